This design comes from an exercise in tuning for small area on the open sky130 flow, not from production work.
Where RTL was checked, it was by simulation tests only, not by an equivalence proof against the original.
The runs stand in the order in which they began. Some may have run side by side, so a run need not build on the results above it, and the first need not be the original design.
Some runs may be left out. An edit can pass the tests and still lose a function that they never use.
No functional check of the RTL was part of runs 3 to 8 and 15.
Power and IR drop assume default switching activity.

### flow/design.v
`default_nettype none
package strassenPkg;
    localparam int matDim      = 4;
    localparam int halfDim     = 2;                
    localparam int elemWidth   = 4;
    localparam int resultWidth = 12;
    localparam int addrWidth   = 4;                
    localparam int idxWidth    = $clog2(matDim);   
    typedef logic [elemWidth-1:0]   elemT;
    typedef logic [resultWidth-1:0] resultT;
    typedef elemT   operandMatT [matDim][matDim];
    typedef resultT resultMatT  [matDim][matDim];
    typedef resultT quadT       [halfDim][halfDim];
    localparam logic [3:0] modeBrute    = 4'd2;
    localparam logic [3:0] modeStrassen = 4'd4;
    typedef enum logic [3:0] {
        stIdle  = 4'd0,
        stCheck = 4'd1,
        stSel2  = 4'd2,
        stBrute = 4'd3,
        stSel4  = 4'd4,
        stSlice = 4'd6,
        stCalc1 = 4'd7,
        stCalc2 = 4'd8,
        stComb1 = 4'd9,
        stComb2 = 4'd10,
        stLoadC = 4'd11,
        stDone  = 4'd12
    } stateT;
endpackage
`default_nettype wire
`timescale 1ns/1ns
`default_nettype none
module strassenProducts (
    input  wire logic [strassenPkg::halfDim-1:0][strassenPkg::halfDim-1:0][strassenPkg::resultWidth-1:0] pSum1,
    input  wire logic [strassenPkg::halfDim-1:0][strassenPkg::halfDim-1:0][strassenPkg::resultWidth-1:0] pSum2,
    input  wire logic [strassenPkg::halfDim-1:0][strassenPkg::halfDim-1:0][strassenPkg::resultWidth-1:0] qSum,
    input  wire logic [strassenPkg::halfDim-1:0][strassenPkg::halfDim-1:0][strassenPkg::resultWidth-1:0] rDiff,
    input  wire logic [strassenPkg::halfDim-1:0][strassenPkg::halfDim-1:0][strassenPkg::resultWidth-1:0] sDiff,
    input  wire logic [strassenPkg::halfDim-1:0][strassenPkg::halfDim-1:0][strassenPkg::resultWidth-1:0] tSum,
    input  wire logic [strassenPkg::halfDim-1:0][strassenPkg::halfDim-1:0][strassenPkg::resultWidth-1:0] uDiff,
    input  wire logic [strassenPkg::halfDim-1:0][strassenPkg::halfDim-1:0][strassenPkg::resultWidth-1:0] uSum,
    input  wire logic [strassenPkg::halfDim-1:0][strassenPkg::halfDim-1:0][strassenPkg::resultWidth-1:0] vDiff,
    input  wire logic [strassenPkg::halfDim-1:0][strassenPkg::halfDim-1:0][strassenPkg::resultWidth-1:0] vSum,
    input  wire logic [strassenPkg::halfDim-1:0][strassenPkg::halfDim-1:0][strassenPkg::resultWidth-1:0] a11,
    input  wire logic [strassenPkg::halfDim-1:0][strassenPkg::halfDim-1:0][strassenPkg::resultWidth-1:0] a22,
    input  wire logic [strassenPkg::halfDim-1:0][strassenPkg::halfDim-1:0][strassenPkg::resultWidth-1:0] b11,
    input  wire logic [strassenPkg::halfDim-1:0][strassenPkg::halfDim-1:0][strassenPkg::resultWidth-1:0] b22,
    output logic [strassenPkg::halfDim-1:0][strassenPkg::halfDim-1:0][strassenPkg::resultWidth-1:0]      prodP,
    output logic [strassenPkg::halfDim-1:0][strassenPkg::halfDim-1:0][strassenPkg::resultWidth-1:0]      prodQ,
    output logic [strassenPkg::halfDim-1:0][strassenPkg::halfDim-1:0][strassenPkg::resultWidth-1:0]      prodR,
    output logic [strassenPkg::halfDim-1:0][strassenPkg::halfDim-1:0][strassenPkg::resultWidth-1:0]      prodS,
    output logic [strassenPkg::halfDim-1:0][strassenPkg::halfDim-1:0][strassenPkg::resultWidth-1:0]      prodT,
    output logic [strassenPkg::halfDim-1:0][strassenPkg::halfDim-1:0][strassenPkg::resultWidth-1:0]      prodU,
    output logic [strassenPkg::halfDim-1:0][strassenPkg::halfDim-1:0][strassenPkg::resultWidth-1:0]      prodV
);
    always_comb begin
        for (int i = 0; i < strassenPkg::halfDim; i++) begin
            for (int j = 0; j < strassenPkg::halfDim; j++) begin
                prodP[i][j] = '0;
                prodQ[i][j] = '0;
                prodR[i][j] = '0;
                prodS[i][j] = '0;
                prodT[i][j] = '0;
                prodU[i][j] = '0;
                prodV[i][j] = '0;
                for (int k = 0; k < strassenPkg::halfDim; k++) begin
                    prodP[i][j] += pSum1[i][k] * pSum2[k][j];
                    prodQ[i][j] += qSum[i][k] * b11[k][j];
                    prodR[i][j] += a11[i][k] * rDiff[k][j];
                    prodS[i][j] += a22[i][k] * sDiff[k][j];
                    prodT[i][j] += tSum[i][k] * b22[k][j];     
                    prodU[i][j] += uDiff[i][k] * uSum[k][j];   
                    prodV[i][j] += vDiff[i][k] * vSum[k][j];   
                end
            end
        end
    end
endmodule
`default_nettype wire
`timescale 1ns/1ns
`default_nettype none
module strassenDatapath (
    input  wire logic                    clk,
    input  wire logic                    reset,
    input  wire logic                    clearAll,
    input  wire logic                    ldBrute,
    input  wire logic                    ldSlice,
    input  wire logic                    ldCalc1,
    input  wire logic                    ldCalc2,
    input  wire logic                    ldComb1,
    input  wire logic                    ldComb2,
    input  wire logic [strassenPkg::matDim-1:0][strassenPkg::matDim-1:0][strassenPkg::elemWidth-1:0] opA,
    input  wire logic [strassenPkg::matDim-1:0][strassenPkg::matDim-1:0][strassenPkg::elemWidth-1:0] opB,
    output logic [strassenPkg::matDim-1:0][strassenPkg::matDim-1:0][strassenPkg::resultWidth-1:0]       result
);
    localparam int h = strassenPkg::halfDim;
    logic [strassenPkg::halfDim-1:0][strassenPkg::halfDim-1:0][strassenPkg::resultWidth-1:0] a11, a12, a21, a22, b11, b12, b21, b22;
    logic [strassenPkg::halfDim-1:0][strassenPkg::halfDim-1:0][strassenPkg::resultWidth-1:0] pSum1, pSum2, qSum, rDiff, sDiff, tSum, uDiff, uSum, vDiff, vSum;
    logic [strassenPkg::halfDim-1:0][strassenPkg::halfDim-1:0][strassenPkg::resultWidth-1:0] prodP, prodQ, prodR, prodS, prodT, prodU, prodV;
    logic [strassenPkg::halfDim-1:0][strassenPkg::halfDim-1:0][strassenPkg::resultWidth-1:0] pReg, qReg, rReg, sReg, tReg, uReg, vReg;
    logic [strassenPkg::halfDim-1:0][strassenPkg::halfDim-1:0][strassenPkg::resultWidth-1:0] c11, c12, c21, c22;
    strassenProducts i_strassenProducts (
        .pSum1 (pSum1), .pSum2 (pSum2), .qSum (qSum), .rDiff (rDiff), .sDiff (sDiff),
        .tSum  (tSum),  .uDiff (uDiff), .uSum (uSum), .vDiff (vDiff), .vSum  (vSum),
        .a11   (a11),   .a22   (a22),   .b11  (b11),  .b22   (b22),
        .prodP (prodP), .prodQ (prodQ), .prodR (prodR), .prodS (prodS),
        .prodT (prodT), .prodU (prodU), .prodV (prodV)
    );
    always_ff @(posedge clk) begin
        for (int i = 0; i < h; i++) begin
            for (int j = 0; j < h; j++) begin
                if (clearAll) begin
                    a11[i][j] <= '0; a12[i][j] <= '0; a21[i][j] <= '0; a22[i][j] <= '0;
                    b11[i][j] <= '0; b12[i][j] <= '0; b21[i][j] <= '0; b22[i][j] <= '0;
                    pSum1[i][j] <= '0; pSum2[i][j] <= '0; qSum[i][j] <= '0;
                    rDiff[i][j] <= '0; sDiff[i][j] <= '0; tSum[i][j] <= '0;
                    uDiff[i][j] <= '0; uSum[i][j]  <= '0; vDiff[i][j] <= '0;
                    vSum[i][j]  <= '0;
                    pReg[i][j] <= '0; qReg[i][j] <= '0; rReg[i][j] <= '0; sReg[i][j] <= '0;
                    tReg[i][j] <= '0; uReg[i][j] <= '0; vReg[i][j] <= '0;
                    c11[i][j] <= '0; c12[i][j] <= '0; c21[i][j] <= '0; c22[i][j] <= '0;
                end else begin
                    if (ldSlice) begin
                        a11[i][j] <= strassenPkg::resultT'(opA[i][j]);
                        a12[i][j] <= strassenPkg::resultT'(opA[i][j+h]);
                        a21[i][j] <= strassenPkg::resultT'(opA[i+h][j]);
                        a22[i][j] <= strassenPkg::resultT'(opA[i+h][j+h]);
                        b11[i][j] <= strassenPkg::resultT'(opB[i][j]);
                        b12[i][j] <= strassenPkg::resultT'(opB[i][j+h]);
                        b21[i][j] <= strassenPkg::resultT'(opB[i+h][j]);
                        b22[i][j] <= strassenPkg::resultT'(opB[i+h][j+h]);
                    end
                    if (ldCalc1) begin
                        pSum1[i][j] <= a11[i][j] + a22[i][j];
                        pSum2[i][j] <= b11[i][j] + b22[i][j];
                        qSum[i][j]  <= a21[i][j] + a22[i][j];
                        rDiff[i][j] <= b12[i][j] - b22[i][j];
                        sDiff[i][j] <= b21[i][j] - b11[i][j];
                        tSum[i][j]  <= a11[i][j] + a12[i][j];
                        uDiff[i][j] <= a21[i][j] - a11[i][j];
                        uSum[i][j]  <= b11[i][j] + b12[i][j];
                        vDiff[i][j] <= a12[i][j] - a22[i][j];
                        vSum[i][j]  <= b21[i][j] + b22[i][j];
                    end
                    if (ldCalc2) begin
                        pReg[i][j] <= prodP[i][j]; qReg[i][j] <= prodQ[i][j];
                        rReg[i][j] <= prodR[i][j]; sReg[i][j] <= prodS[i][j];
                        tReg[i][j] <= prodT[i][j]; uReg[i][j] <= prodU[i][j];
                        vReg[i][j] <= prodV[i][j];
                    end
                    if (ldComb1) begin
                        c11[i][j] <= pReg[i][j] + sReg[i][j] - tReg[i][j] + vReg[i][j];
                        c12[i][j] <= rReg[i][j] + tReg[i][j];
                        c21[i][j] <= qReg[i][j] + sReg[i][j];
                        c22[i][j] <= pReg[i][j] + rReg[i][j] - qReg[i][j] + uReg[i][j];
                    end
                end
            end
        end
    end
    always_ff @(posedge clk or posedge reset) begin
        if (reset) begin
            result <= '0;
        end else if (clearAll) begin
            result <= '0;
        end else begin
            for (int i = 0; i < h; i++) begin
                for (int j = 0; j < h; j++) begin
                    if (ldBrute) begin
                        result[i][j] <= strassenPkg::resultT'(opA[i][0]) * strassenPkg::resultT'(opB[0][j])
                                      + strassenPkg::resultT'(opA[i][1]) * strassenPkg::resultT'(opB[1][j]);
                    end else if (ldComb2) begin
                        result[i][j]     <= c11[i][j];
                        result[i][j+h]   <= c12[i][j];
                        result[i+h][j]   <= c21[i][j];
                        result[i+h][j+h] <= c22[i][j];
                    end
                end
            end
        end
    end
endmodule
`default_nettype wire
`timescale 1ns/1ns
`default_nettype none
module strassenControl (
    input  wire logic          clk,
    input  wire logic          reset,
    input  wire logic          start,
    input  wire logic [3:0]    mode,
    output logic               done,
    output logic               ldOperands,
    output logic               ldBrute,
    output logic               ldSlice,
    output logic               ldCalc1,
    output logic               ldCalc2,
    output logic               ldComb1,
    output logic               ldComb2,
    output logic               writeResult,
    output logic               clearAll,
    output logic [2:0]         activeSize,
    output strassenPkg::stateT state
);
    strassenPkg::stateT nextState;
    logic [2:0] sizeReg;   
    always_ff @(posedge clk or posedge reset) begin
        if (reset) begin
            state   <= strassenPkg::stIdle;
            sizeReg <= '0;
        end else begin
            state <= nextState;
            if (state == strassenPkg::stCheck) begin
                if (mode == strassenPkg::modeBrute)
                    sizeReg <= 3'(strassenPkg::halfDim);
                else if (mode == strassenPkg::modeStrassen)
                    sizeReg <= 3'(strassenPkg::matDim);
            end
        end
    end
    always_comb begin
        nextState = state;
        case (state)
            strassenPkg::stIdle:  if (start) nextState = strassenPkg::stCheck;
            strassenPkg::stCheck: begin
                if (mode == strassenPkg::modeBrute)
                    nextState = strassenPkg::stSel2;
                else if (mode == strassenPkg::modeStrassen)
                    nextState = strassenPkg::stSel4;
            end
            strassenPkg::stSel2:  nextState = strassenPkg::stBrute;
            strassenPkg::stBrute: nextState = strassenPkg::stLoadC;
            strassenPkg::stSel4:  nextState = strassenPkg::stSlice;
            strassenPkg::stSlice: nextState = strassenPkg::stCalc1;
            strassenPkg::stCalc1: nextState = strassenPkg::stCalc2;
            strassenPkg::stCalc2: nextState = strassenPkg::stComb1;
            strassenPkg::stComb1: nextState = strassenPkg::stComb2;
            strassenPkg::stComb2: nextState = strassenPkg::stLoadC;
            strassenPkg::stLoadC: nextState = strassenPkg::stDone;
            strassenPkg::stDone:  nextState = strassenPkg::stIdle;
            default:              nextState = strassenPkg::stIdle;
        endcase
    end
    assign clearAll    = (state == strassenPkg::stIdle);
    assign ldOperands  = (state == strassenPkg::stSel2) || (state == strassenPkg::stSel4);
    assign ldBrute     = (state == strassenPkg::stBrute);
    assign ldSlice     = (state == strassenPkg::stSlice);
    assign ldCalc1     = (state == strassenPkg::stCalc1);
    assign ldCalc2     = (state == strassenPkg::stCalc2);
    assign ldComb1     = (state == strassenPkg::stComb1);
    assign ldComb2     = (state == strassenPkg::stComb2);
    assign writeResult = (state == strassenPkg::stLoadC);
    assign done        = (state == strassenPkg::stDone);
    assign activeSize = (state == strassenPkg::stIdle || state == strassenPkg::stCheck) ?
                        3'd0 : sizeReg;
endmodule
`default_nettype wire
`timescale 1ns/1ns
`default_nettype none
module matrixMemory (
    input  wire logic                               clk,
    input  wire logic                               reset,
    input  wire logic                               memWrite,
    input  wire logic                               memSelB,     
    input  wire logic [strassenPkg::idxWidth-1:0]   memRow,
    input  wire logic [strassenPkg::idxWidth-1:0]   memCol,
    input  wire strassenPkg::elemT                  memData,
    input  wire logic                               ldOperands,
    input  wire logic [2:0]                         activeSize,
    input  wire logic                               writeResult,
    input  wire logic [strassenPkg::matDim-1:0][strassenPkg::matDim-1:0][strassenPkg::resultWidth-1:0]             result,
    input  wire logic [strassenPkg::addrWidth-1:0]  resultAddr,
    output logic [strassenPkg::matDim-1:0][strassenPkg::matDim-1:0][strassenPkg::elemWidth-1:0]                 opA,
    output logic [strassenPkg::matDim-1:0][strassenPkg::matDim-1:0][strassenPkg::elemWidth-1:0]                 opB,
    output strassenPkg::resultT                     resultOut
);
    logic [strassenPkg::matDim-1:0][strassenPkg::matDim-1:0][strassenPkg::elemWidth-1:0] memA, memB;
    logic [strassenPkg::matDim-1:0][strassenPkg::matDim-1:0][strassenPkg::resultWidth-1:0]  memC;
    logic [strassenPkg::idxWidth-1:0] readRow, readCol;
    always_ff @(posedge clk) begin
        if (memWrite) begin
            if (memSelB) memB[memRow][memCol] <= memData;
            else         memA[memRow][memCol] <= memData;
        end
    end
    always_ff @(posedge clk) begin
        if (ldOperands) begin
            for (int i = 0; i < strassenPkg::matDim; i++) begin
                for (int j = 0; j < strassenPkg::matDim; j++) begin
                    opA[i][j] <= (i < int'(activeSize) && j < int'(activeSize)) ?
                                 memA[i][j] : '0;
                    opB[i][j] <= (i < int'(activeSize) && j < int'(activeSize)) ?
                                 memB[i][j] : '0;
                end
            end
        end
    end
    always_ff @(posedge clk or posedge reset) begin
        if (reset) begin
            memC <= '0;
        end else if (writeResult) begin
            memC <= result;
        end
    end
    assign readRow   = resultAddr[strassenPkg::addrWidth-1 -: strassenPkg::idxWidth];
    assign readCol   = resultAddr[strassenPkg::idxWidth-1:0];
    assign resultOut = memC[readRow][readCol];
endmodule
`default_nettype wire
`timescale 1ns/1ns
`default_nettype none
module strassenTop (
    input  wire logic                                clk,
    input  wire logic                                reset,
    input  wire logic                                start,
    input  wire logic [3:0]                          mode,
    input  wire logic                                memWrite,
    input  wire logic                                memSelB,
    input  wire logic [strassenPkg::idxWidth-1:0]    memRow,
    input  wire logic [strassenPkg::idxWidth-1:0]    memCol,
    input  wire strassenPkg::elemT                   memData,
    input  wire logic [strassenPkg::addrWidth-1:0]   resultAddr,
    output logic                                     done,
    output strassenPkg::stateT                       state,
    output strassenPkg::resultT                      resultOut
);
    logic ldOperands, ldBrute, ldSlice, ldCalc1, ldCalc2, ldComb1, ldComb2;
    logic writeResult, clearAll;
    logic [2:0] activeSize;
    logic [strassenPkg::matDim-1:0][strassenPkg::matDim-1:0][strassenPkg::elemWidth-1:0] opA, opB;
    logic [strassenPkg::matDim-1:0][strassenPkg::matDim-1:0][strassenPkg::resultWidth-1:0]  result;
    strassenControl i_strassenControl (
        .clk         (clk),
        .reset       (reset),
        .start       (start),
        .mode        (mode),
        .done        (done),
        .ldOperands  (ldOperands),
        .ldBrute     (ldBrute),
        .ldSlice     (ldSlice),
        .ldCalc1     (ldCalc1),
        .ldCalc2     (ldCalc2),
        .ldComb1     (ldComb1),
        .ldComb2     (ldComb2),
        .writeResult (writeResult),
        .clearAll    (clearAll),
        .activeSize  (activeSize),
        .state       (state)
    );
    matrixMemory i_matrixMemory (
        .clk         (clk),
        .reset       (reset),
        .memWrite    (memWrite),
        .memSelB     (memSelB),
        .memRow      (memRow),
        .memCol      (memCol),
        .memData     (memData),
        .ldOperands  (ldOperands),
        .activeSize  (activeSize),
        .writeResult (writeResult),
        .result      (result),
        .resultAddr  (resultAddr),
        .opA         (opA),
        .opB         (opB),
        .resultOut   (resultOut)
    );
    strassenDatapath i_strassenDatapath (
        .clk      (clk),
        .reset    (reset),
        .clearAll (clearAll),
        .ldBrute  (ldBrute),
        .ldSlice  (ldSlice),
        .ldCalc1  (ldCalc1),
        .ldCalc2  (ldCalc2),
        .ldComb1  (ldComb1),
        .ldComb2  (ldComb2),
        .opA      (opA),
        .opB      (opB),
        .result   (result)
    );
endmodule
`default_nettype wire
### flow/run.sh
#!/bin/bash
# synth_recipe.tcl (not shown) runs the flow's synth.tcl, then flattens the netlist and writes it again
# the make line also repeats each setting of config.mk as NAME=value (left out here)
make -C /OpenROAD-flow-scripts/flow DESIGN_CONFIG=/design/flow/config.mk WORK_HOME=/design/flow/orfs CLKGATE_MAP_FILE= SYNTH_SCRIPT=/design/flow/synth_recipe.tcl finish
### flow/config.mk
export PLATFORM = sky130hd
export DESIGN_NAME = strassenTop
export DESIGN_NICKNAME = strassenTop
export VERILOG_FILES = /design/flow/design.v
export SDC_FILE = /design/flow/constraint.sdc
export NUM_CORES = 4
export LEC_CHECK = 0
export CAP_MARGIN = 20
export CORE_MARGIN = 2
export CORE_UTILIZATION = 40
export SLEW_MARGIN = 20
### flow/constraint.sdc
create_clock -name core_clock -period 10.0 [get_ports {clk}]
set_input_delay 2.0000 -clock core_clock [delete_from_list [all_inputs] [get_ports {clk}]]
set_output_delay 2.0000 -clock core_clock [all_outputs]
set_load 0.01 [all_outputs]
==> results of run 1 <==
-- power groups by stage --
stage	clock, mW	sequential [mW]	combinational [mW]
2_1_floorplan	0	9.30	16.4
3_3_place_gp	0	11.6	23.6
3_5_place_dp	0	11.6	23.8
4_1_cts	6.55	11.5	24.0
5_1_grt	6.78	11.7	26.5
6_report	6.48	11.6	24.3
-- Yosys cell counts (all sizes together), types with 163 or more instances --
cell type	n
clkbuf	496
dfxtp	848
nand2	2083
fa	1269
a21o	163
a211oi	168
buf	186
nor2	419
a21oi	1040
inv	2188
and2	1061
mux2	258
xnor2	422
ha	1568
edfxtp	256
dfrtp	390
o21ai	371
-- area by class of cell --
class / count / area [sq um]
timing repair buffer: 160 / 1510
antenna: 14 / 35.0
clock buffer: 228 / 4810
fill: 32600 / 187000
tap: 4366 / 5460
clock inverter: 85 / 847
multi-input combinational: 9967 / 87800
inverter: 2188 / 8220
sequential: 1494 / 34400
-- placed cells by master, fill, tap and decap left out, types with 390 or more instances in the layout --
cell,synthesis,final
a21oi_1,1040,1040
and2_1,1059,1057
ha_1,1568,1566
nor2_1,419,412
nand2_1,2083,2078
dfrtp_1,390,390
dfxtp_1,848,847
xnor2_1,422,422
inv_1,2186,2185
fa_1,1269,1268
-- through the flow --
| step | std cells | util, % | hold WS [ns] |
|---|---|---|---|
| after floorplan | 14300 | - | 0.422 |
| after global placement | 18200 | 41.6 | 0.434 |
| after detailed placement | 18200 | 41.6 | 0.436 |
| after CTS | 18500 | 43.3 | 0.425 |
| after global routing | 18500 | 43.3 | 0.439 |
| final | 18500 | 43.3 | 0.428 |
-- worst max-delay path: stages --
cell	delay [ns]
clkbuf_8	0.45
inv_2	0.28
ha_4	0.24
ha_4	0.82
nand2_1	0.54
o221ai_1	0.36
o22ai_1	0.14
a2111oi_0	0.48
a221o_1	0.22
clkdlybuf4s50_1	0.54
-- registers in the layout, indices dropped and copies added, names as in the netlist, 44 cells and up --
signal and count:
i_strassenDatapath.uReg 48, i_strassenDatapath.result 192, i_strassenDatapath.c21 48, i_matrixMemory.opB 64, i_strassenDatapath.qReg 44, i_strassenDatapath.c12 48, i_matrixMemory.opA 64, i_strassenDatapath.tReg 44
i_strassenDatapath.c11 48, i_strassenDatapath.pReg 48, i_strassenDatapath.c22 48, i_matrixMemory.memC 192, i_matrixMemory.memA 64, i_matrixMemory.memB 64, i_strassenDatapath.sReg 48, i_strassenDatapath.rReg 48
i_strassenDatapath.vReg 48
-- layer usage --
layer / share of wire, % / GRT usage (%)
met5: 0.0097 / 0
met4: 5.6 / 12.1
met3: 7.4 / 4.08
met2: 43 / 37.9
met1: 44 / 34.7
-- path summary, 6_finish.rpt --
path	start	cells after the start	to	slack, ns
max in group asynchronous	reset	4	i_strassenControl.state[0]	6.89
min	i_strassenDatapath.c21[0]	2	i_strassenDatapath.result[96]	0.43
min in group asynchronous	reset	3	i_matrixMemory.memC[35]	1.65
max	resultAddr[0]	10	resultOut[6]	1.90
min reg2reg	i_strassenDatapath.c21[0]	2	i_strassenDatapath.result[96]	0.43
max reg2reg	i_strassenDatapath.pSum2[26]	17	i_strassenDatapath.pReg[9]	4.04
-- cell families after synthesis --
logic type	count (synthesis)	share of synthesized area, %
AOI/OAI and AO/OA	2113	9.44
xor gates and xnor gates	551	3.66
adders and majority gates	2837	33.8
buffers and inverters	2870	8.28
DFF	1494	25.9
muxes	441	4.79
and+or+nand+nor	4025	14.1
==> reports/qor.yml, run 1 <==
clock_network:
  tritoncts: "done"
  postCtsHoldBufs: 0
  cts_setup_buffers: 0
  cts.clk_slew.worst_paths_ns: 0.06
  worstSkewPairLatency_ns: 0.89
  clockBufferDepth: 4
  cts_buffers: 177
  cts_resized: 0
  clock_sinks: 1494
  root_buffer: "clkbuf_16"
  cts_max_level: 4
sta:
  worst_pin_slew_ns: 1.19
  relSlewSlack_pct: 20.3
  rsz0062_at_grt: "false"
  setup_tns_ns: 0
  finalCritPeriodShare_pct: 81.0
  finClkSkew_ns: 0.102
  slew_viol_final: 0
  timing.final.ws_setup_ns: 1.90
  finalHoldViolations: 0
  setup_violations: 0
  post-route-min-period_ns: 8.10
  fmax_mhz: 123
grt:
  grt_pass1_vias: 95200
  antenna_found_initial: 29
  grt_pass1_wl_microns: 631000
  grt_use_total_pct: 25.0
  overflow: 0
  grt_max_degree: 171
placement:
  io_buffers: 37
  dp_slack_ns: 1.87
  dp_hpwl_microns: 337000
  gp_congestion: 0.963
  place_area_sq_um: 137000
synthesis:
  yosys-top-cells-area: "fa_1 19%, ha_1 15%, dfxtp_1 13%, dfrtp_1 7.3%, inv_1 6.2%"
  ys_warn_count: 4
  syn_inst: 14300
  ys_seq_elements: 1494
  synth_edf_count: 256
  syn_avg_cell_area_sq_um: 9.28
  synth_top_area_share_pct: 19.1
  post_synth_num_cell_types: 67
  syn_area_sq_um: 133000
  ys_seq_area_share_pct: 25.9
  yosysTopAreaCell: "fa_1"
  synthFlopType: "dfxtp_1"
  ys_async_sr_fraction_pct: 26.1
pwr:
  pwr-share-clk_pct: 15.3
  pwr-share-comb_pct: 57.3
  leakage_nw: 68.2
  swShare_pct: 50.3
  p_int_mw: 21.0
  power.total_mw: 42.4
  seqPwrFrac_pct: 27.4
  p_per_area_nw_per_um2: 296
  vdd_drop_max_uv: 291
  p_sw_mw: 21.3
worst_setup_path:
  worstSetupPathType: "in2out"
  end_kind: "output pin"
  cp.required_ns: 8.00
  startpoint_type: "input pin"
  cp.arrival_ns: 6.10
  cp_max_fo: 61
cells_and_area:
  drive_gt1_share_pct: 5.97
  area_growth_pct: 7.57
  fin_nets: 16800
  stdcell_area_sq_um: 143000
routing:
  first_pass_iters: 6
  wire_per_inst_microns: 22.9
  via_per_inst: 5.27
  route.vias.total: 97500
  drtIter0Drc: 8252
  wl_microns: 424000
  drtAntennaViolNets: 0
  drc: 0
floorplanning:
  floorplan.initialDensity_pct: 40.2
  rows: 211
  die_w_microns: 581
  die_h_microns: 581
  ios: 38
  core_area_sq_um: 331000
  die-area_sq_um: 337000
outcome:
  status: "finished clean"
run:
  cap_violations: 0
hold_path:
  hold_path.class: "reg2reg"
==> run 2, diff against run 1 <==
==> flow/design.v (replaced) <==
`default_nettype none
package strassenPkg;
    localparam int matDim      = 4;
    localparam int halfDim     = 2;                
    localparam int elemWidth   = 4;
    localparam int resultWidth = 12;
    localparam int addrWidth   = 4;                
    localparam int idxWidth    = $clog2(matDim);   
    typedef logic [elemWidth-1:0]   elemT;
    typedef logic [resultWidth-1:0] resultT;
    typedef elemT   operandMatT [matDim][matDim];
    typedef resultT resultMatT  [matDim][matDim];
    typedef resultT quadT       [halfDim][halfDim];
    localparam logic [3:0] modeBrute    = 4'd2;
    localparam logic [3:0] modeStrassen = 4'd4;
    typedef enum logic [3:0] {
        stIdle  = 4'd0,
        stCheck = 4'd1,
        stSel2  = 4'd2,
        stBrute = 4'd3,
        stSel4  = 4'd4,
        stSlice = 4'd6,
        stCalc1 = 4'd7,
        stCalc2 = 4'd8,
        stComb1 = 4'd9,
        stComb2 = 4'd10,
        stLoadC = 4'd11,
        stDone  = 4'd12
    } stateT;
endpackage
`default_nettype wire
`timescale 1ns/1ns
`default_nettype none
module strassenProducts (
    input  wire logic [strassenPkg::matDim-1:0][strassenPkg::elemWidth-1:0] rowA,
    input  wire logic [strassenPkg::matDim-1:0][strassenPkg::elemWidth-1:0] colB,
    output logic [strassenPkg::resultWidth-1:0] dot
);
    always_comb begin
        dot = '0;
        for (int k = 0; k < strassenPkg::matDim; k++)
            dot += 12'(rowA[k]) * 12'(colB[k]);
    end
endmodule
`default_nettype wire
`timescale 1ns/1ns
`default_nettype none
module strassenDatapath (
    input  wire logic [strassenPkg::matDim-1:0][strassenPkg::matDim-1:0][strassenPkg::elemWidth-1:0] visA,
    input  wire logic [strassenPkg::matDim-1:0][strassenPkg::matDim-1:0][strassenPkg::elemWidth-1:0] visB,
    input  wire logic                                visValid,
    input  wire logic                                vis2,
    input  wire logic [strassenPkg::addrWidth-1:0]   resultAddr,
    output logic [strassenPkg::resultWidth-1:0] resultOut
);
    logic [strassenPkg::idxWidth-1:0] readRow, readCol;
    logic [strassenPkg::matDim-1:0][strassenPkg::elemWidth-1:0] rowA, colB;
    logic [strassenPkg::resultWidth-1:0] dot;
    assign readRow = resultAddr[strassenPkg::addrWidth-1 -: strassenPkg::idxWidth];
    assign readCol = resultAddr[strassenPkg::idxWidth-1:0];
    always_comb begin
        for (int k = 0; k < strassenPkg::matDim; k++) begin
            rowA[k] = (vis2 && k >= strassenPkg::halfDim) ? '0 : visA[readRow][k];
            colB[k] = visB[k][readCol];
        end
    end
    strassenProducts i_strassenProducts (.rowA(rowA), .colB(colB), .dot(dot));
    assign resultOut = (!visValid || (vis2 && (readRow[1] || readCol[1]))) ? '0 : dot;
endmodule
`default_nettype wire
`timescale 1ns/1ns
`default_nettype none
module strassenControl (
    input  wire logic          clk,
    input  wire logic          reset,
    input  wire logic          start,
    input  wire logic [3:0]    mode,
    output logic               done,
    output logic               ldSnap,       
    output logic               ldVis,        
    output logic               sel2,         
    output strassenPkg::stateT state
);
    strassenPkg::stateT nextState;
    always_ff @(posedge clk or posedge reset) begin
        if (reset) state <= strassenPkg::stIdle;
        else       state <= nextState;
    end
    always_comb begin
        nextState = state;
        case (state)
            strassenPkg::stIdle:  if (start) nextState = strassenPkg::stCheck;
            strassenPkg::stCheck: begin
                if (mode == strassenPkg::modeBrute)
                    nextState = strassenPkg::stSel2;
                else if (mode == strassenPkg::modeStrassen)
                    nextState = strassenPkg::stSel4;
            end
            strassenPkg::stSel2:  nextState = strassenPkg::stBrute;
            strassenPkg::stBrute: nextState = strassenPkg::stLoadC;
            strassenPkg::stSel4:  nextState = strassenPkg::stSlice;
            strassenPkg::stSlice: nextState = strassenPkg::stCalc1;
            strassenPkg::stCalc1: nextState = strassenPkg::stCalc2;
            strassenPkg::stCalc2: nextState = strassenPkg::stComb1;
            strassenPkg::stComb1: nextState = strassenPkg::stComb2;
            strassenPkg::stComb2: nextState = strassenPkg::stLoadC;
            strassenPkg::stLoadC: nextState = strassenPkg::stDone;
            strassenPkg::stDone:  nextState = strassenPkg::stIdle;
            default:              nextState = strassenPkg::stIdle;
        endcase
    end
    assign sel2   = (state == strassenPkg::stSel2);
    assign ldSnap = (state == strassenPkg::stSel2) || (state == strassenPkg::stSel4);
    assign ldVis  = (state == strassenPkg::stLoadC);
    assign done   = (state == strassenPkg::stDone);
endmodule
`default_nettype wire
`timescale 1ns/1ns
`default_nettype none
module matrixMemory (
    input  wire logic                               clk,
    input  wire logic                               reset,
    input  wire logic                               memWrite,
    input  wire logic                               memSelB,     
    input  wire logic [strassenPkg::idxWidth-1:0]   memRow,
    input  wire logic [strassenPkg::idxWidth-1:0]   memCol,
    input  wire strassenPkg::elemT                  memData,
    input  wire logic                               ldSnap,
    input  wire logic                               ldVis,
    input  wire logic                               sel2,
    output logic [strassenPkg::matDim-1:0][strassenPkg::matDim-1:0][strassenPkg::elemWidth-1:0] visA,
    output logic [strassenPkg::matDim-1:0][strassenPkg::matDim-1:0][strassenPkg::elemWidth-1:0] visB,
    output logic                                    visValid,    
    output logic                                    vis2         
);
    logic [strassenPkg::matDim-1:0][strassenPkg::matDim-1:0][strassenPkg::elemWidth-1:0] memA, memB;
    logic [strassenPkg::matDim-1:0][strassenPkg::matDim-1:0][strassenPkg::elemWidth-1:0] snapA, snapB;
    logic snap2;
    always_ff @(posedge clk) begin
        if (memWrite) begin
            if (memSelB) memB[memRow][memCol] <= memData;
            else         memA[memRow][memCol] <= memData;
        end
    end
    always_ff @(posedge clk) begin
        if (ldSnap) begin
            snapA <= memA;
            snapB <= memB;
            snap2 <= sel2;
        end
    end
    always_ff @(posedge clk) begin
        if (ldVis) begin
            visA <= snapA;
            visB <= snapB;
            vis2 <= snap2;
        end
    end
    always_ff @(posedge clk or posedge reset) begin
        if (reset)      visValid <= 1'b0;
        else if (ldVis) visValid <= 1'b1;
    end
endmodule
`default_nettype wire
`timescale 1ns/1ns
`default_nettype none
module strassenTop (
    input  wire logic                                clk,
    input  wire logic                                reset,
    input  wire logic                                start,
    input  wire logic [3:0]                          mode,
    input  wire logic                                memWrite,
    input  wire logic                                memSelB,
    input  wire logic [strassenPkg::idxWidth-1:0]    memRow,
    input  wire logic [strassenPkg::idxWidth-1:0]    memCol,
    input  wire strassenPkg::elemT                   memData,
    input  wire logic [strassenPkg::addrWidth-1:0]   resultAddr,
    output logic                                     done,
    output strassenPkg::stateT                       state,
    output strassenPkg::resultT                      resultOut
);
    logic ldSnap, ldVis, sel2, visValid, vis2;
    logic [strassenPkg::matDim-1:0][strassenPkg::matDim-1:0][strassenPkg::elemWidth-1:0] visA, visB;
    strassenControl i_strassenControl (
        .clk    (clk),
        .reset  (reset),
        .start  (start),
        .mode   (mode),
        .done   (done),
        .ldSnap (ldSnap),
        .ldVis  (ldVis),
        .sel2   (sel2),
        .state  (state)
    );
    matrixMemory i_matrixMemory (
        .clk      (clk),
        .reset    (reset),
        .memWrite (memWrite),
        .memSelB  (memSelB),
        .memRow   (memRow),
        .memCol   (memCol),
        .memData  (memData),
        .ldSnap   (ldSnap),
        .ldVis    (ldVis),
        .sel2     (sel2),
        .visA     (visA),
        .visB     (visB),
        .visValid (visValid),
        .vis2     (vis2)
    );
    strassenDatapath i_strassenDatapath (
        .visA       (visA),
        .visB       (visB),
        .visValid   (visValid),
        .vis2       (vis2),
        .resultAddr (resultAddr),
        .resultOut  (resultOut)
    );
endmodule
`default_nettype wire
==> run 2 against run 1 <==
Net effect:
- via count fell by 92%
- routed wire length fell by 93%
- final area fell by 86%
- worst setup slack got worse by 1.7 ns
- die area fell by 87%
- global-route usage fell by 11 points
- cell count fell by 91%
- fmax fell by 17%
- synthesized cell count fell by 93%
- worst hold slack got worse by 0.016 ns
- critical path type unchanged
==> reports/qor.yml, run 2 <==
sta:
  relSlewSlack_pct: 34.3  # +14 points
  finClkSkew_ns: 0.00807  # -0.0936 ns
  finalHoldViolations: 0  # unchanged
  slew_viol_final: 0  # unchanged
  worst_pin_slew_ns: 0.985  # -0.201 ns
  setup_violations: 0  # unchanged
  rsz0062_at_grt: "true"
  fmax_mhz: 102  # -17%
  finalCritPeriodShare_pct: 97.9  # +17 points
  post-route-min-period_ns: 9.79  # +1.69 ns
  whs_ns: 0.412  # -0.0158 ns
clock_network:
  cts_max_level: 2  # -2
  root_buffer: "clkbuf_16"
  clockBufferDepth: 3  # -1
  cts.clk_slew.worst_paths_ns: 0.06  # about the same
  cts_buffers: 41  # -77%
  worstSkewPairLatency_ns: 0.53  # -0.36 ns
  clock_sinks: 391  # -74%
  postCtsHoldBufs: 0  # unchanged
  tritoncts: "done"
routing:
  drc: 0  # unchanged
  drtAntennaViolNets: 0  # unchanged
  via_per_inst: 4.96  # -5.9%
  drtIter0Drc: 478  # -94%
  wire_per_inst_microns: 19.2  # -16%
  first_pass_iters: 5  # -1
  route.vias.total: 8058  # -92%
  wl_microns: 31200  # -93%
cells_and_area:
  mostFrequentLayoutCells: "386 x edfxtp_1, 129 x mux2_2, 67 x buf_4"
  antenna_cells: 0  # -14
  layout_commonest_cell: "edfxtp_1"
  drive_gt1_share_pct: 31.7  # +26 points
  fin_nets: 1165  # -93%
  stdcell_area_sq_um: 19900  # -86%
  final_util_pct: 47.4  # +4.1 points
  area_growth_pct: 17.0
synthesis:
  synthTopCellsByCount: "386 x edfxtp_1, 129 x mux2_2, 69 x inv_1"
  synth_top_area_share_pct: 68.2  # +49 points
  synthXorXnorAreaFrac_pct: 0.456  # -3.2 points
  synth_compound_area_share_pct: 1.79  # -7.6 points
  syn_inst: 937  # -93%
  ys_async_sr_fraction_pct: 1.28  # -25 points
  yosys.area_share.simple_pct: 5.04  # -9.1 points
  yosysTopAreaCell: "edfxtp_1"
  synthFlopType: "edfxtp_1"
  syn_area_sq_um: 17000  # -87%
  post_synth_num_cell_types: 49  # -27%
  synthMuxAreaShare_pct: 12.9  # +8.1 points
  yosysMostFrequentCell: "edfxtp_1"
  syn_avg_cell_area_sq_um: 18.1  # +95%
  ys_warn_count: 4  # unchanged
  synth_edf_count: 386  # +51%
  synth_comb_area_leader: "multiplexers"
  synth_adder_area_share_pct: 8.50  # -25 points
  yosys-top-cells-area: "edfxtp_1 68%, mux2_2 8.5%, fa_1 5.2%, mux4_2 4.0%, ha_1 3.3%"
  ys_seq_elements: 391  # -74%
  ys_seq_area_share_pct: 68.9  # +43 points
worst_setup_path:
  end_kind: "output pin"
  cp.arrival_ns: 7.79  # +1.69 ns
  startpoint_type: "input pin"
  cp_max_fo: 5  # -92%
  worstSetupPathType: "in2out"
  cp.required_ns: 8.00  # about the same
grt:
  grt_max_degree: 71  # -58%
  antenna_found_initial: 0  # -100%
  grt_pass1_wl_microns: 48200  # -92%
  overflow: 0  # unchanged
  grt_pass1_vias: 8220  # -91%
  grt_use_total_pct: 14.4  # -11 points
placement:
  place_area_sq_um: 18500  # -87%
  io_buffers: 36  # -2.7%
  dp_hpwl_microns: 20400  # -94%
  gp_congestion: 0.785  # -18%
outcome:
  status: "finished clean"
floorplanning:
  die-area_sq_um: 44200  # -87%
  rows: 75  # -64%
  ios: 38  # unchanged
  die_w_microns: 210  # -64%
  die_h_microns: 210  # -64%
  floorplan.initialDensity_pct: 40.5  # +0.27 points
  core_area_sq_um: 41900  # -87%
hold_path:
  hold_path.class: "reg2reg"
run:
  cap_violations: 0  # unchanged
==> run 2: path summary, 6_finish.rpt <==
check                           slack (ns)  cells past startpoint                         end                       start
worst min register to register        0.41                      0     i_matrixMemory.visB[18]    i_matrixMemory.snapB[18]
min in group asynchronous             1.68                      2     i_matrixMemory.visValid                       reset
worst min-delay path                  0.41                      0     i_matrixMemory.visB[18]    i_matrixMemory.snapB[18]
worst max register to register        6.87                      4    i_matrixMemory.snapA[16]  i_strassenControl.state[2]
max in group asynchronous             8.15                      2  i_strassenControl.state[1]                       reset
worst max-delay path                  0.21                     24                resultOut[9]               resultAddr[2]
==> run 2: stage by stage <==
| step | setup TNS, ns | setup WS, ns | std cells |
|---|---|---|---|
| after floorplan | 0 | 0.0191 | 937 |
| after global placement | -4.69 | -0.852 | 1548 |
| final | 0 | 0.210 | 1626 |
| after CTS | 0 | 0.0152 | 1627 |
| after global routing | -0.0274 | -0.0274 | 1626 |
| after detailed placement | -5.18 | -0.948 | 1548 |
==> run 2: worst max-delay path, cell delays in order <==
cell      delay [ns]
buf_12          0.11
mux4_2          0.55
nand2_2         0.10
fa_1            0.42
inv_1           0.08
fa_1            0.46
ha_1            0.33
a21oi_2         0.16
nor2b_1         0.07
nor2_1          0.12
xor2_1          0.21
fa_1            0.45
inv_2           0.07
fa_1            0.40
fa_1            0.50
inv_2           0.04
fa_1            0.51
inv_2           0.05
ha_4            0.16
or4_4           0.53
a21oi_2         0.13
o211ai_1        0.09
o31ai_1         0.07
buf_2           0.16
==> run 2: cell families (layout without fill, tap and decap cells) <==
logic type	after synthesis	after routing
XOR/XNOR	8	8
AO/OA/AOI/OAI	39	39
other	1	1
multiplexers	165	165
flip-flops	391	391
AND/OR/NAND/NOR	143	143
adder cells (fa/ha/maj)	89	89
buffers and inverters	101	251
==> run 2: routing by layer <==
layer  part of all wire, %  wire (microns)  vias to the layer above  track usage [%]
li1                      -               -                     3764                -
met1                    45           13900                     4130             19.7
met2                    49           15400                      122             24.4
met3                   4.2            1320                       42             2.07
met4                   1.7             530                        0             3.79
met5                     0               0                        -                0
==> run 2: what timing repair did <==
item | in CTS | in global routing
endpoints found under the setup margin | 8 | 7
setup buffers | 4 | 1
pin swaps | 27 | 29
resized for setup | 42 | 19
endpoints found under the hold margin | 0 | 0
==> run 2: layout make-up <==
class / instances / area, sq um
Fill cell: 3527 / 22100
Sequential cell: 391 / 11700
Multi-Input combinational cell: 445 / 5000
Clock buffer: 51 / 1110
Timing Repair Buffer: 107 / 892
Tap cell: 539 / 674
Inverter: 69 / 259
Clock inverter: 24 / 238
Power of run 2 is not shown: the default activity estimate is doubtful for this run.
==> run 3, diff against run 2 <==
--- a/flow/design.v
+++ b/flow/design.v
@@ -36,9 +36,200 @@
     input  wire logic [strassenPkg::matDim-1:0][strassenPkg::elemWidth-1:0] colB,
-    output logic [strassenPkg::resultWidth-1:0] dot
+    output logic [strassenPkg::resultWidth-1:0]                              dot
 );
-    always_comb begin
-        dot = '0;
-        for (int k = 0; k < strassenPkg::matDim; k++)
-            dot += 12'(rowA[k]) * 12'(colB[k]);
-    end
+    logic pp0_00, pp1_00, pp2_00, pp3_00, pp0_01, pp0_10, pp1_01, pp1_10, pp2_01, pp2_10, pp3_01, pp3_10, pp0_02, pp0_11, pp0_20, pp1_02, pp1_11, pp1_20, pp2_02, pp2_11, pp2_20, pp3_02, pp3_11, pp3_20, pp0_03, pp0_12, pp0_21, pp0_30, pp1_03, pp1_12, pp1_21, pp1_30, pp2_03, pp2_12, pp2_21, pp2_30, pp3_03, pp3_12, pp3_21, pp3_30, pp0_13, pp0_22, pp0_31, pp1_13, pp1_22, pp1_31, pp2_13, pp2_22, pp2_31, pp3_13, pp3_22, pp3_31, pp0_23, pp0_32, pp1_23, pp1_32, pp2_23, pp2_32, pp3_23, pp3_32, pp0_33, pp1_33, pp2_33, pp3_33, fs0, fc0, hs0, hc0, fs1, fc1, fs2, fc2, fs3, fc3, fs4, fc4, hs1, hc1, fs5, fc5, fs6, fc6, fs7, fc7, fs8, fc8, fs9, fc9, fs10, fc10, fs11, fc11, fs12, fc12, fs13, fc13, fs14, fc14, fs15, fc15, fs16, fc16, fs17, fc17, fs18, fc18, fs19, fc19, fs20, fc20, fs21, fc21, fs22, fc22, fs23, fc23, hs2, hc2, fs24, fc24, fs25, fc25, fs26, fc26, fs27, fc27, fs28, fc28, fs29, fc29, fs30, fc30, fs31, fc31, fs32, fc32, fs33, fc33, fs34, fc34, hs3, hc3, fs35, fc35, fs36, fc36, fs37, fc37, fs38, fc38, fs39, fc39, fs40, fc40, fs41, fc41, fs42, fc42, fs43, fc43, hs4, hc4, fs44, fc44, fs45, fc45, fs46, fc46, fs47, fc47, fs48, fc48, fs49, fc49, hs5, hc5, fs50, fc50, fs51, fc51, fs52, fc52, fs53, fc53;
+    assign pp0_00 = rowA[0][0] & colB[0][0];
+    assign pp0_01 = rowA[0][0] & colB[0][1];
+    assign pp0_02 = rowA[0][0] & colB[0][2];
+    assign pp0_03 = rowA[0][0] & colB[0][3];
+    assign pp0_10 = rowA[0][1] & colB[0][0];
+    assign pp0_11 = rowA[0][1] & colB[0][1];
+    assign pp0_12 = rowA[0][1] & colB[0][2];
+    assign pp0_13 = rowA[0][1] & colB[0][3];
+    assign pp0_20 = rowA[0][2] & colB[0][0];
+    assign pp0_21 = rowA[0][2] & colB[0][1];
+    assign pp0_22 = rowA[0][2] & colB[0][2];
+    assign pp0_23 = rowA[0][2] & colB[0][3];
+    assign pp0_30 = rowA[0][3] & colB[0][0];
+    assign pp0_31 = rowA[0][3] & colB[0][1];
+    assign pp0_32 = rowA[0][3] & colB[0][2];
+    assign pp0_33 = rowA[0][3] & colB[0][3];
+    assign pp1_00 = rowA[1][0] & colB[1][0];
+    assign pp1_01 = rowA[1][0] & colB[1][1];
+    assign pp1_02 = rowA[1][0] & colB[1][2];
+    assign pp1_03 = rowA[1][0] & colB[1][3];
+    assign pp1_10 = rowA[1][1] & colB[1][0];
+    assign pp1_11 = rowA[1][1] & colB[1][1];
+    assign pp1_12 = rowA[1][1] & colB[1][2];
+    assign pp1_13 = rowA[1][1] & colB[1][3];
+    assign pp1_20 = rowA[1][2] & colB[1][0];
+    assign pp1_21 = rowA[1][2] & colB[1][1];
+    assign pp1_22 = rowA[1][2] & colB[1][2];
+    assign pp1_23 = rowA[1][2] & colB[1][3];
+    assign pp1_30 = rowA[1][3] & colB[1][0];
+    assign pp1_31 = rowA[1][3] & colB[1][1];
+    assign pp1_32 = rowA[1][3] & colB[1][2];
+    assign pp1_33 = rowA[1][3] & colB[1][3];
+    assign pp2_00 = rowA[2][0] & colB[2][0];
+    assign pp2_01 = rowA[2][0] & colB[2][1];
+    assign pp2_02 = rowA[2][0] & colB[2][2];
+    assign pp2_03 = rowA[2][0] & colB[2][3];
+    assign pp2_10 = rowA[2][1] & colB[2][0];
+    assign pp2_11 = rowA[2][1] & colB[2][1];
+    assign pp2_12 = rowA[2][1] & colB[2][2];
+    assign pp2_13 = rowA[2][1] & colB[2][3];
+    assign pp2_20 = rowA[2][2] & colB[2][0];
+    assign pp2_21 = rowA[2][2] & colB[2][1];
+    assign pp2_22 = rowA[2][2] & colB[2][2];
+    assign pp2_23 = rowA[2][2] & colB[2][3];
+    assign pp2_30 = rowA[2][3] & colB[2][0];
+    assign pp2_31 = rowA[2][3] & colB[2][1];
+    assign pp2_32 = rowA[2][3] & colB[2][2];
+    assign pp2_33 = rowA[2][3] & colB[2][3];
+    assign pp3_00 = rowA[3][0] & colB[3][0];
+    assign pp3_01 = rowA[3][0] & colB[3][1];
+    assign pp3_02 = rowA[3][0] & colB[3][2];
+    assign pp3_03 = rowA[3][0] & colB[3][3];
+    assign pp3_10 = rowA[3][1] & colB[3][0];
+    assign pp3_11 = rowA[3][1] & colB[3][1];
+    assign pp3_12 = rowA[3][1] & colB[3][2];
+    assign pp3_13 = rowA[3][1] & colB[3][3];
+    assign pp3_20 = rowA[3][2] & colB[3][0];
+    assign pp3_21 = rowA[3][2] & colB[3][1];
+    assign pp3_22 = rowA[3][2] & colB[3][2];
+    assign pp3_23 = rowA[3][2] & colB[3][3];
+    assign pp3_30 = rowA[3][3] & colB[3][0];
+    assign pp3_31 = rowA[3][3] & colB[3][1];
+    assign pp3_32 = rowA[3][3] & colB[3][2];
+    assign pp3_33 = rowA[3][3] & colB[3][3];
+    assign fs0 = pp0_00 ^ pp1_00 ^ pp2_00;
+    assign fc0 = (pp0_00 & pp1_00) | (pp0_00 & pp2_00) | (pp1_00 & pp2_00);
+    assign hs0 = pp3_00 ^ fs0;
+    assign hc0 = pp3_00 & fs0;
+    assign fs1 = pp0_01 ^ pp0_10 ^ pp1_01;
+    assign fc1 = (pp0_01 & pp0_10) | (pp0_01 & pp1_01) | (pp0_10 & pp1_01);
+    assign fs2 = pp1_10 ^ pp2_01 ^ pp2_10;
+    assign fc2 = (pp1_10 & pp2_01) | (pp1_10 & pp2_10) | (pp2_01 & pp2_10);
+    assign fs3 = pp3_01 ^ pp3_10 ^ fc0;
+    assign fc3 = (pp3_01 & pp3_10) | (pp3_01 & fc0) | (pp3_10 & fc0);
+    assign fs4 = fs1 ^ fs2 ^ hc0;
+    assign fc4 = (fs1 & fs2) | (fs1 & hc0) | (fs2 & hc0);
+    assign hs1 = fs3 ^ fs4;
+    assign hc1 = fs3 & fs4;
+    assign fs5 = pp0_02 ^ pp0_11 ^ pp0_20;
+    assign fc5 = (pp0_02 & pp0_11) | (pp0_02 & pp0_20) | (pp0_11 & pp0_20);
+    assign fs6 = pp1_02 ^ pp1_11 ^ pp1_20;
+    assign fc6 = (pp1_02 & pp1_11) | (pp1_02 & pp1_20) | (pp1_11 & pp1_20);
+    assign fs7 = pp2_02 ^ pp2_11 ^ pp2_20;
+    assign fc7 = (pp2_02 & pp2_11) | (pp2_02 & pp2_20) | (pp2_11 & pp2_20);
+    assign fs8 = pp3_02 ^ pp3_11 ^ pp3_20;
+    assign fc8 = (pp3_02 & pp3_11) | (pp3_02 & pp3_20) | (pp3_11 & pp3_20);
+    assign fs9 = fc1 ^ fc2 ^ fs5;
+    assign fc9 = (fc1 & fc2) | (fc1 & fs5) | (fc2 & fs5);
+    assign fs10 = fs6 ^ fs7 ^ fs8;
+    assign fc10 = (fs6 & fs7) | (fs6 & fs8) | (fs7 & fs8);
+    assign fs11 = fc3 ^ fs10 ^ fs9;
+    assign fc11 = (fc3 & fs10) | (fc3 & fs9) | (fs10 & fs9);
+    assign fs12 = fc4 ^ fs11 ^ hc1;
+    assign fc12 = (fc4 & fs11) | (fc4 & hc1) | (fs11 & hc1);
+    assign fs13 = pp0_03 ^ pp0_12 ^ pp0_21;
+    assign fc13 = (pp0_03 & pp0_12) | (pp0_03 & pp0_21) | (pp0_12 & pp0_21);
+    assign fs14 = pp0_30 ^ pp1_03 ^ pp1_12;
+    assign fc14 = (pp0_30 & pp1_03) | (pp0_30 & pp1_12) | (pp1_03 & pp1_12);
+    assign fs15 = pp1_21 ^ pp1_30 ^ pp2_03;
+    assign fc15 = (pp1_21 & pp1_30) | (pp1_21 & pp2_03) | (pp1_30 & pp2_03);
+    assign fs16 = pp2_12 ^ pp2_21 ^ pp2_30;
+    assign fc16 = (pp2_12 & pp2_21) | (pp2_12 & pp2_30) | (pp2_21 & pp2_30);
+    assign fs17 = pp3_03 ^ pp3_12 ^ pp3_21;
+    assign fc17 = (pp3_03 & pp3_12) | (pp3_03 & pp3_21) | (pp3_12 & pp3_21);
+    assign fs18 = pp3_30 ^ fc5 ^ fc6;
+    assign fc18 = (pp3_30 & fc5) | (pp3_30 & fc6) | (fc5 & fc6);
+    assign fs19 = fc7 ^ fc8 ^ fs13;
+    assign fc19 = (fc7 & fc8) | (fc7 & fs13) | (fc8 & fs13);
+    assign fs20 = fs14 ^ fs15 ^ fs16;
+    assign fc20 = (fs14 & fs15) | (fs14 & fs16) | (fs15 & fs16);
+    assign fs21 = fs17 ^ fc10 ^ fc9;
+    assign fc21 = (fs17 & fc10) | (fs17 & fc9) | (fc10 & fc9);
+    assign fs22 = fs18 ^ fs19 ^ fs20;
+    assign fc22 = (fs18 & fs19) | (fs18 & fs20) | (fs19 & fs20);
+    assign fs23 = fc11 ^ fs21 ^ fs22;
+    assign fc23 = (fc11 & fs21) | (fc11 & fs22) | (fs21 & fs22);
+    assign hs2 = fc12 ^ fs23;
+    assign hc2 = fc12 & fs23;
+    assign fs24 = pp0_13 ^ pp0_22 ^ pp0_31;
+    assign fc24 = (pp0_13 & pp0_22) | (pp0_13 & pp0_31) | (pp0_22 & pp0_31);
+    assign fs25 = pp1_13 ^ pp1_22 ^ pp1_31;
+    assign fc25 = (pp1_13 & pp1_22) | (pp1_13 & pp1_31) | (pp1_22 & pp1_31);
+    assign fs26 = pp2_13 ^ pp2_22 ^ pp2_31;
+    assign fc26 = (pp2_13 & pp2_22) | (pp2_13 & pp2_31) | (pp2_22 & pp2_31);
+    assign fs27 = pp3_13 ^ pp3_22 ^ pp3_31;
+    assign fc27 = (pp3_13 & pp3_22) | (pp3_13 & pp3_31) | (pp3_22 & pp3_31);
+    assign fs28 = fc13 ^ fc14 ^ fc15;
+    assign fc28 = (fc13 & fc14) | (fc13 & fc15) | (fc14 & fc15);
+    assign fs29 = fc16 ^ fc17 ^ fs24;
+    assign fc29 = (fc16 & fc17) | (fc16 & fs24) | (fc17 & fs24);
+    assign fs30 = fs25 ^ fs26 ^ fs27;
+    assign fc30 = (fs25 & fs26) | (fs25 & fs27) | (fs26 & fs27);
+    assign fs31 = fc18 ^ fc19 ^ fc20;
+    assign fc31 = (fc18 & fc19) | (fc18 & fc20) | (fc19 & fc20);
+    assign fs32 = fs28 ^ fs29 ^ fs30;
+    assign fc32 = (fs28 & fs29) | (fs28 & fs30) | (fs29 & fs30);
+    assign fs33 = fc21 ^ fc22 ^ fs31;
+    assign fc33 = (fc21 & fc22) | (fc21 & fs31) | (fc22 & fs31);
+    assign fs34 = fs32 ^ fc23 ^ fs33;
+    assign fc34 = (fs32 & fc23) | (fs32 & fs33) | (fc23 & fs33);
+    assign hs3 = hc2 ^ fs34;
+    assign hc3 = hc2 & fs34;
+    assign fs35 = pp0_23 ^ pp0_32 ^ pp1_23;
+    assign fc35 = (pp0_23 & pp0_32) | (pp0_23 & pp1_23) | (pp0_32 & pp1_23);
+    assign fs36 = pp1_32 ^ pp2_23 ^ pp2_32;
+    assign fc36 = (pp1_32 & pp2_23) | (pp1_32 & pp2_32) | (pp2_23 & pp2_32);
+    assign fs37 = pp3_23 ^ pp3_32 ^ fc24;
+    assign fc37 = (pp3_23 & pp3_32) | (pp3_23 & fc24) | (pp3_32 & fc24);
+    assign fs38 = fc25 ^ fc26 ^ fc27;
+    assign fc38 = (fc25 & fc26) | (fc25 & fc27) | (fc26 & fc27);
+    assign fs39 = fs35 ^ fs36 ^ fc28;
+    assign fc39 = (fs35 & fs36) | (fs35 & fc28) | (fs36 & fc28);
+    assign fs40 = fc29 ^ fc30 ^ fs37;
+    assign fc40 = (fc29 & fc30) | (fc29 & fs37) | (fc30 & fs37);
+    assign fs41 = fs38 ^ fc31 ^ fc32;
+    assign fc41 = (fs38 & fc31) | (fs38 & fc32) | (fc31 & fc32);
+    assign fs42 = fs39 ^ fs40 ^ fc33;
+    assign fc42 = (fs39 & fs40) | (fs39 & fc33) | (fs40 & fc33);
+    assign fs43 = fs41 ^ fc34 ^ fs42;
+    assign fc43 = (fs41 & fc34) | (fs41 & fs42) | (fc34 & fs42);
+    assign hs4 = hc3 ^ fs43;
+    assign hc4 = hc3 & fs43;
+    assign fs44 = pp0_33 ^ pp1_33 ^ pp2_33;
+    assign fc44 = (pp0_33 & pp1_33) | (pp0_33 & pp2_33) | (pp1_33 & pp2_33);
+    assign fs45 = pp3_33 ^ fc35 ^ fc36;
+    assign fc45 = (pp3_33 & fc35) | (pp3_33 & fc36) | (fc35 & fc36);
+    assign fs46 = fs44 ^ fc37 ^ fc38;
+    assign fc46 = (fs44 & fc37) | (fs44 & fc38) | (fc37 & fc38);
+    assign fs47 = fs45 ^ fc39 ^ fc40;
+    assign fc47 = (fs45 & fc39) | (fs45 & fc40) | (fc39 & fc40);
+    assign fs48 = fs46 ^ fc41 ^ fs47;
+    assign fc48 = (fs46 & fc41) | (fs46 & fs47) | (fc41 & fs47);
+    assign fs49 = fc42 ^ fs48 ^ fc43;
+    assign fc49 = (fc42 & fs48) | (fc42 & fc43) | (fs48 & fc43);
+    assign hs5 = hc4 ^ fs49;
+    assign hc5 = hc4 & fs49;
+    assign fs50 = fc44 ^ fc45 ^ fc46;
+    assign fc50 = (fc44 & fc45) | (fc44 & fc46) | (fc45 & fc46);
+    assign fs51 = fc47 ^ fs50 ^ fc48;
+    assign fc51 = (fc47 & fs50) | (fc47 & fc48) | (fs50 & fc48);
+    assign fs52 = fs51 ^ fc49 ^ hc5;
+    assign fc52 = (fs51 & fc49) | (fs51 & hc5) | (fc49 & hc5);
+    assign fs53 = fc50 ^ fc51 ^ fc52;
+    assign fc53 = (fc50 & fc51) | (fc50 & fc52) | (fc51 & fc52);
+    assign dot[0] = hs0;
+    assign dot[1] = hs1;
+    assign dot[2] = fs12;
+    assign dot[3] = hs2;
+    assign dot[4] = hs3;
+    assign dot[5] = hs4;
+    assign dot[6] = hs5;
+    assign dot[7] = fs52;
+    assign dot[8] = fs53;
+    assign dot[9] = fc53;
+    assign dot[strassenPkg::resultWidth-1:10] = '0;
 endmodule
@@ -138,6 +329,17 @@
     logic snap2;
+    logic [strassenPkg::matDim-1:0][strassenPkg::matDim-1:0] weA, weB;
+    always_comb begin
+        for (int i = 0; i < strassenPkg::matDim; i++) begin
+            for (int j = 0; j < strassenPkg::matDim; j++) begin
+                weA[i][j] = memWrite && !memSelB && memRow == i && memCol == j;
+                weB[i][j] = memWrite &&  memSelB && memRow == i && memCol == j;
+            end
+        end
+    end
     always_ff @(posedge clk) begin
-        if (memWrite) begin
-            if (memSelB) memB[memRow][memCol] <= memData;
-            else         memA[memRow][memCol] <= memData;
+        for (int i = 0; i < strassenPkg::matDim; i++) begin
+            for (int j = 0; j < strassenPkg::matDim; j++) begin
+                if (weA[i][j]) memA[i][j] <= memData;
+                if (weB[i][j]) memB[i][j] <= memData;
+            end
         end
==> run 3 against run 2 <==
Net effect:
- still clean on timing, DRC and antenna
- global-route usage is 0.56 points lower
- first-iteration DRC count increased by 0.84%
- clock skew is 0.0072 ns higher
- synthesized cell count shrank 20%
- cell count fell by 16%
==> reports/qor.yml, run 3 <==
outcome:
  status: "finished clean"
grt:
  antenna_found_initial: 0  # unchanged
  grt_max_degree: 70  # -1.4%
  overflow: 0  # unchanged
  grt_use_total_pct: 13.9  # -0.56 points
  grt_pass1_vias: 6754  # -18%
  grt_pass1_wl_microns: 39500  # -18%
sta:
  fmax_mhz: 102  # +0.20%
  slew_viol_final: 0  # unchanged
  finalHoldViolations: 0  # unchanged
  setup_violations: 0  # unchanged
  post-route-min-period_ns: 9.77  # -0.0191 ns
  worst_pin_slew_ns: 0.941  # -0.0447 ns
  relSlewSlack_pct: 37.3  # +3.0 points
  finalCritPeriodShare_pct: 97.7  # -0.19 points
  rsz0062_at_grt: "false"
  whs_ns: 0.409  # -0.00243 ns
  finClkSkew_ns: 0.0153  # +0.00723 ns
cells_and_area:
  area_growth_pct: 17.3
  antenna_cells: 0  # unchanged
  fin_nets: 948  # -19%
  finalNonFillerCells: 1359  # -16%
  drive_gt1_share_pct: 18.1  # -14 points
  stdcell_area_sq_um: 17400  # -12%
  final_util_pct: 47.6  # +0.23 points
  mostFrequentLayoutCells: "386 x edfxtp_1, 55 x buf_4, 51 x inv_1"
  layout_commonest_cell: "edfxtp_1"
synthesis:
  ys_seq_area_share_pct: 78.8  # +9.9 points
  syn_avg_cell_area_sq_um: 19.9  # +9.7%
  yosysTopAreaCell: "edfxtp_1"
  yosys-top-cells-area: "edfxtp_1 78%, fa_1 7.3%, mux4_2 2.3%, inv_1 1.4%, mux2i_1 1.3%"
  ys_seq_elements: 391  # unchanged
  synthTopCellsByCount: "386 x edfxtp_1, 54 x fa_1, 54 x inv_1"
  ys_warn_count: 3  # -1
  yosysMostFrequentCell: "edfxtp_1"
  syn_inst: 747  # -20%
  synth_top_area_share_pct: 78.0  # +9.8 points
  post_synth_num_cell_types: 36  # -27%
  synth_edf_count: 386  # unchanged
  syn_area_sq_um: 14900  # -13%
  ys_async_sr_fraction_pct: 1.28  # unchanged
  synthFlopType: "edfxtp_1"
hold_path:
  min-delay-start: "i_matrixMemory.snapB[37]"
  worstHoldEndpoint: "i_matrixMemory.visB[37]"
  hold_depth: 0  # unchanged
  hold_path.class: "reg2reg"
worst_setup_path:
  cp_max_fo: 10  # +5
  cp.arrival_ns: 7.77  # -0.02 ns
  r2r_cells: 3  # -1
  end_kind: "output pin"
  cp_top_family: "adder cells"
  cp.required_ns: 8.00  # about the same
  path_cells: "clkdlybuf4s50_1 -> buf_6 -> buf_12 -> mux4_2 -> and2_1 -> fa_1 -> inv_1 -> fa_1 -> fa_1 -> inv_1 -> fa_1 -> fa_2 -> fa_2 -> fa_1 -> ha_2 -> fa_1 -> inv_2 -> fa_1 -> nor2_1 -> buf_2"
  crit_path_frequent_cell: "fa_1"
  reg2reg_to: "i_matrixMemory.visA[35]"
  worstSetupPathType: "in2out"
  path_buf_inv: 7  # +1
  startpoint_type: "input pin"
  rr_startpoint: "i_strassenControl.state[0]"
  reg2reg_slack_ns: 7.28  # +0.41 ns
  slowest_stage: "fa_1"
  slowest_delay_ns: 0.54  # about the same
run:
  cap_violations: 0  # unchanged
placement:
  gp_congestion: 0.826  # +5.2%
  dp_hpwl_microns: 17100  # -16%
  place_area_sq_um: 16100  # -12%
  dp_cells: 1288  # -17%
  io_buffers: 35  # -2.8%
routing:
  via_per_inst: 4.75  # -4.1%
  drc: 0  # unchanged
  route.vias.total: 6460  # -20%
  drtAntennaViolNets: 0  # unchanged
  first_pass_iters: 5  # unchanged
  wl_microns: 26000  # -17%
  wire_per_inst_microns: 19.2  # -0.14%
  drtIter0Drc: 482  # +0.84%
clock_network:
  clock_sinks: 391  # unchanged
  cts_max_level: 2  # unchanged
  clockBufferDepth: 3  # unchanged
  cts_buffers: 37  # -9.8%
  root_buffer: "clkbuf_16"
  cts.clk_slew.worst_paths_ns: 0.06  # about the same
  tritoncts: "done"
  worstSkewPairLatency_ns: 0.53  # about the same
  postCtsHoldBufs: 0  # unchanged
pwr:
  vdd_drop_max_uv: 238
  p_per_area_nw_per_um2: 321
  leakage_nw: 5.98
floorplanning:
  die-area_sq_um: 38700  # -12%
  die_w_microns: 197  # -6.4%
  floorplan.initialDensity_pct: 40.6  # +0.082 points
  ios: 38  # unchanged
  rows: 70  # -6.7%
  die_h_microns: 197  # -6.4%
  core_area_sq_um: 36600  # -13%
[run 3: worst max path at each step]
stage,to,cells after the start,from
6_report,resultOut[8],20,resultAddr[3]
5_1_grt,resultOut[8],20,resultAddr[3]
4_1_cts,resultOut[8],20,resultAddr[3]
3_5_place_dp,resultOut[8],19,resultAddr[2]
3_3_place_gp,resultOut[8],19,resultAddr[2]
2_1_floorplan,resultOut[8],18,resultAddr[2]
[run 3: logic make-up after synthesis]
group	count (synthesis)	share of synthesized area (%)
compound gates	16	0.749
mux	42	4.86
buf+inv	72	2.17
fa+ha+maj	60	7.78
flops	391	78.8
simple gates	164	5.53
xor+xnor	1	0.0589
other cells	1	0.0252
[run 3: what timing repair did]
action                                  CTS  global route
gates resized for setup                  26            11
cloned                                    2             0
setup buffers                             6             0
endpoints found under the setup margin    3             1
pin swaps                                 0             4
[run 3: metrics by stage]
stage	setup slack (ns)	power (mW)	TNS, ns
after floorplan	0.661	3.53	0
after global placement	-0.497	4.33	-0.868
after detailed placement	-0.569	4.35	-1.10
after CTS	0.0287	5.68	0
after global routing	0.00225	6.01	0
final	0.229	5.60	0
[run 3: metal layers]
layer | part of all wire [%] | track usage [%] | up-vias
met2 | 52 | 24.5 | 134
met4 | 1.8 | 4.37 | 0
met3 | 4.1 | 2.29 | 33
met1 | 42 | 17.6 | 3288
li1 | - | - | 3005
met5 | 0 | 0 | -
[run 3: worst register-to-register path, stage by stage, from the launching register on]
cell and delay [ns]:
dfrtp_1 0.60, nand4b_1 0.27, inv_4 0.62, buf_4 0.81
[run 3: report_power, final]
group | switching [mW] | total [mW] | internal (mW)
sequential | 0.0992 | 2.30 | 2.20
clock | 0.551 | 1.31 | 0.763
combinational | 1.03 | 1.99 | 0.957
[run 3: cell type report]
type / instances / area, sq um
Multi-Input combinational cell: 285 / 2870
Clock inverter: 18 / 148
Inverter: 54 / 205
Sequential cell: 391 / 11700
Clock buffer: 45 / 998
Timing Repair Buffer: 98 / 917
Tap cell: 468 / 586
Fill cell: 2997 / 19200
==> run 4, diff against run 3 <==
==> flow/design.v (replaced) <==
`default_nettype none
package strassenPkg;
    localparam int matDim      = 4;
    localparam int halfDim     = 2;                
    localparam int elemWidth   = 4;
    localparam int resultWidth = 12;
    localparam int addrWidth   = 4;                
    localparam int idxWidth    = $clog2(matDim);   
    typedef logic [elemWidth-1:0]   elemT;
    typedef logic [resultWidth-1:0] resultT;
    typedef elemT   operandMatT [matDim][matDim];
    typedef resultT resultMatT  [matDim][matDim];
    typedef resultT quadT       [halfDim][halfDim];
    localparam logic [3:0] modeBrute    = 4'd2;
    localparam logic [3:0] modeStrassen = 4'd4;
    typedef enum logic [3:0] {
        stIdle  = 4'd0,
        stCheck = 4'd1,
        stSel2  = 4'd2,
        stBrute = 4'd3,
        stSel4  = 4'd4,
        stSlice = 4'd6,
        stCalc1 = 4'd7,
        stCalc2 = 4'd8,
        stComb1 = 4'd9,
        stComb2 = 4'd10,
        stLoadC = 4'd11,
        stDone  = 4'd12
    } stateT;
endpackage
`default_nettype wire
`timescale 1ns/1ns
`default_nettype none
module strassenProducts (
    input  wire logic [strassenPkg::matDim-1:0][strassenPkg::elemWidth-1:0] rowA,
    input  wire logic [strassenPkg::matDim-1:0][strassenPkg::elemWidth-1:0] colB,
    output logic [strassenPkg::resultWidth-1:0]                              dot
);
    logic pp0_00, pp1_00, pp2_00, pp3_00, pp0_01, pp0_10, pp1_01, pp1_10, pp2_01, pp2_10, pp3_01, pp3_10, pp0_02, pp0_11, pp0_20, pp1_02, pp1_11, pp1_20, pp2_02, pp2_11, pp2_20, pp3_02, pp3_11, pp3_20, pp0_03, pp0_12, pp0_21, pp0_30, pp1_03, pp1_12, pp1_21, pp1_30, pp2_03, pp2_12, pp2_21, pp2_30, pp3_03, pp3_12, pp3_21, pp3_30, pp0_13, pp0_22, pp0_31, pp1_13, pp1_22, pp1_31, pp2_13, pp2_22, pp2_31, pp3_13, pp3_22, pp3_31, pp0_23, pp0_32, pp1_23, pp1_32, pp2_23, pp2_32, pp3_23, pp3_32, pp0_33, pp1_33, pp2_33, pp3_33, fs0, fc0, hs0, hc0, fs1, fc1, fs2, fc2, fs3, fc3, fs4, fc4, hs1, hc1, fs5, fc5, fs6, fc6, fs7, fc7, fs8, fc8, fs9, fc9, fs10, fc10, fs11, fc11, fs12, fc12, fs13, fc13, fs14, fc14, fs15, fc15, fs16, fc16, fs17, fc17, fs18, fc18, fs19, fc19, fs20, fc20, fs21, fc21, fs22, fc22, fs23, fc23, hs2, hc2, fs24, fc24, fs25, fc25, fs26, fc26, fs27, fc27, fs28, fc28, fs29, fc29, fs30, fc30, fs31, fc31, fs32, fc32, fs33, fc33, fs34, fc34, hs3, hc3, fs35, fc35, fs36, fc36, fs37, fc37, fs38, fc38, fs39, fc39, fs40, fc40, fs41, fc41, fs42, fc42, fs43, fc43, hs4, hc4, fs44, fc44, fs45, fc45, fs46, fc46, fs47, fc47, fs48, fc48, fs49, fc49, hs5, hc5, fs50, fc50, fs51, fc51, fs52, fc52, fs53, fc53;
    assign pp0_00 = ~(rowA[0][0] & colB[0][0]);
    assign pp0_01 = ~(rowA[0][0] & colB[0][1]);
    assign pp0_02 = ~(rowA[0][0] & colB[0][2]);
    assign pp0_03 = ~(rowA[0][0] & colB[0][3]);
    assign pp0_10 = ~(rowA[0][1] & colB[0][0]);
    assign pp0_11 = ~(rowA[0][1] & colB[0][1]);
    assign pp0_12 = ~(rowA[0][1] & colB[0][2]);
    assign pp0_13 = ~(rowA[0][1] & colB[0][3]);
    assign pp0_20 = ~(rowA[0][2] & colB[0][0]);
    assign pp0_21 = ~(rowA[0][2] & colB[0][1]);
    assign pp0_22 = ~(rowA[0][2] & colB[0][2]);
    assign pp0_23 = ~(rowA[0][2] & colB[0][3]);
    assign pp0_30 = ~(rowA[0][3] & colB[0][0]);
    assign pp0_31 = ~(rowA[0][3] & colB[0][1]);
    assign pp0_32 = ~(rowA[0][3] & colB[0][2]);
    assign pp0_33 = ~(rowA[0][3] & colB[0][3]);
    assign pp1_00 = ~(rowA[1][0] & colB[1][0]);
    assign pp1_01 = ~(rowA[1][0] & colB[1][1]);
    assign pp1_02 = ~(rowA[1][0] & colB[1][2]);
    assign pp1_03 = ~(rowA[1][0] & colB[1][3]);
    assign pp1_10 = ~(rowA[1][1] & colB[1][0]);
    assign pp1_11 = ~(rowA[1][1] & colB[1][1]);
    assign pp1_12 = ~(rowA[1][1] & colB[1][2]);
    assign pp1_13 = ~(rowA[1][1] & colB[1][3]);
    assign pp1_20 = ~(rowA[1][2] & colB[1][0]);
    assign pp1_21 = ~(rowA[1][2] & colB[1][1]);
    assign pp1_22 = ~(rowA[1][2] & colB[1][2]);
    assign pp1_23 = ~(rowA[1][2] & colB[1][3]);
    assign pp1_30 = ~(rowA[1][3] & colB[1][0]);
    assign pp1_31 = ~(rowA[1][3] & colB[1][1]);
    assign pp1_32 = ~(rowA[1][3] & colB[1][2]);
    assign pp1_33 = ~(rowA[1][3] & colB[1][3]);
    assign pp2_00 = ~(rowA[2][0] & colB[2][0]);
    assign pp2_01 = ~(rowA[2][0] & colB[2][1]);
    assign pp2_02 = ~(rowA[2][0] & colB[2][2]);
    assign pp2_03 = ~(rowA[2][0] & colB[2][3]);
    assign pp2_10 = ~(rowA[2][1] & colB[2][0]);
    assign pp2_11 = ~(rowA[2][1] & colB[2][1]);
    assign pp2_12 = ~(rowA[2][1] & colB[2][2]);
    assign pp2_13 = ~(rowA[2][1] & colB[2][3]);
    assign pp2_20 = ~(rowA[2][2] & colB[2][0]);
    assign pp2_21 = ~(rowA[2][2] & colB[2][1]);
    assign pp2_22 = ~(rowA[2][2] & colB[2][2]);
    assign pp2_23 = ~(rowA[2][2] & colB[2][3]);
    assign pp2_30 = ~(rowA[2][3] & colB[2][0]);
    assign pp2_31 = ~(rowA[2][3] & colB[2][1]);
    assign pp2_32 = ~(rowA[2][3] & colB[2][2]);
    assign pp2_33 = ~(rowA[2][3] & colB[2][3]);
    assign pp3_00 = ~(rowA[3][0] & colB[3][0]);
    assign pp3_01 = ~(rowA[3][0] & colB[3][1]);
    assign pp3_02 = ~(rowA[3][0] & colB[3][2]);
    assign pp3_03 = ~(rowA[3][0] & colB[3][3]);
    assign pp3_10 = ~(rowA[3][1] & colB[3][0]);
    assign pp3_11 = ~(rowA[3][1] & colB[3][1]);
    assign pp3_12 = ~(rowA[3][1] & colB[3][2]);
    assign pp3_13 = ~(rowA[3][1] & colB[3][3]);
    assign pp3_20 = ~(rowA[3][2] & colB[3][0]);
    assign pp3_21 = ~(rowA[3][2] & colB[3][1]);
    assign pp3_22 = ~(rowA[3][2] & colB[3][2]);
    assign pp3_23 = ~(rowA[3][2] & colB[3][3]);
    assign pp3_30 = ~(rowA[3][3] & colB[3][0]);
    assign pp3_31 = ~(rowA[3][3] & colB[3][1]);
    assign pp3_32 = ~(rowA[3][3] & colB[3][2]);
    assign pp3_33 = ~(rowA[3][3] & colB[3][3]);
    strassenFullAdder i_fa0 (.a(pp0_00), .b(pp1_00), .c(pp2_00), .s(fs0), .co(fc0));
    strassenFullAdder i_ha0 (.a(pp3_00), .b(fs0), .c(1'b1), .s(hs0), .co(hc0));
    strassenFullAdder i_fa1 (.a(pp0_01), .b(pp0_10), .c(pp1_01), .s(fs1), .co(fc1));
    strassenFullAdder i_fa2 (.a(pp1_10), .b(pp2_01), .c(pp2_10), .s(fs2), .co(fc2));
    strassenFullAdder i_fa3 (.a(pp3_01), .b(pp3_10), .c(fc0), .s(fs3), .co(fc3));
    strassenFullAdder i_fa4 (.a(fs1), .b(fs2), .c(hc0), .s(fs4), .co(fc4));
    strassenFullAdder i_ha1 (.a(fs3), .b(fs4), .c(1'b1), .s(hs1), .co(hc1));
    strassenFullAdder i_fa5 (.a(pp0_02), .b(pp0_11), .c(pp0_20), .s(fs5), .co(fc5));
    strassenFullAdder i_fa6 (.a(pp1_02), .b(pp1_11), .c(pp1_20), .s(fs6), .co(fc6));
    strassenFullAdder i_fa7 (.a(pp2_02), .b(pp2_11), .c(pp2_20), .s(fs7), .co(fc7));
    strassenFullAdder i_fa8 (.a(pp3_02), .b(pp3_11), .c(pp3_20), .s(fs8), .co(fc8));
    strassenFullAdder i_fa9 (.a(fc1), .b(fc2), .c(fs5), .s(fs9), .co(fc9));
    strassenFullAdder i_fa10 (.a(fs6), .b(fs7), .c(fs8), .s(fs10), .co(fc10));
    strassenFullAdder i_fa11 (.a(fc3), .b(fs10), .c(fs9), .s(fs11), .co(fc11));
    strassenFullAdder i_fa12 (.a(fc4), .b(fs11), .c(hc1), .s(fs12), .co(fc12));
    strassenFullAdder i_fa13 (.a(pp0_03), .b(pp0_12), .c(pp0_21), .s(fs13), .co(fc13));
    strassenFullAdder i_fa14 (.a(pp0_30), .b(pp1_03), .c(pp1_12), .s(fs14), .co(fc14));
    strassenFullAdder i_fa15 (.a(pp1_21), .b(pp1_30), .c(pp2_03), .s(fs15), .co(fc15));
    strassenFullAdder i_fa16 (.a(pp2_12), .b(pp2_21), .c(pp2_30), .s(fs16), .co(fc16));
    strassenFullAdder i_fa17 (.a(pp3_03), .b(pp3_12), .c(pp3_21), .s(fs17), .co(fc17));
    strassenFullAdder i_fa18 (.a(pp3_30), .b(fc5), .c(fc6), .s(fs18), .co(fc18));
    strassenFullAdder i_fa19 (.a(fc7), .b(fc8), .c(fs13), .s(fs19), .co(fc19));
    strassenFullAdder i_fa20 (.a(fs14), .b(fs15), .c(fs16), .s(fs20), .co(fc20));
    strassenFullAdder i_fa21 (.a(fs17), .b(fc10), .c(fc9), .s(fs21), .co(fc21));
    strassenFullAdder i_fa22 (.a(fs18), .b(fs19), .c(fs20), .s(fs22), .co(fc22));
    strassenFullAdder i_fa23 (.a(fc11), .b(fs21), .c(fs22), .s(fs23), .co(fc23));
    strassenFullAdder i_ha2 (.a(fc12), .b(fs23), .c(1'b1), .s(hs2), .co(hc2));
    strassenFullAdder i_fa24 (.a(pp0_13), .b(pp0_22), .c(pp0_31), .s(fs24), .co(fc24));
    strassenFullAdder i_fa25 (.a(pp1_13), .b(pp1_22), .c(pp1_31), .s(fs25), .co(fc25));
    strassenFullAdder i_fa26 (.a(pp2_13), .b(pp2_22), .c(pp2_31), .s(fs26), .co(fc26));
    strassenFullAdder i_fa27 (.a(pp3_13), .b(pp3_22), .c(pp3_31), .s(fs27), .co(fc27));
    strassenFullAdder i_fa28 (.a(fc13), .b(fc14), .c(fc15), .s(fs28), .co(fc28));
    strassenFullAdder i_fa29 (.a(fc16), .b(fc17), .c(fs24), .s(fs29), .co(fc29));
    strassenFullAdder i_fa30 (.a(fs25), .b(fs26), .c(fs27), .s(fs30), .co(fc30));
    strassenFullAdder i_fa31 (.a(fc18), .b(fc19), .c(fc20), .s(fs31), .co(fc31));
    strassenFullAdder i_fa32 (.a(fs28), .b(fs29), .c(fs30), .s(fs32), .co(fc32));
    strassenFullAdder i_fa33 (.a(fc21), .b(fc22), .c(fs31), .s(fs33), .co(fc33));
    strassenFullAdder i_fa34 (.a(fs32), .b(fc23), .c(fs33), .s(fs34), .co(fc34));
    strassenFullAdder i_ha3 (.a(hc2), .b(fs34), .c(1'b1), .s(hs3), .co(hc3));
    strassenFullAdder i_fa35 (.a(pp0_23), .b(pp0_32), .c(pp1_23), .s(fs35), .co(fc35));
    strassenFullAdder i_fa36 (.a(pp1_32), .b(pp2_23), .c(pp2_32), .s(fs36), .co(fc36));
    strassenFullAdder i_fa37 (.a(pp3_23), .b(pp3_32), .c(fc24), .s(fs37), .co(fc37));
    strassenFullAdder i_fa38 (.a(fc25), .b(fc26), .c(fc27), .s(fs38), .co(fc38));
    strassenFullAdder i_fa39 (.a(fs35), .b(fs36), .c(fc28), .s(fs39), .co(fc39));
    strassenFullAdder i_fa40 (.a(fc29), .b(fc30), .c(fs37), .s(fs40), .co(fc40));
    strassenFullAdder i_fa41 (.a(fs38), .b(fc31), .c(fc32), .s(fs41), .co(fc41));
    strassenFullAdder i_fa42 (.a(fs39), .b(fs40), .c(fc33), .s(fs42), .co(fc42));
    strassenFullAdder i_fa43 (.a(fs41), .b(fc34), .c(fs42), .s(fs43), .co(fc43));
    strassenFullAdder i_ha4 (.a(hc3), .b(fs43), .c(1'b1), .s(hs4), .co(hc4));
    strassenFullAdder i_fa44 (.a(pp0_33), .b(pp1_33), .c(pp2_33), .s(fs44), .co(fc44));
    strassenFullAdder i_fa45 (.a(pp3_33), .b(fc35), .c(fc36), .s(fs45), .co(fc45));
    strassenFullAdder i_fa46 (.a(fs44), .b(fc37), .c(fc38), .s(fs46), .co(fc46));
    strassenFullAdder i_fa47 (.a(fs45), .b(fc39), .c(fc40), .s(fs47), .co(fc47));
    strassenFullAdder i_fa48 (.a(fs46), .b(fc41), .c(fs47), .s(fs48), .co(fc48));
    strassenFullAdder i_fa49 (.a(fc42), .b(fs48), .c(fc43), .s(fs49), .co(fc49));
    strassenFullAdder i_ha5 (.a(hc4), .b(fs49), .c(1'b1), .s(hs5), .co(hc5));
    strassenFullAdder i_fa50 (.a(fc44), .b(fc45), .c(fc46), .s(fs50), .co(fc50));
    strassenFullAdder i_fa51 (.a(fc47), .b(fs50), .c(fc48), .s(fs51), .co(fc51));
    strassenFullAdder i_fa52 (.a(fs51), .b(fc49), .c(hc5), .s(fs52), .co(fc52));
    strassenFullAdder i_fa53 (.a(fc50), .b(fc51), .c(fc52), .s(fs53), .co(fc53));
    assign dot[0] = ~hs0;
    assign dot[1] = ~hs1;
    assign dot[2] = ~fs12;
    assign dot[3] = ~hs2;
    assign dot[4] = ~hs3;
    assign dot[5] = ~hs4;
    assign dot[6] = ~hs5;
    assign dot[7] = ~fs52;
    assign dot[8] = ~fs53;
    assign dot[9] = ~fc53;
    assign dot[strassenPkg::resultWidth-1:10] = '0;
endmodule
module strassenFullAdder (
    input  wire logic a, b, c,
    output logic      s, co
);
    assign s  = a ^ b ^ c;
    assign co = (a & b) | (a & c) | (b & c);
endmodule
`default_nettype wire
`timescale 1ns/1ns
`default_nettype none
module strassenDatapath (
    input  wire logic [strassenPkg::matDim-1:0][strassenPkg::matDim-1:0][strassenPkg::elemWidth-1:0] visA,
    input  wire logic [strassenPkg::matDim-1:0][strassenPkg::matDim-1:0][strassenPkg::elemWidth-1:0] visB,
    input  wire logic                                visValid,
    input  wire logic                                vis2,
    input  wire logic [strassenPkg::addrWidth-1:0]   resultAddr,
    output logic [strassenPkg::resultWidth-1:0] resultOut
);
    logic [strassenPkg::idxWidth-1:0] readRow, readCol;
    logic [strassenPkg::matDim-1:0][strassenPkg::elemWidth-1:0] rowA, colB;
    logic [strassenPkg::resultWidth-1:0] dot;
    assign readRow = resultAddr[strassenPkg::addrWidth-1 -: strassenPkg::idxWidth];
    assign readCol = resultAddr[strassenPkg::idxWidth-1:0];
    always_comb begin
        for (int k = 0; k < strassenPkg::matDim; k++) begin
            rowA[k] = (vis2 && k >= strassenPkg::halfDim) ? '0 : visA[readRow][k];
            colB[k] = visB[k][readCol];
        end
    end
    strassenProducts i_strassenProducts (.rowA(rowA), .colB(colB), .dot(dot));
    assign resultOut = (!visValid || (vis2 && (readRow[1] || readCol[1]))) ? '0 : dot;
endmodule
`default_nettype wire
`timescale 1ns/1ns
`default_nettype none
module strassenControl (
    input  wire logic          clk,
    input  wire logic          reset,
    input  wire logic          start,
    input  wire logic [3:0]    mode,
    output logic               done,
    output logic               ldSnap,       
    output logic               ldVis,        
    output logic               sel2,         
    output strassenPkg::stateT state
);
    strassenPkg::stateT nextState;
    always_ff @(posedge clk or posedge reset) begin
        if (reset) state <= strassenPkg::stIdle;
        else       state <= nextState;
    end
    always_comb begin
        nextState = state;
        case (state)
            strassenPkg::stIdle:  if (start) nextState = strassenPkg::stCheck;
            strassenPkg::stCheck: begin
                if (mode == strassenPkg::modeBrute)
                    nextState = strassenPkg::stSel2;
                else if (mode == strassenPkg::modeStrassen)
                    nextState = strassenPkg::stSel4;
            end
            strassenPkg::stSel2:  nextState = strassenPkg::stBrute;
            strassenPkg::stBrute: nextState = strassenPkg::stLoadC;
            strassenPkg::stSel4:  nextState = strassenPkg::stSlice;
            strassenPkg::stSlice: nextState = strassenPkg::stCalc1;
            strassenPkg::stCalc1: nextState = strassenPkg::stCalc2;
            strassenPkg::stCalc2: nextState = strassenPkg::stComb1;
            strassenPkg::stComb1: nextState = strassenPkg::stComb2;
            strassenPkg::stComb2: nextState = strassenPkg::stLoadC;
            strassenPkg::stLoadC: nextState = strassenPkg::stDone;
            strassenPkg::stDone:  nextState = strassenPkg::stIdle;
            default:              nextState = strassenPkg::stIdle;
        endcase
    end
    assign sel2   = (state == strassenPkg::stSel2);
    assign ldSnap = (state == strassenPkg::stSel2) || (state == strassenPkg::stSel4);
    assign ldVis  = (state == strassenPkg::stLoadC);
    assign done   = (state == strassenPkg::stDone);
endmodule
`default_nettype wire
`timescale 1ns/1ns
`default_nettype none
module matrixMemory (
    input  wire logic                               clk,
    input  wire logic                               reset,
    input  wire logic                               memWrite,
    input  wire logic                               memSelB,     
    input  wire logic [strassenPkg::idxWidth-1:0]   memRow,
    input  wire logic [strassenPkg::idxWidth-1:0]   memCol,
    input  wire strassenPkg::elemT                  memData,
    input  wire logic                               ldSnap,
    input  wire logic                               ldVis,
    input  wire logic                               sel2,
    output logic [strassenPkg::matDim-1:0][strassenPkg::matDim-1:0][strassenPkg::elemWidth-1:0] visA,
    output logic [strassenPkg::matDim-1:0][strassenPkg::matDim-1:0][strassenPkg::elemWidth-1:0] visB,
    output logic                                    visValid,    
    output logic                                    vis2         
);
    logic [strassenPkg::matDim-1:0][strassenPkg::matDim-1:0][strassenPkg::elemWidth-1:0] memA, memB;
    logic [strassenPkg::matDim-1:0][strassenPkg::matDim-1:0][strassenPkg::elemWidth-1:0] snapA, snapB;
    logic snap2;
    logic [strassenPkg::matDim-1:0][strassenPkg::matDim-1:0] weA, weB;
    always_comb begin
        for (int i = 0; i < strassenPkg::matDim; i++) begin
            for (int j = 0; j < strassenPkg::matDim; j++) begin
                weA[i][j] = memWrite && !memSelB && memRow == i && memCol == j;
                weB[i][j] = memWrite &&  memSelB && memRow == i && memCol == j;
            end
        end
    end
    always_ff @(posedge clk) begin
        for (int i = 0; i < strassenPkg::matDim; i++) begin
            for (int j = 0; j < strassenPkg::matDim; j++) begin
                if (weA[i][j]) memA[i][j] <= memData;
                if (weB[i][j]) memB[i][j] <= memData;
            end
        end
    end
    always_ff @(posedge clk) begin
        if (ldSnap) begin
            snapA <= memA;
            snapB <= memB;
            snap2 <= sel2;
        end
    end
    always_ff @(posedge clk) begin
        if (ldVis) begin
            visA <= snapA;
            visB <= snapB;
            vis2 <= snap2;
        end
    end
    always_ff @(posedge clk or posedge reset) begin
        if (reset)      visValid <= 1'b0;
        else if (ldVis) visValid <= 1'b1;
    end
endmodule
`default_nettype wire
`timescale 1ns/1ns
`default_nettype none
module strassenTop (
    input  wire logic                                clk,
    input  wire logic                                reset,
    input  wire logic                                start,
    input  wire logic [3:0]                          mode,
    input  wire logic                                memWrite,
    input  wire logic                                memSelB,
    input  wire logic [strassenPkg::idxWidth-1:0]    memRow,
    input  wire logic [strassenPkg::idxWidth-1:0]    memCol,
    input  wire strassenPkg::elemT                   memData,
    input  wire logic [strassenPkg::addrWidth-1:0]   resultAddr,
    output logic                                     done,
    output strassenPkg::stateT                       state,
    output strassenPkg::resultT                      resultOut
);
    logic ldSnap, ldVis, sel2, visValid, vis2;
    logic [strassenPkg::matDim-1:0][strassenPkg::matDim-1:0][strassenPkg::elemWidth-1:0] visA, visB;
    strassenControl i_strassenControl (
        .clk    (clk),
        .reset  (reset),
        .start  (start),
        .mode   (mode),
        .done   (done),
        .ldSnap (ldSnap),
        .ldVis  (ldVis),
        .sel2   (sel2),
        .state  (state)
    );
    matrixMemory i_matrixMemory (
        .clk      (clk),
        .reset    (reset),
        .memWrite (memWrite),
        .memSelB  (memSelB),
        .memRow   (memRow),
        .memCol   (memCol),
        .memData  (memData),
        .ldSnap   (ldSnap),
        .ldVis    (ldVis),
        .sel2     (sel2),
        .visA     (visA),
        .visB     (visB),
        .visValid (visValid),
        .vis2     (vis2)
    );
    strassenDatapath i_strassenDatapath (
        .visA       (visA),
        .visB       (visB),
        .visValid   (visValid),
        .vis2       (vis2),
        .resultAddr (resultAddr),
        .resultOut  (resultOut)
    );
endmodule
`default_nettype wire
--- a/flow/config.mk
+++ b/flow/config.mk
@@ -11 +11,2 @@
 export SLEW_MARGIN = 20
+export SYNTH_HIERARCHICAL = 1
==> run 4 against run 3 <==
Net effect:
- sequential share of layout area barely moved
- critical path depth decreased by 2
- fmax decreased by 0.46%
- synthesized cell count decreased by 8.6%
- non-clock buffer count shrank 7
- via count shrank 4.7%
- routed wire length down 3.7%
- worst setup slack got worse by 0.045 ns
- die area fell by 1.4%
- area after synthesis down 1.4%
- critical endpoint is now resultOut[9]
- largest cell class unchanged
==> reports/qor.yml, run 4 <==
synthesis:
  ys_async_sr_fraction_pct: 1.28  # unchanged
  yosysTopAreaCell: "edfxtp_1"
  synth_edf_count: 386  # unchanged
  synthTopCellsByCount: "386 x edfxtp_1, 67 x nand2_1, 60 x fa_1"
  syn_area_sq_um: 14700  # -1.4%
  ys_warn_count: 9  # +6
  post_synth_num_cell_types: 40  # +11%
  ys_seq_elements: 391  # unchanged
  syn_inst: 683  # -8.6%
  synthFlopType: "edfxtp_1"
  ys_seq_area_share_pct: 79.9  # +1.1 points
  yosysMostFrequentCell: "edfxtp_1"
  yosys-top-cells-area: "edfxtp_1 79%, fa_1 8.2%, mux4_2 2.0%, mux4_1 2.0%, nand2_1 1.7%"
  synth_top_area_share_pct: 79.1  # +1.1 points
  syn_avg_cell_area_sq_um: 21.5  # +7.9%
clock_network:
  postCtsHoldBufs: 0  # unchanged
  cts.clk_slew.worst_paths_ns: 0.06  # about the same
  cts_max_level: 2  # unchanged
  root_buffer: "clkbuf_16"
  worstSkewPairLatency_ns: 0.52  # about the same
  clockBufferDepth: 3  # unchanged
  clock_sinks: 391  # unchanged
  tritoncts: "done"
  cts_buffers: 39  # +5.4%
hold_path:
  min-delay-start: "i_matrixMemory.memA[52]"
  worstHoldEndpoint: "i_matrixMemory.snapA[52]"
  hold_depth: 0  # unchanged
  hold_path.class: "reg2reg"
placement:
  io_buffers: 35  # unchanged
  gp_congestion: 0.870  # +5.3%
  dp_hpwl_microns: 16300  # -4.7%
  place_area_sq_um: 15800  # -2.1%
  dp_cells: 1214  # -5.7%
grt:
  grt_pass1_vias: 6329  # -6.3%
  grt_pass1_wl_microns: 38200  # -3.3%
  grt_use_total_pct: 13.4  # -0.43 points
  overflow: 0  # unchanged
  grt_max_degree: 84  # +20%
  antenna_found_initial: 0  # unchanged
cells_and_area:
  drive_gt1_share_pct: 24.0  # +5.9 points
  mostFrequentLayoutCells: "386 x edfxtp_1, 54 x nand2_1, 42 x buf_4"
  antenna_cells: 0  # unchanged
  finalNonFillerCells: 1298  # -4.5%
  fin_nets: 882  # -7.0%
  layout_commonest_cell: "edfxtp_1"
  stdcell_area_sq_um: 17400  # about the same
  area_growth_pct: 19.0
worst_setup_path:
  cp_max_fo: 4  # -6
  cp.required_ns: 8.00  # about the same
  reg2reg_slack_ns: 7.20  # -0.08 ns
  cp.arrival_ns: 7.82  # +0.05 ns
  rr_startpoint: "i_strassenControl.state[0]"
  r2r_cells: 3  # unchanged
  reg2reg_to: "i_matrixMemory.visB[20]"
  worstSetupPathType: "in2out"
  startpoint_type: "input pin"
  end_kind: "output pin"
routing:
  drtAntennaViolNets: 0  # unchanged
  route.vias.total: 6156  # -4.7%
  wire_per_inst_microns: 19.3  # +0.85%
  first_pass_iters: 4  # -1
  wl_microns: 25100  # -3.7%
  via_per_inst: 4.74  # -0.23%
  drc: 0  # unchanged
  drtIter0Drc: 494  # +2.5%
sta:
  fmax_mhz: 102  # -0.46%
  post-route-min-period_ns: 9.82  # +0.0450 ns
  relSlewSlack_pct: 29.9  # -7.4 points
  finalCritPeriodShare_pct: 98.2  # +0.45 points
  finClkSkew_ns: 0.0197  # +0.00444 ns
  setup_tns_ns: 0  # unchanged
  whs_ns: 0.404  # -0.00577 ns
  rsz0062_at_grt: "false"
  slew_viol_final: 0  # unchanged
  setup_violations: 0  # unchanged
  finalHoldViolations: 0  # unchanged
  worst_pin_slew_ns: 1.05  # +0.111 ns
floorplanning:
  ios: 38  # unchanged
  core_area_sq_um: 36300  # -0.72%
  die-area_sq_um: 38200  # -1.4%
  rows: 70  # unchanged
  die_w_microns: 195  # -0.68%
  floorplan.initialDensity_pct: 40.3  # -0.27 points
  die_h_microns: 195  # -0.68%
outcome:
  status: "finished clean"
run:
  cap_violations: 0  # unchanged
run 4: cell count changes after synthesis, sizes merged, moves of 4 or more:
cell and change:
inv -41, and2 -31, nand2 +25, and3b +12, nand2b -11, nand3 -11, and3 -10, fa +6
ha -6, buf +4, mux2i -4, nor2 -4
run 4: cell families (layout without fill, tap and decap cells):
logic type	Yosys count	count (layout)	synth area share, %
XOR/XNOR	2	2	0.120
AO/OA/AOI/OAI	19	19	0.803
adder cells (fa/ha/maj)	60	60	8.19
buffers and inverters	33	174	1.29
multiplexers	40	40	5.06
AND/OR/NAND/NOR	136	136	4.55
flip-flops	391	391	79.9
other	2	8	0.0512
run 4: metal layers:
| metal | up-vias | GRT usage [%] | share of wire (%) |
|---|---|---|---|
| met1 | 3147 | 18.6 | 45 |
| met4 | 0 | 4.10 | 2.0 |
| met3 | 41 | 2.31 | 4.0 |
| li1 | 2842 | - | - |
| met5 | - | 0 | 0 |
| met2 | 126 | 22.1 | 49 |
run 4: how the worst max path moves through the flow:
stage	from	to	slack (ns)
after floorplan	resultAddr[2]	resultOut[8]	0.09
after global placement	resultAddr[0]	resultOut[8]	-1.0
after detailed placement	resultAddr[0]	resultOut[8]	-1.03
after CTS	resultAddr[2]	resultOut[8]	0.03
after global routing	resultAddr[0]	resultOut[9]	0.01
final	resultAddr[0]	resultOut[9]	0.18
run 4: cell type report:
| cell class | instances | area (sq um) |
|---|---|---|
| fillers | 2955 | 18900 |
| clock inverters | 25 | 218 |
| flip-flops and latches | 391 | 11700 |
| well taps | 468 | 586 |
| inverters | 13 | 48.8 |
| clock buffers | 45 | 1020 |
| multi-input cells | 265 | 3000 |
| repair buffers | 91 | 853 |
run 4: critical path, cell delays in order:
cell           delay [ns]
buf_2                0.12
buf_6                0.12
buf_4                0.13
mux4_2               0.61
nand2_2              0.11
fa_1                 0.43
fa_2                 0.60
fa_2                 0.47
fa_2                 0.42
fa_2                 0.37
fa_2                 0.37
fa_1                 0.49
fa_2                 0.38
fa_2                 0.36
fa_1                 0.37
inv_1                0.05
and3b_1              0.14
dlygate4sd2_1        0.26
run 4: stage by stage:
stage               setup slack (ns)  utilization, %
finish                         0.184            48.0
global route                  0.0150            48.0
CTS                           0.0304            47.8
detailed placement             -1.03            43.5
global placement              -0.997            43.5
floorplan                     0.0928               -
run 4: timing repair:
item / 4_1_cts / 5_1_grt
pin swaps: 22 / 20
cloned: 1 / 0
resized for setup: 84 / 13
setup buffers: 6 / 7
setup endpoints to repair: 4 / 3
run 4: per-module statistics from Yosys, one instance, submodules excluded, a selection:
module	copies in the design	cells	area (sq um)
matrixMemory	1	436	11900
strassenControl	1	34	297
strassenDatapath	1	75	1000
strassenFullAdder	60	1	20.0
strassenProducts	1	78	300
Power of run 4 is not shown: the default activity estimate is doubtful for this run.
==> run 5, diff against run 4 <==
--- a/flow/config.mk
+++ b/flow/config.mk
@@ -10,2 +10,3 @@
 export CORE_UTILIZATION = 40
+export GPL_TIMING_DRIVEN = 0
 export SLEW_MARGIN = 20
==> run 5 against run 4 <==
Net effect:
- non-clock buffer count shrank 21
- clock skew shrank 0.0067 ns
- worst setup slack better by 0.0054 ns
- fmax hardly changed
- still clean
- critical endpoint is now resultOut[8]
- core utilization decreased by 0.77 points
- largest cell class unchanged
- area after synthesis unchanged
- via count decreased by 1.8%
- die area unchanged
==> reports/qor.yml, run 5 <==
grt:
  grt_pass1_wl_microns: 37600  # -1.4%
  grt_pass1_vias: 6452  # +1.9%
  grt_use_total_pct: 13.2  # -0.21 points
  overflow: 0  # unchanged
  grt_max_degree: 57  # -32%
  antenna_found_initial: 0  # unchanged
cells_and_area:
  antenna_cells: 0  # unchanged
  fin_nets: 860  # -2.5%
  layout_commonest_cell: "edfxtp_1"
  mostFrequentLayoutCells: "386 x edfxtp_1, 58 x nand2_1, 43 x fa_1"
  finalNonFillerCells: 1275  # -1.8%
  area_growth_pct: 17.1
  drive_gt1_share_pct: 17.3  # -6.6 points
worst_setup_path:
  cp_max_fo: 7  # +3
  path_cells: "buf_8 -> buf_12 -> buf_6 -> mux4_2 -> nand2_2 -> fa_1 -> fa_1 -> fa_2 -> fa_2 -> fa_2 -> fa_2 -> fa_2 -> fa_2 -> fa_2 -> fa_1 -> inv_1 -> and3b_1 -> clkdlybuf4s15_1"
  reg2reg_slack_ns: 7.67  # +0.47 ns
  cp_top_family: "adder cells"
  cp.arrival_ns: 7.81  # about the same
  cp.required_ns: 8.00  # about the same
  cp-startpoint: "resultAddr[0]"
  reg2reg_to: "i_matrixMemory.snapB[50]"
  worstSetupPathType: "in2out"
  slowest_delay_ns: 0.60  # about the same
  slowest_stage: "mux4_2"
  r2r_cells: 8  # +5
  end_kind: "output pin"
  startpoint_type: "input pin"
  rr_startpoint: "i_strassenControl.state[2]"
  path_buf_inv: 5  # unchanged
  crit_path_frequent_cell: "fa_2"
sta:
  fmax_mhz: 102  # about the same
  relSlewSlack_pct: 49.5  # +20 points
  worst_pin_slew_ns: 0.757  # -0.295 ns
  setup_violations: 0  # unchanged
  finalCritPeriodShare_pct: 98.1  # about the same
  finalHoldViolations: 0  # unchanged
  slew_viol_final: 0  # unchanged
  finClkSkew_ns: 0.0130  # -0.00674 ns
  post-route-min-period_ns: 9.81  # -0.00540 ns
  rsz0062_at_grt: "false"
clock_network:
  worstSkewPairLatency_ns: 0.52  # about the same
  cts_max_level: 2  # unchanged
  postCtsHoldBufs: 0  # unchanged
  tritoncts: "done"
  clockBufferDepth: 3  # unchanged
  clock_sinks: 391  # unchanged
  cts_buffers: 38  # -2.6%
  root_buffer: "clkbuf_16"
  cts.clk_slew.worst_paths_ns: 0.06  # about the same
synthesis:
  ys_seq_elements: 391  # unchanged
  synth_edf_count: 386  # unchanged
  syn_inst: 683  # unchanged
  syn_area_sq_um: 14700  # unchanged
  synth_top_area_share_pct: 79.1  # unchanged
  synthFlopType: "edfxtp_1"
  post_synth_num_cell_types: 40  # unchanged
  synthTopCellsByCount: "386 x edfxtp_1, 67 x nand2_1, 60 x fa_1"
  yosysMostFrequentCell: "edfxtp_1"
  ys_warn_count: 9  # unchanged
  ys_async_sr_fraction_pct: 1.28  # unchanged
  syn_avg_cell_area_sq_um: 21.5  # unchanged
  yosysTopAreaCell: "edfxtp_1"
  yosys-top-cells-area: "edfxtp_1 79%, fa_1 8.2%, mux4_2 2.0%, mux4_1 2.0%, nand2_1 1.7%"
  ys_seq_area_share_pct: 79.9  # unchanged
placement:
  gp_congestion: 0.766  # -12%
  dp_cells: 1199  # -1.2%
  dp_hpwl_microns: 16000  # -1.9%
  io_buffers: 31  # -11%
floorplanning:
  floorplan.initialDensity_pct: 40.3  # unchanged
  rows: 70  # unchanged
  core_area_sq_um: 36300  # unchanged
  die-area_sq_um: 38200  # unchanged
  die_h_microns: 195  # unchanged
  ios: 38  # unchanged
  die_w_microns: 195  # unchanged
routing:
  drc: 0  # unchanged
  first_pass_iters: 4  # unchanged
  route.vias.total: 6045  # -1.8%
  drtAntennaViolNets: 0  # unchanged
  wire_per_inst_microns: 18.7  # -3.2%
  drtIter0Drc: 346  # -30%
  via_per_inst: 4.74  # about the same
  wl_microns: 23900  # -4.9%
hold_path:
  hold_path.class: "reg2reg"
  worstHoldEndpoint: "i_matrixMemory.visA[32]"
  min-delay-start: "i_matrixMemory.snapA[32]"
  hold_depth: 0  # unchanged
run:
  cap_violations: 0  # unchanged
outcome:
  status: "finished clean"
==> run 5: worst max path at each step <==
stage | to | slack (ns) | cells past startpoint
6_report | resultOut[8] | 0.19 | 18
5_1_grt | resultOut[8] | 0.02 | 18
4_1_cts | resultOut[8] | 0.004 | 17
3_5_place_dp | resultOut[8] | -0.86 | 18
3_3_place_gp | resultOut[8] | -0.84 | 18
2_1_floorplan | resultOut[8] | 0.09 | 18
==> run 5: layout make-up <==
type                    instances  area, sq um
well taps                     468          586
flip-flops and latches        391        11700
clock inverters                15         95.1
clock buffers                  53         1070
inverters                      13         48.8
multi-input cells             265         2930
plain buffers                  18          153
fillers                      2958        19200
repair buffers                 52          556
==> run 5: timing repair <==
action	CTS	global route
resized for setup	35	17
hold endpoints to repair	0	0
setup endpoints to repair	4	3
gates cloned	0	0
setup buffers	7	3
pin swaps	11	15
==> run 5: logic make-up after synthesis <==
kind of cell | Yosys count | share of synthesized area (%)
compound gates | 19 | 0.803
xor+xnor | 2 | 0.120
fa+ha+maj | 60 | 8.19
buf+inv | 33 | 1.29
flops | 391 | 79.9
mux | 40 | 5.06
other cells | 2 | 0.0512
simple gates | 136 | 4.55
==> run 5: worst register-to-register path, cell delays in order (launching register included) <==
cell and delay (ns):
dfrtp_1 0.37, buf_2 0.18, xnor2_1 0.17, nor3_4 0.38
buf_8 0.23, buf_8 0.17, buf_6 0.17, buf_8 0.16
buf_8 0.19
==> run 5: per-module statistics from Yosys, one instance, submodules excluded, a selection <==
module,cells inside,area (sq um)
matrixMemory,436,11900
strassenFullAdder,1,20.0
strassenControl,34,297
strassenDatapath,75,1000
strassenProducts,78,300
==> run 5: through the flow <==
step           hold slack, ns  area, sq um  worst slack (ns)  utilization (%)  setup TNS, ns
2_1_floorplan           0.400        14700            0.0928                -              0
3_3_place_gp            0.400        15600            -0.841             42.9          -2.12
3_5_place_dp            0.405        15800            -0.858             43.4          -2.18
4_1_cts                 0.409        17100           0.00390             47.0              0
5_1_grt                 0.419        17200            0.0241             47.2              0
6_report                0.409        17200             0.189             47.2              0
==> run 5: per-layer routing <==
metal	GRT usage, %	vias to the layer above	wire [microns]
li1	-	2801	-
met5	0	-	0
met1	16.6	3092	10200
met3	2.85	39	1020
met4	4.18	0	497
met2	23.0	113	12100
Power of run 5 is not shown: the default activity estimate is doubtful for this run.
==> run 6, diff against run 5 <==
--- a/flow/config.mk
+++ b/flow/config.mk
@@ -10,2 +10,3 @@
 export CORE_UTILIZATION = 40
+export CTS_BUF_LIST = sky130_fd_sc_hd__clkbuf_4
 export GPL_TIMING_DRIVEN = 0
==> run 6 against run 5 <==
Net effect:
- sequential share of layout area grew 0.15 points
- worst hold slack lost 0.0088 ns
- die area is the same
- still clean on timing, DRC and antenna
- global-route usage grew 0.22 points
- highest routed layer unchanged
- cell count grew 7.1%
- via count grew 6.2%
- sequential cell count is the same
- core utilization shrank 0.11 points
==> reports/qor.yml, run 6 <==
outcome:
  status: "finished clean"
sta:
  post-route-min-period_ns: 9.84  # +0.0324 ns
  whs_ns: 0.400  # -0.00885 ns
  worst_pin_slew_ns: 0.794  # +0.0370 ns
  rsz0062_at_grt: "false"
  finalHoldViolations: 0  # unchanged
  slew_viol_final: 0  # unchanged
  finClkSkew_ns: 0.0536  # +0.0406 ns
  fmax_mhz: 102  # -0.33%
  relSlewSlack_pct: 47.1  # -2.5 points
  finalCritPeriodShare_pct: 98.4  # +0.32 points
  setup_violations: 0  # unchanged
routing:
  drtAntennaViolNets: 0  # unchanged
  first_pass_iters: 4  # unchanged
  via_per_inst: 4.70  # -0.92%
  route.vias.total: 6417  # +6.2%
  drc: 0  # unchanged
  wire_per_inst_microns: 17.7  # -5.3%
  drtIter0Drc: 330  # -4.6%
  wl_microns: 24200  # +1.4%
grt:
  grt_max_degree: 57  # unchanged
  antenna_found_initial: 2  # +2
  grt_use_total_pct: 13.5  # +0.22 points
  grt_pass1_vias: 6904  # +7.0%
  overflow: 0  # unchanged
  grt_pass1_wl_microns: 38000  # +1.0%
floorplanning:
  floorplan.initialDensity_pct: 40.3  # unchanged
  rows: 70  # unchanged
  ios: 38  # unchanged
  die-area_sq_um: 38200  # unchanged
  die_h_microns: 195  # unchanged
  core_area_sq_um: 36300  # unchanged
  die_w_microns: 195  # unchanged
worst_setup_path:
  reg2reg_to: "i_matrixMemory.snapB[50]"
  cp.required_ns: 8.00  # about the same
  r2r_cells: 8  # unchanged
  cp_max_fo: 7  # unchanged
  path_buf_inv: 5  # unchanged
  startpoint_type: "input pin"
  cp.arrival_ns: 7.84  # +0.03 ns
  cp-startpoint: "resultAddr[0]"
  cp_top_family: "adder cells"
  end_kind: "output pin"
  path_cells: "buf_8 -> buf_12 -> buf_6 -> mux4_2 -> nand2_2 -> fa_1 -> fa_2 -> fa_2 -> fa_2 -> fa_2 -> fa_1 -> fa_1 -> fa_2 -> fa_2 -> fa_1 -> inv_1 -> and3b_1 -> dlygate4sd2_1"
  slowest_stage: "mux4_2"
  rr_startpoint: "i_strassenControl.state[2]"
  reg2reg_slack_ns: 7.66  # about the same
  crit_path_frequent_cell: "fa_2"
  worstSetupPathType: "in2out"
  slowest_delay_ns: 0.60  # about the same
placement:
  dp_hpwl_microns: 16000  # unchanged
  io_buffers: 31  # unchanged
  gp_congestion: 0.766  # unchanged
synthesis:
  yosysTopAreaCell: "edfxtp_1"
  synthTopCellsByCount: "386 x edfxtp_1, 67 x nand2_1, 60 x fa_1"
  syn_avg_cell_area_sq_um: 21.5  # unchanged
  post_synth_num_cell_types: 40  # unchanged
  syn_inst: 683  # unchanged
  ys_async_sr_fraction_pct: 1.28  # unchanged
  ys_seq_elements: 391  # unchanged
  syn_area_sq_um: 14700  # unchanged
  yosysMostFrequentCell: "edfxtp_1"
  ys_seq_area_share_pct: 79.9  # unchanged
  synth_edf_count: 386  # unchanged
  yosys-top-cells-area: "edfxtp_1 79%, fa_1 8.2%, mux4_2 2.0%, mux4_1 2.0%, nand2_1 1.7%"
  synthFlopType: "edfxtp_1"
  ys_warn_count: 9  # unchanged
  synth_top_area_share_pct: 79.1  # unchanged
clock_network:
  postCtsHoldBufs: 0  # unchanged
  cts.clk_slew.worst_paths_ns: 0.07  # about the same
  clockBufferDepth: 3  # unchanged
  worstSkewPairLatency_ns: 0.71  # +0.19 ns
  clock_sinks: 391  # unchanged
  cts_buffers: 95  # +150%
  cts_max_level: 3  # +1
  root_buffer: "clkbuf_4"
  tritoncts: "done"
hold_path:
  hold_path.class: "reg2reg"
  hold_depth: 0  # unchanged
  worstHoldEndpoint: "i_matrixMemory.snapB[59]"
  min-delay-start: "i_matrixMemory.memB[59]"
cells_and_area:
  layout_commonest_cell: "edfxtp_1"
  fin_nets: 917  # +6.6%
  drive_gt1_share_pct: 26.2  # +8.9 points
  area_growth_pct: 16.8
  fillCellCount: 3020  # +2.1%
  mostFrequentLayoutCells: "386 x edfxtp_1, 132 x clkbuf_4, 58 x nand2_1"
run:
  cap_violations: 0  # unchanged
-- run 6: cell counts after synthesis --
Identical to the previous run, type by type.
-- run 6: cell type report --
type                            instances  area, sq um  area share, %
Tap cell                              468          586           3.42
Inverter                               13         48.8          0.285
Multi-Input combinational cell        265         2910           17.0
Sequential cell                       391        11700           68.4
Clock inverter                         25          160          0.935
Clock buffer                          132          991           5.79
Antenna cell                            2         5.00         0.0292
Timing Repair Buffer                   52          554           3.24
Buffer                                 18          153          0.892
-- run 6: cell families (layout without fill, tap and decap cells) --
logic type / after synthesis / in the layout / share of synthesized area, %
AOI/OAI and AO/OA: 19 / 19 / 0.803
xor gates and xnor gates: 2 / 2 / 0.120
adders and majority gates: 60 / 60 / 8.19
buffers and inverters: 33 / 240 / 1.29
DFF: 391 / 391 / 79.9
muxes: 40 / 40 / 5.06
other: 2 / 10 / 0.0512
and+or+nand+nor: 136 / 136 / 4.55
-- run 6: modules after synthesis, one instance, submodules excluded, excerpt --
module	cells	area [sq um]	flip-flops and latches	copies in the design
strassenProducts	78	300	0	1
strassenControl	34	297	4	1
matrixMemory	436	11900	387	1
strassenDatapath	75	1000	0	1
strassenFullAdder	1	20.0	0	60
-- run 6: how the worst max path moves through the flow --
stage	to	depth (start not counted)
floorplan	resultOut[8]	18
global placement	resultOut[8]	18
detailed placement	resultOut[8]	18
CTS	resultOut[8]	18
global route	resultOut[8]	18
finish	resultOut[8]	18
-- run 6: metrics by stage --
stage / worst slack [ns] / util [%] / area, sq um / std cells / TNS (ns)
after floorplan: 0.0928 / - / 14700 / 689 / 0
after global placement: -0.841 / 42.9 / 15600 / 1188 / -2.12
after detailed placement: -0.858 / 43.4 / 15800 / 1199 / -2.18
after CTS: 0.0210 / 46.9 / 17100 / 1362 / 0
after global routing: 0.00312 / 47.1 / 17100 / 1366 / 0
final: 0.157 / 47.1 / 17100 / 1366 / 0
-- run 6: worst reg2reg max path: cells and delay by family, from the launching register on --
kind / cells / cell delay (ns)
buf+inv: 6 / 1.09
simple gates: 1 / 0.39
flops: 1 / 0.37
xor+xnor: 1 / 0.17
-- run 6: routing by layer --
metal / track usage (%) / share of wire (%) / vias up
met3: 3.97 / 5.5 / 35
met5: 0 / 0 / -
met1: 15.8 / 41 / 3253
met4: 5.77 / 1.8 / 0
met2: 23.1 / 52 / 145
li1: - / - / 2984
-- run 6: repair_timing --
item,CTS,global route
resized for setup,35,12
setup buffers,7,3
endpoints found under the setup margin,4,3
pin swaps,11,13
Power of run 6 is not shown: the default activity estimate is doubtful for this run.
==> run 7, diff against run 6 <==
--- a/flow/config.mk
+++ b/flow/config.mk
@@ -10,3 +10,4 @@
 export CORE_UTILIZATION = 40
-export CTS_BUF_LIST = sky130_fd_sc_hd__clkbuf_4
+export CTS_BUF_LIST = sky130_fd_sc_hd__clkbuf_8
+export CTS_CLUSTER_SIZE = 30
 export GPL_TIMING_DRIVEN = 0
==> run 7 against run 6 <==
Net effect:
- die area stayed put
- routed wire length decreased by 0.59%
- critical path depth unchanged
- synthesized cell count is the same
- final area fell by 0.56%
- register-to-register slack gained 0.02 ns
- first-iteration DRC count rose by 23%
- global-route usage fell by 0.16 points
- worst hold slack gained 0.0031 ns
- critical path type unchanged
- worst setup slack improved by 0.030 ns
- fmax up 0.31%
- sequential share of layout area is 0.38 points higher
==> reports/qor.yml, run 7 <==
outcome:
  status: "finished clean"
cells_and_area:
  antenna_cells: 0  # -2
  multi_input_area_sq_um: 2930  # +0.95%
  finalNonFillerCells: 1303  # -4.6%
  area_growth_pct: 16.2
  fin_nets: 880  # -4.0%
  fillCellCount: 2993  # -0.89%
  layout_commonest_cell: "edfxtp_1"
  ff_latch_area_sq_um: 11700  # unchanged
  mostFrequentLayoutCells: "386 x edfxtp_1, 58 x nand2_1, 58 x clkbuf_8"
  drive_gt1_share_pct: 19.0  # -7.2 points
  final_util_pct: 46.8  # -0.26 points
synthesis:
  post_synth_num_cell_types: 40  # unchanged
  synth_compound_area_share_pct: 0.802  # unchanged
  syn_avg_cell_area_sq_um: 21.5  # unchanged
  synthXorXnorAreaFrac_pct: 0.120  # unchanged
  ys_seq_elements: 391  # unchanged
  yosysTopAreaCell: "edfxtp_1"
  ys_warn_count: 9  # unchanged
  synthMuxAreaShare_pct: 5.06  # unchanged
  synth_adder_area_share_pct: 8.19  # unchanged
  syn_inst: 683  # unchanged
  yosys-top-cells-area: "edfxtp_1 79%, fa_1 8.2%, mux4_2 2.0%, mux4_1 2.0%, nand2_1 1.7%"
  syn_area_sq_um: 14700  # unchanged
  synthTopCellsByCount: "386 x edfxtp_1, 67 x nand2_1, 60 x fa_1"
  ys_seq_area_share_pct: 79.9  # unchanged
  synth_comb_area_leader: "adder cells"
  synth_edf_count: 386  # unchanged
  yosysMostFrequentCell: "edfxtp_1"
  ys_async_sr_fraction_pct: 1.28  # unchanged
  synthFlopType: "edfxtp_1"
  yosys.area_share.simple_pct: 4.55  # unchanged
  synth_top_area_share_pct: 79.1  # unchanged
floorplanning:
  ios: 38  # unchanged
  rows: 70  # unchanged
  die_h_microns: 195  # unchanged
  floorplan.initialDensity_pct: 40.3  # unchanged
  core_area_sq_um: 36300  # unchanged
  die-area_sq_um: 38200  # unchanged
  die_w_microns: 195  # unchanged
clock_network:
  cts_max_level: 2  # -1
  cts_buffers: 58  # -39%
  clock_sinks: 391  # unchanged
  clockBufferDepth: 3  # unchanged
  worstSkewPairLatency_ns: 0.59  # -0.12 ns
  root_buffer: "clkbuf_8"
  tritoncts: "done"
  postCtsHoldBufs: 0  # unchanged
  cts.clk_slew.worst_paths_ns: 0.06  # about the same
grt:
  grt_use_total_pct: 13.3  # -0.16 points
  grt_max_degree: 57  # unchanged
  antenna_found_initial: 0  # -2
  grt_pass1_wl_microns: 37900  # -0.34%
  grt_pass1_vias: 6611  # -4.2%
  overflow: 0  # unchanged
sta:
  post-route-min-period_ns: 9.81  # -0.0300 ns
  fmax_mhz: 102  # +0.31%
  rsz0062_at_grt: "false"
  finClkSkew_ns: 0.0272  # -0.0265 ns
  setup_violations: 0  # unchanged
  relSlewSlack_pct: 48.1  # +1.1 points
  worst_pin_slew_ns: 0.778  # -0.0163 ns
  finalCritPeriodShare_pct: 98.1  # -0.30 points
  setup_tns_ns: 0  # unchanged
  finalHoldViolations: 0  # unchanged
  timing.final.ws_setup_ns: 0.187  # +0.0300 ns
  slew_viol_final: 0  # unchanged
routing:
  wl_met3_microns: 1020  # -23%
  m1WireLength_microns: 10100  # +1.7%
  via_per_inst: 4.71  # +0.33%
  drc: 0  # unchanged
  first_pass_iters: 6  # +2
  wl_microns: 24100  # -0.59%
  wire_per_inst_microns: 18.5  # +4.2%
  dr.max_layer_used: "met4"
  drtAntennaViolNets: 0  # unchanged
  drtIter0Drc: 407  # +23%
  wl_met2_microns: 12400  # -0.46%
  route.vias.total: 6141  # -4.3%
worst_setup_path:
  path_buf_inv: 5  # unchanged
  startpoint_type: "input pin"
  crit_path_frequent_cell: "fa_2"
  cp_max_fo: 7  # unchanged
  path_cells: "buf_8 -> buf_12 -> buf_6 -> mux4_2 -> nand2_2 -> fa_1 -> fa_1 -> fa_2 -> fa_2 -> fa_2 -> fa_2 -> fa_2 -> fa_2 -> fa_2 -> fa_1 -> inv_1 -> and3b_1 -> clkdlybuf4s15_1"
  cp.required_ns: 8.00  # about the same
  cp_top_family: "adder cells"
  worstSetupPathType: "in2out"
  cp.arrival_ns: 7.81  # -0.03 ns
  end_kind: "output pin"
  slowest_delay_ns: 0.60  # about the same
  slowest_stage: "mux4_2"
run:
  cap_violations: 0  # unchanged
placement:
  dp_slack_ns: -0.858  # unchanged
  io_buffers: 31  # unchanged
  dp_cells: 1199  # unchanged
  dp_hpwl_microns: 16000  # unchanged
  gp_congestion: 0.766  # unchanged
hold_path:
  hold_path.class: "reg2reg"
[run 7: final cells by class]
| class | count | share of cell area [%] |
|---|---|---|
| Inverter | 13 | 0.287 |
| Tap cell | 468 | 3.44 |
| Sequential cell | 391 | 68.8 |
| Buffer | 18 | 0.897 |
| Clock inverter | 38 | 1.37 |
| Timing Repair Buffer | 52 | 3.26 |
| Clock buffer | 58 | 4.69 |
| Multi-Input combinational cell | 265 | 17.2 |
[run 7: what timing repair did]
item                                    CTS  global route
gates resized for setup                  35            17
setup buffers                             7             3
endpoints found under the setup margin    4             3
hold endpoints to repair                  0             0
pin swaps                                11            15
[run 7: path summary, 6_finish.rpt]
path                       cells past startpoint                    endpoint                       start  slack (ns)
hold reg to reg                                0    i_matrixMemory.snapB[14]     i_matrixMemory.memB[14]        0.40
min in group asynchronous                      2     i_matrixMemory.visValid                       reset        1.57
setup / recovery                              18                resultOut[8]               resultAddr[0]        0.19
hold / removal                                 0    i_matrixMemory.snapB[14]     i_matrixMemory.memB[14]        0.40
max in group asynchronous                      2  i_strassenControl.state[0]                       reset        8.21
setup reg to reg                               8    i_matrixMemory.snapB[51]  i_strassenControl.state[2]        7.68
[run 7: cell families (layout without fill, tap and decap cells)]
| kind of cell | Yosys count | in the layout |
|---|---|---|
| AO/OA/AOI/OAI | 19 | 19 |
| XOR/XNOR | 2 | 2 |
| adder cells (fa/ha/maj) | 60 | 60 |
| buffers and inverters | 33 | 179 |
| flip-flops | 391 | 391 |
| multiplexers | 40 | 40 |
| other | 2 | 8 |
| AND/OR/NAND/NOR | 136 | 136 |
[run 7: through the flow]
step / area [sq um] / hold WS, ns
2_1_floorplan: 14700 / 0.400
4_1_cts: 16900 / 0.394
3_5_place_dp: 15800 / 0.405
6_report: 17000 / 0.403
5_1_grt: 17000 / 0.398
3_3_place_gp: 15600 / 0.400
[run 7: modules after synthesis, one instance, submodules excluded, a selection]
module             cells  cell area (sq um)  flip-flops and latches  times used
matrixMemory         436              11900                     387           1
strassenControl       34                297                       4           1
strassenDatapath      75               1000                       0           1
strassenFullAdder      1               20.0                       0          60
strassenProducts      78                300                       0           1
[run 7: per-layer routing]
metal,vias to the layer above,track usage [%]
li1,2840,-
met1,3146,16.7
met2,117,23.1
met3,38,2.69
met4,0,4.47
met5,-,0
Power of run 7 is not shown: the default activity estimate is doubtful for this run.
==> run 8, diff against run 7 <==
--- a/flow/design.v
+++ b/flow/design.v
@@ -195,13 +195,36 @@
     logic [strassenPkg::matDim-1:0][strassenPkg::elemWidth-1:0] rowA, colB;
-    logic [strassenPkg::resultWidth-1:0] dot;
     assign readRow = resultAddr[strassenPkg::addrWidth-1 -: strassenPkg::idxWidth];
     assign readCol = resultAddr[strassenPkg::idxWidth-1:0];
+    logic                             rowEn;
+    logic [strassenPkg::matDim-1:0]   selLo, selHi, selCol;
+    assign rowEn = visValid && !(vis2 && (readRow[1] || readCol[1]));
     always_comb begin
-        for (int k = 0; k < strassenPkg::matDim; k++) begin
-            rowA[k] = (vis2 && k >= strassenPkg::halfDim) ? '0 : visA[readRow][k];
-            colB[k] = visB[k][readCol];
+        for (int r = 0; r < strassenPkg::matDim; r++) begin
+            selLo[r]  = rowEn && readRow == r;
+            selHi[r]  = rowEn && !vis2 && readRow == r;
+            selCol[r] = readCol == r;
         end
     end
-    strassenProducts i_strassenProducts (.rowA(rowA), .colB(colB), .dot(dot));
-    assign resultOut = (!visValid || (vis2 && (readRow[1] || readCol[1]))) ? '0 : dot;
+    for (genvar k = 0; k < strassenPkg::matDim; k++) begin : g_k
+        for (genvar b = 0; b < strassenPkg::elemWidth; b++) begin : g_b
+            strassenSel4 i_selA (
+                .sel (k < strassenPkg::halfDim ? selLo : selHi),
+                .d   ({visA[3][k][b], visA[2][k][b], visA[1][k][b], visA[0][k][b]}),
+                .y   (rowA[k][b])
+            );
+            strassenSel4 i_selB (
+                .sel (selCol),
+                .d   ({visB[k][3][b], visB[k][2][b], visB[k][1][b], visB[k][0][b]}),
+                .y   (colB[k][b])
+            );
+        end
+    end
+    strassenProducts i_strassenProducts (.rowA(rowA), .colB(colB), .dot(resultOut));
+endmodule
+module strassenSel4 (
+    input  wire logic [3:0] sel,
+    input  wire logic [3:0] d,
+    output logic            y
+);
+    assign y = |(sel & d);
 endmodule
==> flow/flow/run.sh (new file) <==
#!/bin/bash
# Standard layout, with two changes: the clock tree uses larger sink clusters and no
# dummy loads, and the port buffers are the smallest buffer cell.
set -euo pipefail
CTS="-sink_clustering_enable -repair_clock_nets -dont_use_dummy_load"
CTS="$CTS -sink_clustering_size ${FLOW_CTS_SIZE:-20} -sink_clustering_max_diameter ${FLOW_CTS_DIAM:-120}"
CTS="$CTS -buf_list sky130_fd_sc_hd__clkbuf_8"
bash standard.sh "CTS_ARGS=$CTS" "BUFFER_PORTS_ARGS=-buffer_cell sky130_fd_sc_hd__buf_1" finish > standard.log 2>&1
==> flow/standard.sh (new file) <==
#!/bin/bash
# synth_recipe.tcl (not shown) runs the flow's synth.tcl, then flattens the netlist and writes it again
# the make line also repeats each setting of config.mk as NAME=value (left out here)
make -C /OpenROAD-flow-scripts/flow DESIGN_CONFIG=/design/flow/config.mk WORK_HOME=/design/flow/orfs CLKGATE_MAP_FILE= SYNTH_SCRIPT=/design/flow/synth_recipe.tcl "${@:-finish}"
--- a/flow/config.mk
+++ b/flow/config.mk
@@ -10,4 +10,2 @@
 export CORE_UTILIZATION = 40
-export CTS_BUF_LIST = sky130_fd_sc_hd__clkbuf_8
-export CTS_CLUSTER_SIZE = 30
 export GPL_TIMING_DRIVEN = 0
removed: flow/run.sh
==> run 8 against run 7 <==
Net effect:
- sequential cell count unchanged
- synthesized cell count increased by 5.1%
- sequential share of layout area rose by 4.1 points
- fmax decreased by 0.31%
- core utilization is 1.6 points lower
- die area shrank 1.9%
==> reports/qor.yml, run 8 <==
worst_setup_path:
  worstSetupPathType: "in2out"
  reg2reg_to: "i_matrixMemory.snapB[19]"
  crit_path_end: "resultOut[8]"
  cp_max_fo: 5  # -2
  rr_startpoint: "i_strassenControl.state[2]"
  cp.arrival_ns: 7.84  # +0.03 ns
  cp.required_ns: 8.00  # about the same
  r2r_cells: 8  # unchanged
  end_kind: "output pin"
  reg2reg_slack_ns: 7.80  # +0.12 ns
  cp-startpoint: "resultAddr[3]"
  startpoint_type: "input pin"
synthesis:
  yosysTopAreaCell: "edfxtp_1"
  synthMuxAreaShare_pct: 0  # -5.1 points
  ys_async_sr_fraction_pct: 1.28  # unchanged
  ys_seq_elements: 391  # unchanged
  synth_edf_count: 386  # unchanged
  ys_seq_area_share_pct: 81.5  # +1.6 points
  ys_warn_count: 9  # unchanged
  syn_inst: 718  # +5.1%
  synth_top_area_share_pct: 80.6  # +1.6 points
  synth_compound_area_share_pct: 3.93  # +3.1 points
  yosysMostFrequentCell: "edfxtp_1"
  synth_comb_area_leader: "adder cells"
  yosys-top-cells-area: "edfxtp_1 81%, fa_1 8.4%, a22oi_1 3.3%, nand2_1 2.6%, nor2_1 0.91%"
  synthTopCellsByCount: "386 x edfxtp_1, 99 x nand2_1, 64 x a22oi_1"
  synthXorXnorAreaFrac_pct: 0.122  # +0.0024 points
  syn_avg_cell_area_sq_um: 20.0  # -6.7%
  syn_area_sq_um: 14400  # -1.9%
  synthFlopType: "edfxtp_1"
  synth_adder_area_share_pct: 8.36  # +0.16 points
  yosys.area_share.simple_pct: 5.29  # +0.74 points
  post_synth_num_cell_types: 39  # -2.5%
clock_network:
  worstSkewPairLatency_ns: 0.57  # -0.02 ns
  cts_max_level: 1  # -1
  root_buffer: "clkbuf_8"
  tritoncts: "done"
  clockBufferDepth: 3  # unchanged
  clock_sinks: 391  # unchanged
  cts.clk_slew.worst_paths_ns: 0.11  # +0.05 ns
  cts_buffers: 23  # -60%
grt:
  grt_pass1_wl_microns: 36600  # -3.5%
  grt_pass1_vias: 6482  # -2.0%
  antenna_found_initial: 0  # unchanged
  grt_max_degree: 52  # -8.8%
  overflow: 0  # unchanged
  grt_use_total_pct: 12.8  # -0.47 points
floorplanning:
  core_area_sq_um: 35500  # -2.4%
  rows: 69  # -1.4%
  floorplan.initialDensity_pct: 40.5  # +0.19 points
  die_w_microns: 194  # -0.95%
  die_h_microns: 194  # -0.95%
  ios: 38  # unchanged
  die-area_sq_um: 37500  # -1.9%
sta:
  post-route-min-period_ns: 9.84  # +0.0307 ns
  finClkSkew_ns: 0.0478  # +0.0206 ns
  finalHoldViolations: 0  # unchanged
  worst_pin_slew_ns: 0.774  # -0.00392 ns
  setup_violations: 0  # unchanged
  timing.final.ws_setup_ns: 0.156  # -0.0307 ns
  slew_viol_final: 0  # unchanged
  finalCritPeriodShare_pct: 98.4  # +0.31 points
  setup_tns_ns: 0  # unchanged
  relSlewSlack_pct: 48.4  # +0.26 points
  fmax_mhz: 102  # -0.31%
pwr:
  p_per_area_nw_per_um2: 271
  power.total_mw: 4.36
  vdd_drop_max_uv: 276
  leakage_nw: 4.93
cells_and_area:
  ff_latch_area_sq_um: 11700  # unchanged
  layout_commonest_cell: "edfxtp_1"
  drive_gt1_share_pct: 15.6  # -3.4 points
  multi_input_area_sq_um: 2770  # -5.7%
  mostFrequentLayoutCells: "386 x edfxtp_1, 88 x nand2_1, 56 x a22oi_1"
  fillCellCount: 2964  # -0.97%
  fin_nets: 903  # +2.6%
  area_growth_pct: 11.8
  antenna_cells: 0  # unchanged
routing:
  drtAntennaViolNets: 0  # unchanged
  drtIter0Drc: 412  # +1.2%
  route.vias.total: 6254  # +1.8%
  via_per_inst: 4.88  # +3.6%
  wl_microns: 24300  # +0.89%
  wire_per_inst_microns: 18.9  # +2.6%
  first_pass_iters: 5  # -1
  drc: 0  # unchanged
placement:
  dp_hpwl_microns: 16400  # +2.1%
  dp_slack_ns: -1.08  # -0.221 ns
  gp_congestion: 0.830  # +8.3%
  io_buffers: 35  # +13%
hold_path:
  hold_path.class: "reg2reg"
run:
  cap_violations: 0  # unchanged
outcome:
  status: "finished clean"
==> run 8: stage by stage <==
stage / utilization (%) / std cells / instance area, sq um / hold slack (ns)
floorplan: - / 724 / 14400 / 0.400
global placement: 42.6 / 1220 / 15100 / 0.400
detailed placement: 43.3 / 1233 / 15400 / 0.405
CTS: 44.9 / 1275 / 15900 / 0.381
global route: 45.3 / 1281 / 16100 / 0.393
finish: 45.3 / 1281 / 16100 / 0.384
==> run 8: final cells by class <==
type	instances	share of cell area, %
sequential	391	72.9
timing repair buffer	73	3.62
inverter	14	0.327
multi-input combinational	311	17.2
clock buffer	23	1.97
tap	461	3.59
buffer	8	0.335
==> run 8: worst max-delay path, cell delays in order <==
cell      delay, ns
clkbuf_2       0.13
nand2b_4       0.21
a211oi_4       0.19
buf_4          0.15
buf_6          0.11
a22oi_1        0.09
nand2_2        0.14
nand2_1        0.10
fa_1           0.56
fa_1           0.48
fa_2           0.57
fa_2           0.45
fa_2           0.38
fa_2           0.40
fa_1           0.44
fa_2           0.37
fa_2           0.35
fa_1           0.54
inv_1          0.04
buf_2          0.13
==> run 8: worst min path at each step <==
stage                              from  slack [ns]                  endpoint  depth (start not counted)
6_report        i_matrixMemory.memA[52]        0.38  i_matrixMemory.snapA[52]                          0
5_1_grt         i_matrixMemory.memA[38]        0.39  i_matrixMemory.snapA[38]                          0
4_1_cts        i_matrixMemory.snapB[62]        0.38   i_matrixMemory.visB[62]                          0
3_5_place_dp    i_matrixMemory.memA[21]        0.40  i_matrixMemory.snapA[21]                          0
3_3_place_gp    i_matrixMemory.memB[45]        0.40  i_matrixMemory.snapB[45]                          0
2_1_floorplan    i_matrixMemory.memA[0]        0.40   i_matrixMemory.snapA[0]                          0
==> run 8: routing by layer <==
metal / vias up / GRT usage [%] / part of all wire (%)
li1: 2905 / - / -
met1: 3213 / 15.9 / 43
met2: 103 / 23.9 / 53
met3: 33 / 1.46 / 3.1
met4: 0 / 3.14 / 1.8
met5: - / 0 / 0
==> run 8: power breakdown <==
| part | internal, mW | leakage (nW) | switching (mW) |
|---|---|---|---|
| clock network | 0.208 | 0.165 | 0.424 |
| logic | 0.584 | 1.18 | 0.894 |
| registers | 2.17 | 3.58 | 0.0762 |
==> run 8: cell families after synthesis <==
logic type      Yosys count
flops                   391
simple gates            165
compound gates           76
fa+ha+maj                60
buf+inv                  22
xor+xnor                  2
other cells               2
==> run 8: repair_timing <==
| action | in CTS | in global routing |
|---|---|---|
| gates resized for setup | 39 | 23 |
| hold buffers | 0 | 0 |
| pin swaps | 12 | 15 |
| setup endpoints to repair | 4 | 2 |
| setup buffers | 19 | 6 |
==> run 8: per-module statistics from Yosys (local to each module, per instance), excerpt <==
module	cells	copies in the design	area, sq um
strassenDatapath	14	1	120
strassenControl	34	1	297
matrixMemory	436	1	11900
strassenFullAdder	1	60	20.0
strassenSel4	3	32	18.8
strassenProducts	78	1	300
==> run 9, diff against run 8 <==
--- a/flow/design.v
+++ b/flow/design.v
@@ -104,3 +104,3 @@
     strassenFullAdder i_fa0 (.a(pp0_00), .b(pp1_00), .c(pp2_00), .s(fs0), .co(fc0));
-    strassenFullAdder i_ha0 (.a(pp3_00), .b(fs0), .c(1'b1), .s(hs0), .co(hc0));
+    strassenHalfAdderN i_ha0 (.a(pp3_00), .b(fs0), .s(hs0), .co(hc0));
     strassenFullAdder i_fa1 (.a(pp0_01), .b(pp0_10), .c(pp1_01), .s(fs1), .co(fc1));
@@ -109,3 +109,3 @@
     strassenFullAdder i_fa4 (.a(fs1), .b(fs2), .c(hc0), .s(fs4), .co(fc4));
-    strassenFullAdder i_ha1 (.a(fs3), .b(fs4), .c(1'b1), .s(hs1), .co(hc1));
+    strassenHalfAdderN i_ha1 (.a(fs3), .b(fs4), .s(hs1), .co(hc1));
     strassenFullAdder i_fa5 (.a(pp0_02), .b(pp0_11), .c(pp0_20), .s(fs5), .co(fc5));
@@ -129,3 +129,3 @@
     strassenFullAdder i_fa23 (.a(fc11), .b(fs21), .c(fs22), .s(fs23), .co(fc23));
-    strassenFullAdder i_ha2 (.a(fc12), .b(fs23), .c(1'b1), .s(hs2), .co(hc2));
+    strassenHalfAdderN i_ha2 (.a(fc12), .b(fs23), .s(hs2), .co(hc2));
     strassenFullAdder i_fa24 (.a(pp0_13), .b(pp0_22), .c(pp0_31), .s(fs24), .co(fc24));
@@ -141,3 +141,3 @@
     strassenFullAdder i_fa34 (.a(fs32), .b(fc23), .c(fs33), .s(fs34), .co(fc34));
-    strassenFullAdder i_ha3 (.a(hc2), .b(fs34), .c(1'b1), .s(hs3), .co(hc3));
+    strassenHalfAdderN i_ha3 (.a(hc2), .b(fs34), .s(hs3), .co(hc3));
     strassenFullAdder i_fa35 (.a(pp0_23), .b(pp0_32), .c(pp1_23), .s(fs35), .co(fc35));
@@ -151,3 +151,3 @@
     strassenFullAdder i_fa43 (.a(fs41), .b(fc34), .c(fs42), .s(fs43), .co(fc43));
-    strassenFullAdder i_ha4 (.a(hc3), .b(fs43), .c(1'b1), .s(hs4), .co(hc4));
+    strassenHalfAdderN i_ha4 (.a(hc3), .b(fs43), .s(hs4), .co(hc4));
     strassenFullAdder i_fa44 (.a(pp0_33), .b(pp1_33), .c(pp2_33), .s(fs44), .co(fc44));
@@ -158,3 +158,3 @@
     strassenFullAdder i_fa49 (.a(fc42), .b(fs48), .c(fc43), .s(fs49), .co(fc49));
-    strassenFullAdder i_ha5 (.a(hc4), .b(fs49), .c(1'b1), .s(hs5), .co(hc5));
+    strassenHalfAdderN i_ha5 (.a(hc4), .b(fs49), .s(hs5), .co(hc5));
     strassenFullAdder i_fa50 (.a(fc44), .b(fc45), .c(fc46), .s(fs50), .co(fc50));
@@ -175,2 +175,21 @@
 endmodule
+module strassenHalfAdderN (
+    input  wire logic a, b,
+    output logic      s, co
+);
+    strassenXnor2 i_s  (.a(a), .b(b), .y(s));
+    strassenOr2   i_co (.a(a), .b(b), .y(co));
+endmodule
+module strassenXnor2 (
+    input  wire logic a, b,
+    output logic      y
+);
+    assign y = ~(a ^ b);
+endmodule
+module strassenOr2 (
+    input  wire logic a, b,
+    output logic      y
+);
+    assign y = a | b;
+endmodule
 module strassenFullAdder (
--- a/flow/config.mk
+++ b/flow/config.mk
@@ -9,3 +9,3 @@
 export CORE_MARGIN = 2
-export CORE_UTILIZATION = 40
+export CORE_UTILIZATION = 70
 export GPL_TIMING_DRIVEN = 0
==> run 9 against run 8 <==
Net effect:
- still clean
- register-to-register slack worse by 0.31 ns
- critical path depth down 1
- cell count down 16%
- clock skew down 0.010 ns
- critical path type unchanged
- critical endpoint unchanged
- highest routed layer unchanged
==> reports/qor.yml, run 9 <==
outcome:
  status: "finished clean"
synthesis:
  ys_seq_area_share_pct: 81.7  # +0.19 points
  yosysMostFrequentCell: "edfxtp_1"
  ys_async_sr_fraction_pct: 1.28  # unchanged
  post_synth_num_cell_types: 40  # +2.6%
  syn_area_sq_um: 14300  # -0.24%
  synth_top_area_share_pct: 80.8  # +0.19 points
  ys_seq_elements: 391  # unchanged
  synth_edf_count: 386  # unchanged
  ys_warn_count: 9  # unchanged
  yosysTopAreaCell: "edfxtp_1"
  yosys-top-cells-area: "edfxtp_1 81%, fa_1 7.5%, a22oi_1 3.4%, nand2_1 2.6%, nor2_1 0.92%"
  syn_avg_cell_area_sq_um: 19.8  # -0.92%
  synthTopCellsByCount: "386 x edfxtp_1, 99 x nand2_1, 64 x a22oi_1"
  syn_inst: 723  # +0.70%
  synthFlopType: "edfxtp_1"
routing:
  route.vias.total: 6375  # +1.9%
  wl_microns: 23700  # -2.2%
  wire_per_inst_microns: 22.2  # +17%
  via_per_inst: 5.95  # +22%
  drc: 0  # unchanged
  drtAntennaViolNets: 0  # unchanged
  first_pass_iters: 5  # unchanged
  drtIter0Drc: 485  # +18%
cells_and_area:
  final_util_pct: 77.0  # +32 points
  drive_gt1_share_pct: 9.11  # -6.5 points
  area_growth_pct: 8.36
  antenna_cells: 0  # unchanged
  layout_commonest_cell: "edfxtp_1"
  fin_nets: 878  # -2.8%
  mostFrequentLayoutCells: "386 x edfxtp_1, 96 x nand2_1, 64 x a22oi_1"
  fillCellCount: 1119  # -62%
floorplanning:
  ios: 38  # unchanged
  core_area_sq_um: 20200  # -43%
  floorplan.initialDensity_pct: 71.1  # +31 points
  die-area_sq_um: 21600  # -42%
  die_h_microns: 147  # -24%
  rows: 52  # -25%
  die_w_microns: 147  # -24%
clock_network:
  tritoncts: "done"
  root_buffer: "clkbuf_8"
  clock_sinks: 391  # unchanged
  clockBufferDepth: 3  # unchanged
  cts.clk_slew.worst_paths_ns: 0.11  # about the same
  cts_max_level: 1  # unchanged
  worstSkewPairLatency_ns: 0.56  # about the same
  cts_buffers: 23  # unchanged
  postCtsHoldBufs: 0  # unchanged
pwr:
  p_int_mw: 2.83  # -4.7%
  power.total_mw: 4.04  # -7.3%
  p_sw_mw: 1.21  # -13%
  swShare_pct: 30.0  # -1.9 points
  p_per_area_nw_per_um2: 260  # -4.2%
  pwr-share-clk_pct: 15.4  # +0.9 points
  pwr-share-comb_pct: 28.9  # -5.0 points
  seqPwrFrac_pct: 55.8  # +4.2 points
  leakage_nw: 4.79  # -2.7%
  vdd_drop_max_uv: 162  # -41%
worst_setup_path:
  startpoint_type: "input pin"
  cp.required_ns: 8.00  # about the same
  reg2reg_slack_ns: 7.49  # -0.31 ns
  cp.arrival_ns: 7.80  # -0.04 ns
  end_kind: "output pin"
  worstSetupPathType: "in2out"
  cp_max_fo: 8  # +3
sta:
  finClkSkew_ns: 0.0374  # -0.0103 ns
  slew_viol_final: 0  # unchanged
  finalCritPeriodShare_pct: 98.0  # -0.39 points
  finalHoldViolations: 0  # unchanged
  post-route-min-period_ns: 9.80  # -0.0390 ns
  setup_violations: 0  # unchanged
  worst_pin_slew_ns: 0.772  # -0.00144 ns
  relSlewSlack_pct: 48.5  # +0.096 points
  fmax_mhz: 102  # +0.40%
hold_path:
  hold_path.class: "reg2reg"
grt:
  grt_use_total_pct: 22.7  # +9.9 points
  grt_pass1_vias: 6457  # -0.39%
  grt_max_degree: 65  # +25%
  grt_pass1_wl_microns: 36000  # -1.5%
  overflow: 0  # unchanged
  antenna_found_initial: 0  # unchanged
placement:
  io_buffers: 35  # unchanged
  gp_congestion: 0.942  # +14%
  dp_hpwl_microns: 16500  # +0.76%
run:
  cap_violations: 0  # unchanged
run 9: cell types whose count changed after synthesis:
cell / before / now
conb_1: 2 / 1
fa_1: 60 / 54
or2_1: 0 / 6
xnor2_1: 2 / 8
run 9: timing repair:
action	4_1_cts	5_1_grt
hold endpoints to repair	0	0
setup endpoints to repair	2	2
pin swaps	1	2
resized for setup	9	9
setup buffers	3	6
run 9: metal layers:
layer,vias up,GRT usage [%],part of all wire (%)
li1,2887,-,-
met1,3265,32.3,42
met2,196,38.2,51
met3,27,3.39,5.3
met4,0,6.01,1.7
met5,-,0,0
run 9: final cells by class:
cell class / count / area, sq um / area share, %
sequential: 391 / 11700 / 75.4
clock buffer: 23 / 317 / 2.04
buffer: 8 / 53.8 / 0.346
multi-input combinational: 311 / 2610 / 16.8
tap: 270 / 338 / 2.17
inverter: 14 / 52.6 / 0.338
timing repair buffer: 54 / 454 / 2.92
run 9: power by group through the flow:
stage	Combinational (mW)	Clock (mW)	Sequential [mW]
after floorplan	0.749	0	2.30
after global placement	1.05	0	2.33
after detailed placement	1.17	0	2.29
after CTS	1.17	0.638	2.25
after global routing	1.30	0.689	2.28
final	1.17	0.620	2.25
run 9: through the flow:
step / hold WS (ns) / cells / setup slack, ns / cell area, sq um / TNS (ns)
5_1_grt: 0.399 / 1071 / -0.00379 / 15500 / -0.00379
3_5_place_dp: 0.405 / 1039 / -0.308 / 15000 / -0.549
3_3_place_gp: 0.400 / 1029 / -0.576 / 14800 / -1.26
6_report: 0.393 / 1071 / 0.195 / 15500 / 0
4_1_cts: 0.391 / 1065 / 0.0152 / 15400 / 0
2_1_floorplan: 0.400 / 724 / 0.683 / 14400 / 0
run 9: worst max-delay path, stage by stage:
cell      delay [ns]
buf_1           0.13
nand2b_4        0.21
a211oi_4        0.27
buf_12          0.17
a22oi_1         0.11
nand2_1         0.18
nand2_1         0.11
fa_1            0.59
fa_1            0.45
fa_1            0.50
fa_1            0.44
fa_1            0.43
fa_1            0.41
fa_1            0.47
or2_1           0.26
fa_1            0.39
fa_1            0.47
inv_1           0.07
buf_1           0.14
run 9: modules after synthesis (local to each module, per instance), excerpt:
module	cells	area, sq um
strassenSel4	3	18.8
matrixMemory	436	11900
strassenControl	34	297
strassenFullAdder	1	20.0
strassenXnor2	1	8.76
strassenProducts	77	297
strassenDatapath	14	120
strassenOr2	1	6.26
run 9: final timing paths:
path / start / to / cells past startpoint
setup / recovery: resultAddr[3] / resultOut[8] / 19
hold reg to reg: i_matrixMemory.snapA[16] / i_matrixMemory.visA[16] / 0
min in group asynchronous: reset / i_matrixMemory.visValid / 2
setup reg to reg: i_strassenControl.state[2] / i_matrixMemory.snapB[21] / 8
hold / removal: i_matrixMemory.snapA[16] / i_matrixMemory.visA[16] / 0
max in group asynchronous: reset / i_strassenControl.state[0] / 2
run 9: kinds of logic (layout without fill, tap and decap cells):
group,after synthesis,in the layout,synth area share (%)
flops,391,391,81.7
other cells,1,2,0.0261
fa+ha+maj,54,54,7.54
simple gates,171,171,5.57
buf+inv,22,99,0.741
compound gates,76,76,3.94
xor+xnor,8,8,0.489
==> run 10, diff against run 9 <==
--- a/flow/config.mk
+++ b/flow/config.mk
@@ -9,3 +9,3 @@
 export CORE_MARGIN = 2
-export CORE_UTILIZATION = 70
+export CORE_UTILIZATION = 60
 export GPL_TIMING_DRIVEN = 0
==> run 10 against run 9 <==
Net effect:
- die area is 16% higher
- critical path depth stayed put
- routed wire length is 3.1% higher
- sequential power hardly changed
- critical path type unchanged
- largest power group unchanged
==> reports/qor.yml, run 10 <==
synthesis:
  syn_avg_cell_area_sq_um: 19.8  # unchanged
  yosysMostFrequentCell: "edfxtp_1"
  synthTopCellsByCount: "386 x edfxtp_1, 99 x nand2_1, 64 x a22oi_1"
  yosysTopAreaCell: "edfxtp_1"
  post_synth_num_cell_types: 40  # unchanged
  ys_seq_area_share_pct: 81.7  # unchanged
  synth_top_area_share_pct: 80.8  # unchanged
  syn_inst: 723  # unchanged
  ys_async_sr_fraction_pct: 1.28  # unchanged
  syn_area_sq_um: 14300  # unchanged
  synth_edf_count: 386  # unchanged
  ys_warn_count: 9  # unchanged
  yosys-top-cells-area: "edfxtp_1 81%, fa_1 7.5%, a22oi_1 3.4%, nand2_1 2.6%, nor2_1 0.92%"
  ys_seq_elements: 391  # unchanged
  synthFlopType: "edfxtp_1"
run:
  cap_violations: 0  # unchanged
clock_network:
  root_buffer: "clkbuf_8"
  cts.clk_slew.worst_paths_ns: 0.11  # about the same
  tritoncts: "done"
  clock_sinks: 391  # unchanged
  clockBufferDepth: 3  # unchanged
  cts_max_level: 1  # unchanged
  cts_buffers: 23  # unchanged
  worstSkewPairLatency_ns: 0.56  # about the same
floorplanning:
  die_h_microns: 159  # +7.8%
  die_w_microns: 159  # +7.8%
  rows: 56  # +7.7%
  ios: 38  # unchanged
  core_area_sq_um: 23500  # +16%
  die-area_sq_um: 25200  # +16%
  floorplan.initialDensity_pct: 61.1  # -10 points
worst_setup_path:
  slowest_stage: "fa_1"
  cp_max_fo: 8  # unchanged
  cp-startpoint: "resultAddr[3]"
  rr_startpoint: "i_strassenControl.state[2]"
  worstSetupPathType: "in2out"
  cp.required_ns: 8.00  # about the same
  cp_top_family: "adder cells"
  end_kind: "output pin"
  path_buf_inv: 4  # unchanged
  startpoint_type: "input pin"
  cp.arrival_ns: 7.78  # -0.02 ns
  slowest_delay_ns: 0.54  # -0.05 ns
  crit_path_frequent_cell: "fa_1"
  path_cells: "clkbuf_2 -> nand2b_4 -> a211oi_4 -> buf_4 -> a22oi_1 -> nand2_1 -> nand2_1 -> fa_1 -> fa_1 -> fa_1 -> fa_1 -> fa_1 -> fa_1 -> fa_1 -> or2_1 -> fa_1 -> fa_1 -> inv_1 -> buf_1"
cells_and_area:
  stdcell_area_sq_um: 15600  # +0.43%
  finalNonFillerCells: 1123  # +4.9%
  mostFrequentLayoutCells: "386 x edfxtp_1, 99 x nand2_1, 64 x a22oi_1"
  fin_nets: 880  # +0.23%
  layout_commonest_cell: "edfxtp_1"
  area_growth_pct: 8.82
  drive_gt1_share_pct: 8.84  # -0.27 points
routing:
  drtIter0Drc: 471  # -2.9%
  wire_per_inst_microns: 21.8  # -1.7%
  via_per_inst: 5.60  # -6.0%
  drc: 0  # unchanged
  wl_microns: 24500  # +3.1%
  first_pass_iters: 5  # unchanged
  route.vias.total: 6284  # -1.4%
  drtAntennaViolNets: 0  # unchanged
grt:
  antenna_found_initial: 2  # +2
  grt_use_total_pct: 20.3  # -2.4 points
  overflow: 0  # unchanged
  grt_pass1_vias: 6466  # +0.14%
  grt_max_degree: 50  # -23%
  grt_pass1_wl_microns: 36700  # +1.8%
sta:
  finClkSkew_ns: 0.0410  # +0.00360 ns
  setup_violations: 0  # unchanged
  fmax_mhz: 102  # +0.29%
  timing.final.ws_setup_ns: 0.224  # +0.0281 ns
  worst_pin_slew_ns: 0.813  # +0.0406 ns
  relSlewSlack_pct: 45.8  # -2.7 points
  rsz0062_at_grt: "false"
  finalHoldViolations: 0  # unchanged
  finalCritPeriodShare_pct: 97.8  # -0.28 points
  slew_viol_final: 0  # unchanged
  post-route-min-period_ns: 9.78  # -0.0281 ns
outcome:
  status: "finished clean"
pwr:
  swShare_pct: 30.2  # +0.16 points
  pwr-share-clk_pct: 15.5  # about the same
  leakage_nw: 4.81  # +0.35%
  p_per_area_nw_per_um2: 259  # -0.39%
  p_int_mw: 2.82  # -0.19%
  seqPwrFrac_pct: 55.8  # about the same
  p_sw_mw: 1.22  # +0.56%
  vdd_drop_max_uv: 143  # -12%
  pwr-share-comb_pct: 28.7  # -0.2 points
placement:
  dp_slack_ns: -0.466  # -0.158 ns
  gp_congestion: 0.873  # -7.3%
  dp_cells: 1090  # +4.9%
  place_area_sq_um: 15100  # +0.64%
  dp_hpwl_microns: 17100  # +3.8%
  io_buffers: 35  # unchanged
hold_path:
  hold_path.class: "reg2reg"
  min-delay-start: "i_matrixMemory.memA[2]"
## run 10: cell counts after synthesis
Identical to the previous run, type by type.
## run 10: worst paths after layout
check,cells past startpoint,endpoint,slack (ns)
worst max-delay path,19,resultOut[8],0.22
worst min-delay path,0,i_matrixMemory.snapA[2],0.38
worst max register to register,9,i_matrixMemory.snapB[13],7.64
worst min register to register,0,i_matrixMemory.snapA[2],0.38
max in group asynchronous,2,i_strassenControl.state[1],8.51
min in group asynchronous,2,i_matrixMemory.visValid,1.27
## run 10: per-module statistics from Yosys (local to each module, per instance), excerpt
| module | copies in the design | flops+latches |
|---|---|---|
| strassenControl | 1 | 4 |
| strassenDatapath | 1 | 0 |
| strassenFullAdder | 54 | 0 |
| strassenOr2 | 6 | 0 |
| strassenSel4 | 32 | 0 |
| strassenXnor2 | 6 | 0 |
## run 10: layout make-up
type	count	area (sq um)
inverters	14	52.6
well taps	319	399
repair buffers	56	465
flip-flops and latches	391	11700
fillers	1581	7870
multi-input cells	311	2600
plain buffers	8	53.8
clock buffers	23	317
diodes	1	2.50
## run 10: metal layers
metal  wire length (microns)  vias to the layer above  track usage (%)
met5                      30                        -                0
met4                     483                        4             4.85
met3                    1290                       35             3.38
met2                   12100                      143             33.9
met1                   10500                     3213             28.7
li1                        -                     2889                -
## run 10: metrics by stage
stage	util (%)	total power [mW]	hold slack [ns]	TNS (ns)
after global routing	66.5	4.28	0.385	0
after CTS	66.0	4.08	0.379	0
after global placement	63.4	3.41	0.401	-1.97
final	66.5	4.04	0.380	0
after floorplan	-	3.05	0.400	0
after detailed placement	64.4	3.46	0.405	-0.929
## run 10: repair_timing
action	CTS	global route
setup endpoints to repair	3	2
hold buffers	0	0
pin swaps	0	4
hold endpoints to repair	0	0
resized for setup	12	2
setup buffers	3	6
## run 10: power by group through the flow
stage	Combinational, mW	Clock (mW)	Sequential (mW)
2_1_floorplan	0.749	0	2.30
3_3_place_gp	1.07	0	2.34
3_5_place_dp	1.17	0	2.29
4_1_cts	1.18	0.652	2.26
5_1_grt	1.29	0.708	2.28
6_report	1.16	0.626	2.25
## run 10: cell families (layout without fill, tap and decap cells)
logic type | Yosys count | in the layout | share of synthesized area, %
adders and majority gates | 54 | 54 | 7.54
and+or+nand+nor | 171 | 171 | 5.57
buffers and inverters | 22 | 101 | 0.741
DFF | 391 | 391 | 81.7
other | 1 | 3 | 0.0261
AOI/OAI and AO/OA | 76 | 76 | 3.94
xor gates and xnor gates | 8 | 8 | 0.489
==> run 11, diff against run 10 <==
==> flow/flow/run.sh (replaced) <==
#!/bin/bash
# Standard layout, with two changes: the clock tree uses larger sink clusters and no
# dummy loads, and the port buffers are the smallest buffer cell.
set -euo pipefail
CTS="-sink_clustering_enable -repair_clock_nets -dont_use_dummy_load"
CTS="$CTS -sink_clustering_size ${FLOW_CTS_SIZE:-9} -sink_clustering_max_diameter ${FLOW_CTS_DIAM:-120}"
CTS="$CTS -buf_list sky130_fd_sc_hd__clkbuf_4"
bash standard.sh "CTS_ARGS=$CTS" "BUFFER_PORTS_ARGS=-buffer_cell sky130_fd_sc_hd__buf_1" finish > standard.log 2>&1
==> run 11 against run 10 <==
Net effect:
- routed wire length grew 1.6%
- still clean on timing, DRC and antenna
- critical path depth is the same
- cell count grew 2.0%
- synthesized cell count is the same
- final area is essentially flat
- first-iteration DRC count shrank 1.5%
- worst hold slack gained 0.019 ns
- clock power grew 7.0%
- clock skew grew 0.0057 ns
==> reports/qor.yml, run 11 <==
sta:
  post-route-min-period_ns: 9.79  # +0.0130 ns
  relSlewSlack_pct: 47.3  # +1.5 points
  finalCritPeriodShare_pct: 97.9  # +0.13 points
  slew_viol_final: 0  # unchanged
  worst_pin_slew_ns: 0.791  # -0.0222 ns
  setup_violations: 0  # unchanged
  finClkSkew_ns: 0.0467  # +0.00570 ns
  rsz0062_at_grt: "false"
  finalHoldViolations: 0  # unchanged
  whs_ns: 0.399  # +0.0192 ns
  fmax_mhz: 102  # -0.13%
routing:
  m1WireLength_microns: 10600  # +0.43%
  wl_met3_microns: 1340  # +3.4%
  drtIter0Drc: 464  # -1.5%
  first_pass_iters: 5  # unchanged
  wl_microns: 24900  # +1.6%
  via_per_inst: 5.59  # -0.12%
  route.vias.total: 6405  # +1.9%
  wl_met2_microns: 12300  # +1.1%
  drc: 0  # unchanged
  wire_per_inst_microns: 21.7  # -0.41%
  dr.max_layer_used: "met5"
  drtAntennaViolNets: 0  # unchanged
grt:
  grt_pass1_vias: 6713  # +3.8%
  grt_max_degree: 50  # unchanged
  antenna_found_initial: 3  # +1
  grt_use_total_pct: 20.8  # +0.54 points
  grt_pass1_wl_microns: 37300  # +1.7%
  overflow: 0  # unchanged
worst_setup_path:
  cp_max_fo: 8  # unchanged
  end_kind: "output pin"
  cp_top_family: "adder cells"
  path_buf_inv: 4  # unchanged
  reg2reg_slack_ns: 7.66  # +0.02 ns
  slowest_delay_ns: 0.61  # +0.07 ns
  slowest_stage: "fa_1"
  startpoint_type: "input pin"
  crit_path_frequent_cell: "fa_1"
  cp.required_ns: 8.00  # about the same
  path_cells: "clkbuf_2 -> nand2b_4 -> a211oi_4 -> buf_4 -> a22oi_1 -> nand2_1 -> nand2_1 -> fa_1 -> fa_1 -> fa_1 -> fa_1 -> fa_1 -> fa_1 -> fa_1 -> or2_1 -> fa_1 -> fa_1 -> inv_1 -> buf_1"
  worstSetupPathType: "in2out"
  cp.arrival_ns: 7.79  # about the same
cells_and_area:
  stdcell_area_sq_um: 15600  # about the same
  final_util_pct: 66.5  # about the same
  ff_latch_area_sq_um: 11700  # unchanged
  drive_gt1_share_pct: 11.5  # +2.7 points
  layout_commonest_cell: "edfxtp_1"
  fillCellCount: 1588  # +0.44%
  area_growth_pct: 8.78  # about the same
  fin_nets: 903  # +2.6%
  mostFrequentLayoutCells: "386 x edfxtp_1, 98 x nand2_1, 64 x a22oi_1"
  multi_input_area_sq_um: 2600  # about the same
hold_path:
  hold_path.class: "reg2reg"
clock_network:
  worstSkewPairLatency_ns: 0.68  # +0.12 ns
  postCtsHoldBufs: 0  # unchanged
  clock_sinks: 391  # unchanged
  clockBufferDepth: 3  # unchanged
  cts_buffers: 49  # +110%
  root_buffer: "clkbuf_4"
  tritoncts: "done"
  cts.clk_slew.worst_paths_ns: 0.09  # -0.02 ns
  cts_max_level: 2  # +1
floorplanning:
  core_area_sq_um: 23500  # unchanged
  ios: 38  # unchanged
  die_h_microns: 159  # unchanged
  rows: 56  # unchanged
  die_w_microns: 159  # unchanged
  floorplan.initialDensity_pct: 61.1  # unchanged
  die-area_sq_um: 25200  # unchanged
synthesis:
  yosysTopAreaCell: "edfxtp_1"
  synth_comb_area_leader: "adder cells"
  synth_edf_count: 386  # unchanged
  ys_warn_count: 9  # unchanged
  synth_adder_area_share_pct: 7.54  # unchanged
  yosys.area_share.simple_pct: 5.57  # unchanged
  yosysMostFrequentCell: "edfxtp_1"
  syn_inst: 723  # unchanged
  synth_top_area_share_pct: 80.8  # unchanged
  synthTopCellsByCount: "386 x edfxtp_1, 99 x nand2_1, 64 x a22oi_1"
  post_synth_num_cell_types: 40  # unchanged
  ys_seq_area_share_pct: 81.7  # unchanged
  synthMuxAreaShare_pct: 0  # unchanged
  synthFlopType: "edfxtp_1"
  yosys-top-cells-area: "edfxtp_1 81%, fa_1 7.5%, a22oi_1 3.4%, nand2_1 2.6%, nor2_1 0.92%"
  ys_seq_elements: 391  # unchanged
  synth_compound_area_share_pct: 3.94  # unchanged
  syn_avg_cell_area_sq_um: 19.8  # unchanged
  synthXorXnorAreaFrac_pct: 0.489  # unchanged
  syn_area_sq_um: 14300  # unchanged
  ys_async_sr_fraction_pct: 1.28  # unchanged
pwr:
  p_per_area_nw_per_um2: 262  # +1.0%
  power.total_mw: 4.08  # +0.96%
  leakage_nw: 4.84  # +0.70%
  vdd_drop_max_uv: 163  # +14%
outcome:
  status: "finished clean"
placement:
  dp_hpwl_microns: 17100  # unchanged
  gp_congestion: 0.873  # unchanged
  place_area_sq_um: 15100  # unchanged
  io_buffers: 35  # unchanged
run:
  cap_violations: 0  # unchanged
[run 11: cell counts after synthesis]
Identical to the previous run, type by type.
[run 11: cells by family after synthesis]
group	count (synthesis)
simple gates	171
xor+xnor	8
buf+inv	22
fa+ha+maj	54
other cells	1
flops	391
compound gates	76
[run 11: modules after synthesis, one instance, submodules excluded, a selection]
| module | cells | area [sq um] | copies in the design |
|---|---|---|---|
| matrixMemory | 436 | 11900 | 1 |
| strassenControl | 34 | 297 | 1 |
| strassenProducts | 77 | 297 | 1 |
| strassenDatapath | 14 | 120 | 1 |
| strassenFullAdder | 1 | 20.0 | 54 |
| strassenSel4 | 3 | 18.8 | 32 |
| strassenXnor2 | 1 | 8.76 | 6 |
| strassenOr2 | 1 | 6.26 | 6 |
[run 11: worst paths after layout]
kind	depth (start not counted)	startpoint	end
max	19	resultAddr[3]	resultOut[8]
min	0	i_matrixMemory.memA[17]	i_matrixMemory.snapA[17]
max reg2reg	9	i_strassenControl.state[2]	i_matrixMemory.snapB[11]
min reg2reg	0	i_matrixMemory.memA[17]	i_matrixMemory.snapA[17]
max in group asynchronous	2	reset	i_strassenControl.state[3]
min in group asynchronous	2	reset	i_matrixMemory.visValid
[run 11: repair_timing]
| item | CTS | global route |
|---|---|---|
| resized for setup | 12 | 3 |
| setup endpoints to repair | 3 | 2 |
| setup buffers | 3 | 3 |
| pin swaps | 0 | 2 |
[run 11: where the power goes]
group          switching, mW  internal (mW)  total, mW
Clock                  0.445          0.225      0.670
Sequential            0.0809           2.17       2.26
Combinational          0.719          0.437       1.16
[run 11: area by class of cell]
class,instances,area share [%]
Antenna cell,1,0.0160
Buffer,8,0.345
Clock buffer,49,2.36
Inverter,14,0.337
Multi-Input combinational cell,311,16.7
Sequential cell,391,75.1
Tap cell,319,2.56
Timing Repair Buffer,53,2.60
[run 11: per-layer routing]
metal,GRT usage (%),up-vias
met2,34.3,180
met4,7.12,4
met1,28.5,3215
li1,-,2950
met5,0,-
met3,4.14,56
[run 11: per-stage QoR]
stage                     setup TNS (ns)  setup slack (ns)  std cells
final                                  0             0.211       1146
after CTS                              0            0.0537       1142
after global placement             -1.97            -0.814       1078
after detailed placement          -0.929            -0.466       1090
after floorplan                        0             0.683        724
after global routing                   0           0.00789       1146
[run 11: worst reg2reg max path, cell delays in order, from the launching register on]
cell and delay [ns]:
dfrtp_1 0.39, buf_2 0.18, xnor2_1 0.17, nor3_4 0.18, buf_8 0.21, buf_16 0.17
buf_8 0.18, buf_8 0.17, buf_6 0.20, buf_8 0.20
==> run 12, diff against run 11 <==
==> flow/flow/run.sh (replaced) <==
#!/bin/bash
# Standard layout, with two changes: the clock tree uses larger sink clusters and no
# dummy loads, and the port buffers are the smallest buffer cell.
set -euo pipefail
CTS="-sink_clustering_enable -repair_clock_nets -dont_use_dummy_load"
CTS="$CTS -sink_clustering_size ${FLOW_CTS_SIZE:-20} -sink_clustering_max_diameter ${FLOW_CTS_DIAM:-120}"
CTS="$CTS -buf_list sky130_fd_sc_hd__clkbuf_8"
bash standard.sh "CTS_ARGS=$CTS" "BUFFER_PORTS_ARGS=-buffer_cell sky130_fd_sc_hd__buf_1" finish > standard.log 2>&1
--- a/flow/config.mk
+++ b/flow/config.mk
@@ -7,3 +7,3 @@
 export LEC_CHECK = 0
-export CAP_MARGIN = 20
+export CAP_MARGIN = 10
 export CORE_MARGIN = 2
@@ -11,3 +11,3 @@
 export GPL_TIMING_DRIVEN = 0
-export SLEW_MARGIN = 20
+export SLEW_MARGIN = 10
 export SYNTH_HIERARCHICAL = 1
==> run 12 against run 11 <==
Net effect:
- still clean on timing, DRC and antenna
- non-clock buffer count up 1
- combinational power barely moved
- worst hold slack got worse by 0.017 ns
- via count fell by 2.2%
- register-to-register slack better by 0.06 ns
- clock power is 5.7% lower
- final area is 0.33% lower
- critical path type unchanged
==> reports/qor.yml, run 12 <==
worst_setup_path:
  reg2reg_to: "i_matrixMemory.visB[6]"
  end_kind: "output pin"
  path_cells: "clkbuf_2 -> nand2b_4 -> buf_4 -> nor3_4 -> buf_4 -> a22oi_1 -> nand2_1 -> nand2_1 -> fa_1 -> fa_1 -> fa_1 -> fa_1 -> fa_1 -> fa_1 -> fa_1 -> or2_1 -> fa_1 -> fa_1 -> inv_1 -> buf_1"
  worstSetupPathType: "in2out"
  startpoint_type: "input pin"
  slowest_stage: "fa_1"
  cp.required_ns: 8.00  # about the same
  cp.arrival_ns: 7.79  # about the same
  crit_path_frequent_cell: "fa_1"
  r2r_cells: 5  # -4
  cp_max_fo: 7  # -1
  cp-startpoint: "resultAddr[3]"
  slowest_delay_ns: 0.56  # -0.05 ns
  rr_startpoint: "i_strassenControl.state[2]"
  path_buf_inv: 5  # +1
  reg2reg_slack_ns: 7.72  # +0.06 ns
  cp_top_family: "adder cells"
sta:
  post-route-min-period_ns: 9.79  # -0.000407 ns
  finalCritPeriodShare_pct: 97.9  # about the same
  slew_viol_final: 0  # unchanged
  worst_pin_slew_ns: 0.800  # +0.00943 ns
  fmax_mhz: 102  # about the same
  setup_tns_ns: 0  # unchanged
  rsz0062_at_grt: "false"
  timing.final.ws_setup_ns: 0.211  # +0.000407 ns
  relSlewSlack_pct: 46.6  # -0.63 points
  finalHoldViolations: 0  # unchanged
  finClkSkew_ns: 0.0376  # -0.00909 ns
  setup_violations: 0  # unchanged
  whs_ns: 0.382  # -0.0172 ns
clock_network:
  cts_buffers: 23  # -53%
  root_buffer: "clkbuf_8"
  cts.clk_slew.worst_paths_ns: 0.11  # +0.02 ns
  clockBufferDepth: 3  # unchanged
  clock_sinks: 391  # unchanged
  cts_max_level: 1  # -1
  worstSkewPairLatency_ns: 0.57  # -0.11 ns
  tritoncts: "done"
  postCtsHoldBufs: 0  # unchanged
synthesis:
  synth_top_area_share_pct: 80.8  # unchanged
  yosysTopAreaCell: "edfxtp_1"
  syn_avg_cell_area_sq_um: 19.8  # unchanged
  ys_seq_area_share_pct: 81.7  # unchanged
  synth_edf_count: 386  # unchanged
  syn_inst: 723  # unchanged
  yosys-top-cells-area: "edfxtp_1 81%, fa_1 7.5%, a22oi_1 3.4%, nand2_1 2.6%, nor2_1 0.92%"
  syn_area_sq_um: 14300  # unchanged
  ys_async_sr_fraction_pct: 1.28  # unchanged
  synthTopCellsByCount: "386 x edfxtp_1, 99 x nand2_1, 64 x a22oi_1"
  yosysMostFrequentCell: "edfxtp_1"
  synthFlopType: "edfxtp_1"
  ys_seq_elements: 391  # unchanged
  ys_warn_count: 9  # unchanged
  post_synth_num_cell_types: 40  # unchanged
grt:
  grt_pass1_wl_microns: 36500  # -2.0%
  antenna_found_initial: 1  # -2
  overflow: 0  # unchanged
  grt_use_total_pct: 20.2  # -0.60 points
  grt_pass1_vias: 6444  # -4.0%
  grt_max_degree: 50  # unchanged
hold_path:
  hold_path.class: "reg2reg"
  hold_depth: 0  # unchanged
  worstHoldEndpoint: "i_matrixMemory.snapA[0]"
  min-delay-start: "i_matrixMemory.memA[0]"
cells_and_area:
  mostFrequentLayoutCells: "386 x edfxtp_1, 99 x nand2_1, 64 x a22oi_1"
  final_util_pct: 66.2  # -0.22 points
  fin_nets: 878  # -2.8%
  multi_input_area_sq_um: 2600  # about the same
  layout_commonest_cell: "edfxtp_1"
  fillCellCount: 1581  # -0.44%
  ff_latch_area_sq_um: 11700  # unchanged
  antenna_cells: 0  # -1
  area_growth_pct: 8.42
  drive_gt1_share_pct: 8.61  # -2.9 points
routing:
  route.vias.total: 6264  # -2.2%
  drc: 0  # unchanged
  via_per_inst: 5.59  # about the same
  first_pass_iters: 5  # unchanged
  drtAntennaViolNets: 0  # unchanged
  wl_microns: 24600  # -0.95%
  wire_per_inst_microns: 22.0  # +1.4%
  drtIter0Drc: 483  # +4.1%
outcome:
  status: "finished clean"
placement:
  dp_hpwl_microns: 16900  # -1.1%
  io_buffers: 35  # unchanged
  gp_congestion: 0.873  # unchanged
  dp_slack_ns: -0.441  # +0.0248 ns
pwr:
  leakage_nw: 4.78  # -1.2%
  vdd_drop_max_uv: 153  # -5.7%
  p_per_area_nw_per_um2: 259  # -0.88%
floorplanning:
  floorplan.initialDensity_pct: 61.1  # unchanged
  die-area_sq_um: 25200  # unchanged
  ios: 38  # unchanged
  core_area_sq_um: 23500  # unchanged
  die_w_microns: 159  # unchanged
  rows: 56  # unchanged
  die_h_microns: 159  # unchanged
run:
  cap_violations: 0  # unchanged
run 12: cell counts after synthesis:
No cell type changed its count.
run 12: kinds of logic after synthesis:
kind of cell	count (synthesis)	share of synthesized area (%)
compound gates	76	3.94
xor+xnor	8	0.489
fa+ha+maj	54	7.54
buf+inv	22	0.741
flops	391	81.7
other cells	1	0.0261
simple gates	171	5.57
run 12: power breakdown:
| group | internal (mW) | total (mW) | leakage (nW) | switching, mW |
|---|---|---|---|---|
| Clock | 0.208 | 0.632 | 0.165 | 0.424 |
| Sequential | 2.17 | 2.25 | 3.58 | 0.0805 |
| Combinational | 0.430 | 1.14 | 1.04 | 0.715 |
| Total | 2.81 | 4.03 | 4.78 | 1.22 |
run 12: per-module statistics from Yosys (local to each module, per instance), a selection:
module	cell area (sq um)	times used	cells	flip-flops and latches
strassenControl	297	1	34	4
strassenSel4	18.8	32	3	0
strassenProducts	297	1	77	0
strassenFullAdder	20.0	54	1	0
matrixMemory	11900	1	436	387
strassenDatapath	120	1	14	0
strassenXnor2	8.76	6	1	0
strassenOr2	6.26	6	1	0
run 12: worst max-delay path by stage:
stage / slack (ns) / depth (start not counted) / endpoint
4_1_cts: 0.07 / 18 / resultOut[8]
2_1_floorplan: 0.68 / 15 / resultOut[8]
3_3_place_gp: -0.81 / 17 / resultOut[8]
6_report: 0.21 / 20 / resultOut[8]
5_1_grt: 0.003 / 20 / resultOut[8]
3_5_place_dp: -0.44 / 17 / resultOut[8]
run 12: layer usage:
metal / routed length [microns] / track usage [%] / part of all wire (%) / up-vias
li1: - / - / - / 2887
met1: 10500 / 28.2 / 43 / 3204
met2: 12300 / 34.3 / 50 / 131
met3: 1290 / 3.24 / 5.2 / 40
met4: 544 / 4.98 / 2.2 / 2
met5: 14 / 0 / 0.057 / -
run 12: what timing repair did:
| item | in CTS | in global routing |
|---|---|---|
| setup endpoints to repair | 3 | 2 |
| cloned | 0 | 0 |
| pin swaps | 0 | 3 |
| resized for setup | 13 | 2 |
| setup buffers | 4 | 5 |
run 12: layout make-up:
| cell class | instances | area share, % |
|---|---|---|
| Sequential cell | 391 | 75.4 |
| Tap cell | 319 | 2.57 |
| Clock buffer | 23 | 2.04 |
| Inverter | 14 | 0.338 |
| Buffer | 8 | 0.346 |
| Timing Repair Buffer | 54 | 2.64 |
| Multi-Input combinational cell | 311 | 16.7 |
run 12: metrics by stage:
| step | area [sq um] | total power, mW | instances |
|---|---|---|---|
| 3_5_place_dp | 15100 | 3.45 | 1088 |
| 2_1_floorplan | 14400 | 3.05 | 724 |
| 3_3_place_gp | 14900 | 3.41 | 1078 |
| 4_1_cts | 15500 | 4.08 | 1115 |
| 6_report | 15500 | 4.03 | 1120 |
| 5_1_grt | 15500 | 4.28 | 1120 |
==> run 13, diff against run 12 <==
--- a/flow/config.mk
+++ b/flow/config.mk
@@ -7,3 +7,3 @@
 export LEC_CHECK = 0
-export CAP_MARGIN = 10
+export CAP_MARGIN = 0
 export CORE_MARGIN = 2
@@ -11,3 +11,3 @@
 export GPL_TIMING_DRIVEN = 0
-export SLEW_MARGIN = 10
+export SLEW_MARGIN = 0
 export SYNTH_HIERARCHICAL = 1
==> run 13 against run 12 <==
Net effect:
- sequential cell count is the same
- clock-buffer cell count stayed put
- largest cell class unchanged
- sequential share of layout area up 0.19 points
- via count fell by 0.27%
- clock skew is 0.00051 ns lower
- highest routed layer unchanged
- critical path type unchanged
- clock power fell by 0.9%
- worst hold slack worse by 0.0066 ns
==> reports/qor.yml, run 13 <==
outcome:
  status: "finished clean"
synthesis:
  synth_comb_area_leader: "adder cells"
  synthXorXnorAreaFrac_pct: 0.489  # unchanged
  ys_warn_count: 9  # unchanged
  synth_compound_area_share_pct: 3.94  # unchanged
  ys_seq_area_share_pct: 81.7  # unchanged
  ys_seq_elements: 391  # unchanged
  synth_edf_count: 386  # unchanged
  yosysTopAreaCell: "edfxtp_1"
  yosys-top-cells-area: "edfxtp_1 81%, fa_1 7.5%, a22oi_1 3.4%, nand2_1 2.6%, nor2_1 0.92%"
  syn_area_sq_um: 14300  # unchanged
  yosys.area_share.simple_pct: 5.57  # unchanged
  syn_inst: 723  # unchanged
  synthTopCellsByCount: "386 x edfxtp_1, 99 x nand2_1, 64 x a22oi_1"
  synthFlopType: "edfxtp_1"
  synth_adder_area_share_pct: 7.54  # unchanged
  ys_async_sr_fraction_pct: 1.28  # unchanged
  syn_avg_cell_area_sq_um: 19.8  # unchanged
  synthMuxAreaShare_pct: 0  # unchanged
  synth_top_area_share_pct: 80.8  # unchanged
  post_synth_num_cell_types: 40  # unchanged
  yosysMostFrequentCell: "edfxtp_1"
pwr:
  pwr-share-clk_pct: 15.5  # -0.2 points
  swShare_pct: 30.2  # -0.099 points
  pwr-share-comb_pct: 28.5  # about the same
  p_int_mw: 2.81  # about the same
  vdd_drop_max_uv: 183  # +19%
  p_sw_mw: 1.21  # -0.41%
  seqPwrFrac_pct: 56.0  # about the same
  leakage_nw: 4.76  # -0.57%
  p_per_area_nw_per_um2: 260  # +0.18%
worst_setup_path:
  worstSetupPathType: "in2out"
  rr_startpoint: "i_strassenControl.state[2]"
  cp.arrival_ns: 7.80  # about the same
  reg2reg_to: "i_matrixMemory.snapB[3]"
  cp-startpoint: "resultAddr[3]"
  crit_path_frequent_cell: "fa_1"
  cp.required_ns: 8.00  # about the same
  r2r_cells: 5  # unchanged
  slowest_stage: "fa_1"
  end_kind: "output pin"
  path_depth: 19  # -5.0%
  reg2reg_slack_ns: 7.81  # +0.09 ns
  startpoint_type: "input pin"
  path_cells: "clkbuf_2 -> nand2b_4 -> a211oi_4 -> buf_12 -> a22oi_1 -> nand2_1 -> nand2_1 -> fa_1 -> fa_1 -> fa_1 -> fa_1 -> fa_1 -> fa_1 -> fa_1 -> or2_1 -> fa_1 -> fa_1 -> inv_1 -> buf_1"
  cp_max_fo: 8  # +1
  cp_top_family: "adder cells"
  path_buf_inv: 4  # -1
  slowest_delay_ns: 0.52  # -0.04 ns
  crit_path_end: "resultOut[8]"
sta:
  rsz0062_at_grt: "false"
  relSlewSlack_pct: 42.0  # -4.7 points
  finalHoldViolations: 0  # unchanged
  post-route-min-period_ns: 9.80  # +0.00636 ns
  fmax_mhz: 102  # about the same
  slew_viol_final: 0  # unchanged
  timing.final.ws_setup_ns: 0.205  # -0.00636 ns
  finalCritPeriodShare_pct: 98.0  # about the same
  finClkSkew_ns: 0.0371  # -0.000510 ns
  setup_violations: 0  # unchanged
  worst_pin_slew_ns: 0.868  # +0.0672 ns
grt:
  grt_pass1_vias: 6374  # -1.1%
  antenna_found_initial: 1  # unchanged
  grt_max_degree: 73  # +46%
  grt_use_total_pct: 20.0  # -0.27 points
  grt_pass1_wl_microns: 36000  # -1.5%
  overflow: 0  # unchanged
routing:
  wl_microns: 24300  # -1.2%
  drc: 0  # unchanged
  first_pass_iters: 5  # unchanged
  drtAntennaViolNets: 0  # unchanged
  via_per_inst: 5.61  # +0.27%
  drtIter0Drc: 386  # -20%
  wire_per_inst_microns: 21.8  # -0.71%
  route.vias.total: 6247  # -0.27%
cells_and_area:
  antenna_cells: 0  # unchanged
  final_util_pct: 66.1  # -0.17 points
  layout_commonest_cell: "edfxtp_1"
  multi_input_area_sq_um: 2600  # about the same
  ff_latch_area_sq_um: 11700  # unchanged
  mostFrequentLayoutCells: "386 x edfxtp_1, 98 x nand2_1, 64 x a22oi_1"
  area_growth_pct: 8.14
  stdcell_area_sq_um: 15500  # -0.26%
  fillCellCount: 1621  # +2.5%
  drive_gt1_share_pct: 8.05  # -0.56 points
  fin_nets: 872  # -0.68%
clock_network:
  root_buffer: "clkbuf_8"
  postCtsHoldBufs: 0  # unchanged
  worstSkewPairLatency_ns: 0.57  # about the same
  cts.clk_slew.worst_paths_ns: 0.11  # about the same
  tritoncts: "done"
  clock_sinks: 391  # unchanged
  cts_max_level: 1  # unchanged
  cts_buffers: 23  # unchanged
  clockBufferDepth: 3  # unchanged
placement:
  dp_slack_ns: -0.909  # -0.468 ns
  gp_congestion: 0.873  # unchanged
  dp_hpwl_microns: 16600  # -2.0%
  place_area_sq_um: 15100  # about the same
  io_buffers: 35  # unchanged
floorplanning:
  die_w_microns: 159  # unchanged
  core_area_sq_um: 23500  # unchanged
  die_h_microns: 159  # unchanged
  ios: 38  # unchanged
  die-area_sq_um: 25200  # unchanged
  rows: 56  # unchanged
  floorplan.initialDensity_pct: 61.1  # unchanged
hold_path:
  hold_path.class: "reg2reg"
  hold_depth: 0  # unchanged
run:
  cap_violations: 0  # unchanged
[run 13: cell counts after synthesis]
Identical to the previous run, type by type.
[run 13: worst min-delay path by stage]
stage | startpoint | endpoint | slack (ns)
2_1_floorplan | i_matrixMemory.memA[0] | i_matrixMemory.snapA[0] | 0.40
3_3_place_gp | i_matrixMemory.memA[3] | i_matrixMemory.snapA[3] | 0.40
3_5_place_dp | i_matrixMemory.memA[0] | i_matrixMemory.snapA[0] | 0.40
4_1_cts | i_matrixMemory.memA[34] | i_matrixMemory.snapA[34] | 0.38
5_1_grt | i_matrixMemory.memA[33] | i_matrixMemory.snapA[33] | 0.39
6_report | i_matrixMemory.memA[35] | i_matrixMemory.snapA[35] | 0.38
[run 13: kinds of logic (layout without fill, tap and decap cells)]
family          Yosys count  after routing
buf+inv                  22             93
other cells               1              2
xor+xnor                  8              8
simple gates            171            171
flops                   391            391
fa+ha+maj                54             54
compound gates           76             76
[run 13: power groups by stage]
| stage | Combinational, mW | Clock [mW] | Sequential (mW) |
|---|---|---|---|
| 6_report | 1.15 | 0.626 | 2.26 |
| 5_1_grt | 1.29 | 0.701 | 2.28 |
| 4_1_cts | 1.16 | 0.650 | 2.26 |
| 3_5_place_dp | 1.16 | 0 | 2.29 |
| 3_3_place_gp | 1.07 | 0 | 2.34 |
| 2_1_floorplan | 0.749 | 0 | 2.30 |
[run 13: through the flow]
step | total power, mW | TNS, ns | hold WS, ns | std cells
final | 4.03 | 0 | 0.376 | 1114
after detailed placement | 3.45 | -2.25 | 0.405 | 1085
after floorplan | 3.05 | 0 | 0.400 | 724
after global routing | 4.28 | 0 | 0.392 | 1114
after CTS | 4.07 | 0 | 0.382 | 1111
after global placement | 3.41 | -1.97 | 0.401 | 1078
[run 13: timing repair]
action / CTS / global route
gates resized for setup: 15 / 4
setup buffers: 3 / 3
pin swaps: 0 / 2
endpoints found under the setup margin: 3 / 2
[run 13: layout make-up]
type | instances | share of cell area [%]
clock buffers | 23 | 2.04
multi-input cells | 311 | 16.8
inverters | 14 | 0.339
well taps | 319 | 2.57
plain buffers | 8 | 0.347
repair buffers | 48 | 2.37
flip-flops and latches | 391 | 75.5
[run 13: modules after synthesis (local to each module, per instance), excerpt]
module | cells | cell area (sq um) | times used | flip-flops and latches
matrixMemory | 436 | 11900 | 1 | 387
strassenControl | 34 | 297 | 1 | 4
strassenProducts | 77 | 297 | 1 | 0
strassenDatapath | 14 | 120 | 1 | 0
strassenFullAdder | 1 | 20.0 | 54 | 0
strassenSel4 | 3 | 18.8 | 32 | 0
strassenXnor2 | 1 | 8.76 | 6 | 0
strassenOr2 | 1 | 6.26 | 6 | 0
[run 13: metal layers]
layer  wire (microns)  share of wire (%)  vias to the layer above  GRT usage (%)
met3             1250                5.1                       44           3.21
met1            10300                 42                     3166           27.8
li1                 -                  -                     2858              -
met4              772                3.2                        2           6.35
met5               13              0.053                        -              0
met2            12000                 49                      177           33.1
==> run 14, diff against run 13 <==
--- a/flow/design.v
+++ b/flow/design.v
@@ -260,3 +260,3 @@
     output logic               ldVis,        
-    output logic               sel2,         
+    output logic               inBrute,      
     output strassenPkg::stateT state
@@ -291,3 +291,3 @@
     end
-    assign sel2   = (state == strassenPkg::stSel2);
+    assign inBrute = (state == strassenPkg::stBrute);
     assign ldSnap = (state == strassenPkg::stSel2) || (state == strassenPkg::stSel4);
@@ -309,3 +309,3 @@
     input  wire logic                               ldVis,
-    input  wire logic                               sel2,
+    input  wire logic                               inBrute,
     output logic [strassenPkg::matDim-1:0][strassenPkg::matDim-1:0][strassenPkg::elemWidth-1:0] visA,
@@ -318,2 +318,3 @@
     logic snap2;
+    always_ff @(posedge clk) snap2 <= inBrute;
     logic [strassenPkg::matDim-1:0][strassenPkg::matDim-1:0] weA, weB;
@@ -339,3 +340,2 @@
             snapB <= memB;
-            snap2 <= sel2;
         end
@@ -372,3 +372,3 @@
 );
-    logic ldSnap, ldVis, sel2, visValid, vis2;
+    logic ldSnap, ldVis, inBrute, visValid, vis2;
     logic [strassenPkg::matDim-1:0][strassenPkg::matDim-1:0][strassenPkg::elemWidth-1:0] visA, visB;
@@ -382,3 +382,3 @@
         .ldVis  (ldVis),
-        .sel2   (sel2),
+        .inBrute (inBrute),
         .state  (state)
@@ -395,3 +395,3 @@
         .ldVis    (ldVis),
-        .sel2     (sel2),
+        .inBrute  (inBrute),
         .visA     (visA),
==> run 14 against run 13 <==
Net effect:
- synthesized cell count up 0.14%
- combinational power about the same
- clock power barely moved
- clock-buffer cell count stayed put
- final area increased by 0.46%
- area after synthesis did not move
- total power barely moved
- sequential share of layout area fell by 0.41 points
- sequential cell count did not move
- non-clock buffer count rose by 2
- critical path type unchanged
- critical endpoint unchanged
==> reports/qor.yml, run 14 <==
outcome:
  status: "finished clean"
placement:
  dp_slack_ns: -0.723  # +0.186 ns
  place_area_sq_um: 15100  # +0.26%
  dp_hpwl_microns: 15500  # -6.6%
  dp_cells: 1086  # +0.092%
  io_buffers: 35  # unchanged
  gp_congestion: 0.965  # +11%
worst_setup_path:
  slowest_delay_ns: 0.55  # +0.03 ns
  r2r_cells: 7  # +2
  startpoint_type: "input pin"
  cp.arrival_ns: 7.73  # -0.07 ns
  path_cells: "buf_1 -> nand2b_4 -> a211oi_4 -> buf_12 -> a22oi_1 -> nand2_1 -> nand2_1 -> fa_1 -> fa_1 -> fa_1 -> fa_1 -> fa_1 -> fa_1 -> fa_1 -> or2_1 -> fa_1 -> fa_1 -> inv_1 -> buf_1"
  cp_top_family: "adder cells"
  rr_startpoint: "i_strassenControl.state[2]"
  cp.required_ns: 8.00  # about the same
  crit_path_frequent_cell: "fa_1"
  worstSetupPathType: "in2out"
  reg2reg_to: "i_matrixMemory.snapB[16]"
  reg2reg_slack_ns: 7.51  # -0.30 ns
  cp_max_fo: 8  # unchanged
  slowest_stage: "fa_1"
  path_buf_inv: 4  # unchanged
  end_kind: "output pin"
pwr:
  vdd_drop_max_uv: 170  # -6.8%
  p_per_area_nw_per_um2: 258  # -0.53%
  seqPwrFrac_pct: 56.3  # +0.3 points
  p_int_mw: 2.85  # +1.4%
  pwr-share-comb_pct: 28.1  # -0.4 points
  swShare_pct: 29.1  # -1.1 points
  power.total_mw: 4.03  # about the same
  leakage_nw: 4.78  # +0.49%
  pwr-share-clk_pct: 15.6  # about the same
  p_sw_mw: 1.17  # -3.6%
sta:
  finClkSkew_ns: 0.0391  # +0.00202 ns
  timing.final.ws_setup_ns: 0.271  # +0.0664 ns
  whs_ns: 0.377  # +0.00157 ns
  rsz0062_at_grt: "false"
  setup_tns_ns: 0  # unchanged
  worst_pin_slew_ns: 0.821  # -0.0470 ns
  setup_violations: 0  # unchanged
  finalCritPeriodShare_pct: 97.3  # -0.66 points
  fmax_mhz: 103  # +0.68%
  relSlewSlack_pct: 45.1  # +3.1 points
  post-route-min-period_ns: 9.73  # -0.0664 ns
  slew_viol_final: 0  # unchanged
  finalHoldViolations: 0  # unchanged
cells_and_area:
  mostFrequentLayoutCells: "385 x edfxtp_1, 97 x nand2_1, 65 x a22oi_1"
  drive_gt1_share_pct: 8.78  # +0.73 points
  area_growth_pct: 8.64
  layout_commonest_cell: "edfxtp_1"
  finalNonFillerCells: 1116  # +0.18%
  stdcell_area_sq_um: 15600  # +0.46%
  antenna_cells: 0  # unchanged
  final_util_pct: 66.4  # +0.30 points
  fillCellCount: 1592  # -1.8%
  fin_nets: 874  # +0.23%
synthesis:
  ys_seq_area_share_pct: 81.6  # about the same
  syn_avg_cell_area_sq_um: 19.8  # -0.14%
  ys_async_sr_fraction_pct: 1.28  # unchanged
  ys_seq_elements: 391  # unchanged
  post_synth_num_cell_types: 42  # +5.0%
  synth_top_area_share_pct: 80.6  # -0.21 points
  ys_warn_count: 9  # unchanged
  synthFlopType: "edfxtp_1"
  synthTopCellsByCount: "385 x edfxtp_1, 99 x nand2_1, 65 x a22oi_1"
  synth_edf_count: 385  # -0.26%
  syn_area_sq_um: 14300  # unchanged
  yosysMostFrequentCell: "edfxtp_1"
  yosysTopAreaCell: "edfxtp_1"
  syn_inst: 724  # +0.14%
  yosys-top-cells-area: "edfxtp_1 81%, fa_1 7.5%, a22oi_1 3.4%, nand2_1 2.6%, nor2_1 0.94%"
routing:
  drtAntennaViolNets: 0  # unchanged
  drc: 0  # unchanged
  first_pass_iters: 5  # unchanged
  wl_microns: 22800  # -6.2%
  route.vias.total: 6115  # -2.1%
  drtIter0Drc: 475  # +23%
  via_per_inst: 5.48  # -2.3%
  wire_per_inst_microns: 20.5  # -6.3%
hold_path:
  min-delay-start: "i_matrixMemory.memA[2]"
  hold_path.class: "reg2reg"
  worstHoldEndpoint: "i_matrixMemory.snapA[2]"
  hold_depth: 0  # unchanged
floorplanning:
  floorplan.initialDensity_pct: 61.1  # unchanged
  die_h_microns: 159  # unchanged
  ios: 38  # unchanged
  core_area_sq_um: 23500  # unchanged
  rows: 56  # unchanged
  die-area_sq_um: 25200  # unchanged
  die_w_microns: 159  # unchanged
clock_network:
  clockBufferDepth: 3  # unchanged
  worstSkewPairLatency_ns: 0.56  # about the same
  cts.clk_slew.worst_paths_ns: 0.11  # about the same
  cts_buffers: 23  # unchanged
  postCtsHoldBufs: 0  # unchanged
  clock_sinks: 391  # unchanged
  tritoncts: "done"
  root_buffer: "clkbuf_8"
  cts_max_level: 1  # unchanged
grt:
  antenna_found_initial: 0  # -1
  overflow: 0  # unchanged
  grt_use_total_pct: 18.9  # -1.0 points
  grt_pass1_wl_microns: 34200  # -5.0%
  grt_max_degree: 79  # +8.2%
  grt_pass1_vias: 6035  # -5.3%
run:
  cap_violations: 0  # unchanged
==> run 14: what timing repair did <==
item | in CTS | in global routing
setup buffers | 2 | 5
setup endpoints to repair | 3 | 2
gates resized for setup | 14 | 6
pin swaps | 0 | 3
==> run 14: kinds of logic after synthesis <==
logic type / share of synthesized area [%]
flops: 81.6
compound gates: 3.91
mux: 0.0698
simple gates: 5.61
buf+inv: 0.733
other cells: 0.0261
fa+ha+maj: 7.54
xor+xnor: 0.489
==> run 14: per-layer routing <==
metal | wire length (microns) | global-route usage, % | up-vias
met1 | 9930 | 27.1 | 3085
li1 | - | - | 2871
met2 | 11500 | 32.0 | 132
met4 | 377 | 4.03 | 0
met5 | 0 | 0 | -
met3 | 1050 | 2.61 | 27
==> run 14: how the worst max path moves through the flow <==
stage	slack, ns	from	to	cells after the start
finish	0.27	resultAddr[3]	resultOut[8]	19
global placement	-0.67	resultAddr[1]	resultOut[8]	17
CTS	0.07	resultAddr[0]	resultOut[8]	17
floorplan	0.68	resultAddr[1]	resultOut[8]	15
detailed placement	-0.72	resultAddr[1]	resultOut[8]	17
global route	0.005	resultAddr[3]	resultOut[8]	19
==> run 14: layout make-up <==
class | instances | area (sq um) | area share, %
Inverter | 14 | 52.6 | 0.337
Tap cell | 319 | 399 | 2.56
Buffer | 9 | 52.6 | 0.337
Multi-Input combinational cell | 311 | 2620 | 16.8
Timing Repair Buffer | 49 | 434 | 2.79
Sequential cell | 391 | 11700 | 75.1
Clock buffer | 23 | 317 | 2.03
==> run 14: Yosys stat by module, one instance, submodules excluded, excerpt <==
module	flops+latches	cell area, sq um	cells	times used
matrixMemory	387	11800	436	1
strassenControl	4	307	35	1
strassenProducts	0	297	77	1
strassenDatapath	0	120	14	1
strassenFullAdder	0	20.0	1	54
strassenSel4	0	18.8	3	32
strassenXnor2	0	8.76	1	6
strassenOr2	0	6.26	1	6
==> run 14: power groups by stage <==
stage / logic [mW] / clock network (mW) / registers (mW)
after global routing: 1.29 / 0.702 / 2.29
after CTS: 1.15 / 0.647 / 2.27
final: 1.13 / 0.628 / 2.27
after detailed placement: 1.14 / 0 / 2.31
after global placement: 1.02 / 0 / 2.37
after floorplan: 0.728 / 0 / 2.34
==> run 15, diff against run 14 <==
--- a/flow/design.v
+++ b/flow/design.v
@@ -258,4 +258,2 @@
     output logic               done,
-    output logic               ldSnap,       
-    output logic               ldVis,        
     output logic               inBrute,      
@@ -292,4 +290,2 @@
     assign inBrute = (state == strassenPkg::stBrute);
-    assign ldSnap = (state == strassenPkg::stSel2) || (state == strassenPkg::stSel4);
-    assign ldVis  = (state == strassenPkg::stLoadC);
     assign done   = (state == strassenPkg::stDone);
@@ -307,4 +303,3 @@
     input  wire strassenPkg::elemT                  memData,
-    input  wire logic                               ldSnap,
-    input  wire logic                               ldVis,
+    input  wire strassenPkg::stateT                 state,
     input  wire logic                               inBrute,
@@ -336,14 +331,14 @@
     end
-    always_ff @(posedge clk) begin
-        if (ldSnap) begin
-            snapA <= memA;
-            snapB <= memB;
-        end
+    logic [3:0] ldSnapQ, ldVisQ;
+    for (genvar q = 0; q < 4; q++) begin : g_ld
+        strassenLoadDecode i_ld (.state(state), .ldSnap(ldSnapQ[q]), .ldVis(ldVisQ[q]));
     end
     always_ff @(posedge clk) begin
-        if (ldVis) begin
-            visA <= snapA;
-            visB <= snapB;
-            vis2 <= snap2;
+        for (int i = 0; i < strassenPkg::matDim; i++) begin
+            if (ldSnapQ[i / 2])     snapA[i] <= memA[i];
+            if (ldSnapQ[2 + i / 2]) snapB[i] <= memB[i];
+            if (ldVisQ[i / 2])      visA[i]  <= snapA[i];
+            if (ldVisQ[2 + i / 2])  visB[i]  <= snapB[i];
         end
+        if (ldVisQ[0]) vis2 <= snap2;
     end
@@ -351,5 +346,13 @@
         if (reset)      visValid <= 1'b0;
-        else if (ldVis) visValid <= 1'b1;
+        else if (ldVisQ[0]) visValid <= 1'b1;
     end
 endmodule
+module strassenLoadDecode (
+    input  wire strassenPkg::stateT state,
+    output logic                    ldSnap,
+    output logic                    ldVis
+);
+    assign ldSnap = (state == strassenPkg::stSel2) || (state == strassenPkg::stSel4);
+    assign ldVis  = (state == strassenPkg::stLoadC);
+endmodule
 `default_nettype wire
@@ -372,3 +375,3 @@
 );
-    logic ldSnap, ldVis, inBrute, visValid, vis2;
+    logic inBrute, visValid, vis2;
     logic [strassenPkg::matDim-1:0][strassenPkg::matDim-1:0][strassenPkg::elemWidth-1:0] visA, visB;
@@ -380,4 +383,2 @@
         .done   (done),
-        .ldSnap (ldSnap),
-        .ldVis  (ldVis),
         .inBrute (inBrute),
@@ -393,4 +394,3 @@
         .memData  (memData),
-        .ldSnap   (ldSnap),
-        .ldVis    (ldVis),
+        .state    (state),
         .inBrute  (inBrute),
==> run 15 against run 14 <==
Net effect:
- largest power group unchanged
- final area about the same
- routed wire length increased by 9.1%
- sequential power about the same
- sequential share of layout area about the same
- via count increased by 4.1%
- still clean
- global-route usage increased by 1.1 points
- die area increased by 0.67%
- worst hold slack improved by 0.0022 ns
- area after synthesis increased by 0.69%
- sequential cell count unchanged
- fmax decreased by 0.70%
==> reports/qor.yml, run 15 <==
outcome:
  status: "finished clean"
synthesis:
  ys_seq_elements: 391  # unchanged
  synth_top_area_share_pct: 80.1  # -0.55 points
  ys_seq_area_share_pct: 81.1  # -0.56 points
  syn_area_sq_um: 14400  # +0.69%
  yosys.area_share.simple_pct: 6.15  # +0.54 points
  synthMuxAreaShare_pct: 0.0693  # -0.00048 points
  synth_adder_area_share_pct: 7.49  # -0.052 points
  syn_avg_cell_area_sq_um: 19.7  # -0.41%
  synth_comb_area_leader: "adder cells"
  ys_warn_count: 9  # unchanged
  synth_compound_area_share_pct: 3.83  # -0.079 points
  synthTopCellsByCount: "385 x edfxtp_1, 100 x nand2_1, 64 x a22oi_1"
  ys_async_sr_fraction_pct: 1.28  # unchanged
  synth_edf_count: 385  # unchanged
  post_synth_num_cell_types: 40  # -4.8%
  yosys-top-cells-area: "edfxtp_1 80%, fa_1 7.5%, a22oi_1 3.3%, nand2_1 2.6%, nor2_1 0.99%"
  yosysMostFrequentCell: "edfxtp_1"
  syn_inst: 732  # +1.1%
  synthFlopType: "edfxtp_1"
  synthXorXnorAreaFrac_pct: 0.667  # +0.18 points
  yosysTopAreaCell: "edfxtp_1"
cells_and_area:
  fin_nets: 880  # +0.69%
  mostFrequentLayoutCells: "385 x edfxtp_1, 94 x nand2_1, 63 x a22oi_1"
  drive_gt1_share_pct: 9.71  # +0.93 points
  final_util_pct: 66.2  # -0.19 points
  antenna_cells: 0  # unchanged
  stdcell_area_sq_um: 15600  # about the same
  layout_commonest_cell: "edfxtp_1"
  area_growth_pct: 7.90
worst_setup_path:
  worstSetupPathType: "in2out"
  cp_max_fo: 8  # unchanged
  path_cells: "buf_1 -> nand2b_4 -> nor3_4 -> a22oi_1 -> nand2_1 -> nand2_1 -> fa_1 -> fa_1 -> fa_1 -> fa_1 -> fa_1 -> fa_1 -> fa_1 -> or2_1 -> fa_1 -> fa_1 -> inv_1 -> buf_1"
  r2r_cells: 3  # -4
  path_buf_inv: 3  # -1
  crit_path_frequent_cell: "fa_1"
  rr_startpoint: "i_strassenControl.state[1]"
  end_kind: "output pin"
  slowest_stage: "fa_1"
  slowest_delay_ns: 0.56  # about the same
  cp.required_ns: 8.00  # about the same
  cp_top_family: "adder cells"
  startpoint_type: "input pin"
  cp.arrival_ns: 7.80  # +0.07 ns
  reg2reg_to: "i_matrixMemory.snapB[18]"
  reg2reg_slack_ns: 7.85  # +0.34 ns
clock_network:
  clock_sinks: 391  # unchanged
  cts_max_level: 1  # unchanged
  cts.clk_slew.worst_paths_ns: 0.11  # about the same
  cts_buffers: 23  # unchanged
  root_buffer: "clkbuf_8"
  worstSkewPairLatency_ns: 0.56  # about the same
  postCtsHoldBufs: 0  # unchanged
  tritoncts: "done"
  clockBufferDepth: 3  # unchanged
floorplanning:
  rows: 56  # unchanged
  ios: 38  # unchanged
  core_area_sq_um: 23500  # +0.30%
  die_h_microns: 159  # +0.33%
  die_w_microns: 159  # +0.33%
  die-area_sq_um: 25300  # +0.67%
  floorplan.initialDensity_pct: 61.3  # +0.24 points
hold_path:
  worstHoldEndpoint: "i_matrixMemory.visA[13]"
  min-delay-start: "i_matrixMemory.snapA[13]"
  hold_depth: 0  # unchanged
  hold_path.class: "reg2reg"
routing:
  first_pass_iters: 6  # +1
  route.vias.total: 6363  # +4.1%
  drtIter0Drc: 476  # +0.21%
  via_per_inst: 5.67  # +3.5%
  drtAntennaViolNets: 0  # unchanged
  drc: 0  # unchanged
  wl_microns: 24900  # +9.1%
  wire_per_inst_microns: 22.2  # +8.5%
pwr:
  leakage_nw: 4.76  # -0.47%
  vdd_drop_max_uv: 341  # +100%
  power.total_mw: 3.92  # -2.6%
  p_per_area_nw_per_um2: 252  # -2.6%
placement:
  gp_congestion: 0.850  # -12%
  io_buffers: 35  # unchanged
  dp_hpwl_microns: 17100  # +10%
  place_area_sq_um: 15100  # about the same
  dp_slack_ns: -0.813  # -0.0899 ns
sta:
  setup_violations: 0  # unchanged
  finClkSkew_ns: 0.0384  # -0.000761 ns
  relSlewSlack_pct: 44.5  # -0.59 points
  timing.final.ws_setup_ns: 0.202  # -0.0687 ns
  fmax_mhz: 102  # -0.70%
  post-route-min-period_ns: 9.80  # +0.0687 ns
  slew_viol_final: 0  # unchanged
  finalHoldViolations: 0  # unchanged
  whs_ns: 0.379  # +0.00219 ns
  worst_pin_slew_ns: 0.832  # +0.0116 ns
  finalCritPeriodShare_pct: 98.0  # +0.69 points
grt:
  grt_pass1_vias: 6569  # +8.8%
  grt_max_degree: 35  # -56%
  grt_pass1_wl_microns: 37800  # +11%
  grt_use_total_pct: 20.0  # +1.1 points
  antenna_found_initial: 0  # unchanged
  overflow: 0  # unchanged
run:
  cap_violations: 0  # unchanged
-- run 15: changes by cell type after synthesis, moves of 2 or more --
cell,delta
xnor2_1,+3
buf_2,-3
a21oi_1,-3
nor3_2,+4
nor2_1,+2
and4b_2,+4
-- run 15: worst max-delay path by stage --
| stage | depth (start not counted) | end | startpoint |
|---|---|---|---|
| 3_3_place_gp | 17 | resultOut[8] | resultAddr[1] |
| 4_1_cts | 18 | resultOut[8] | resultAddr[3] |
| 6_report | 18 | resultOut[8] | resultAddr[3] |
| 3_5_place_dp | 17 | resultOut[8] | resultAddr[1] |
| 2_1_floorplan | 15 | resultOut[8] | resultAddr[1] |
| 5_1_grt | 18 | resultOut[8] | resultAddr[3] |
-- run 15: power breakdown --
part | internal [mW] | leakage [nW] | switching, mW
Clock | 0.209 | 0.165 | 0.423
Combinational | 0.381 | 1.02 | 0.617
Sequential | 2.18 | 3.57 | 0.108
-- run 15: through the flow --
step,setup TNS (ns),instances
after global placement,-1.78,1087
after floorplan,0,733
after global routing,-0.00742,1122
after detailed placement,-1.91,1092
after CTS,0,1117
final,0,1122
-- run 15: area by class of cell --
cell class	instances	area, sq um
fill	1619	7960
inverter	13	48.8
clock buffer	23	317
timing repair buffer	47	313
multi-input combinational	321	2750
buffer	8	52.6
tap	319	399
sequential	391	11700
-- run 15: cells by family after synthesis --
logic type	Yosys count
fa+ha+maj	54
flops	391
compound gates	72
buf+inv	21
other cells	1
simple gates	181
xor+xnor	11
mux	1
-- run 15: repair_timing --
| item | in CTS | in global routing |
|---|---|---|
| setup buffers | 2 | 5 |
| pin swaps | 0 | 4 |
| endpoints found under the setup margin | 3 | 2 |
| resized for setup | 12 | 14 |
-- run 15: worst register-to-register path, stage by stage, from the launching register on --
cell and delay (ns):
dfrtp_1 0.72, xnor2_1 0.21, nor3_4 0.65, buf_8 0.27
-- run 15: per-layer routing --
layer	track usage (%)	share of wire, %	vias to the layer above
met5	0	0	-
met4	6.03	2.7	0
met3	3.13	6.2	44
met1	29.8	45	3213
met2	31.5	46	201
li1	-	-	2905
-- run 15: Yosys stat by module (local to each module, per instance), excerpt --
module / times used / cell area (sq um)
matrixMemory: 1 / 11800
strassenControl: 1 / 285
strassenDatapath: 1 / 120
strassenFullAdder: 54 / 20.0
strassenLoadDecode: 4 / 30.0
strassenOr2: 6 / 6.26
strassenProducts: 1 / 297
strassenSel4: 32 / 18.8
strassenXnor2: 6 / 8.76

## afterwards: timing with drivers on the ports
In the flow no input, the clock included, has a driving cell. The finished layouts below were timed again as built, in two steps. Step 1: set_driving_cell puts a clkbuf_16 on clk and a buf_2 on each other input, an assumption about the parent block. Step 2 moves the port delays by t, midway between the first and last clock arrival at a register: inputs arrive t later, outputs are due t later. That takes back most of the time a late clock gives input paths. Slacks: ideal ports / drivers / drivers and shift; pairs: ideal ports / drivers.
run | shift t [ns] | setup WS [ns] | hold WS [ns]
run 1 | 0.942 | 1.895 / 1.856 / 1.856 | 0.428 / 0.428 / 0.428
run 2 | 0.577 | 0.210 / 0.148 / 0.148 | 0.412 / 0.412 / 0.412
run 3 | 0.567 | 0.229 / 0.205 / 0.205 | 0.409 / 0.409 / 0.409
run 4 | 0.558 | 0.184 / 0.123 / 0.123 | 0.404 / 0.404 / 0.404
run 5 | 0.560 | 0.189 / 0.134 / 0.134 | 0.409 / 0.409 / 0.409
run 6 | 0.723 | 0.157 / 0.109 / 0.109 | 0.400 / 0.400 / 0.400
run 7 | 0.617 | 0.187 / 0.133 / 0.133 | 0.403 / 0.403 / 0.403
run 8 | 0.594 | 0.156 / 0.130 / 0.130 | 0.384 / 0.384 / 0.384
run 9 | 0.578 | 0.195 / 0.175 / 0.175 | 0.393 / 0.393 / 0.393
run 10 | 0.580 | 0.224 / 0.169 / 0.169 | 0.380 / 0.380 / 0.380
run 11 | 0.678 | 0.211 / 0.159 / 0.159 | 0.399 / 0.399 / 0.399
run 12 | 0.594 | 0.211 / 0.188 / 0.188 | 0.382 / 0.382 / 0.382
run 13 | 0.593 | 0.205 / 0.180 / 0.180 | 0.376 / 0.376 / 0.376
run 14 | 0.585 | 0.271 / 0.249 / 0.249 | 0.377 / 0.377 / 0.377
run 15 | 0.578 | 0.202 / 0.170 / 0.170 | 0.379 / 0.379 / 0.379
After both steps setup and hold are still met in every run listed. The setup slack of run 2, which loses most, moves by -0.062 ns with the drivers and by -0.062 ns with both steps.
